Context: an optimization exercise on an open-source flow, tuned for a short achievable clock period and few clock cycles. The choices shown serve that exercise and are no tape-out recipe. At most, simulation tests tie the RTL to the original design; equivalence was not proved. Runs are listed by start time; runs that overlapped did not see each other's results, and the first one shown may already differ from the original design. The series may have gaps, and a smaller design here may also do less where the tests do not look. Function not checked in runs 1 to 3: the RTL went through the layout flow alone. Power figures rest on the tool's default switching activity, not on a simulated workload.

`flow/run.sh`:
```
#!/bin/bash
# synth_recipe.tcl (not shown) runs the flow's synth.tcl, then flattens the netlist and writes it again
# the make line also repeats each setting of config.mk as NAME=value (left out here)
make -C /OpenROAD-flow-scripts/flow DESIGN_CONFIG=/design/flow/config.mk WORK_HOME=/design/flow/orfs CLKGATE_MAP_FILE= SYNTH_SCRIPT=/design/flow/synth_recipe.tcl finish
```
`flow/config.mk`:
```
export PLATFORM = sky130hd
export DESIGN_NAME = processor
export DESIGN_NICKNAME = processor
export VERILOG_FILES = /design/flow/design.v
export SDC_FILE = /design/flow/constraint.sdc
export NUM_CORES = 4
export LEC_CHECK = 0
export CAP_MARGIN = 20
export CORE_MARGIN = 2
export CORE_UTILIZATION = 40
export SETUP_SLACK_MARGIN = 3.0
export SLEW_MARGIN = 20
```
`flow/constraint.sdc`:
```
create_clock -name core_clock -period 5.5 [get_ports {clock}]
set_input_delay 1.1000 -clock core_clock [delete_from_list [all_inputs] [get_ports {clock}]]
set_output_delay 1.1000 -clock core_clock [all_outputs]
set_load 0.01 [all_outputs]
```
`flow/design.v`:
```
`default_nettype none
package isaPkg;
    localparam int wordWidth    = 32;
    localparam int regAddrWidth = 5;
    localparam int opWidth      = 5;
    localparam logic [opWidth-1:0] opAlu  = 5'd0;
    localparam logic [opWidth-1:0] opJ    = 5'd1;
    localparam logic [opWidth-1:0] opBne  = 5'd2;
    localparam logic [opWidth-1:0] opJal  = 5'd3;
    localparam logic [opWidth-1:0] opJr   = 5'd4;
    localparam logic [opWidth-1:0] opAddi = 5'd5;
    localparam logic [opWidth-1:0] opBlt  = 5'd6;
    localparam logic [opWidth-1:0] opSw   = 5'd7;
    localparam logic [opWidth-1:0] opLw   = 5'd8;
endpackage
`default_nettype wire
`default_nettype none
module instrDecoder (
    input  logic [31:0] instr,
    output logic [4:0]  readA,       
    output logic [4:0]  readB,       
    output logic        usesA,       
    output logic        usesB,       
    output logic        immB,        
    output logic [4:0]  dest,
    output logic        writes,      
    output logic        isLoad,
    output logic        isStore,
    output logic        isBne,
    output logic        isBlt,
    output logic        isJump,      
    output logic        isJal,
    output logic        isJr,
    output logic [5:0]  aluSel       
);
    logic [4:0] op, rd, funct;
    logic       isAlu, isAddi;
    assign op    = instr[31:27];
    assign rd    = instr[26:22];
    assign funct = instr[6:2];
    assign readA = instr[21:17];
    assign readB = (op[2] | op[1]) ? rd : instr[16:12];
    assign isAlu   = (op == isaPkg::opAlu);
    assign isAddi  = (op == isaPkg::opAddi);
    assign isLoad  = (op == isaPkg::opLw);
    assign isStore = (op == isaPkg::opSw);
    assign isBne   = (op == isaPkg::opBne);
    assign isBlt   = (op == isaPkg::opBlt);
    assign isJal   = (op == isaPkg::opJal);
    assign isJump  = (op == isaPkg::opJ) || isJal;
    assign isJr    = (op == isaPkg::opJr);
    assign usesA = isAlu || isAddi || isLoad || isStore || isBne || isBlt;
    assign usesB = isAlu || isBne || isBlt || isJr;
    assign immB  = isAddi || isLoad || isStore;
    assign dest   = isJal ? 5'd31 : rd;
    assign writes = (isAlu || isAddi || isLoad || isJal) && (dest != 5'd0);
    always_comb begin
        aluSel = 6'b000001;
        if (isAlu) begin
            case (funct)
                5'd1:    aluSel = 6'b000010;
                5'd2:    aluSel = 6'b000100;
                5'd3:    aluSel = 6'b001000;
                5'd4:    aluSel = 6'b010000;
                5'd5:    aluSel = 6'b100000;
                default: aluSel = 6'b000001;
            endcase
        end
    end
endmodule
`default_nettype wire
`default_nettype none
module alu (
    input  logic [31:0] opA,
    input  logic [31:0] opB,
    input  logic [5:0]  sel,         
    input  logic [4:0]  shamt,
    output logic [31:0] result
);
    logic [31:0] sum, sra;
    assign sra = $signed(opA) >>> shamt;    
    assign sum = sel[1] ? (opA - opB) : (opA + opB);
    assign result = ({32{sel[0] | sel[1]}} & sum)
                  | ({32{sel[2]}} & (opA & opB))
                  | ({32{sel[3]}} & (opA | opB))
                  | ({32{sel[4]}} & (opA << shamt))
                  | ({32{sel[5]}} & sra);
endmodule
`default_nettype wire
`default_nettype none
module processor (
    input  logic                            clock,
    input  logic                            rst,
    output logic [isaPkg::wordWidth-1:0]    address_imem,
    input  logic [isaPkg::wordWidth-1:0]    q_imem,
    output logic [isaPkg::wordWidth-1:0]    address_dmem,
    output logic [isaPkg::wordWidth-1:0]    data,
    output logic                            wren,
    input  logic [isaPkg::wordWidth-1:0]    q_dmem,
    output logic                            ctrl_writeEnable,
    output logic [isaPkg::regAddrWidth-1:0] ctrl_writeReg,
    output logic [isaPkg::regAddrWidth-1:0] ctrl_readRegA,
    output logic [isaPkg::regAddrWidth-1:0] ctrl_readRegB,
    output logic [isaPkg::wordWidth-1:0]    data_writeReg,
    input  logic [isaPkg::wordWidth-1:0]    data_readRegA,
    input  logic [isaPkg::wordWidth-1:0]    data_readRegB
);
    logic [31:0] pc, pc1, ras;
    logic [31:0] fImm, fBrTarget, fPredTarget, fNextPc;
    logic [4:0]  fReadA, fReadB, fDest;
    logic        fUsesA, fUsesB, fImmB, fWrites, fIsLoad, fIsStore;
    logic        fIsBne, fIsBlt, fIsJump, fIsJal, fIsJr, fPredTaken;
    logic [5:0]  fAluSel;
    logic        stall, redirect, fAdvance;
    logic [31:0] redirectPc;
    instrDecoder uDecode (
        .instr(q_imem), .readA(fReadA), .readB(fReadB), .usesA(fUsesA), .usesB(fUsesB),
        .immB(fImmB), .dest(fDest), .writes(fWrites), .isLoad(fIsLoad), .isStore(fIsStore),
        .isBne(fIsBne), .isBlt(fIsBlt), .isJump(fIsJump), .isJal(fIsJal), .isJr(fIsJr),
        .aluSel(fAluSel)
    );
    assign address_imem  = pc;
    assign ctrl_readRegA = fReadA;
    assign ctrl_readRegB = fReadB;
    assign pc1       = pc + 32'd1;
    assign fImm      = {{15{q_imem[16]}}, q_imem[16:0]};
    assign fBrTarget = pc1 + fImm;
    assign fPredTaken  = fIsBne || (fIsBlt && q_imem[16]);
    assign fPredTarget = fIsJump ? {5'd0, q_imem[26:0]} : (fIsJr ? ras : fBrTarget);
    assign fNextPc     = (fIsJump || fIsJr || fPredTaken) ? fPredTarget : pc1;
    logic        xValid, xWrites, xIsLoad, xIsStore, xIsBne, xIsBlt, xIsJr, xPredTaken;
    logic [4:0]  xDest, xShamt;
    logic [5:0]  xAluSel;
    logic [31:0] xA, xB, xAluB, xAlt;
    logic        xFwdA, xFwdB, xFwdAluB;
    assign stall    = xIsLoad && xWrites &&
                      ((fUsesA && fReadA == xDest) || (fUsesB && fReadB == xDest));
    assign fAdvance = !stall && !redirect;
    always_ff @(posedge clock) begin
        if (rst) begin
            pc  <= '0;
            ras <= '0;
        end else if (redirect) begin
            pc <= redirectPc;
        end else if (!stall) begin
            pc <= fNextPc;
            if (fIsJal) ras <= pc1;
        end
    end
    always_ff @(posedge clock) begin
        if (rst || !fAdvance) begin
            xValid   <= 1'b0;
            xWrites  <= 1'b0;
            xIsLoad  <= 1'b0;
            xIsStore <= 1'b0;
            xIsBne   <= 1'b0;
            xIsBlt   <= 1'b0;
            xIsJr    <= 1'b0;
        end else begin
            xValid   <= 1'b1;
            xWrites  <= fWrites;
            xIsLoad  <= fIsLoad;
            xIsStore <= fIsStore;
            xIsBne   <= fIsBne;
            xIsBlt   <= fIsBlt;
            xIsJr    <= fIsJr;
        end
    end
    always_ff @(posedge clock) begin
        xDest      <= fDest;
        xShamt     <= q_imem[11:7];
        xAluSel    <= fAluSel;
        xPredTaken <= fPredTaken;
        xAlt       <= fIsJr ? ras : (fPredTaken ? pc1 : fBrTarget);
        xA         <= fIsJal ? 32'd0 : data_readRegA;
        xB         <= data_readRegB;
        xAluB      <= fIsJal ? pc1 : (fImmB ? fImm : data_readRegB);
        xFwdA      <= xWrites && fReadA == xDest && !fIsJal;
        xFwdB      <= xWrites && fReadB == xDest;
        xFwdAluB   <= xWrites && fReadB == xDest && !fImmB && !fIsJal;
    end
    logic        mWrites, mIsLoad, mIsStore;
    logic [4:0]  mDest;
    logic [31:0] mResult, mStore;
    logic [31:0] fwdA, fwdB, aluB, aluResult, storeVal;
    logic        taken, brMiss, jrMiss;
    assign fwdA = xFwdA    ? mResult : xA;
    assign fwdB = xFwdB    ? mResult : xB;
    assign aluB = xFwdAluB ? mResult : xAluB;
    alu uAlu (.opA(fwdA), .opB(aluB), .sel(xAluSel), .shamt(xShamt), .result(aluResult));
    assign taken  = (xIsBne && (fwdB != fwdA)) || (xIsBlt && ($signed(fwdB) < $signed(fwdA)));
    assign brMiss = (xIsBne || xIsBlt) && (taken != xPredTaken);
    assign jrMiss = xIsJr && (fwdB != xAlt);
    assign redirect   = brMiss || jrMiss;
    assign redirectPc = xIsJr ? fwdB : xAlt;
    assign storeVal = (xFwdB && mIsLoad) ? q_dmem : fwdB;
    always_ff @(posedge clock) begin
        if (rst) begin
            mWrites  <= 1'b0;
            mIsLoad  <= 1'b0;
            mIsStore <= 1'b0;
        end else begin
            mWrites  <= xWrites;
            mIsLoad  <= xIsLoad;
            mIsStore <= xIsStore;
        end
    end
    always_ff @(posedge clock) begin
        mDest   <= xDest;
        mResult <= aluResult;
        mStore  <= storeVal;
    end
    assign address_dmem     = mResult;
    assign data             = mStore;
    assign wren             = mIsStore;
    assign ctrl_writeEnable = mWrites;
    assign ctrl_writeReg    = mDest;
    assign data_writeReg    = mIsLoad ? q_dmem : mResult;
endmodule
`default_nettype wire
```
==> impl_metrics.py, run 1 <==
metrics = {
    "sta": {
        "finalSetupTns_ps": 0,
        "finClkSkew_ps": 26.8,
        "rsz0062_at_grt": "yes",
        "slew_headroom_pct": 24.3,
        "worst_slack_ps": 1120,
        "setup_viol": 0,
        "worstMarginPinSlew_ps": 1140,
        "finalMaxSlewViolations": 0,
        "fin_crit_ps": 4380,
        "fin_crit_sh_pct": 79.6,
        "timing.hold.ws_ps": 416,
        "fmax_mhz": 229,
        "hold_viol": 0,
    },
    "cts": {
        "clk_pin_slew_ps": 70,
        "cts_max_path_buffers": 3,
        "clock_latency_ps": 580,
        "clockRootBuffer": "clkbuf_16",
        "cts_max_level": 2,
        "numCtsBuffers": 39,
        "hold_buffers": 0,
        "cts_sinks": 290,
        "cts_tree": "done",
    },
    "logic_synthesis": {
        "ys_seq_area_share_pct": 27.6,
        "synthCells": 2612,
        "ys_types": 76,
        "ys_ff_latch": 290,
        "syn_area_per_cell_um2": 8.05,
        "async_flop_share_pct": 0,
        "ys.flop_type": "dfxtp_1",
        "netlist_area_um2": 21000,
        "ys_warn_count": 2,
        "synth_edf_count": 0,
    },
    "layout": {
        "fin_cells": 3865,
        "nets": 3378,
        "nFillCells": 4278,
        "antenna_cells": 0,
        "final_area_um2": 33100,
        "postLayoutCoreUtil_pct": 63.3,
        "final_common_cell": "buf_4",
        "area_growth_pct": 57.2,
        "final_layout_size_suffix_gt1_share_pct": 37.7,
        "final_cell_mix": "247 x buf_4, 218 x dfxtp_1, 208 x nand2_1",
    },
    "floorplanning": {
        "die_x_um": 233,
        "core_um2": 52200,
        "io_pins": 275,
        "start_util_pct": 40.3,
        "die_area_um2": 54400,
        "num_rows": 84,
        "die-height_um": 233,
    },
    "setup_path": {
        "end_kind": "register",
        "critPathLaunchType": "register",
        "r2r_slack_ps": 1120,
        "crit_required_ps": 5940,
        "path_class": "register to register",
        "worst-path-max-fanout": 7,
        "cp.arrival_ps": 4810,
    },
    "global_route": {
        "grt-ovfl-total": 0,
        "grt_pass1_wl_um": 144000,
        "grt_antenna_before_repair": 1,
        "grt_max_degree": 66,
        "grt_usage_pct": 35.4,
        "grt_pass1_vias": 22400,
    },
    "placed_design": {
        "gp_congestion": 1.02,
        "post_dp_cell_area_um2": 25600,
        "hpwl_um": 70800,
        "dp_cells": 3483,
        "pre_cts_slack_ps": 326,
        "place.port_buffers": 274,
    },
    "min_path": {
        "worstHoldPathType": "register to register",
    },
    "routing": {
        "drtPass1Iterations": 6,
        "drc": 0,
        "ant_nets": 0,
        "wl_per_cell_um": 26.8,
        "vias": 24000,
        "avgViaCountPerCell": 6.22,
        "wl_um": 104000,
        "drtIter0Drc": 2993,
    },
    "power_and_ir_drop": {
        "p_per_area_nw_per_um2": 264,
        "leakagePower_nw": 13.5,
        "peakVddDrop_v": 0.000220,
        "total_power_mw": 8.72,
    },
    "flow_run": {
        "maxCapViolations": 0,
    },
    "outcome": {
        "run_status": "finished clean",
    },
}
cell usage after synthesis (48+ instances only):
library cell	n	area (um^2)
dfxtp_1	290	5810
mux2_2	79	890
a21oi_1	198	991
mux2i_1	163	1630
ha_1	98	1230
xor2_1	63	552
nor2_1	215	807
inv_1	101	379
o21ai_0	230	1150
a211oi_1	50	375
a21o_1	48	360
clkbuf_1	136	510
xnor2_1	94	823
nor3_1	58	290
nand2_1	227	852
flip-flops by register name, indices dropped and copies added (netlist names), 5 cells and up:
signal	count
xAluSel	6
xA	32
xB	32
pc	32
xAluB	32
mResult	32
xAlt	32
mDest	5
xDest	5
mStore	32
ras	32
xShamt	5
logic make-up (layout without fill, tap and decap cells):
kind of cell,Yosys count,count (layout),synth area share [%]
buffers and inverters,281,843,5.43
adders and majority gates,100,100,6.02
and+or+nand+nor,729,732,16.1
DFF,290,290,27.6
AOI/OAI and AO/OA,781,781,23.3
xor gates and xnor gates,157,157,6.54
muxes,274,274,15.0
timing repair:
item | in CTS | in global routing
cloned | 9 | 9
resized for setup | 1103 | 258
pin swaps | 117 | 118
setup endpoints to repair | 351 | 226
setup buffers | 187 | 107
layer usage:
metal | share of wire (%) | global-route usage (%) | vias to the layer above
met1 | 40 | 46.3 | 11600
li1 | - | - | 10600
met4 | 5.8 | 15.5 | 0
met3 | 9.3 | 6.95 | 351
met5 | 0 | 0 | -
met2 | 45 | 56.5 | 1565
worst max-delay path, stage by stage (launching register included):
cell and delay, ps:
dfxtp_4 430, buf_12 120, buf_12 150, mux2i_4 300, ha_1 300, a21oi_1 160
o21ai_1 80, a22o_1 240, or4_4 530, or4_4 440, nand3_2 90, or3b_4 420
buf_12 170, nor2_4 180, buf_6 150, clkbuf_16 160, mux2i_1 250, nor2_1 70
power breakdown:
| group | internal (mW) | total [mW] | switching [mW] |
|---|---|---|---|
| logic | 1.56 | 3.19 | 1.63 |
| registers | 2.38 | 2.82 | 0.445 |
| clock network | 1.62 | 2.71 | 1.09 |
| total | 5.56 | 8.72 | 3.17 |
layout make-up:
class / count / area, um^2 / area share (%)
multi-input combinational: 2044 / 17700 / 53.7
timing repair buffer: 670 / 6680 / 20.2
sequential: 290 / 6030 / 18.2
clock buffer: 53 / 1150 / 3.48
tap: 688 / 861 / 2.60
inverter: 103 / 397 / 1.20
clock inverter: 17 / 198 / 0.598
final timing paths:
check,from,endpoint,cells past startpoint
worst max-delay path,xFwdA,ras[18],17
worst min-delay path,xDest[4],mDest[4],0
worst max register to register,xFwdA,ras[18],17
worst min register to register,xDest[4],mDest[4],0
==> run 2: changes to the inputs <==
--- a/flow/design.v
+++ b/flow/design.v
@@ -73,12 +73,14 @@
 module alu (
     input  logic [31:0] opA,
-    input  logic [31:0] opB,
+    input  logic [31:0] opB,         
     input  logic [5:0]  sel,         
     input  logic [4:0]  shamt,
     output logic [31:0] result
 );
+    logic [32:0] sumWide;
     logic [31:0] sum, sra;
-    assign sra = $signed(opA) >>> shamt;    
-    assign sum = sel[1] ? (opA - opB) : (opA + opB);
+    assign sumWide = {opA, 1'b1} + {opB, sel[1]};
+    assign sum     = sumWide[32:1];
+    assign sra     = $signed(opA) >>> shamt;    
     assign result = ({32{sel[0] | sel[1]}} & sum)
                   | ({32{sel[2]}} & (opA & opB))
@@ -123,7 +125,14 @@
     assign ctrl_readRegA = fReadA;
     assign ctrl_readRegB = fReadB;
+    logic [18:0] fTgtLo;
+    logic [14:0] pcHiInc, pcHiDec;
     assign pc1       = pc + 32'd1;
     assign fImm      = {{15{q_imem[16]}}, q_imem[16:0]};
-    assign fBrTarget = pc1 + fImm;
+    assign pcHiInc   = pc[31:17] + 15'd1;
+    assign pcHiDec   = pc[31:17] - 15'd1;
+    assign fTgtLo    = {1'b0, pc[16:0], 1'b1} + {1'b0, q_imem[16:0], 1'b1};
+    assign fBrTarget[16:0]  = fTgtLo[17:1];
+    assign fBrTarget[31:17] = (fTgtLo[18] == q_imem[16]) ? pc[31:17]
+                            : (fTgtLo[18] ? pcHiInc : pcHiDec);
     assign fPredTaken  = fIsBne || (fIsBlt && q_imem[16]);
     assign fPredTarget = fIsJump ? {5'd0, q_imem[26:0]} : (fIsJr ? ras : fBrTarget);
@@ -133,5 +142,6 @@
     logic [5:0]  xAluSel;
     logic [31:0] xA, xB, xAluB, xAlt;
-    logic        xFwdA, xFwdB, xFwdAluB;
+    logic        xFwdA, xFwdB, xFwdAluB, xSub;
+    logic        xNePre, xLtPre, xJrMissPre;
     assign stall    = xIsLoad && xWrites &&
                       ((fUsesA && fReadA == xDest) || (fUsesB && fReadB == xDest));
@@ -143,7 +153,7 @@
         end else if (redirect) begin
             pc <= redirectPc;
-        end else if (!stall) begin
-            pc <= fNextPc;
-            if (fIsJal) ras <= pc1;
+        end else begin
+            if (!stall) pc <= fNextPc;
+            if (fIsJal) ras <= pc1;      
         end
     end
@@ -175,5 +185,9 @@
         xA         <= fIsJal ? 32'd0 : data_readRegA;
         xB         <= data_readRegB;
-        xAluB      <= fIsJal ? pc1 : (fImmB ? fImm : data_readRegB);
+        xAluB      <= fIsJal ? pc1 : (fImmB ? fImm : (fAluSel[1] ? ~data_readRegB : data_readRegB));
+        xSub       <= fAluSel[1];
+        xNePre     <= data_readRegB != data_readRegA;
+        xLtPre     <= $signed(data_readRegB) < $signed(data_readRegA);
+        xJrMissPre <= data_readRegB != ras;
         xFwdA      <= xWrites && fReadA == xDest && !fIsJal;
         xFwdB      <= xWrites && fReadB == xDest;
@@ -187,9 +201,18 @@
     assign fwdA = xFwdA    ? mResult : xA;
     assign fwdB = xFwdB    ? mResult : xB;
-    assign aluB = xFwdAluB ? mResult : xAluB;
+    assign aluB = xFwdAluB ? (xSub ? ~mResult : mResult) : xAluB;
     alu uAlu (.opA(fwdA), .opB(aluB), .sel(xAluSel), .shamt(xShamt), .result(aluResult));
-    assign taken  = (xIsBne && (fwdB != fwdA)) || (xIsBlt && ($signed(fwdB) < $signed(fwdA)));
+    logic ne, lt;
+    always_comb begin
+        case ({xFwdB, xFwdA})
+            2'b00: begin ne = xNePre;           lt = xLtPre; end
+            2'b01: begin ne = xB != mResult;    lt = $signed(xB) < $signed(mResult); end
+            2'b10: begin ne = mResult != xA;    lt = $signed(mResult) < $signed(xA); end
+            default: begin ne = 1'b0;           lt = 1'b0; end
+        endcase
+    end
+    assign taken  = (xIsBne && ne) || (xIsBlt && lt);
     assign brMiss = (xIsBne || xIsBlt) && (taken != xPredTaken);
-    assign jrMiss = xIsJr && (fwdB != xAlt);
+    assign jrMiss = xIsJr && (xFwdB ? (mResult != xAlt) : xJrMissPre);
     assign redirect   = brMiss || jrMiss;
     assign redirectPc = xIsJr ? fwdB : xAlt;
==> run 2 against run 1 <==
Net effect:
- sequential share of layout area decreased by 2.4 points
- highest routed layer unchanged
- sequential cell count increased by 3
- combinational power increased by 67%
- worst setup slack got worse by 140 ps
- synthesized cell count increased by 16%
- critical path type is now input pin to register
- via count increased by 18%
- still clean on timing, DRC and antenna
- largest cell class unchanged
- register-to-register slack improved by 70 ps
==> impl_metrics.py, run 2 <==
metrics = {
    "min_path": {
        "worstHoldPathType": "register to register",
    },
    "cts": {
        "clockRootBuffer": "clkbuf_16",
        "cts_tree": "done",
        "numCtsBuffers": 39,
        "cts_max_level": 2,
        "cts_max_path_buffers": 3,
        "hold_buffers": 0,
        "clock_latency_ps": 580,
        "clk_pin_slew_ps": 60,
        "cts_sinks": 293,
    },
    "sta": {
        "finalMaxSlewViolations": 0,
        "setup_viol": 0,
        "fmax_mhz": 221,
        "hold_viol": 0,
        "fin_crit_sh_pct": 82.1,
        "slew_headroom_pct": 21.9,
        "finalSetupTns_ps": 0,
        "worstMarginPinSlew_ps": 1170,
        "rsz0062_at_grt": "yes",
        "fin_crit_ps": 4520,
        "finClkSkew_ps": 35.1,
    },
    "setup_path": {
        "cpMostUsedCell": "o21a_1",
        "critPathLaunchType": "input pin",
        "cp_slowest_cell": "a2111o_1",
        "path_class": "input pin to register",
        "worstPathCellList": "buf_8, ha_4, or3_1, a21o_1, o21ai_4, a21oi_4, o41ai_4, buf_12, ha_1, o21a_1, o21a_1, a2111oi_4, nor3_2, a2111o_1, a21oi_2, xnor2_2, a21oi_1, o221a_2, a211oi_2",
        "end_kind": "register",
        "worst-path-max-fanout": 6,
        "cp.arrival_ps": 5000,
        "max_stage_delay_ps": 430,
        "crit_required_ps": 5980,
    },
    "floorplanning": {
        "start_util_pct": 40.4,
        "die_area_um2": 60100,
        "core_um2": 57600,
        "io_pins": 275,
        "num_rows": 88,
        "die-height_um": 245,
        "die_x_um": 245,
    },
    "layout": {
        "area_growth_pct": 65.3,
        "final_layout_size_suffix_gt1_share_pct": 41.2,
        "final_cell_mix": "371 x buf_4, 296 x nor2_1, 248 x buf_6",
        "final_common_cell": "buf_4",
        "postLayoutCoreUtil_pct": 66.7,
        "nets": 4125,
    },
    "logic_synthesis": {
        "synthCells": 3031,
        "ys.flop_type": "dfxtp_1",
        "synth_area_leader_cell": "dfxtp_1",
        "ys_types": 83,
        "yosys-top-cells-area": "dfxtp_1 25%, ha_1 10%, mux2i_1 6.2%, o21ai_0 5.8%, xnor2_1 5.7%",
        "syn_area_per_cell_um2": 7.67,
        "ys_ff_latch": 293,
        "ys_warn_count": 2,
        "synth_edf_count": 0,
        "yosysMostFrequentCell": "nor2_1",
        "async_flop_share_pct": 0,
        "yosys-top-cells-count": "336 x nor2_1, 293 x dfxtp_1, 282 x nand2_1",
        "ys_seq_area_share_pct": 25.2,
        "netlist_area_um2": 23200,
        "yosys.area.top_type_share_pct": 25.2,
    },
    "global_route": {
        "grt-ovfl-total": 0,
        "grt_pass1_wl_um": 176000,
        "grt_usage_pct": 39.0,
        "grt_antenna_before_repair": 7,
        "grt_max_degree": 66,
        "grt_pass1_vias": 27500,
    },
    "routing": {
        "top_layer": "met4",
        "wl_per_cell_um": 27.7,
        "ant_nets": 0,
        "drc": 0,
        "vias": 28400,
        "drtPass1Iterations": 8,
        "wl_um": 127000,
        "met3_length_um": 11400,
        "avgViaCountPerCell": 6.16,
        "dr_wl_met2_um": 57200,
        "drtIter0Drc": 3264,
        "wl_met1_um": 48300,
    },
    "placed_design": {
        "place.port_buffers": 274,
        "gp_congestion": 0.981,
        "hpwl_um": 82200,
    },
    "outcome": {
        "run_status": "finished clean",
    },
    "power_and_ir_drop": {
        "total_power_mw": 11.0,
        "p_per_area_nw_per_um2": 286,
        "peakVddDrop_v": 0.000218,
        "leakagePower_nw": 16.1,
    },
    "flow_run": {
        "maxCapViolations": 0,
    },
}
==> run 2: path summary, 6_finish.rpt <==
check,to,from,slack (ps),depth (start not counted)
setup / recovery,pc[30],q_imem[4],980,19
hold / removal,mDest[2],xDest[2],420,0
setup reg to reg,pc[30],pc[4],1190,18
hold reg to reg,mDest[2],xDest[2],420,0
==> run 2: layer usage <==
layer  up-vias  global-route usage, %
li1      12300                      -
met3       556                   5.96
met2      1824                   63.3
met4         0                   23.2
met1     13600                   48.8
met5         -                      0
==> run 2: cell families after synthesis <==
kind of cell | synth area share (%)
mux | 8.57
compound gates | 23.7
xor+xnor | 8.33
flops | 25.2
buf+inv | 7.13
fa+ha+maj | 10.5
simple gates | 16.5
==> run 2: what timing repair did <==
item / CTS / global route
cloned: 22 / 4
setup endpoints to repair: 334 / 228
setup buffers: 434 / 90
pin swaps: 256 / 161
resized for setup: 1412 / 464
==> run 2: area by class of cell <==
type | count | area (um^2)
clock inverters | 16 | 253
clock buffers | 56 | 1130
multi-input cells | 2319 | 20000
inverters | 230 | 903
diodes | 6 | 15.0
repair buffers | 918 | 9060
fillers | 4398 | 19200
well taps | 765 | 957
flip-flops and latches | 293 | 6110
==> run 2: worst max-delay path, delay by kind of cell <==
kind	cells	cell delay, ps
adders and majority gates	2	420
and+or+nand+nor	2	480
xor gates and xnor gates	1	130
AOI/OAI and AO/OA	12	2600
buffers and inverters	2	280
==> run 2: power breakdown <==
group	internal [mW]	switching [mW]	total (mW)
logic	2.67	2.66	5.33
registers	2.40	0.408	2.81
clock network	1.73	1.11	2.84
total	6.80	4.18	11.0
==> run 2: per-stage QoR <==
stage          cells  hold WS [ps]  worst slack, ps  cell area, um^2
4_1_cts         4503           399             1020            35800
6_report        4603           415              982            38400
3_3_place_gp    3975           393            -9.63            27800
5_1_grt         4601           410              829            38400
2_1_floorplan   3031           370              296            24400
3_5_place_dp    3975           388            -64.5            27800
==> run 3: changes to the inputs <==
==> flow/design.v (replaced) <==
`default_nettype none
package isaPkg;
    localparam int wordWidth    = 32;
    localparam int regAddrWidth = 5;
    localparam int opWidth      = 5;
    localparam logic [opWidth-1:0] opAlu  = 5'd0;
    localparam logic [opWidth-1:0] opJ    = 5'd1;
    localparam logic [opWidth-1:0] opBne  = 5'd2;
    localparam logic [opWidth-1:0] opJal  = 5'd3;
    localparam logic [opWidth-1:0] opJr   = 5'd4;
    localparam logic [opWidth-1:0] opAddi = 5'd5;
    localparam logic [opWidth-1:0] opBlt  = 5'd6;
    localparam logic [opWidth-1:0] opSw   = 5'd7;
    localparam logic [opWidth-1:0] opLw   = 5'd8;
endpackage
`default_nettype wire
`default_nettype none
module instrDecoder (
    input  logic [31:0] instr,
    output logic [4:0]  readA,       
    output logic [4:0]  readB,       
    output logic        usesA,       
    output logic        usesB,       
    output logic        immB,        
    output logic [4:0]  dest,
    output logic        writes,      
    output logic        isLoad,
    output logic        isStore,
    output logic        isBne,
    output logic        isBlt,
    output logic        isJump,      
    output logic        isJal,
    output logic        isJr,
    output logic [5:0]  aluSel       
);
    logic [4:0] op, rd, funct;
    logic       isAlu, isAddi;
    assign op    = instr[31:27];
    assign rd    = instr[26:22];
    assign funct = instr[6:2];
    assign readA = instr[21:17];
    assign readB = (op[2] | op[1]) ? rd : instr[16:12];
    assign isAlu   = (op == isaPkg::opAlu);
    assign isAddi  = (op == isaPkg::opAddi);
    assign isLoad  = (op == isaPkg::opLw);
    assign isStore = (op == isaPkg::opSw);
    assign isBne   = (op == isaPkg::opBne);
    assign isBlt   = (op == isaPkg::opBlt);
    assign isJal   = (op == isaPkg::opJal);
    assign isJump  = (op == isaPkg::opJ) || isJal;
    assign isJr    = (op == isaPkg::opJr);
    assign usesA = isAlu || isAddi || isLoad || isStore || isBne || isBlt;
    assign usesB = isAlu || isBne || isBlt || isJr;
    assign immB  = isAddi || isLoad || isStore;
    assign dest   = isJal ? 5'd31 : rd;
    assign writes = (isAlu || isAddi || isLoad || isJal) && (dest != 5'd0);
    always_comb begin
        aluSel = 6'b000001;
        if (isAlu) begin
            case (funct)
                5'd1:    aluSel = 6'b000010;
                5'd2:    aluSel = 6'b000100;
                5'd3:    aluSel = 6'b001000;
                5'd4:    aluSel = 6'b010000;
                5'd5:    aluSel = 6'b100000;
                default: aluSel = 6'b000001;
            endcase
        end
    end
endmodule
`default_nettype wire
`default_nettype none
module alu (
    input  logic [31:0] opA,
    input  logic [31:0] opB,         
    input  logic        sub,         
    input  logic [3:0]  logicSel,    
    input  logic [4:0]  shamt,
    output logic [31:0] sum,
    output logic [31:0] logicResult
);
    logic [31:0] sra;
    adder32 uAdd (.a(opA), .b(opB), .cin(sub), .sum(sum));
    assign sra     = $signed(opA) >>> shamt;    
    assign logicResult = ({32{logicSel[0]}} & (opA & opB))
                       | ({32{logicSel[1]}} & (opA | opB))
                       | ({32{logicSel[2]}} & (opA << shamt))
                       | ({32{logicSel[3]}} & sra);
endmodule
module adder32 (
    input  logic [31:0] a,
    input  logic [31:0] b,
    input  logic        cin,
    output logic [31:0] sum
);
    logic cout;
    addCarry #(.W(32)) uAdd (.a(a), .b(b), .cin(cin), .sum(sum), .cout(cout));
endmodule
module addCarry #(
    parameter int W = 32
) (
    input  logic [W-1:0] a,
    input  logic [W-1:0] b,
    input  logic         cin,
    output logic [W-1:0] sum,
    output logic         cout
);
    logic [W+1:0] sumWide;
    assign sumWide = {1'b0, a, 1'b1} + {1'b0, b, cin};
    assign sum     = sumWide[W:1];
    assign cout    = sumWide[W+1];
endmodule
module lessThan (
    input  logic [31:0] a,
    input  logic [31:0] b,
    output logic        lt
);
    assign lt = $signed(a) < $signed(b);
endmodule
`default_nettype wire
`default_nettype none
module processor (
    input  logic                            clock,
    input  logic                            rst,
    output logic [isaPkg::wordWidth-1:0]    address_imem,
    input  logic [isaPkg::wordWidth-1:0]    q_imem,
    output logic [isaPkg::wordWidth-1:0]    address_dmem,
    output logic [isaPkg::wordWidth-1:0]    data,
    output logic                            wren,
    input  logic [isaPkg::wordWidth-1:0]    q_dmem,
    output logic                            ctrl_writeEnable,
    output logic [isaPkg::regAddrWidth-1:0] ctrl_writeReg,
    output logic [isaPkg::regAddrWidth-1:0] ctrl_readRegA,
    output logic [isaPkg::regAddrWidth-1:0] ctrl_readRegB,
    output logic [isaPkg::wordWidth-1:0]    data_writeReg,
    input  logic [isaPkg::wordWidth-1:0]    data_readRegA,
    input  logic [isaPkg::wordWidth-1:0]    data_readRegB
);
    logic [31:0] pc, pc1, ras;
    logic [31:0] fImm, fBrTarget, fPredTarget, fNextPc;
    logic [4:0]  fReadA, fReadB, fDest;
    logic        fUsesA, fUsesB, fImmB, fWrites, fIsLoad, fIsStore;
    logic        fIsBne, fIsBlt, fIsJump, fIsJal, fIsJr, fPredTaken;
    logic [5:0]  fAluSel;
    logic        fSub, fLogicOp;
    logic        stall, redirect, fAdvance;
    logic [31:0] redirectPc;
    instrDecoder uDecode (
        .instr(q_imem), .readA(fReadA), .readB(fReadB), .usesA(fUsesA), .usesB(fUsesB),
        .immB(fImmB), .dest(fDest), .writes(fWrites), .isLoad(fIsLoad), .isStore(fIsStore),
        .isBne(fIsBne), .isBlt(fIsBlt), .isJump(fIsJump), .isJal(fIsJal), .isJr(fIsJr),
        .aluSel(fAluSel)
    );
    assign fSub     = fAluSel[1];
    assign fLogicOp = |fAluSel[5:2];
    assign address_imem  = pc;
    assign ctrl_readRegA = fReadA;
    assign ctrl_readRegB = fReadB;
    logic [16:0] fTgtLo;
    logic [14:0] pcHiInc, pcHiDec;
    logic        pc1Carry, hiIncCarry, hiDecCarry, fTgtCarry;
    assign fImm = {{15{q_imem[16]}}, q_imem[16:0]};
    addCarry #(.W(32)) uPc1   (.a(pc), .b(32'd0), .cin(1'b1), .sum(pc1), .cout(pc1Carry));
    addCarry #(.W(15)) uHiInc (.a(pc[31:17]), .b(15'd0), .cin(1'b1),
                               .sum(pcHiInc), .cout(hiIncCarry));
    addCarry #(.W(15)) uHiDec (.a(pc[31:17]), .b(15'h7fff), .cin(1'b0),
                               .sum(pcHiDec), .cout(hiDecCarry));
    addCarry #(.W(17)) uTgtLo (.a(pc[16:0]), .b(q_imem[16:0]), .cin(1'b1),
                               .sum(fTgtLo[16:0]), .cout(fTgtCarry));
    assign fBrTarget[16:0]  = fTgtLo[16:0];
    assign fBrTarget[31:17] = (fTgtCarry == q_imem[16]) ? pc[31:17]
                            : (fTgtCarry ? pcHiInc : pcHiDec);
    assign fPredTaken  = fIsBne || (fIsBlt && q_imem[16]);
    assign fPredTarget = fIsJump ? {5'd0, q_imem[26:0]} : (fIsJr ? ras : fBrTarget);
    assign fNextPc     = (fIsJump || fIsJr || fPredTaken) ? fPredTarget : pc1;
    logic        xBubble;
    logic        xWrites, xIsLoad, xIsStore, xIsJr;
    logic        xProdAdd, xProdLogic;      
    logic [4:0]  xDest, xShamt;
    logic [3:0]  xLogicSel;
    logic        xSub;
    logic [31:0] xA, xB, xAluB, xAlt;
    logic        xFaAdd, xFaLog;                         
    logic        xFbAdd, xFbAddN, xFbLog, xFbLogN;       
    logic        xFrAdd, xFrLog, xFrLoad;                
    logic        xBneN, xBneA, xBneB, xBneS;             
    logic        xBltTN, xBltTA, xBltTB, xBltTS;         
    logic        xBltNN, xBltNA, xBltNB;                 
    logic        xNePre, xLtPre, xJrMissPre;
    logic        xLive;
    logic        hitA, hitB, fLtPre, fIsBranch;
    lessThan uLtPre (.a(data_readRegB), .b(data_readRegA), .lt(fLtPre));
    assign xLive     = !xBubble;
    assign hitA      = xLive && xWrites && fReadA == xDest;
    assign hitB      = xLive && xWrites && fReadB == xDest;
    assign fIsBranch = fIsBne || fIsBlt;
    assign stall    = (xIsLoad && ((fUsesA && hitA) || (fUsesB && hitB)))
                   || (xProdLogic && fIsBranch && (hitA || hitB))
                   || (fIsJr && hitB);
    assign fAdvance = !stall && !redirect;
    always_ff @(posedge clock) begin
        if (rst) begin
            pc  <= '0;
            ras <= '0;
        end else begin
            if (redirect)    pc <= redirectPc;
            else if (!stall) pc <= fNextPc;
            if (fIsJal) ras <= pc1;      
        end
    end
    always_ff @(posedge clock) begin
        xBubble <= rst || !fAdvance;
    end
    logic fFa, fFbAlu;
    assign fFa    = hitA && !fIsJal;
    assign fFbAlu = hitB && !fImmB && !fIsJal;
    always_ff @(posedge clock) begin
        xWrites    <= fWrites;
        xIsLoad    <= fIsLoad;
        xIsStore   <= fIsStore;
        xIsJr      <= fIsJr;
        xProdAdd   <= fWrites && !fIsLoad && !fLogicOp;
        xProdLogic <= fWrites && fLogicOp;
        xDest      <= fDest;
        xShamt     <= q_imem[11:7];
        xLogicSel  <= fAluSel[5:2];
        xSub       <= fSub;
        xAlt       <= fIsJr ? ras : (fPredTaken ? pc1 : fBrTarget);
        xA         <= fIsJal ? 32'd0 : data_readRegA;
        xB         <= data_readRegB;
        xAluB      <= fIsJal ? pc1 : (fImmB ? fImm : (fSub ? ~data_readRegB : data_readRegB));
        xFaAdd     <= fFa && xProdAdd;
        xFaLog     <= fFa && xProdLogic;
        xFbAdd     <= fFbAlu && xProdAdd   && !fSub;
        xFbAddN    <= fFbAlu && xProdAdd   &&  fSub;
        xFbLog     <= fFbAlu && xProdLogic && !fSub;
        xFbLogN    <= fFbAlu && xProdLogic &&  fSub;
        xFrAdd     <= hitB && xProdAdd;
        xFrLog     <= hitB && xProdLogic;
        xFrLoad    <= hitB && xIsLoad;
        xBneN      <= fIsBne && !hitA && !hitB;
        xBneA      <= fIsBne &&  hitA && !hitB;
        xBneB      <= fIsBne && !hitA &&  hitB;
        xBneS      <= fIsBne &&  hitA &&  hitB;
        xBltTN     <= fIsBlt &&  fPredTaken && !hitA && !hitB;
        xBltTA     <= fIsBlt &&  fPredTaken &&  hitA && !hitB;
        xBltTB     <= fIsBlt &&  fPredTaken && !hitA &&  hitB;
        xBltTS     <= fIsBlt &&  fPredTaken &&  hitA &&  hitB;
        xBltNN     <= fIsBlt && !fPredTaken && !hitA && !hitB;
        xBltNA     <= fIsBlt && !fPredTaken &&  hitA && !hitB;
        xBltNB     <= fIsBlt && !fPredTaken && !hitA &&  hitB;
        xNePre     <= data_readRegB != data_readRegA;
        xLtPre     <= fLtPre;
        xJrMissPre <= data_readRegB != ras;
    end
    logic        mWrites, mIsLoad, mIsStore, mIsAdd;
    logic [4:0]  mDest;
    logic [31:0] mAdd, mAddN, mLog, mLogN, mStore;
    logic [31:0] opA, opB, sum, logicResult, valR, storeVal;
    logic        neA, neB, ltA, ltB, brMiss, jrMiss;
    assign opA = ({32{xFaAdd}} & mAdd) | ({32{xFaLog}} & mLog)
               | ({32{!xFaAdd && !xFaLog}} & xA);
    assign opB = ({32{xFbAdd}} & mAdd) | ({32{xFbAddN}} & mAddN)
               | ({32{xFbLog}} & mLog) | ({32{xFbLogN}} & mLogN)
               | ({32{!xFbAdd && !xFbAddN && !xFbLog && !xFbLogN}} & xAluB);
    alu uAlu (
        .opA(opA), .opB(opB), .sub(xSub), .logicSel(xLogicSel), .shamt(xShamt),
        .sum(sum), .logicResult(logicResult)
    );
    lessThan uLtA (.a(xB),   .b(mAdd), .lt(ltA));      
    lessThan uLtB (.a(mAdd), .b(xA),   .lt(ltB));      
    assign neA = xB != mAdd;
    assign neB = mAdd != xA;
    assign brMiss = (xBneN  && !xNePre) || (xBneA  && !neA) || (xBneB  && !neB) || xBneS
                 || (xBltTN && !xLtPre) || (xBltTA && !ltA) || (xBltTB && !ltB) || xBltTS
                 || (xBltNN &&  xLtPre) || (xBltNA &&  ltA) || (xBltNB &&  ltB);
    assign jrMiss = xIsJr && xJrMissPre;
    assign redirect   = xLive && (brMiss || jrMiss);
    assign redirectPc = xIsJr ? xB : xAlt;
    assign valR     = xFrAdd ? mAdd : (xFrLog ? mLog : xB);
    assign storeVal = (xFrLoad && mIsLoad) ? q_dmem : valR;
    always_ff @(posedge clock) begin
        if (rst) begin
            mWrites  <= 1'b0;
            mIsLoad  <= 1'b0;
            mIsStore <= 1'b0;
        end else begin
            mWrites  <= xLive && xWrites;
            mIsLoad  <= xLive && xIsLoad;
            mIsStore <= xLive && xIsStore;
        end
    end
    always_ff @(posedge clock) begin
        mDest  <= xDest;
        mIsAdd <= !(|xLogicSel);
        mAdd   <= sum;
        mAddN  <= ~sum;
        mLog   <= logicResult;
        mLogN  <= ~logicResult;
        mStore <= storeVal;
    end
    assign address_dmem     = mAdd;
    assign data             = mStore;
    assign wren             = mIsStore;
    assign ctrl_writeEnable = mWrites;
    assign ctrl_writeReg    = mDest;
    assign data_writeReg    = mIsLoad ? q_dmem : (mIsAdd ? mAdd : mLog);
endmodule
`default_nettype wire
--- a/flow/config.mk
+++ b/flow/config.mk
@@ -11,2 +11,3 @@
 export SETUP_SLACK_MARGIN = 3.0
 export SLEW_MARGIN = 20
+export SYNTH_HIERARCHICAL = 1
==> run 3 against run 2 <==
Net effect:
- critical endpoint is now pc[17]
- register-to-register slack better by 760 ps
- critical path type is now register to register
- sequential power up 53%
- worst hold slack better by 12 ps
- die area up 33%
- critical path depth down 11
- routed wire length up 10%
- still clean on timing, DRC and antenna
==> impl_metrics.py, run 3 <==
metrics = {
    "cts": {
        "hold_buffers": 0,
        "clk_pin_slew_ps": 60,
        "clock_latency_ps": 640,
        "cts_max_path_buffers": 3,
        "clockRootBuffer": "clkbuf_16",
        "cts_max_level": 2,
        "cts_sinks": 406,
        "cts_tree": "done",
        "numCtsBuffers": 50,
    },
    "sta": {
        "fmax_mhz": 281,
        "slew_headroom_pct": 24.7,
        "finalMaxSlewViolations": 0,
        "worst_slack_ps": 1950,
        "fin_crit_sh_pct": 64.6,
        "worstMarginPinSlew_ps": 1130,
        "fin_crit_ps": 3550,
        "rsz0062_at_grt": "yes",
        "finClkSkew_ps": 32.0,
        "finalSetupTns_ps": 0,
        "hold_viol": 0,
        "setup_viol": 0,
    },
    "layout": {
        "fin_cells": 5500,
        "final_area_um2": 45500,
        "final_common_cell": "nand2_1",
        "nets": 4759,
        "final_cell_mix": "326 x nand2_1, 304 x dfxtp_1, 262 x buf_4",
        "nFillCells": 6760,
        "final_layout_size_suffix_gt1_share_pct": 34.8,
        "area_growth_pct": 46.5,
    },
    "min_path": {
        "worstHoldPathCells": 0,
        "worstHoldPathType": "register to register",
        "min-delay-start": "xDest[0]",
        "hold_path_end": "mDest[0]",
    },
    "power_and_ir_drop": {
        "peakVddDrop_v": 0.000296,
        "p_per_area_nw_per_um2": 391,
        "leakagePower_nw": 19.2,
    },
    "floorplanning": {
        "die-height_um": 283,
        "die_x_um": 283,
        "io_pins": 275,
        "num_rows": 102,
        "core_um2": 77200,
        "start_util_pct": 40.2,
        "die_area_um2": 79900,
    },
    "setup_path": {
        "r2r_slack_ps": 1950,
        "timing.rr.end": "pc[17]",
        "critPathLaunchType": "register",
        "crit_required_ps": 6020,
        "cp.arrival_ps": 4080,
        "worstRegToRegCells": 8,
        "cpMostUsedCell": "buf_12",
        "max_stage_delay_ps": 640,
        "path_class": "register to register",
        "r2r-start": "mAdd[4]",
        "cp_slowest_cell": "nand3_2",
        "worst-path-max-fanout": 16,
        "worstPathCellList": "xnor2_1, nand4_1, nor4_1, nand3_2, and2_4, buf_12, buf_12, a311oi_1",
        "end_kind": "register",
    },
    "outcome": {
        "run_status": "finished clean",
    },
    "routing": {
        "vias": 32800,
        "drc": 0,
        "drtPass1Iterations": 6,
        "wl_um": 141000,
        "ant_nets": 0,
        "drtIter0Drc": 3200,
        "wl_per_cell_um": 25.6,
        "avgViaCountPerCell": 5.96,
    },
    "logic_synthesis": {
        "netlist_area_um2": 31100,
        "ys_warn_count": 8,
        "syn_area_per_cell_um2": 8.12,
        "synthCells": 3826,
    },
    "placed_design": {
        "place.port_buffers": 274,
        "pre_cts_slack_ps": 815,
        "dp_cells": 5006,
        "gp_congestion": 1.01,
        "post_dp_cell_area_um2": 35400,
        "hpwl_um": 96200,
    },
    "global_route": {
        "grt_pass1_vias": 30600,
        "grt_usage_pct": 33.3,
        "grt-ovfl-total": 0,
        "grt_max_degree": 65,
        "grt_antenna_before_repair": 1,
        "grt_pass1_wl_um": 199000,
    },
    "flow_run": {
        "maxCapViolations": 0,
    },
}
==> run 3: layout make-up <==
| class | instances | area [um^2] | area share, % |
|---|---|---|---|
| repair buffers | 734 | 7220 | 15.9 |
| clock inverters | 28 | 399 | 0.877 |
| well taps | 1040 | 1300 | 2.86 |
| multi-input cells | 3023 | 26000 | 57.1 |
| clock buffers | 63 | 1400 | 3.08 |
| diodes | 1 | 2.50 | 0.00550 |
| inverters | 205 | 781 | 1.71 |
| flip-flops and latches | 406 | 8420 | 18.5 |
==> run 3: worst max-delay path, delay by kind of cell (launching register included) <==
kind,cells,cell delay [ps]
xor+xnor,1,530
buf+inv,2,290
simple gates,4,1930
flops,1,390
compound gates,1,280
==> run 3: what timing repair did <==
action | in CTS | in global routing
pin swaps | 209 | 186
setup buffers | 260 | 121
cloned | 16 | 5
endpoints found under the setup margin | 470 | 298
gates resized for setup | 1321 | 454
==> run 3: worst max path at each step <==
stage	end	cells past startpoint	slack, ps	startpoint
CTS	pc[17]	16	1940	mAdd[13]
finish	pc[17]	8	1950	mAdd[4]
global route	pc[3]	16	1910	mAdd[13]
floorplan	pc[25]	14	1920	q_imem[0]
detailed placement	pc[24]	14	810	q_imem[0]
global placement	pc[22]	14	880	q_imem[0]
==> run 3: power by group <==
| group | internal [mW] | total (mW) | switching [mW] |
|---|---|---|---|
| registers | 3.54 | 4.29 | 0.742 |
| logic | 4.60 | 9.87 | 5.27 |
| clock network | 2.15 | 3.65 | 1.49 |
==> run 3: stage by stage <==
step	util [%]	total power [mW]	hold slack (ps)
floorplan	-	9.10	395
global placement	45.8	11.4	429
detailed placement	45.8	11.4	425
CTS	55.2	16.5	430
global route	59.0	18.6	431
finish	59.0	17.8	427
==> run 3: metal layers <==
metal | wire (um) | share of wire, % | global-route usage (%)
met5 | 0 | 0 | 0
met3 | 12900 | 9.2 | 7.62
met1 | 55300 | 39 | 41.7
met2 | 63900 | 45 | 54.0
met4 | 8700 | 6.2 | 16.2
==> run 4: changes to the inputs <==
--- a/flow/design.v
+++ b/flow/design.v
@@ -116,5 +116,19 @@
     output logic        lt
 );
-    assign lt = $signed(a) < $signed(b);
+    logic [31:0] ua, ub;
+    logic [5:0][31:0] l, e;
+    assign ua = {~a[31], a[30:0]};
+    assign ub = {~b[31], b[30:0]};
+    assign l[0] = ~ua & ub;
+    assign e[0] = ~(ua ^ ub);
+    for (genvar k = 1; k <= 5; k++) begin : level
+        for (genvar i = 0; i < (32 >> k); i++) begin : pair
+            assign l[k][i] = l[k-1][2*i+1] | (e[k-1][2*i+1] & l[k-1][2*i]);
+            assign e[k][i] = e[k-1][2*i+1] & e[k-1][2*i];
+        end
+        assign l[k][31:(32 >> k)] = '0;
+        assign e[k][31:(32 >> k)] = '0;
+    end
+    assign lt = l[5][0];
 endmodule
 `default_nettype wire
@@ -181,20 +195,21 @@
     logic        xSub;
     logic [31:0] xA, xB, xAluB, xAlt;
-    logic        xFaAdd, xFaLog;                         
-    logic        xFbAdd, xFbAddN, xFbLog, xFbLogN;       
+    logic        xFaAdd, xFaLog, xFaNone;                
+    logic        xFbAdd, xFbNone;                        
     logic        xFrAdd, xFrLog, xFrLoad;                
-    logic        xBneN, xBneA, xBneB, xBneS;             
-    logic        xBltTN, xBltTA, xBltTB, xBltTS;         
-    logic        xBltNN, xBltNA, xBltNB;                 
-    logic        xNePre, xLtPre, xJrMissPre;
+    logic        xMissPre, xBneA, xBneB, xBneS;
     logic        xLive;
-    logic        hitA, hitB, fLtPre, fIsBranch;
+    logic        hitA, hitB, fLtPre, fIsBranch, fRtAlu, fNePre;
     lessThan uLtPre (.a(data_readRegB), .b(data_readRegA), .lt(fLtPre));
+    assign fNePre = data_readRegB != data_readRegA;
     assign xLive     = !xBubble;
     assign hitA      = xLive && xWrites && fReadA == xDest;
     assign hitB      = xLive && xWrites && fReadB == xDest;
     assign fIsBranch = fIsBne || fIsBlt;
+    assign fRtAlu    = fUsesB && !fIsBranch && !fIsJr;     
     assign stall    = (xIsLoad && ((fUsesA && hitA) || (fUsesB && hitB)))
-                   || (xProdLogic && fIsBranch && (hitA || hitB))
+                   || (xProdLogic && ((fIsBranch && (hitA || hitB)) || (fRtAlu && hitB)))
+                   || (fIsBlt && (hitA || hitB))
+                   || (fRtAlu && fSub && hitB)
                    || (fIsJr && hitB);
     assign fAdvance = !stall && !redirect;
@@ -232,49 +247,33 @@
         xFaAdd     <= fFa && xProdAdd;
         xFaLog     <= fFa && xProdLogic;
-        xFbAdd     <= fFbAlu && xProdAdd   && !fSub;
-        xFbAddN    <= fFbAlu && xProdAdd   &&  fSub;
-        xFbLog     <= fFbAlu && xProdLogic && !fSub;
-        xFbLogN    <= fFbAlu && xProdLogic &&  fSub;
+        xFaNone    <= !(fFa && (xProdAdd || xProdLogic));
+        xFbAdd     <= fFbAlu && xProdAdd;
+        xFbNone    <= !(fFbAlu && xProdAdd);
         xFrAdd     <= hitB && xProdAdd;
         xFrLog     <= hitB && xProdLogic;
         xFrLoad    <= hitB && xIsLoad;
-        xBneN      <= fIsBne && !hitA && !hitB;
+        xMissPre   <= (fIsBne && !hitA && !hitB && !fNePre)
+                   || (fIsBlt && (fLtPre != fPredTaken))
+                   || (fIsJr && (data_readRegB != ras));
         xBneA      <= fIsBne &&  hitA && !hitB;
         xBneB      <= fIsBne && !hitA &&  hitB;
         xBneS      <= fIsBne &&  hitA &&  hitB;
-        xBltTN     <= fIsBlt &&  fPredTaken && !hitA && !hitB;
-        xBltTA     <= fIsBlt &&  fPredTaken &&  hitA && !hitB;
-        xBltTB     <= fIsBlt &&  fPredTaken && !hitA &&  hitB;
-        xBltTS     <= fIsBlt &&  fPredTaken &&  hitA &&  hitB;
-        xBltNN     <= fIsBlt && !fPredTaken && !hitA && !hitB;
-        xBltNA     <= fIsBlt && !fPredTaken &&  hitA && !hitB;
-        xBltNB     <= fIsBlt && !fPredTaken && !hitA &&  hitB;
-        xNePre     <= data_readRegB != data_readRegA;
-        xLtPre     <= fLtPre;
-        xJrMissPre <= data_readRegB != ras;
     end
     logic        mWrites, mIsLoad, mIsStore, mIsAdd;
     logic [4:0]  mDest;
-    logic [31:0] mAdd, mAddN, mLog, mLogN, mStore;
+    logic [31:0] mAdd, mLog, mStore;
     logic [31:0] opA, opB, sum, logicResult, valR, storeVal;
-    logic        neA, neB, ltA, ltB, brMiss, jrMiss;
+    logic        neA, neB, brMiss;
     assign opA = ({32{xFaAdd}} & mAdd) | ({32{xFaLog}} & mLog)
-               | ({32{!xFaAdd && !xFaLog}} & xA);
-    assign opB = ({32{xFbAdd}} & mAdd) | ({32{xFbAddN}} & mAddN)
-               | ({32{xFbLog}} & mLog) | ({32{xFbLogN}} & mLogN)
-               | ({32{!xFbAdd && !xFbAddN && !xFbLog && !xFbLogN}} & xAluB);
+               | ({32{xFaNone}} & xA);
+    assign opB = ({32{xFbAdd}} & mAdd) | ({32{xFbNone}} & xAluB);
     alu uAlu (
         .opA(opA), .opB(opB), .sub(xSub), .logicSel(xLogicSel), .shamt(xShamt),
         .sum(sum), .logicResult(logicResult)
     );
-    lessThan uLtA (.a(xB),   .b(mAdd), .lt(ltA));      
-    lessThan uLtB (.a(mAdd), .b(xA),   .lt(ltB));      
     assign neA = xB != mAdd;
     assign neB = mAdd != xA;
-    assign brMiss = (xBneN  && !xNePre) || (xBneA  && !neA) || (xBneB  && !neB) || xBneS
-                 || (xBltTN && !xLtPre) || (xBltTA && !ltA) || (xBltTB && !ltB) || xBltTS
-                 || (xBltNN &&  xLtPre) || (xBltNA &&  ltA) || (xBltNB &&  ltB);
-    assign jrMiss = xIsJr && xJrMissPre;
-    assign redirect   = xLive && (brMiss || jrMiss);
+    assign brMiss = xMissPre || (xBneA && !neA) || (xBneB && !neB) || xBneS;
+    assign redirect   = xLive && brMiss;
     assign redirectPc = xIsJr ? xB : xAlt;
     assign valR     = xFrAdd ? mAdd : (xFrLog ? mLog : xB);
@@ -295,7 +294,5 @@
         mIsAdd <= !(|xLogicSel);
         mAdd   <= sum;
-        mAddN  <= ~sum;
         mLog   <= logicResult;
-        mLogN  <= ~logicResult;
         mStore <= storeVal;
     end
==> run 4 against run 3 <==
Net effect:
- still clean
- power decreased by 14%
- die area decreased by 12%
- design area decreased by 16%
- utilization decreased by 1.8 points
- worst hold slack got worse by 20 ps
- routed wire length decreased by 9.2%
- critical path depth increased by 12
- synthesized cell count decreased by 13%
- first-iteration DRC count decreased by 2.5%
- register-to-register slack improved by 210 ps
- via count decreased by 11%
- critical endpoint is now pc[7]
- largest cell class unchanged
==> impl_metrics.py, run 4 <==
metrics = {
    "outcome": {
        "run_status": "finished clean",
    },
    "power_and_ir_drop": {
        "peakVddDrop_v": 0.000288,
        "total_power_mw": 15.4,
        "p_per_area_nw_per_um2": 400,
        "leakagePower_nw": 16.0,
    },
    "global_route": {
        "grt-ovfl-total": 0,
        "grt_max_degree": 67,
        "grt_pass1_vias": 27600,
        "grt_pass1_wl_um": 183000,
        "grt_usage_pct": 34.8,
        "grt_antenna_before_repair": 3,
    },
    "routing": {
        "vias": 29100,
        "drc": 0,
        "wl_um": 128000,
        "drtIter0Drc": 3121,
        "drtPass1Iterations": 9,
        "ant_nets": 0,
        "avgViaCountPerCell": 6.19,
        "wl_per_cell_um": 27.2,
    },
    "floorplanning": {
        "die-height_um": 265,
        "die_x_um": 265,
        "die_area_um2": 70000,
        "core_um2": 67200,
        "io_pins": 275,
        "num_rows": 95,
        "start_util_pct": 40.5,
    },
    "cts": {
        "hold_buffers": 0,
        "clock_latency_ps": 590,
        "clockRootBuffer": "clkbuf_16",
        "cts_tree": "done",
        "numCtsBuffers": 42,
        "clk_pin_slew_ps": 60,
        "cts_max_level": 2,
        "cts_max_path_buffers": 3,
        "cts_sinks": 331,
    },
    "placed_design": {
        "hpwl_um": 87000,
        "pre_cts_slack_ps": 749,
        "place.port_buffers": 274,
        "gp_congestion": 1.04,
        "dp_cells": 4328,
        "post_dp_cell_area_um2": 31000,
    },
    "sta": {
        "slew_headroom_pct": 24.7,
        "hold_viol": 0,
        "finalSetupTns_ps": 0,
        "setup_viol": 0,
        "finClkSkew_ps": 28.3,
        "fin_crit_ps": 3340,
        "rsz0062_at_grt": "yes",
        "fin_crit_sh_pct": 60.8,
        "worst_slack_ps": 2160,
        "finalMaxSlewViolations": 0,
        "timing.hold.ws_ps": 408,
        "fmax_mhz": 299,
        "worstMarginPinSlew_ps": 1130,
    },
    "min_path": {
        "worstHoldPathType": "register to register",
    },
    "layout": {
        "area_growth_pct": 41.4,
        "final_area_um2": 38400,
        "final_common_cell": "nand2_1",
        "fin_cells": 4703,
        "final_cell_mix": "278 x nand2_1, 252 x dfxtp_1, 210 x buf_4",
        "final_layout_size_suffix_gt1_share_pct": 33.9,
        "postLayoutCoreUtil_pct": 57.2,
        "nets": 4074,
    },
    "setup_path": {
        "crit_required_ps": 5930,
        "r2r_slack_ps": 2160,
        "critPathLaunchType": "register",
        "end_kind": "register",
        "path_class": "register to register",
        "worst-path-max-fanout": 5,
        "cp.arrival_ps": 3770,
    },
    "logic_synthesis": {
        "synthCells": 3323,
        "netlist_area_um2": 27200,
        "ys_warn_count": 8,
        "syn_area_per_cell_um2": 8.18,
    },
    "flow_run": {
        "maxCapViolations": 0,
    },
}
[run 4: cell count changes in the layout (fill, tap and decap cells not counted), moves of 37 or more]
cell	previous run	this run
inv_1	196	65
a22oi_1	73	2
xor2_1	49	110
o21ai_0	97	156
ha_1	130	73
buf_4	262	210
dfxtp_1	304	252
nand2_1	326	278
buf_6	151	106
a211oi_2	7	48
a21o_1	96	59
[run 4: worst max-delay path, cell delays in order, from the launching register on]
cell	delay (ps)
dfxtp_4	400
fa_2	210
a21o_1	140
nand4_1	190
buf_4	210
buf_6	110
buf_6	100
buf_6	110
buf_6	100
buf_6	100
buf_6	110
buf_6	110
buf_6	100
buf_6	110
a31oi_4	180
xor2_2	120
mux2_4	280
o21ai_2	100
nor3_1	60
nor4_2	290
a211oi_2	70
[run 4: repair_timing]
item | CTS | global route
cloned | 18 | 3
pin swaps | 215 | 187
endpoints found under the setup margin | 382 | 236
setup buffers | 184 | 93
resized for setup | 1400 | 316
[run 4: path summary, 6_finish.rpt]
path | cells after the start | end | startpoint
hold / removal | 0 | mDest[0] | xDest[0]
hold reg to reg | 0 | mDest[0] | xDest[0]
setup reg to reg | 20 | pc[7] | pc[0]
setup / recovery | 20 | pc[7] | pc[0]
[run 4: report_power, final]
part / switching [mW] / internal [mW] / total [mW]
registers: 0.726 / 2.90 / 3.63
logic: 4.65 / 4.03 / 8.68
clock network: 1.22 / 1.86 / 3.08
[run 4: routing by layer]
layer  wire, um  share of wire, %  up-vias  GRT usage (%)
met5         25             0.020        -              0
met3      13300                10      446           8.81
li1           -                 -    13000              -
met1      49300                39    13900           43.4
met4       9510               7.4        4           19.7
met2      55700                44     1770           54.7
[run 4: cell type report]
| cell class | count | area [um^2] |
|---|---|---|
| tap | 873 | 1090 |
| sequential | 331 | 6870 |
| fill | 5932 | 28700 |
| clock buffer | 55 | 1190 |
| antenna | 1 | 2.50 |
| multi-input combinational | 2699 | 22600 |
| clock inverter | 21 | 314 |
| timing repair buffer | 616 | 5980 |
| inverter | 107 | 420 |
Testbench counts for the RTL of run 4, summed over its fixed seeds: cycles 12,921.
==> run 5: changes to the inputs <==
--- a/flow/design.v
+++ b/flow/design.v
@@ -151,6 +151,6 @@
     input  logic [isaPkg::wordWidth-1:0]    data_readRegB
 );
-    logic [31:0] pc, pc1, ras;
-    logic [31:0] fImm, fBrTarget, fPredTarget, fNextPc;
+    logic [31:0] pc1, ras;
+    logic [31:0] fImm, fBrTarget;
     logic [4:0]  fReadA, fReadB, fDest;
     logic        fUsesA, fUsesB, fImmB, fWrites, fIsLoad, fIsStore;
@@ -168,24 +168,47 @@
     assign fSub     = fAluSel[1];
     assign fLogicOp = |fAluSel[5:2];
-    assign address_imem  = pc;
     assign ctrl_readRegA = fReadA;
     assign ctrl_readRegB = fReadB;
-    logic [16:0] fTgtLo;
-    logic [14:0] pcHiInc, pcHiDec;
-    logic        pc1Carry, hiIncCarry, hiDecCarry, fTgtCarry;
+    logic [16:0] pcLo;
+    logic [14:0] pcHi, pcTrueHi, pcTrueHi1, pcTrueHiM1;
+    logic [1:0]  pcAdj;                          
+    logic [14:0] pcHiP1, pcHiP2, pcHiM1, pcHiM2;
+    logic        cP1, cP2, cM1, cM2;
+    assign address_imem = {pcHi, pcLo};
+    addCarry #(.W(15)) uHiP1 (.a(pcHi), .b(15'd0),    .cin(1'b1), .sum(pcHiP1), .cout(cP1));
+    addCarry #(.W(15)) uHiP2 (.a(pcHi), .b(15'd1),    .cin(1'b1), .sum(pcHiP2), .cout(cP2));
+    addCarry #(.W(15)) uHiM1 (.a(pcHi), .b(15'h7fff), .cin(1'b0), .sum(pcHiM1), .cout(cM1));
+    addCarry #(.W(15)) uHiM2 (.a(pcHi), .b(15'h7ffe), .cin(1'b0), .sum(pcHiM2), .cout(cM2));
+    always_comb begin
+        case (pcAdj)
+            2'b01:   begin pcTrueHi = pcHiP1; pcTrueHi1 = pcHiP2; pcTrueHiM1 = pcHi;   end
+            2'b10:   begin pcTrueHi = pcHiM1; pcTrueHi1 = pcHi;   pcTrueHiM1 = pcHiM2; end
+            default: begin pcTrueHi = pcHi;   pcTrueHi1 = pcHiP1; pcTrueHiM1 = pcHiM1; end
+        endcase
+    end
+    logic [16:0] lo1, tgtLo;
+    logic        c1, cTgt;
+    addCarry #(.W(17)) uLo1   (.a(pcLo), .b(17'd0),        .cin(1'b1), .sum(lo1),   .cout(c1));
+    addCarry #(.W(17)) uTgtLo (.a(pcLo), .b(q_imem[16:0]), .cin(1'b1), .sum(tgtLo), .cout(cTgt));
     assign fImm = {{15{q_imem[16]}}, q_imem[16:0]};
-    addCarry #(.W(32)) uPc1   (.a(pc), .b(32'd0), .cin(1'b1), .sum(pc1), .cout(pc1Carry));
-    addCarry #(.W(15)) uHiInc (.a(pc[31:17]), .b(15'd0), .cin(1'b1),
-                               .sum(pcHiInc), .cout(hiIncCarry));
-    addCarry #(.W(15)) uHiDec (.a(pc[31:17]), .b(15'h7fff), .cin(1'b0),
-                               .sum(pcHiDec), .cout(hiDecCarry));
-    addCarry #(.W(17)) uTgtLo (.a(pc[16:0]), .b(q_imem[16:0]), .cin(1'b1),
-                               .sum(fTgtLo[16:0]), .cout(fTgtCarry));
-    assign fBrTarget[16:0]  = fTgtLo[16:0];
-    assign fBrTarget[31:17] = (fTgtCarry == q_imem[16]) ? pc[31:17]
-                            : (fTgtCarry ? pcHiInc : pcHiDec);
-    assign fPredTaken  = fIsBne || (fIsBlt && q_imem[16]);
-    assign fPredTarget = fIsJump ? {5'd0, q_imem[26:0]} : (fIsJr ? ras : fBrTarget);
-    assign fNextPc     = (fIsJump || fIsJr || fPredTaken) ? fPredTarget : pc1;
+    assign pc1  = {c1 ? pcTrueHi1 : pcTrueHi, lo1};
+    assign fBrTarget[16:0]  = tgtLo;
+    assign fBrTarget[31:17] = (cTgt == q_imem[16]) ? pcTrueHi : (cTgt ? pcTrueHi1 : pcTrueHiM1);
+    assign fPredTaken = fIsBne || (fIsBlt && q_imem[16]);
+    logic [16:0] fNextLo;
+    logic [14:0] fNextHi;
+    logic [1:0]  fNextAdj;
+    always_comb begin
+        if (fIsJump) begin
+            fNextLo = q_imem[16:0];  fNextHi = {5'd0, q_imem[26:17]};  fNextAdj = 2'b00;
+        end else if (fIsJr) begin
+            fNextLo = ras[16:0];     fNextHi = ras[31:17];             fNextAdj = 2'b00;
+        end else if (fPredTaken) begin
+            fNextLo  = tgtLo;        fNextHi = pcTrueHi;
+            fNextAdj = (cTgt == q_imem[16]) ? 2'b00 : (cTgt ? 2'b01 : 2'b10);
+        end else begin
+            fNextLo = lo1;           fNextHi = pcTrueHi;               fNextAdj = {1'b0, c1};
+        end
+    end
     logic        xBubble;
     logic        xWrites, xIsLoad, xIsStore, xIsJr;
@@ -216,9 +239,18 @@
     always_ff @(posedge clock) begin
         if (rst) begin
-            pc  <= '0;
-            ras <= '0;
+            pcLo  <= '0;
+            pcHi  <= '0;
+            pcAdj <= 2'b00;
+            ras   <= '0;
         end else begin
-            if (redirect)    pc <= redirectPc;
-            else if (!stall) pc <= fNextPc;
+            if (redirect) begin
+                pcLo  <= redirectPc[16:0];
+                pcHi  <= redirectPc[31:17];
+                pcAdj <= 2'b00;
+            end else if (!stall) begin
+                pcLo  <= fNextLo;
+                pcHi  <= fNextHi;
+                pcAdj <= fNextAdj;
+            end
             if (fIsJal) ras <= pc1;      
         end
==> run 5 against run 4 <==
Net effect:
- synthesized cell count increased by 7.7%
- critical path depth decreased by 14
- worst hold slack improved by 0.67 ps
- cell count increased by 8.4%
- count of clock-buffer cells in the layout decreased by 7
- sequential share of layout area decreased by 1.2 points
==> impl_metrics.py, run 5 <==
metrics = {
    "outcome": {
        "run_status": "finished clean",
    },
    "floorplanning": {
        "die-height_um": 273,
        "die_x_um": 273,
        "core_um2": 71600,
        "io_pins": 275,
        "num_rows": 98,
        "die_area_um2": 74600,
        "start_util_pct": 40.4,
    },
    "sta": {
        "slew_headroom_pct": 26.8,
        "finClkSkew_ps": 29.2,
        "setup_viol": 0,
        "hold_viol": 0,
        "fin_crit_sh_pct": 57.5,
        "fin_crit_ps": 3160,
        "worstMarginPinSlew_ps": 1100,
        "finalSetupTns_ps": 0,
        "rsz0062_at_grt": "yes",
        "worst_slack_ps": 2340,
        "fmax_mhz": 316,
        "finalMaxSlewViolations": 0,
    },
    "global_route": {
        "grt_usage_pct": 34.8,
        "grt-ovfl-total": 0,
        "grt_max_degree": 66,
        "grt_antenna_before_repair": 3,
        "grt_pass1_wl_um": 196000,
        "grt_pass1_vias": 29900,
    },
    "cts": {
        "hold_buffers": 0,
        "cts_max_path_buffers": 3,
        "clock_latency_ps": 600,
        "cts_sinks": 333,
        "numCtsBuffers": 41,
        "cts_tree": "done",
        "clk_pin_slew_ps": 60,
        "clockRootBuffer": "clkbuf_16",
        "cts_max_level": 2,
    },
    "layout": {
        "final_common_cell": "nand2_1",
        "fin_cells": 5099,
        "nets": 4414,
        "final_layout_size_suffix_gt1_share_pct": 35.2,
        "final_cell_mix": "319 x nand2_1, 257 x dfxtp_1, 251 x buf_4",
        "area_growth_pct": 43.0,
        "nFillCells": 6467,
        "antenna_cells": 0,
        "postLayoutCoreUtil_pct": 57.8,
    },
    "setup_path": {
        "cpMostUsedCell": "buf_6",
        "worst-path-max-fanout": 5,
        "cp.arrival_ps": 2060,
        "timing.rr.end": "pcHi[9]",
        "max_stage_delay_ps": 300,
        "path_class": "input pin to primary output",
        "r2r_slack_ps": 2480,
        "end_kind": "primary output",
        "crit_required_ps": 4400,
        "worstPathCellList": "buf_6, buf_6, nor2_4, buf_6, mux2_4, buf_6",
        "worstRegToRegCells": 12,
        "r2r-start": "pcHi[0]",
        "crit_buf_inv": 4,
        "crit_family": "buffers and inverters",
        "critPathLaunchType": "input pin",
        "cp_slowest_cell": "mux2_4",
    },
    "routing": {
        "wl_um": 137000,
        "drtPass1Iterations": 13,
        "drtIter0Drc": 3840,
        "wl_per_cell_um": 26.8,
        "drc": 0,
        "avgViaCountPerCell": 6.16,
        "ant_nets": 0,
        "vias": 31400,
    },
    "power_and_ir_drop": {
        "netSwitchingFraction_pct": 41.9,
        "p_per_area_nw_per_um2": 332,
        "seqPwrFrac_pct": 24.9,
        "clkPwrFrac_pct": 21.6,
        "power_switching_mw": 5.77,
        "peakVddDrop_v": 0.000239,
        "leakagePower_nw": 17.4,
        "combPwrFrac_pct": 53.5,
        "p_int_mw": 8.00,
    },
    "placed_design": {
        "pre_cts_slack_ps": 1010,
        "dp_cells": 4659,
        "hpwl_um": 92100,
        "gp_congestion": 1.02,
        "place.port_buffers": 274,
    },
    "min_path": {
        "min-delay-start": "xDest[0]",
        "hold_path_end": "mDest[0]",
        "worstHoldPathCells": 0,
        "worstHoldPathType": "register to register",
    },
    "flow_run": {
        "maxCapViolations": 0,
    },
    "logic_synthesis": {
        "ys_warn_count": 8,
        "syn_area_per_cell_um2": 8.09,
        "synthCells": 3579,
        "netlist_area_um2": 29000,
    },
}
run 5: power groups by stage:
stage               clock network [mW]  registers [mW]  logic [mW]
global route                      3.06            3.46        7.81
CTS                               2.97            3.39        6.58
global placement                     0            3.40        5.54
floorplan                            0            3.09        4.08
detailed placement                   0            3.39        5.55
finish                            2.97            3.43        7.37
run 5: per-stage QoR:
stage / power [mW] / instance area (um^2) / hold WS [ps]
2_1_floorplan: 7.17 / 30300 / 373
3_3_place_gp: 8.94 / 32900 / 395
3_5_place_dp: 8.95 / 32900 / 392
4_1_cts: 12.9 / 39200 / 404
5_1_grt: 14.3 / 41400 / 415
6_report: 13.8 / 41400 / 408
run 5: area by class of cell:
cell class,instances,area (um^2),area share (%)
clock buffers,48,1070,2.59
clock inverters,28,353,0.852
inverters,122,473,1.14
multi-input cells,2941,24900,60.2
flip-flops and latches,333,6890,16.6
well taps,950,1190,2.87
repair buffers,676,6500,15.7
repair inverters,1,7.51,0.0181
run 5: worst max-delay path by stage:
stage	to	start	slack [ps]	depth (start not counted)
2_1_floorplan	pcHi[6]	q_imem[28]	2230	12
3_3_place_gp	pcAdj[1]	q_imem[31]	1070	11
3_5_place_dp	pcAdj[1]	q_imem[31]	1010	11
4_1_cts	ctrl_readRegB[3]	q_imem[29]	2360	6
5_1_grt	ctrl_readRegB[3]	q_imem[29]	2320	6
6_report	ctrl_readRegB[1]	q_imem[29]	2340	6
run 5: what timing repair did:
| item | 4_1_cts | 5_1_grt |
|---|---|---|
| setup endpoints to repair | 384 | 232 |
| resized for setup | 1476 | 333 |
| pin swaps | 210 | 183 |
| setup buffers | 251 | 93 |
| gates cloned | 18 | 2 |
run 5: per-layer routing:
layer / vias to the layer above / GRT usage, % / part of all wire, %
met3: 463 / 8.55 / 10
li1: 14200 / - / -
met4: 6 / 19.8 / 6.6
met5: - / 0 / 0.026
met2: 1852 / 53.7 / 44
met1: 14900 / 44.1 / 39
Testbench counts for the RTL of run 5, summed over its fixed seeds: cycles 12,921.
==> run 6: changes to the inputs <==
--- a/flow/design.v
+++ b/flow/design.v
@@ -40,5 +40,5 @@
     assign funct = instr[6:2];
     assign readA = instr[21:17];
-    assign readB = (op[2] | op[1]) ? rd : instr[16:12];
+    assign readB = op[1] ? rd : (op[2] ? rd : instr[16:12]);
     assign isAlu   = (op == isaPkg::opAlu);
     assign isAddi  = (op == isaPkg::opAddi);
@@ -152,5 +152,5 @@
 );
     logic [31:0] pc1, ras;
-    logic [31:0] fImm, fBrTarget;
+    logic [31:0] fImm;
     logic [4:0]  fReadA, fReadB, fDest;
     logic        fUsesA, fUsesB, fImmB, fWrites, fIsLoad, fIsStore;
@@ -171,18 +171,17 @@
     assign ctrl_readRegB = fReadB;
     logic [16:0] pcLo;
-    logic [14:0] pcHi, pcTrueHi, pcTrueHi1, pcTrueHiM1;
+    logic [14:0] pcHi, pcTrueHi, pcTrueHi1;
     logic [1:0]  pcAdj;                          
-    logic [14:0] pcHiP1, pcHiP2, pcHiM1, pcHiM2;
-    logic        cP1, cP2, cM1, cM2;
+    logic [14:0] pcHiP1, pcHiP2, pcHiM1;
+    logic        cP1, cP2, cM1;
     assign address_imem = {pcHi, pcLo};
     addCarry #(.W(15)) uHiP1 (.a(pcHi), .b(15'd0),    .cin(1'b1), .sum(pcHiP1), .cout(cP1));
     addCarry #(.W(15)) uHiP2 (.a(pcHi), .b(15'd1),    .cin(1'b1), .sum(pcHiP2), .cout(cP2));
     addCarry #(.W(15)) uHiM1 (.a(pcHi), .b(15'h7fff), .cin(1'b0), .sum(pcHiM1), .cout(cM1));
-    addCarry #(.W(15)) uHiM2 (.a(pcHi), .b(15'h7ffe), .cin(1'b0), .sum(pcHiM2), .cout(cM2));
     always_comb begin
         case (pcAdj)
-            2'b01:   begin pcTrueHi = pcHiP1; pcTrueHi1 = pcHiP2; pcTrueHiM1 = pcHi;   end
-            2'b10:   begin pcTrueHi = pcHiM1; pcTrueHi1 = pcHi;   pcTrueHiM1 = pcHiM2; end
-            default: begin pcTrueHi = pcHi;   pcTrueHi1 = pcHiP1; pcTrueHiM1 = pcHiM1; end
+            2'b01:   begin pcTrueHi = pcHiP1; pcTrueHi1 = pcHiP2; end
+            2'b10:   begin pcTrueHi = pcHiM1; pcTrueHi1 = pcHi;   end
+            default: begin pcTrueHi = pcHi;   pcTrueHi1 = pcHiP1; end
         endcase
     end
@@ -193,6 +192,4 @@
     assign fImm = {{15{q_imem[16]}}, q_imem[16:0]};
     assign pc1  = {c1 ? pcTrueHi1 : pcTrueHi, lo1};
-    assign fBrTarget[16:0]  = tgtLo;
-    assign fBrTarget[31:17] = (cTgt == q_imem[16]) ? pcTrueHi : (cTgt ? pcTrueHi1 : pcTrueHiM1);
     assign fPredTaken = fIsBne || (fIsBlt && q_imem[16]);
     logic [16:0] fNextLo;
@@ -211,29 +208,29 @@
         end
     end
-    logic        xBubble;
-    logic        xWrites, xIsLoad, xIsStore, xIsJr;
+    logic        xBubble, xLive;
+    logic        xWrites, xIsLoad, xIsStore, xIsBne, xIsBlt, xIsJr, xPredTaken;
     logic        xProdAdd, xProdLogic;      
     logic [4:0]  xDest, xShamt;
     logic [3:0]  xLogicSel;
-    logic        xSub;
-    logic [31:0] xA, xB, xAluB, xAlt;
-    logic        xFaAdd, xFaLog, xFaNone;                
-    logic        xFbAdd, xFbNone;                        
-    logic        xFrAdd, xFrLog, xFrLoad;                
-    logic        xMissPre, xBneA, xBneB, xBneS;
-    logic        xLive;
-    logic        hitA, hitB, fLtPre, fIsBranch, fRtAlu, fNePre;
+    logic        xSub, xIsAdd;
+    logic [31:0] xA, xB, xAluB, xAlt;       
+    logic [1:0]  xAltAdj;
+    logic        xFrLoad;                   
+    logic        xLtPre;
+    logic [31:0] sum, logicResult;
+    logic        hitA, hitB, fLtPre, fIsBranch, fRtAlu;
     lessThan uLtPre (.a(data_readRegB), .b(data_readRegA), .lt(fLtPre));
-    assign fNePre = data_readRegB != data_readRegA;
     assign xLive     = !xBubble;
-    assign hitA      = xLive && xWrites && fReadA == xDest;
-    assign hitB      = xLive && xWrites && fReadB == xDest;
+    logic xLW, hitRs, hitRt, hitRd;
+    assign xLW   = xLive && xWrites;
+    assign hitRs = q_imem[21:17] == xDest;
+    assign hitRt = q_imem[16:12] == xDest;
+    assign hitRd = q_imem[26:22] == xDest;
+    assign hitA  = xLW && hitRs;
+    assign hitB  = xLW && ((q_imem[29] || q_imem[28]) ? hitRd : hitRt);
     assign fIsBranch = fIsBne || fIsBlt;
     assign fRtAlu    = fUsesB && !fIsBranch && !fIsJr;     
     assign stall    = (xIsLoad && ((fUsesA && hitA) || (fUsesB && hitB)))
-                   || (xProdLogic && ((fIsBranch && (hitA || hitB)) || (fRtAlu && hitB)))
-                   || (fIsBlt && (hitA || hitB))
-                   || (fRtAlu && fSub && hitB)
-                   || (fIsJr && hitB);
+                   || (fIsBlt && (hitA || hitB));
     assign fAdvance = !stall && !redirect;
     always_ff @(posedge clock) begin
@@ -247,5 +244,5 @@
                 pcLo  <= redirectPc[16:0];
                 pcHi  <= redirectPc[31:17];
-                pcAdj <= 2'b00;
+                pcAdj <= xIsJr ? 2'b00 : xAltAdj;
             end else if (!stall) begin
                 pcLo  <= fNextLo;
@@ -259,56 +256,67 @@
         xBubble <= rst || !fAdvance;
     end
-    logic fFa, fFbAlu;
-    assign fFa    = hitA && !fIsJal;
-    assign fFbAlu = hitB && !fImmB && !fIsJal;
+    logic fAdd2A, fLog2A, fAdd2B, fLog2B, fAdd2AluB, fAddN2AluB, fLog2AluB, fLogN2AluB;
+    logic fFbAlu;
+    assign fFbAlu     = hitB && !fImmB && !fIsJal;
+    assign fAdd2A     = hitA && xProdAdd   && !fIsJal;
+    assign fLog2A     = hitA && xProdLogic && !fIsJal;
+    assign fAdd2B     = hitB && xProdAdd;
+    assign fLog2B     = hitB && xProdLogic;
+    assign fAdd2AluB  = fFbAlu && xProdAdd   && !fSub;
+    assign fAddN2AluB = fFbAlu && xProdAdd   &&  fSub;
+    assign fLog2AluB  = fFbAlu && xProdLogic && !fSub;
+    assign fLogN2AluB = fFbAlu && xProdLogic &&  fSub;
+    logic [31:0] fA, fB, fAluB;
+    assign fA    = fIsJal ? 32'd0 : data_readRegA;
+    assign fB    = data_readRegB;
+    assign fAluB = fIsJal ? pc1 : (fImmB ? fImm : (fSub ? ~data_readRegB : data_readRegB));
     always_ff @(posedge clock) begin
         xWrites    <= fWrites;
         xIsLoad    <= fIsLoad;
         xIsStore   <= fIsStore;
+        xIsBne     <= fIsBne;
+        xIsBlt     <= fIsBlt;
         xIsJr      <= fIsJr;
+        xPredTaken <= fPredTaken;
         xProdAdd   <= fWrites && !fIsLoad && !fLogicOp;
         xProdLogic <= fWrites && fLogicOp;
+        xIsAdd     <= !fLogicOp;
         xDest      <= fDest;
         xShamt     <= q_imem[11:7];
         xLogicSel  <= fAluSel[5:2];
         xSub       <= fSub;
-        xAlt       <= fIsJr ? ras : (fPredTaken ? pc1 : fBrTarget);
-        xA         <= fIsJal ? 32'd0 : data_readRegA;
-        xB         <= data_readRegB;
-        xAluB      <= fIsJal ? pc1 : (fImmB ? fImm : (fSub ? ~data_readRegB : data_readRegB));
-        xFaAdd     <= fFa && xProdAdd;
-        xFaLog     <= fFa && xProdLogic;
-        xFaNone    <= !(fFa && (xProdAdd || xProdLogic));
-        xFbAdd     <= fFbAlu && xProdAdd;
-        xFbNone    <= !(fFbAlu && xProdAdd);
-        xFrAdd     <= hitB && xProdAdd;
-        xFrLog     <= hitB && xProdLogic;
+        if (fIsJr) begin
+            xAlt <= ras;                  xAltAdj <= 2'b00;
+        end else if (fPredTaken) begin
+            xAlt <= {pcTrueHi, lo1};      xAltAdj <= {1'b0, c1};
+        end else begin
+            xAlt <= {pcTrueHi, tgtLo};
+            xAltAdj <= (cTgt == q_imem[16]) ? 2'b00 : (cTgt ? 2'b01 : 2'b10);
+        end
+        xA         <= ({32{fAdd2A}} & sum) | ({32{fLog2A}} & logicResult)
+                    | ({32{!fAdd2A && !fLog2A}} & fA);
+        xB         <= ({32{fAdd2B}} & sum) | ({32{fLog2B}} & logicResult)
+                    | ({32{!fAdd2B && !fLog2B}} & fB);
+        xAluB      <= ({32{fAdd2AluB}} & sum) | ({32{fAddN2AluB}} & ~sum)
+                    | ({32{fLog2AluB}} & logicResult) | ({32{fLogN2AluB}} & ~logicResult)
+                    | ({32{!fAdd2AluB && !fAddN2AluB && !fLog2AluB && !fLogN2AluB}} & fAluB);
         xFrLoad    <= hitB && xIsLoad;
-        xMissPre   <= (fIsBne && !hitA && !hitB && !fNePre)
-                   || (fIsBlt && (fLtPre != fPredTaken))
-                   || (fIsJr && (data_readRegB != ras));
-        xBneA      <= fIsBne &&  hitA && !hitB;
-        xBneB      <= fIsBne && !hitA &&  hitB;
-        xBneS      <= fIsBne &&  hitA &&  hitB;
+        xLtPre     <= fLtPre;
     end
-    logic        mWrites, mIsLoad, mIsStore, mIsAdd;
-    logic [4:0]  mDest;
-    logic [31:0] mAdd, mLog, mStore;
-    logic [31:0] opA, opB, sum, logicResult, valR, storeVal;
-    logic        neA, neB, brMiss;
-    assign opA = ({32{xFaAdd}} & mAdd) | ({32{xFaLog}} & mLog)
-               | ({32{xFaNone}} & xA);
-    assign opB = ({32{xFbAdd}} & mAdd) | ({32{xFbNone}} & xAluB);
     alu uAlu (
-        .opA(opA), .opB(opB), .sub(xSub), .logicSel(xLogicSel), .shamt(xShamt),
+        .opA(xA), .opB(xAluB), .sub(xSub), .logicSel(xLogicSel), .shamt(xShamt),
         .sum(sum), .logicResult(logicResult)
     );
-    assign neA = xB != mAdd;
-    assign neB = mAdd != xA;
-    assign brMiss = xMissPre || (xBneA && !neA) || (xBneB && !neB) || xBneS;
-    assign redirect   = xLive && brMiss;
+    logic        mWrites, mIsLoad, mIsStore, mIsAdd;
+    logic [4:0]  mDest;
+    logic [31:0] mAdd, mLog, mStore;
+    logic [31:0] storeVal;
+    logic        ne, brMiss, jrMiss;
+    assign ne     = xA != xB;
+    assign brMiss = (xIsBne && !ne) || (xIsBlt && (xLtPre != xPredTaken));
+    assign jrMiss = xIsJr && (xB != xAlt);
+    assign redirect   = xLive && (brMiss || jrMiss);
     assign redirectPc = xIsJr ? xB : xAlt;
-    assign valR     = xFrAdd ? mAdd : (xFrLog ? mLog : xB);
-    assign storeVal = (xFrLoad && mIsLoad) ? q_dmem : valR;
+    assign storeVal = (xFrLoad && mIsLoad) ? q_dmem : xB;
     always_ff @(posedge clock) begin
         if (rst) begin
@@ -324,5 +332,5 @@
     always_ff @(posedge clock) begin
         mDest  <= xDest;
-        mIsAdd <= !(|xLogicSel);
+        mIsAdd <= xIsAdd;
         mAdd   <= sum;
         mLog   <= logicResult;
==> run 6 against run 5 <==
Net effect:
- still clean on timing, DRC and antenna
- worst setup slack worse by 32 ps
- global-route usage up 1.4 points
- clock power down 8.1%
- cell count down 8.1%
- register-to-register slack worse by 50 ps
- worst hold slack worse by 61 ps
- utilization up 2.4 points
- area after synthesis down 8.0%
- critical path type is now input pin to register
- largest power group unchanged
- highest routed layer is now met4
==> impl_metrics.py, run 6 <==
metrics = {
    "floorplanning": {
        "core_um2": 65900,
        "die_x_um": 262,
        "io_pins": 275,
        "die_area_um2": 68700,
        "start_util_pct": 40.4,
        "num_rows": 94,
        "die-height_um": 262,
    },
    "logic_synthesis": {
        "synthCells": 3196,
        "ys_warn_count": 8,
        "syn_area_per_cell_um2": 8.33,
        "netlist_area_um2": 26600,
    },
    "setup_path": {
        "end_kind": "register",
        "path_class": "input pin to register",
        "worst-path-max-fanout": 24,
        "cp.arrival_ps": 3640,
        "crit_required_ps": 5950,
        "r2r_slack_ps": 2430,
        "critPathLaunchType": "input pin",
    },
    "cts": {
        "cts_tree": "done",
        "cts_max_path_buffers": 3,
        "clock_latency_ps": 580,
        "clockRootBuffer": "clkbuf_16",
        "numCtsBuffers": 39,
        "cts_sinks": 329,
        "cts_max_level": 2,
        "clk_pin_slew_ps": 70,
    },
    "sta": {
        "slew_headroom_pct": 27.6,
        "fin_crit_ps": 3190,
        "fmax_mhz": 313,
        "fin_crit_sh_pct": 58.1,
        "worstMarginPinSlew_ps": 1090,
        "finalSetupTns_ps": 0,
        "setup_viol": 0,
        "worst_slack_ps": 2310,
        "finClkSkew_ps": 24.8,
        "rsz0062_at_grt": "yes",
        "finalMaxSlewViolations": 0,
        "hold_viol": 0,
    },
    "routing": {
        "avgViaCountPerCell": 6.42,
        "drtPass1Iterations": 7,
        "ant_nets": 0,
        "wl_um": 134000,
        "drc": 0,
        "drtIter0Drc": 3895,
        "vias": 30100,
        "wl_per_cell_um": 28.5,
    },
    "power_and_ir_drop": {
        "p_int_mw": 7.18,
        "seqPwrFrac_pct": 26.4,
        "p_per_area_nw_per_um2": 303,
        "peakVddDrop_v": 0.000261,
        "combPwrFrac_pct": 50.9,
        "clkPwrFrac_pct": 22.8,
        "netSwitchingFraction_pct": 40.2,
        "leakagePower_nw": 16.5,
        "total_power_mw": 12.0,
        "power_switching_mw": 4.83,
    },
    "layout": {
        "final_common_cell": "nand2_1",
        "final_cell_mix": "333 x nand2_1, 284 x buf_4, 244 x dfxtp_1",
        "postLayoutCoreUtil_pct": 60.2,
        "area_growth_pct": 49.0,
        "final_area_um2": 39700,
        "nets": 4074,
        "nFillCells": 5563,
        "final_layout_size_suffix_gt1_share_pct": 37.4,
    },
    "global_route": {
        "grt_antenna_before_repair": 1,
        "grt_pass1_vias": 28700,
        "grt-ovfl-total": 0,
        "grt_pass1_wl_um": 186000,
        "grt_usage_pct": 36.2,
        "grt_max_degree": 71,
    },
    "outcome": {
        "run_status": "finished clean",
    },
    "min_path": {
        "worstHoldPathType": "register to register",
    },
    "flow_run": {
        "maxCapViolations": 0,
    },
    "placed_design": {
        "gp_congestion": 1.03,
        "pre_cts_slack_ps": 730,
        "post_dp_cell_area_um2": 30600,
        "place.port_buffers": 274,
        "hpwl_um": 88000,
    },
}
==> run 6: cell count changes in the layout (fill, tap and decap cells not counted), moves of 30 or more <==
cell and delta:
a211oi_1 +30, a22o_1 -36, nor2_1 -66, mux2i_1 -64, a222oi_1 +32, xnor2_1 -73, inv_1 +61, a21oi_1 -71
inv_2 -35, buf_4 +33, o21ai_1 -40, o21ai_0 -61, o211ai_1 -44
==> run 6: path summary, 6_finish.rpt <==
path | end | cells after the start | from
worst max-delay path | xAluB[16] | 12 | q_imem[16]
worst min-delay path | mIsAdd | 0 | xIsAdd
worst max register to register | xAluB[14] | 11 | xShamt[0]
worst min register to register | mIsAdd | 0 | xIsAdd
==> run 6: power by group through the flow <==
stage	combinational [mW]	clock, mW	sequential (mW)
after floorplan	2.86	0	3.02
after global placement	4.25	0	3.15
after detailed placement	4.29	0	3.15
after CTS	5.29	2.74	3.12
after global routing	6.44	2.84	3.18
final	6.11	2.73	3.16
==> run 6: critical path, stage by stage <==
cell           delay (ps)
dlygate4sd2_1         240
buf_6                 130
xnor2_2               120
o2111a_1              230
a22oi_2                70
buf_6                 170
buf_4                 140
nor4b_4               450
clkbuf_16             310
a222oi_1              150
nor2b_1               170
o31ai_1               360
==> run 6: timing repair <==
action / in CTS / in global routing
setup buffers: 254 / 106
gates cloned: 20 / 10
pin swaps: 231 / 217
endpoints found under the hold margin: 0 / 0
resized for setup: 1257 / 403
hold buffers: 0 / 0
setup endpoints to repair: 396 / 225
==> run 6: area by class of cell <==
| cell class | count | area (um^2) | share of cell area (%) |
|---|---|---|---|
| Antenna cell | 1 | 2.50 | 0.00631 |
| Clock buffer | 56 | 1140 | 2.88 |
| Clock inverter | 13 | 175 | 0.442 |
| Inverter | 145 | 567 | 1.43 |
| Multi-Input combinational cell | 2562 | 22800 | 57.5 |
| Sequential cell | 329 | 6830 | 17.2 |
| Tap cell | 864 | 1080 | 2.72 |
| Timing Repair Buffer | 717 | 7070 | 17.8 |
==> run 6: metrics by stage <==
stage               instances  hold WS, ps
floorplan                3273          310
global placement         4227          313
detailed placement       4227          313
CTS                      4570          346
global route             4686          348
finish                   4687          347
==> run 6: per-layer routing <==
metal	track usage [%]	wire, um
met5	0	0
met4	19.2	8220
met3	5.39	12700
met2	58.2	60900
met1	47.0	51800
Testbench counts for the RTL of run 6, summed over its fixed seeds: cycles 12,824.
==> run 7: changes to the inputs <==
--- a/flow/design.v
+++ b/flow/design.v
@@ -111,4 +111,11 @@
     assign cout    = sumWide[W+1];
 endmodule
+module notEqual (
+    input  logic [31:0] a,
+    input  logic [31:0] b,
+    output logic        ne
+);
+    assign ne = |(a ^ b);
+endmodule
 module lessThan (
     input  logic [31:0] a,
@@ -157,7 +164,7 @@
     logic        fIsBne, fIsBlt, fIsJump, fIsJal, fIsJr, fPredTaken;
     logic [5:0]  fAluSel;
-    logic        fSub, fLogicOp;
-    logic        stall, redirect, fAdvance;
+    logic        redirect;
     logic [31:0] redirectPc;
+    logic [1:0]  redirectAdj;
     instrDecoder uDecode (
         .instr(q_imem), .readA(fReadA), .readB(fReadB), .usesA(fUsesA), .usesB(fUsesB),
@@ -166,8 +173,4 @@
         .aluSel(fAluSel)
     );
-    assign fSub     = fAluSel[1];
-    assign fLogicOp = |fAluSel[5:2];
-    assign ctrl_readRegA = fReadA;
-    assign ctrl_readRegB = fReadB;
     logic [16:0] pcLo;
     logic [14:0] pcHi, pcTrueHi, pcTrueHi1;
@@ -208,30 +211,4 @@
         end
     end
-    logic        xBubble, xLive;
-    logic        xWrites, xIsLoad, xIsStore, xIsBne, xIsBlt, xIsJr, xPredTaken;
-    logic        xProdAdd, xProdLogic;      
-    logic [4:0]  xDest, xShamt;
-    logic [3:0]  xLogicSel;
-    logic        xSub, xIsAdd;
-    logic [31:0] xA, xB, xAluB, xAlt;       
-    logic [1:0]  xAltAdj;
-    logic        xFrLoad;                   
-    logic        xLtPre;
-    logic [31:0] sum, logicResult;
-    logic        hitA, hitB, fLtPre, fIsBranch, fRtAlu;
-    lessThan uLtPre (.a(data_readRegB), .b(data_readRegA), .lt(fLtPre));
-    assign xLive     = !xBubble;
-    logic xLW, hitRs, hitRt, hitRd;
-    assign xLW   = xLive && xWrites;
-    assign hitRs = q_imem[21:17] == xDest;
-    assign hitRt = q_imem[16:12] == xDest;
-    assign hitRd = q_imem[26:22] == xDest;
-    assign hitA  = xLW && hitRs;
-    assign hitB  = xLW && ((q_imem[29] || q_imem[28]) ? hitRd : hitRt);
-    assign fIsBranch = fIsBne || fIsBlt;
-    assign fRtAlu    = fUsesB && !fIsBranch && !fIsJr;     
-    assign stall    = (xIsLoad && ((fUsesA && hitA) || (fUsesB && hitB)))
-                   || (fIsBlt && (hitA || hitB));
-    assign fAdvance = !stall && !redirect;
     always_ff @(posedge clock) begin
         if (rst) begin
@@ -244,6 +221,6 @@
                 pcLo  <= redirectPc[16:0];
                 pcHi  <= redirectPc[31:17];
-                pcAdj <= xIsJr ? 2'b00 : xAltAdj;
-            end else if (!stall) begin
+                pcAdj <= redirectAdj;
+            end else begin
                 pcLo  <= fNextLo;
                 pcHi  <= fNextHi;
@@ -253,22 +230,15 @@
         end
     end
+    logic        xBubble, xLive;
+    logic        xWrites, xIsLoad, xIsStore, xIsBne, xIsBlt, xIsJr, xPredTaken;
+    logic        xIsAdd, xSub, xUseK, xZeroA;
+    logic [4:0]  xDest, xShamt, xPortA, xPortB;
+    logic [3:0]  xLogicSel;
+    logic [31:0] xK;                        
+    logic [31:0] xAlt;                      
+    logic [1:0]  xAltAdj;
     always_ff @(posedge clock) begin
-        xBubble <= rst || !fAdvance;
+        xBubble <= rst || redirect;
     end
-    logic fAdd2A, fLog2A, fAdd2B, fLog2B, fAdd2AluB, fAddN2AluB, fLog2AluB, fLogN2AluB;
-    logic fFbAlu;
-    assign fFbAlu     = hitB && !fImmB && !fIsJal;
-    assign fAdd2A     = hitA && xProdAdd   && !fIsJal;
-    assign fLog2A     = hitA && xProdLogic && !fIsJal;
-    assign fAdd2B     = hitB && xProdAdd;
-    assign fLog2B     = hitB && xProdLogic;
-    assign fAdd2AluB  = fFbAlu && xProdAdd   && !fSub;
-    assign fAddN2AluB = fFbAlu && xProdAdd   &&  fSub;
-    assign fLog2AluB  = fFbAlu && xProdLogic && !fSub;
-    assign fLogN2AluB = fFbAlu && xProdLogic &&  fSub;
-    logic [31:0] fA, fB, fAluB;
-    assign fA    = fIsJal ? 32'd0 : data_readRegA;
-    assign fB    = data_readRegB;
-    assign fAluB = fIsJal ? pc1 : (fImmB ? fImm : (fSub ? ~data_readRegB : data_readRegB));
     always_ff @(posedge clock) begin
         xWrites    <= fWrites;
@@ -279,11 +249,14 @@
         xIsJr      <= fIsJr;
         xPredTaken <= fPredTaken;
-        xProdAdd   <= fWrites && !fIsLoad && !fLogicOp;
-        xProdLogic <= fWrites && fLogicOp;
-        xIsAdd     <= !fLogicOp;
+        xIsAdd     <= !(|fAluSel[5:2]);
+        xSub       <= fAluSel[1];
+        xUseK      <= fImmB || fIsJal;
+        xZeroA     <= fIsJal;
         xDest      <= fDest;
         xShamt     <= q_imem[11:7];
         xLogicSel  <= fAluSel[5:2];
-        xSub       <= fSub;
+        xPortA     <= fReadA;
+        xPortB     <= fReadB;
+        xK         <= fIsJal ? pc1 : fImm;
         if (fIsJr) begin
             xAlt <= ras;                  xAltAdj <= 2'b00;
@@ -294,29 +267,30 @@
             xAltAdj <= (cTgt == q_imem[16]) ? 2'b00 : (cTgt ? 2'b01 : 2'b10);
         end
-        xA         <= ({32{fAdd2A}} & sum) | ({32{fLog2A}} & logicResult)
-                    | ({32{!fAdd2A && !fLog2A}} & fA);
-        xB         <= ({32{fAdd2B}} & sum) | ({32{fLog2B}} & logicResult)
-                    | ({32{!fAdd2B && !fLog2B}} & fB);
-        xAluB      <= ({32{fAdd2AluB}} & sum) | ({32{fAddN2AluB}} & ~sum)
-                    | ({32{fLog2AluB}} & logicResult) | ({32{fLogN2AluB}} & ~logicResult)
-                    | ({32{!fAdd2AluB && !fAddN2AluB && !fLog2AluB && !fLogN2AluB}} & fAluB);
-        xFrLoad    <= hitB && xIsLoad;
-        xLtPre     <= fLtPre;
     end
+    assign xLive         = !xBubble;
+    assign ctrl_readRegA = xPortA;         
+    assign ctrl_readRegB = xPortB;         
+    logic [31:0] opA, opB, sum, logicResult;
+    assign opA = xZeroA ? 32'd0 : data_readRegA;
+    assign opB = xUseK ? xK : (xSub ? ~data_readRegB : data_readRegB);
     alu uAlu (
-        .opA(xA), .opB(xAluB), .sub(xSub), .logicSel(xLogicSel), .shamt(xShamt),
+        .opA(opA), .opB(opB), .sub(xSub), .logicSel(xLogicSel), .shamt(xShamt),
         .sum(sum), .logicResult(logicResult)
     );
+    logic ne, lt, neJr, brMiss, jrMiss, bltMiss, mBltMiss, xGo;
+    notEqual uNe   (.a(data_readRegA), .b(data_readRegB), .ne(ne));
+    notEqual uNeJr (.a(data_readRegB), .b(xAlt),          .ne(neJr));
+    lessThan uLt   (.a(data_readRegB), .b(data_readRegA), .lt(lt));
+    assign xGo     = xLive && !mBltMiss;     
+    assign brMiss  = xIsBne && !ne;
+    assign jrMiss  = xIsJr && neJr;
+    assign bltMiss = xIsBlt && (lt != xPredTaken);
+    assign redirect    = mBltMiss || (xGo && (brMiss || jrMiss));
+    assign redirectPc  = mBltMiss ? mAlt : (xIsJr ? data_readRegB : xAlt);
+    assign redirectAdj = mBltMiss ? mAltAdj : (xIsJr ? 2'b00 : xAltAdj);
     logic        mWrites, mIsLoad, mIsStore, mIsAdd;
     logic [4:0]  mDest;
-    logic [31:0] mAdd, mLog, mStore;
-    logic [31:0] storeVal;
-    logic        ne, brMiss, jrMiss;
-    assign ne     = xA != xB;
-    assign brMiss = (xIsBne && !ne) || (xIsBlt && (xLtPre != xPredTaken));
-    assign jrMiss = xIsJr && (xB != xAlt);
-    assign redirect   = xLive && (brMiss || jrMiss);
-    assign redirectPc = xIsJr ? xB : xAlt;
-    assign storeVal = (xFrLoad && mIsLoad) ? q_dmem : xB;
+    logic [31:0] mAdd, mLog, mStore, mAlt;
+    logic [1:0]  mAltAdj;
     always_ff @(posedge clock) begin
         if (rst) begin
@@ -324,8 +298,10 @@
             mIsLoad  <= 1'b0;
             mIsStore <= 1'b0;
+            mBltMiss <= 1'b0;
         end else begin
-            mWrites  <= xLive && xWrites;
-            mIsLoad  <= xLive && xIsLoad;
-            mIsStore <= xLive && xIsStore;
+            mWrites  <= xGo && xWrites;
+            mIsLoad  <= xGo && xIsLoad;
+            mIsStore <= xGo && xIsStore;
+            mBltMiss <= xGo && bltMiss;
         end
     end
@@ -335,5 +311,7 @@
         mAdd   <= sum;
         mLog   <= logicResult;
-        mStore <= storeVal;
+        mStore <= data_readRegB;
+        mAlt    <= xAlt;
+        mAltAdj <= xAltAdj;
     end
     assign address_dmem     = mAdd;
==> run 7 against run 6 <==
Net effect:
- maximum frequency is 8.7% higher
- first-iteration DRC count is 40% lower
- via count is 12% lower
- combinational power is 23% higher
- largest cell class unchanged
==> impl_metrics.py, run 7 <==
metrics = {
    "sta": {
        "worst_slack_ps": 2560,
        "setup_viol": 0,
        "finClkSkew_ps": 18.9,
        "fin_crit_ps": 2940,
        "hold_viol": 0,
        "slew_headroom_pct": 32.0,
        "worstMarginPinSlew_ps": 1020,
        "fmax_mhz": 340,
        "finalSetupTns_ps": 0,
        "fin_crit_sh_pct": 53.4,
        "rsz0062_at_grt": "yes",
        "timing.hold.ws_ps": 327,
        "finalMaxSlewViolations": 0,
    },
    "floorplanning": {
        "io_pins": 275,
        "core_um2": 59100,
        "die_area_um2": 61900,
        "start_util_pct": 40.5,
        "die_x_um": 249,
        "num_rows": 89,
        "die-height_um": 249,
    },
    "flow_run": {
        "maxCapViolations": 0,
    },
    "global_route": {
        "grt_pass1_wl_um": 164000,
        "grt_usage_pct": 35.0,
        "grt_pass1_vias": 25500,
        "grt-ovfl-total": 0,
        "grt_max_degree": 90,
        "grt_antenna_before_repair": 2,
    },
    "setup_path": {
        "max_stage_delay_ps": 290,
        "r2r_slack_ps": 2600,
        "critPathLaunchType": "input pin",
        "path_class": "input pin to register",
        "worstPathCellList": "buf_12, xnor2_4, o21ai_4, ha_4, a211oi_4, o21bai_2, a211oi_4, buf_6, nor3_4, buf_6, nor2_4, nor3_4, a2111oi_4, xnor2_1",
        "cp.arrival_ps": 3370,
        "end_kind": "register",
        "worst-path-max-fanout": 3,
        "crit_required_ps": 5940,
        "cp_slowest_cell": "a2111oi_4",
    },
    "routing": {
        "drc": 0,
        "ant_nets": 0,
        "vias": 26300,
        "drtIter0Drc": 2340,
        "wl_per_cell_um": 27.0,
        "avgViaCountPerCell": 6.15,
        "drtPass1Iterations": 7,
        "wl_um": 116000,
    },
    "cts": {
        "clk_pin_slew_ps": 60,
        "cts_sinks": 308,
        "cts_max_path_buffers": 3,
        "cts_max_level": 2,
        "clock_latency_ps": 570,
        "cts_tree": "done",
        "numCtsBuffers": 35,
        "clockRootBuffer": "clkbuf_16",
    },
    "layout": {
        "final_layout_size_suffix_gt1_share_pct": 38.8,
        "final_common_cell": "nand2_1",
        "area_growth_pct": 52.3,
        "nets": 3763,
        "final_area_um2": 36500,
        "final_cell_mix": "292 x nand2_1, 281 x buf_4, 266 x dfxtp_1",
        "postLayoutCoreUtil_pct": 61.7,
    },
    "placed_design": {
        "gp_congestion": 0.990,
        "pre_cts_slack_ps": 909,
        "post_dp_cell_area_um2": 28100,
        "hpwl_um": 77200,
        "place.port_buffers": 274,
    },
    "logic_synthesis": {
        "synthCells": 2886,
        "syn_area_per_cell_um2": 8.30,
        "netlist_area_um2": 24000,
        "ys_warn_count": 8,
    },
    "power_and_ir_drop": {
        "peakVddDrop_v": 0.000312,
        "leakagePower_nw": 15.4,
        "p_per_area_nw_per_um2": 356,
    },
    "outcome": {
        "run_status": "finished clean",
    },
    "min_path": {
        "worstHoldPathType": "register to register",
    },
}
==> run 7: what timing repair did <==
action	4_1_cts	5_1_grt
gates resized for setup	1374	346
hold buffers	0	0
cloned	7	9
endpoints found under the setup margin	346	171
pin swaps	227	237
setup buffers	235	103
==> run 7: final cells by class <==
class / count / area [um^2]
Fill cell: 4920 / 22600
Multi-Input combinational cell: 2351 / 21300
Timing Repair Buffer: 686 / 6450
Sequential cell: 308 / 6280
Tap cell: 773 / 967
Clock buffer: 47 / 961
Inverter: 101 / 428
Clock inverter: 14 / 128
Antenna cell: 1 / 2.50
==> run 7: stage by stage <==
| step | std cells | total power, mW |
|---|---|---|
| 2_1_floorplan | 2963 | 6.59 |
| 3_3_place_gp | 3865 | 8.25 |
| 3_5_place_dp | 3865 | 8.31 |
| 4_1_cts | 4168 | 11.9 |
| 5_1_grt | 4281 | 13.5 |
| 6_report | 4281 | 13.0 |
==> run 7: metal layers <==
| layer | share of wire [%] | vias up | wire [um] | GRT usage [%] |
|---|---|---|---|---|
| met5 | 0.0087 | - | 10 | 0 |
| met4 | 6.4 | 2 | 7450 | 18.1 |
| met3 | 6.8 | 351 | 7900 | 5.16 |
| met2 | 47 | 1335 | 54400 | 59.2 |
| met1 | 40 | 12900 | 45900 | 43.2 |
| li1 | - | 11700 | - | - |
==> run 7: worst max-delay path: cells and delay by family <==
kind | cells | cell delay (ps)
compound gates | 5 | 1130
simple gates | 3 | 260
fa+ha+maj | 1 | 250
xor+xnor | 2 | 220
buf+inv | 3 | 410
==> run 7: worst paths after layout <==
check | from | to | cells past startpoint
max | data_readRegB[0] | mAdd[22] | 14
min reg2reg | xDest[0] | mDest[0] | 0
max reg2reg | pcLo[4] | pcLo[9] | 9
min | xDest[0] | mDest[0] | 0
==> run 7: report_power, final <==
part | internal (mW) | switching, mW
logic | 3.68 | 3.86
clock network | 1.28 | 1.01
registers | 2.69 | 0.464
Testbench counts for the RTL of run 7, summed over its fixed seeds: cycles 12,772.
==> run 8: changes to the inputs <==
--- a/flow/design.v
+++ b/flow/design.v
@@ -232,5 +232,5 @@
     logic        xBubble, xLive;
     logic        xWrites, xIsLoad, xIsStore, xIsBne, xIsBlt, xIsJr, xPredTaken;
-    logic        xIsAdd, xSub, xUseK, xZeroA;
+    logic        xIsAdd, xSub, xUseK, xIsJal;
     logic [4:0]  xDest, xShamt, xPortA, xPortB;
     logic [3:0]  xLogicSel;
@@ -249,8 +249,8 @@
         xIsJr      <= fIsJr;
         xPredTaken <= fPredTaken;
-        xIsAdd     <= !(|fAluSel[5:2]);
+        xIsAdd     <= !(|fAluSel[5:2]) && !fIsJal;
         xSub       <= fAluSel[1];
-        xUseK      <= fImmB || fIsJal;
-        xZeroA     <= fIsJal;
+        xUseK      <= fImmB;
+        xIsJal     <= fIsJal;
         xDest      <= fDest;
         xShamt     <= q_imem[11:7];
@@ -272,5 +272,5 @@
     assign ctrl_readRegB = xPortB;         
     logic [31:0] opA, opB, sum, logicResult;
-    assign opA = xZeroA ? 32'd0 : data_readRegA;
+    assign opA = data_readRegA;
     assign opB = xUseK ? xK : (xSub ? ~data_readRegB : data_readRegB);
     alu uAlu (
@@ -310,5 +310,5 @@
         mIsAdd <= xIsAdd;
         mAdd   <= sum;
-        mLog   <= logicResult;
+        mLog   <= logicResult | ({32{xIsJal}} & xK);    
         mStore <= data_readRegB;
         mAlt    <= xAlt;
==> run 8 against run 7 <==
Net effect:
- still clean on timing, DRC and antenna
- combinational power down 3.1%
- area after synthesis increased by 0.29%
- critical path depth shrank 1
- sequential power is essentially flat
- clock skew down 3.2 ps
- critical path type unchanged
- largest cell class unchanged
- largest power group unchanged
==> impl_metrics.py, run 8 <==
metrics = {
    "outcome": {
        "run_status": "finished clean",
    },
    "setup_path": {
        "path_class": "input pin to register",
        "worstPathCellList": "buf_6, xnor2_4, o21ai_4, ha_4, a21oi_4, a21boi_2, o21ai_2, a311oi_4, buf_4, nor2_4, nor3_4, a2111oi_4, xnor2_1",
        "r2r_slack_ps": 2570,
        "r2r-start": "xSub",
        "crit_family": "compound AO/OA/AOI/OAI gates",
        "cp.arrival_ps": 3440,
        "worst-path-max-fanout": 6,
        "crit_buf_inv": 2,
        "worstRegToRegCells": 13,
        "critPathLaunchType": "input pin",
        "cp_slowest_cell": "a2111oi_4",
        "crit_required_ps": 5990,
        "end_kind": "register",
        "timing.rr.end": "mAdd[28]",
        "max_stage_delay_ps": 300,
    },
    "cts": {
        "numCtsBuffers": 37,
        "hold_buffers": 0,
        "clockRootBuffer": "clkbuf_16",
        "cts_max_level": 2,
        "clock_latency_ps": 570,
        "cts_max_path_buffers": 3,
        "cts_sinks": 308,
        "clk_pin_slew_ps": 60,
        "cts_tree": "done",
    },
    "sta": {
        "fin_crit_ps": 2960,
        "finalSetupTns_ps": 0,
        "finalMaxSlewViolations": 0,
        "hold_viol": 0,
        "worstMarginPinSlew_ps": 1120,
        "fin_crit_sh_pct": 53.7,
        "slew_headroom_pct": 25.4,
        "timing.hold.ws_ps": 323,
        "finClkSkew_ps": 15.7,
        "setup_viol": 0,
        "fmax_mhz": 338,
        "rsz0062_at_grt": "yes",
    },
    "routing": {
        "ant_nets": 0,
        "drtIter0Drc": 2530,
        "wl_per_cell_um": 27.2,
        "drc": 0,
        "vias": 26500,
        "drtPass1Iterations": 6,
        "wl_um": 117000,
        "avgViaCountPerCell": 6.18,
    },
    "layout": {
        "regArea_um2": 6290,
        "nets": 3761,
        "final_cell_mix": "288 x nand2_1, 270 x buf_4, 263 x dfxtp_1",
        "final_layout_size_suffix_gt1_share_pct": 38.1,
        "nFillCells": 4901,
        "area_growth_pct": 52.9,
        "multi_input_area_um2": 21200,
        "final_common_cell": "nand2_1",
    },
    "power_and_ir_drop": {
        "p_per_area_nw_per_um2": 358,
        "peakVddDrop_v": 0.000274,
        "leakagePower_nw": 15.5,
        "clkPwrFrac_pct": 20.2,
        "netSwitchingFraction_pct": 40.8,
        "power_switching_mw": 5.36,
        "seqPwrFrac_pct": 24.2,
        "p_int_mw": 7.78,
        "combPwrFrac_pct": 55.6,
    },
    "min_path": {
        "worstHoldPathCells": 0,
        "hold_path_end": "mIsAdd",
        "worstHoldPathType": "register to register",
        "min-delay-start": "xIsAdd",
    },
    "flow_run": {
        "maxCapViolations": 0,
    },
    "floorplanning": {
        "die-height_um": 249,
        "num_rows": 89,
        "core_um2": 59200,
        "start_util_pct": 40.6,
        "io_pins": 275,
        "die_area_um2": 62100,
        "die_x_um": 249,
    },
    "global_route": {
        "met2_usage_pct": 56.9,
        "grt_pass1_vias": 25600,
        "grt_use_met3_pct": 6.46,
        "grt_antenna_before_repair": 2,
        "top_usage_layer": "met2",
        "grt_pass1_wl_um": 168000,
        "grt_usage_pct": 35.6,
        "grt-ovfl-total": 0,
        "grt_max_degree": 68,
        "use_met1_pct": 46.4,
    },
    "logic_synthesis": {
        "synthCells": 2885,
        "netlist_area_um2": 24000,
        "ys_warn_count": 8,
        "syn_area_per_cell_um2": 8.33,
    },
    "placed_design": {
        "hpwl_um": 77600,
        "gp_congestion": 1.06,
        "place.port_buffers": 274,
    },
}
run 8: stage by stage:
stage	power [mW]	instance area (um^2)	instances	worst slack, ps	util, %
2_1_floorplan	6.57	25200	2962	2300	-
3_3_place_gp	8.20	28300	3878	1120	47.7
3_5_place_dp	8.27	28300	3878	1060	47.7
4_1_cts	12.2	34400	4191	2620	58.0
5_1_grt	13.7	36700	4281	2530	62.0
6_report	13.1	36700	4282	2540	62.0
run 8: repair_timing:
action                                  in CTS  in global routing
gates resized for setup                   1359                338
gates cloned                                10                  3
endpoints found under the setup margin     343                164
setup buffers                              237                 87
pin swaps                                  255                224
run 8: power by group through the flow:
stage	Clock, mW	Sequential [mW]	Combinational (mW)
2_1_floorplan	0	3.04	3.54
3_3_place_gp	0	3.16	5.05
3_5_place_dp	0	3.16	5.11
4_1_cts	2.68	3.14	6.34
5_1_grt	2.77	3.21	7.73
6_report	2.66	3.18	7.31
run 8: routing by layer:
metal  vias to the layer above  share of wire (%)
met1                     12900                 41
met4                         0                6.1
met2                      1450                 45
met5                         -                  0
li1                      11800                  -
met3                       385                8.3
run 8: worst max path at each step:
stage               slack, ps  cells past startpoint         startpoint  endpoint
floorplan                2300                     10          q_imem[5]   pcLo[9]
global placement         1120                     12  data_readRegB[11]  mAdd[28]
detailed placement       1060                     12  data_readRegB[11]  mAdd[28]
CTS                      2620                     12  data_readRegB[12]  mAdd[28]
global route             2530                     13  data_readRegB[10]  mAdd[28]
finish                   2540                     13   data_readRegB[7]  mAdd[22]
run 8: final cells by class:
class | count | share of cell area [%]
Antenna cell | 1 | 0.00681
Clock buffer | 47 | 2.79
Clock inverter | 19 | 0.715
Inverter | 102 | 1.14
Multi-Input combinational cell | 2347 | 57.7
Sequential cell | 308 | 17.1
Tap cell | 773 | 2.63
Timing Repair Buffer | 685 | 17.9
Testbench counts for the RTL of run 8, summed over its fixed seeds: cycles 12,772.
==> run 9: changes to the inputs <==
--- a/flow/design.v
+++ b/flow/design.v
@@ -77,10 +77,16 @@
     input  logic [3:0]  logicSel,    
     input  logic [4:0]  shamt,
-    output logic [31:0] sum,
+    output logic [15:0] sumLo,       
+    output logic        carry16,
+    output logic [15:0] sumHi0,      
+    output logic [15:0] sumHi1,      
     output logic [31:0] logicResult
 );
     logic [31:0] sra;
-    adder32 uAdd (.a(opA), .b(opB), .cin(sub), .sum(sum));
-    assign sra     = $signed(opA) >>> shamt;    
+    logic        cHi0, cHi1;
+    addCarry #(.W(16)) uLo  (.a(opA[15:0]),  .b(opB[15:0]),  .cin(sub),  .sum(sumLo),  .cout(carry16));
+    addCarry #(.W(16)) uHi0 (.a(opA[31:16]), .b(opB[31:16]), .cin(1'b0), .sum(sumHi0), .cout(cHi0));
+    addCarry #(.W(16)) uHi1 (.a(opA[31:16]), .b(opB[31:16]), .cin(1'b1), .sum(sumHi1), .cout(cHi1));
+    assign sra = $signed(opA) >>> shamt;    
     assign logicResult = ({32{logicSel[0]}} & (opA & opB))
                        | ({32{logicSel[1]}} & (opA | opB))
@@ -88,13 +94,4 @@
                        | ({32{logicSel[3]}} & sra);
 endmodule
-module adder32 (
-    input  logic [31:0] a,
-    input  logic [31:0] b,
-    input  logic        cin,
-    output logic [31:0] sum
-);
-    logic cout;
-    addCarry #(.W(32)) uAdd (.a(a), .b(b), .cin(cin), .sum(sum), .cout(cout));
-endmodule
 module addCarry #(
     parameter int W = 32
@@ -111,4 +108,17 @@
     assign cout    = sumWide[W+1];
 endmodule
+module ownedAdd (
+    input  logic [21:0] a,
+    input  logic [7:0]  d,
+    input  logic        cin,
+    output logic [21:0] sum
+);
+    logic [13:0] hiP1, hiM1;
+    logic        c8, cP1, cM1;
+    addCarry #(.W(8))  uLo  (.a(a[7:0]),  .b(d),         .cin(cin),  .sum(sum[7:0]), .cout(c8));
+    addCarry #(.W(14)) uInc (.a(a[21:8]), .b(14'd0),     .cin(1'b1), .sum(hiP1),     .cout(cP1));
+    addCarry #(.W(14)) uDec (.a(a[21:8]), .b(14'h3fff),  .cin(1'b0), .sum(hiM1),     .cout(cM1));
+    assign sum[21:8] = (c8 == d[7]) ? a[21:8] : (c8 ? hiP1 : hiM1);
+endmodule
 module notEqual (
     input  logic [31:0] a,
@@ -165,6 +175,8 @@
     logic [5:0]  fAluSel;
     logic        redirect;
-    logic [31:0] redirectPc;
-    logic [1:0]  redirectAdj;
+    logic [9:0]  redirectLo;
+    logic [21:0] redirectHi;
+    logic [7:0]  redirectD, redirectDP1;
+    logic        redirectC;
     instrDecoder uDecode (
         .instr(q_imem), .readA(fReadA), .readB(fReadB), .usesA(fUsesA), .usesB(fUsesB),
@@ -173,40 +185,38 @@
         .aluSel(fAluSel)
     );
-    logic [16:0] pcLo;
-    logic [14:0] pcHi, pcTrueHi, pcTrueHi1;
-    logic [1:0]  pcAdj;                          
-    logic [14:0] pcHiP1, pcHiP2, pcHiM1;
-    logic        cP1, cP2, cM1;
+    logic [9:0]  pcLo;
+    logic [21:0] pcHi, pcTrueHi, pcTrueHi1;
+    logic [7:0]  pcD, pcDP1;
+    logic        pcC;
     assign address_imem = {pcHi, pcLo};
-    addCarry #(.W(15)) uHiP1 (.a(pcHi), .b(15'd0),    .cin(1'b1), .sum(pcHiP1), .cout(cP1));
-    addCarry #(.W(15)) uHiP2 (.a(pcHi), .b(15'd1),    .cin(1'b1), .sum(pcHiP2), .cout(cP2));
-    addCarry #(.W(15)) uHiM1 (.a(pcHi), .b(15'h7fff), .cin(1'b0), .sum(pcHiM1), .cout(cM1));
-    always_comb begin
-        case (pcAdj)
-            2'b01:   begin pcTrueHi = pcHiP1; pcTrueHi1 = pcHiP2; end
-            2'b10:   begin pcTrueHi = pcHiM1; pcTrueHi1 = pcHi;   end
-            default: begin pcTrueHi = pcHi;   pcTrueHi1 = pcHiP1; end
-        endcase
-    end
-    logic [16:0] lo1, tgtLo;
+    ownedAdd uTrueHi  (.a(pcHi), .d(pcD),   .cin(pcC), .sum(pcTrueHi));
+    ownedAdd uTrueHi1 (.a(pcHi), .d(pcDP1), .cin(pcC), .sum(pcTrueHi1));
+    logic [9:0]  lo1, tgtLo;
     logic        c1, cTgt;
-    addCarry #(.W(17)) uLo1   (.a(pcLo), .b(17'd0),        .cin(1'b1), .sum(lo1),   .cout(c1));
-    addCarry #(.W(17)) uTgtLo (.a(pcLo), .b(q_imem[16:0]), .cin(1'b1), .sum(tgtLo), .cout(cTgt));
+    logic [7:0]  fImmD, fImmDP1;            
+    logic        cImmD;
+    addCarry #(.W(10)) uLo1   (.a(pcLo), .b(10'd0),       .cin(1'b1), .sum(lo1),   .cout(c1));
+    addCarry #(.W(10)) uTgtLo (.a(pcLo), .b(q_imem[9:0]), .cin(1'b1), .sum(tgtLo), .cout(cTgt));
+    assign fImmD = {q_imem[16], q_imem[16:10]};
+    addCarry #(.W(8))  uImmD  (.a(fImmD), .b(8'd0), .cin(1'b1), .sum(fImmDP1), .cout(cImmD));
     assign fImm = {{15{q_imem[16]}}, q_imem[16:0]};
     assign pc1  = {c1 ? pcTrueHi1 : pcTrueHi, lo1};
     assign fPredTaken = fIsBne || (fIsBlt && q_imem[16]);
-    logic [16:0] fNextLo;
-    logic [14:0] fNextHi;
-    logic [1:0]  fNextAdj;
+    logic [9:0]  fNextLo;
+    logic [21:0] fNextHi;
+    logic [7:0]  fNextD, fNextDP1;
+    logic        fNextC;
     always_comb begin
+        fNextD   = 8'd0;
+        fNextDP1 = 8'd1;
         if (fIsJump) begin
-            fNextLo = q_imem[16:0];  fNextHi = {5'd0, q_imem[26:17]};  fNextAdj = 2'b00;
+            fNextLo = q_imem[9:0];   fNextHi = {5'd0, q_imem[26:10]};  fNextC = 1'b0;
         end else if (fIsJr) begin
-            fNextLo = ras[16:0];     fNextHi = ras[31:17];             fNextAdj = 2'b00;
+            fNextLo = ras[9:0];      fNextHi = ras[31:10];             fNextC = 1'b0;
         end else if (fPredTaken) begin
-            fNextLo  = tgtLo;        fNextHi = pcTrueHi;
-            fNextAdj = (cTgt == q_imem[16]) ? 2'b00 : (cTgt ? 2'b01 : 2'b10);
+            fNextLo = tgtLo;         fNextHi = pcTrueHi;               fNextC = cTgt;
+            fNextD  = fImmD;         fNextDP1 = fImmDP1;
         end else begin
-            fNextLo = lo1;           fNextHi = pcTrueHi;               fNextAdj = {1'b0, c1};
+            fNextLo = lo1;           fNextHi = pcTrueHi;               fNextC = c1;
         end
     end
@@ -215,15 +225,21 @@
             pcLo  <= '0;
             pcHi  <= '0;
-            pcAdj <= 2'b00;
+            pcD   <= '0;
+            pcDP1 <= 8'd1;
+            pcC   <= 1'b0;
             ras   <= '0;
         end else begin
             if (redirect) begin
-                pcLo  <= redirectPc[16:0];
-                pcHi  <= redirectPc[31:17];
-                pcAdj <= redirectAdj;
+                pcLo  <= redirectLo;
+                pcHi  <= redirectHi;
+                pcD   <= redirectD;
+                pcDP1 <= redirectDP1;
+                pcC   <= redirectC;
             end else begin
                 pcLo  <= fNextLo;
                 pcHi  <= fNextHi;
-                pcAdj <= fNextAdj;
+                pcD   <= fNextD;
+                pcDP1 <= fNextDP1;
+                pcC   <= fNextC;
             end
             if (fIsJal) ras <= pc1;      
@@ -236,6 +252,8 @@
     logic [3:0]  xLogicSel;
     logic [31:0] xK;                        
-    logic [31:0] xAlt;                      
-    logic [1:0]  xAltAdj;
+    logic [9:0]  xAltLo;
+    logic [21:0] xAltHi;
+    logic [7:0]  xAltD, xAltDP1;
+    logic        xAltC;
     always_ff @(posedge clock) begin
         xBubble <= rst || redirect;
@@ -259,11 +277,13 @@
         xPortB     <= fReadB;
         xK         <= fIsJal ? pc1 : fImm;
+        xAltD   <= 8'd0;
+        xAltDP1 <= 8'd1;
         if (fIsJr) begin
-            xAlt <= ras;                  xAltAdj <= 2'b00;
+            xAltHi <= ras[31:10];  xAltLo <= ras[9:0];  xAltC <= 1'b0;
         end else if (fPredTaken) begin
-            xAlt <= {pcTrueHi, lo1};      xAltAdj <= {1'b0, c1};
+            xAltHi <= pcTrueHi;    xAltLo <= lo1;       xAltC <= c1;
         end else begin
-            xAlt <= {pcTrueHi, tgtLo};
-            xAltAdj <= (cTgt == q_imem[16]) ? 2'b00 : (cTgt ? 2'b01 : 2'b10);
+            xAltHi <= pcTrueHi;    xAltLo <= tgtLo;     xAltC <= cTgt;
+            xAltD  <= fImmD;       xAltDP1 <= fImmDP1;
         end
     end
@@ -271,14 +291,17 @@
     assign ctrl_readRegA = xPortA;         
     assign ctrl_readRegB = xPortB;         
-    logic [31:0] opA, opB, sum, logicResult;
+    logic [31:0] opA, opB, logicResult;
+    logic [15:0] sumLo, sumHi0, sumHi1;
+    logic        carry16;
     assign opA = data_readRegA;
     assign opB = xUseK ? xK : (xSub ? ~data_readRegB : data_readRegB);
     alu uAlu (
         .opA(opA), .opB(opB), .sub(xSub), .logicSel(xLogicSel), .shamt(xShamt),
-        .sum(sum), .logicResult(logicResult)
+        .sumLo(sumLo), .carry16(carry16), .sumHi0(sumHi0), .sumHi1(sumHi1),
+        .logicResult(logicResult)
     );
     logic ne, lt, neJr, brMiss, jrMiss, bltMiss, mBltMiss, xGo;
     notEqual uNe   (.a(data_readRegA), .b(data_readRegB), .ne(ne));
-    notEqual uNeJr (.a(data_readRegB), .b(xAlt),          .ne(neJr));
+    notEqual uNeJr (.a(data_readRegB), .b({xAltHi, xAltLo}), .ne(neJr));
     lessThan uLt   (.a(data_readRegB), .b(data_readRegA), .lt(lt));
     assign xGo     = xLive && !mBltMiss;     
@@ -287,10 +310,26 @@
     assign bltMiss = xIsBlt && (lt != xPredTaken);
     assign redirect    = mBltMiss || (xGo && (brMiss || jrMiss));
-    assign redirectPc  = mBltMiss ? mAlt : (xIsJr ? data_readRegB : xAlt);
-    assign redirectAdj = mBltMiss ? mAltAdj : (xIsJr ? 2'b00 : xAltAdj);
+    always_comb begin
+        if (mBltMiss) begin
+            redirectLo = mAltLo;  redirectHi = mAltHi;  redirectC = mAltC;
+            redirectD  = mAltD;   redirectDP1 = mAltDP1;
+        end else if (xIsJr) begin
+            redirectLo = data_readRegB[9:0];  redirectHi = data_readRegB[31:10];  redirectC = 1'b0;
+            redirectD  = 8'd0;    redirectDP1 = 8'd1;
+        end else begin
+            redirectLo = xAltLo;  redirectHi = xAltHi;  redirectC = xAltC;
+            redirectD  = xAltD;   redirectDP1 = xAltDP1;
+        end
+    end
     logic        mWrites, mIsLoad, mIsStore, mIsAdd;
     logic [4:0]  mDest;
-    logic [31:0] mAdd, mLog, mStore, mAlt;
-    logic [1:0]  mAltAdj;
+    logic [31:0] mLog, mStore;
+    logic [15:0] mLo, mHi0, mHi1;
+    logic        mC16;
+    logic        mSelLo, mSelHi0, mSelHi1, mSelLog;   
+    logic [9:0]  mAltLo;
+    logic [21:0] mAltHi;
+    logic [7:0]  mAltD, mAltDP1;
+    logic        mAltC;
     always_ff @(posedge clock) begin
         if (rst) begin
@@ -307,18 +346,30 @@
     end
     always_ff @(posedge clock) begin
-        mDest  <= xDest;
-        mIsAdd <= xIsAdd;
-        mAdd   <= sum;
-        mLog   <= logicResult | ({32{xIsJal}} & xK);    
-        mStore <= data_readRegB;
-        mAlt    <= xAlt;
-        mAltAdj <= xAltAdj;
+        mDest   <= xDest;
+        mIsAdd  <= xIsAdd;
+        mLo     <= sumLo;
+        mHi0    <= sumHi0;
+        mHi1    <= sumHi1;
+        mC16    <= carry16;
+        mSelLo  <= !xIsLoad &&  xIsAdd;
+        mSelHi0 <= !xIsLoad &&  xIsAdd && !carry16;
+        mSelHi1 <= !xIsLoad &&  xIsAdd &&  carry16;
+        mSelLog <= !xIsLoad && !xIsAdd;
+        mLog    <= logicResult | ({32{xIsJal}} & xK);    
+        mStore  <= data_readRegB;
+        mAltLo  <= xAltLo;
+        mAltHi  <= xAltHi;
+        mAltD   <= xAltD;
+        mAltDP1 <= xAltDP1;
+        mAltC   <= xAltC;
     end
-    assign address_dmem     = mAdd;
+    assign address_dmem     = {mC16 ? mHi1 : mHi0, mLo};
     assign data             = mStore;
     assign wren             = mIsStore;
     assign ctrl_writeEnable = mWrites;
     assign ctrl_writeReg    = mDest;
-    assign data_writeReg    = mIsLoad ? q_dmem : (mIsAdd ? mAdd : mLog);
+    assign data_writeReg    = ({32{mIsLoad}} & q_dmem)
+                            | {({16{mSelHi0}} & mHi0) | ({16{mSelHi1}} & mHi1), {16{mSelLo}} & mLo}
+                            | ({32{mSelLog}} & mLog);
 endmodule
 `default_nettype wire
==> run 9 against run 8 <==
Net effect:
- still clean on timing, DRC and antenna
- critical path depth fell by 9
- maximum frequency rose by 3.0%
- non-clock buffer count fell by 76
- sequential power rose by 4%
- count of clock-buffer cells in the layout rose by 7
- sequential share of layout area rose by 2.3 points
- utilization fell by 4.2 points
- critical endpoint is now data_writeReg[3]
- highest routed layer is now met5
==> impl_metrics.py, run 9 <==
metrics = {
    "routing": {
        "avgViaCountPerCell": 6.03,
        "drtIter0Drc": 2562,
        "drc": 0,
        "ant_nets": 0,
        "vias": 27400,
        "drtPass1Iterations": 6,
        "wl_um": 118000,
        "wl_per_cell_um": 26.0,
    },
    "floorplanning": {
        "io_pins": 275,
        "die-height_um": 265,
        "start_util_pct": 40.4,
        "die_x_um": 265,
        "num_rows": 95,
        "die_area_um2": 70000,
        "core_um2": 67200,
    },
    "power_and_ir_drop": {
        "peakVddDrop_v": 0.000303,
        "leakagePower_nw": 16.2,
        "p_per_area_nw_per_um2": 269,
    },
    "global_route": {
        "grt_max_degree": 72,
        "grt_pass1_vias": 26400,
        "grt_antenna_before_repair": 6,
        "grt_usage_pct": 31.9,
        "grt-ovfl-total": 0,
        "grt_pass1_wl_um": 170000,
    },
    "setup_path": {
        "cpMostUsedCell": "buf_6",
        "max_stage_delay_ps": 310,
        "path_class": "input pin to primary output",
        "cp.arrival_ps": 1770,
        "end_kind": "primary output",
        "crit_required_ps": 4400,
        "critPathLaunchType": "input pin",
        "cp_slowest_cell": "a222oi_1",
        "worstPathCellList": "buf_6, a222oi_1, inv_1, buf_6",
        "worst-path-max-fanout": 1,
    },
    "cts": {
        "cts_tree": "done",
        "cts_max_path_buffers": 3,
        "clock_latency_ps": 610,
        "clockRootBuffer": "clkbuf_16",
        "cts_max_level": 2,
        "hold_buffers": 0,
        "clk_pin_slew_ps": 60,
        "cts_sinks": 370,
        "numCtsBuffers": 44,
    },
    "sta": {
        "worstMarginPinSlew_ps": 1220,
        "rsz0062_at_grt": "yes",
        "fin_crit_ps": 2870,
        "finalMaxSlewViolations": 0,
        "fmax_mhz": 349,
        "slew_headroom_pct": 18.5,
        "finClkSkew_ps": 32.0,
        "hold_viol": 0,
        "fin_crit_sh_pct": 52.2,
        "setup_viol": 0,
        "finalSetupTns_ps": 0,
    },
    "placed_design": {
        "gp_congestion": 1.04,
        "place.port_buffers": 274,
        "post_dp_cell_area_um2": 31400,
        "hpwl_um": 80700,
    },
    "layout": {
        "final_common_cell": "dfxtp_1",
        "antenna_cells": 0,
        "nets": 3961,
        "final_area_um2": 38800,
        "final_cell_mix": "323 x dfxtp_1, 248 x nand2_1, 236 x buf_4",
        "final_layout_size_suffix_gt1_share_pct": 36.2,
        "area_growth_pct": 43.0,
    },
    "logic_synthesis": {
        "synthCells": 3064,
        "ys_warn_count": 8,
        "syn_area_per_cell_um2": 8.86,
        "netlist_area_um2": 27200,
    },
    "min_path": {
        "worstHoldPathType": "register to register",
    },
    "flow_run": {
        "maxCapViolations": 0,
    },
    "outcome": {
        "run_status": "finished clean",
    },
}
## run 9: power by group
part / total [mW] / internal (mW) / switching (mW) / leakage, nW
Sequential: 3.32 / 3.02 / 0.300 / 3.09
Clock: 3.15 / 1.85 / 1.30 / 0.752
Combinational: 4.00 / 1.95 / 2.05 / 12.3
## run 9: critical path: cells and delay by family
family / cells / cell delay, ps
buf+inv: 3 / 360
compound gates: 1 / 310
## run 9: final cells by class
class | count | area (um^2)
clock buffer | 54 | 1190
clock inverter | 27 | 362
fill | 5844 | 28300
inverter | 113 | 434
multi-input combinational | 2502 | 22400
sequential | 370 | 7540
tap | 873 | 1090
timing repair buffer | 609 | 5830
## run 9: routing by layer
| metal | wire, um | part of all wire (%) | vias up | global-route usage, % |
|---|---|---|---|---|
| li1 | - | - | 12400 | - |
| met2 | 54100 | 46 | 1362 | 52.0 |
| met4 | 6160 | 5.2 | 6 | 13.3 |
| met5 | 41 | 0.035 | - | 0 |
| met1 | 48700 | 41 | 13400 | 41.8 |
| met3 | 9430 | 8.0 | 338 | 5.42 |
## run 9: timing repair
item	in CTS	in global routing
cloned	6	9
pin swaps	220	191
gates resized for setup	1299	374
setup buffers	195	60
setup endpoints to repair	387	196
## run 9: path summary, 6_finish.rpt
path | slack (ps) | to | cells after the start | startpoint
worst max register to register | 2750 | pcHi[10] | 13 | pcHi[0]
worst min-delay path | 330 | mDest[0] | 0 | xDest[0]
worst max-delay path | 2630 | data_writeReg[3] | 4 | q_dmem[3]
worst min register to register | 330 | mDest[0] | 0 | xDest[0]
## run 9: metrics by stage
stage	util (%)	setup WS (ps)	power, mW	hold WS [ps]	instances
6_report	57.8	2630	10.5	325	4548
5_1_grt	57.8	2600	10.9	332	4548
4_1_cts	54.4	2590	10.0	327	4479
3_5_place_dp	46.8	1170	6.52	313	4197
3_3_place_gp	46.8	1160	6.48	313	4197
2_1_floorplan	-	2600	5.30	310	3158
Testbench counts for the RTL of run 9, summed over its fixed seeds: cycles 12,772.
==> run 10: changes to the inputs <==
--- a/flow/design.v
+++ b/flow/design.v
@@ -202,5 +202,8 @@
     assign fImm = {{15{q_imem[16]}}, q_imem[16:0]};
     assign pc1  = {c1 ? pcTrueHi1 : pcTrueHi, lo1};
-    assign fPredTaken = fIsBne || (fIsBlt && q_imem[16]);
+    logic [7:0]  bhtValid, bhtTaken;
+    logic        fBltGuess;
+    assign fBltGuess  = bhtValid[pcLo[2:0]] ? bhtTaken[pcLo[2:0]] : q_imem[16];
+    assign fPredTaken = fIsBne || (fIsBlt && fBltGuess);
     logic [9:0]  fNextLo;
     logic [21:0] fNextHi;
@@ -250,4 +253,5 @@
     logic        xIsAdd, xSub, xUseK, xIsJal;
     logic [4:0]  xDest, xShamt, xPortA, xPortB;
+    logic [2:0]  xBhtIdx;
     logic [3:0]  xLogicSel;
     logic [31:0] xK;                        
@@ -267,4 +271,5 @@
         xIsJr      <= fIsJr;
         xPredTaken <= fPredTaken;
+        xBhtIdx    <= pcLo[2:0];
         xIsAdd     <= !(|fAluSel[5:2]) && !fIsJal;
         xSub       <= fAluSel[1];
@@ -332,4 +337,6 @@
     logic [7:0]  mAltD, mAltDP1;
     logic        mAltC;
+    logic        mBltDone, mBltTaken;
+    logic [2:0]  mBhtIdx;
     always_ff @(posedge clock) begin
         if (rst) begin
@@ -338,4 +345,5 @@
             mIsStore <= 1'b0;
             mBltMiss <= 1'b0;
+            mBltDone <= 1'b0;
         end else begin
             mWrites  <= xGo && xWrites;
@@ -343,4 +351,5 @@
             mIsStore <= xGo && xIsStore;
             mBltMiss <= xGo && bltMiss;
+            mBltDone <= xGo && xIsBlt;
         end
     end
@@ -363,4 +372,16 @@
         mAltDP1 <= xAltDP1;
         mAltC   <= xAltC;
+        mBltTaken <= lt;
+        mBhtIdx   <= xBhtIdx;
+    end
+    always_ff @(posedge clock) begin
+        if (rst) begin
+            bhtValid <= '0;
+        end else if (mBltDone) begin
+            bhtValid[mBhtIdx] <= 1'b1;
+        end
+    end
+    always_ff @(posedge clock) begin
+        if (mBltDone) bhtTaken[mBhtIdx] <= mBltTaken;
     end
     assign address_dmem     = {mC16 ? mHi1 : mHi0, mLo};
==> run 10 against run 9 <==
Net effect:
- critical path type unchanged
- non-clock buffer count up 39
- register-to-register slack better by 20 ps
- synthesized cell count up 4.6%
- routed wire length up 2.4%
- clock skew down 1.2 ps
- maximum frequency up 1.9%
- still clean
- worst setup slack better by 55 ps
- cell count up 5.4%
- critical path depth unchanged
- design area up 5.2%
- power up 4.7%
==> impl_metrics.py, run 10 <==
metrics = {
    "outcome": {
        "run_status": "finished clean",
    },
    "sta": {
        "hold_viol": 0,
        "finalMaxSlewViolations": 0,
        "fmax_mhz": 355,
        "rsz0062_at_grt": "yes",
        "fin_crit_ps": 2810,
        "finalSetupTns_ps": 0,
        "fin_crit_sh_pct": 51.2,
        "setup_viol": 0,
        "slew_headroom_pct": 23.1,
        "worstMarginPinSlew_ps": 1150,
        "finClkSkew_ps": 30.8,
    },
    "placed_design": {
        "gp_congestion": 1.05,
        "hpwl_um": 79500,
        "post_dp_cell_area_um2": 33000,
        "place.port_buffers": 274,
        "dp_cells": 4394,
    },
    "global_route": {
        "grt_pass1_wl_um": 174000,
        "grt_max_degree": 94,
        "grt_usage_pct": 31.1,
        "grt_antenna_before_repair": 8,
        "grt_pass1_vias": 26900,
        "grt-ovfl-total": 0,
    },
    "routing": {
        "wl_um": 121000,
        "wl_per_cell_um": 25.3,
        "avgViaCountPerCell": 5.96,
        "drtPass1Iterations": 7,
        "vias": 28600,
        "ant_nets": 0,
        "drtIter0Drc": 2878,
        "drc": 0,
    },
    "floorplanning": {
        "die-height_um": 271,
        "io_pins": 275,
        "num_rows": 97,
        "core_um2": 70300,
        "die_area_um2": 73300,
        "start_util_pct": 40.5,
        "die_x_um": 271,
    },
    "power_and_ir_drop": {
        "total_power_mw": 10.9,
        "seqPwrFrac_pct": 32.4,
        "clkPwrFrac_pct": 28.1,
        "p_per_area_nw_per_um2": 268,
        "power_switching_mw": 3.87,
        "p_int_mw": 7.08,
        "netSwitchingFraction_pct": 35.4,
        "peakVddDrop_v": 0.000198,
        "leakagePower_nw": 16.8,
        "combPwrFrac_pct": 39.5,
    },
    "setup_path": {
        "cp.arrival_ps": 1710,
        "path_class": "input pin to primary output",
        "crit_required_ps": 4400,
        "worst-path-max-fanout": 1,
        "critPathLaunchType": "input pin",
        "end_kind": "primary output",
        "worstRegToRegCells": 12,
    },
    "cts": {
        "clock_latency_ps": 620,
        "clk_pin_slew_ps": 60,
        "numCtsBuffers": 45,
        "cts_tree": "done",
        "cts_max_path_buffers": 3,
        "cts_max_level": 2,
        "cts_sinks": 394,
        "clockRootBuffer": "clkbuf_16",
    },
    "layout": {
        "fin_cells": 4794,
        "postLayoutCoreUtil_pct": 58.1,
        "final_common_cell": "dfxtp_1",
        "nets": 4144,
        "area_growth_pct": 43.4,
        "final_cell_mix": "337 x dfxtp_1, 252 x nand2_1, 250 x buf_4",
        "final_layout_size_suffix_gt1_share_pct": 36.0,
        "final_area_um2": 40800,
    },
    "logic_synthesis": {
        "syn_area_per_cell_um2": 8.89,
        "synthCells": 3204,
        "ys_warn_count": 8,
        "netlist_area_um2": 28500,
    },
    "min_path": {
        "worstHoldPathCells": 0,
        "worstHoldPathType": "register to register",
    },
    "flow_run": {
        "maxCapViolations": 0,
    },
}
-- run 10: repair_timing --
item	CTS	global route
gates resized for setup	1310	338
hold buffers	0	0
setup buffers	189	100
gates cloned	19	10
endpoints found under the setup margin	398	229
pin swaps	209	227
-- run 10: power groups by stage --
stage               sequential (mW)  clock, mW  combinational (mW)
finish                         3.54       3.08                4.33
global route                   3.57       3.24                4.60
CTS                            3.52       3.12                3.90
detailed placement             3.61          0                3.40
global placement               3.61          0                3.39
floorplan                      3.48          0                2.25
-- run 10: final cells by class --
| class | count | area [um^2] |
|---|---|---|
| multi-input combinational | 2607 | 23200 |
| sequential | 394 | 8110 |
| clock buffer | 68 | 1280 |
| antenna | 1 | 2.50 |
| fill | 6084 | 29400 |
| clock inverter | 13 | 198 |
| inverter | 123 | 478 |
| tap | 940 | 1180 |
| timing repair buffer | 648 | 6420 |
-- run 10: worst max-delay path, stage by stage --
cell and delay (ps):
buf_6 90, a222oi_1 320, inv_1 60, buf_2 140
-- run 10: routing by layer --
metal | wire, um | global-route usage (%) | share of wire [%]
met3 | 10900 | 5.96 | 9.0
met4 | 6520 | 13.8 | 5.4
met5 | 39 | 0 | 0.032
met1 | 49800 | 41.1 | 41
met2 | 53900 | 49.0 | 45
-- run 10: per-stage QoR --
step	hold WS, ps	setup WS (ps)
after floorplan	310	2600
after global placement	310	1140
after detailed placement	313	1110
after CTS	326	2680
after global routing	332	2630
final	327	2690
-- run 10: path summary, 6_finish.rpt --
check	from	to	slack, ps
worst max-delay path	q_dmem[7]	data_writeReg[7]	2690
worst min-delay path	xBhtIdx[2]	mBhtIdx[2]	330
worst max register to register	xSub	mSelHi1	2770
worst min register to register	xBhtIdx[2]	mBhtIdx[2]	330
Testbench counts for the RTL of run 10, summed over its fixed seeds: cycles 12,558.
==> run 11: changes to the inputs <==
--- a/flow/design.v
+++ b/flow/design.v
@@ -121,4 +121,16 @@
     assign sum[21:8] = (c8 == d[7]) ? a[21:8] : (c8 ? hiP1 : hiM1);
 endmodule
+module latePick #(
+    parameter int W = 49
+) (
+    input  logic [W-1:0] a,
+    input  logic [W-1:0] b,
+    input  logic [W-1:0] c,
+    input  logic         selA,
+    input  logic         selB,
+    output logic [W-1:0] y
+);
+    assign y = selA ? a : (selB ? b : c);
+endmodule
 module notEqual (
     input  logic [31:0] a,
@@ -201,9 +213,19 @@
     addCarry #(.W(8))  uImmD  (.a(fImmD), .b(8'd0), .cin(1'b1), .sum(fImmDP1), .cout(cImmD));
     assign fImm = {{15{q_imem[16]}}, q_imem[16:0]};
+    logic [31:0] fNegImm;
+    logic        cNeg;
+    addCarry #(.W(32)) uNegImm (.a(~fImm), .b(32'd0), .cin(1'b1), .sum(fNegImm), .cout(cNeg));
     assign pc1  = {c1 ? pcTrueHi1 : pcTrueHi, lo1};
     logic [7:0]  bhtValid, bhtTaken;
     logic        fBltGuess;
     assign fBltGuess  = bhtValid[pcLo[2:0]] ? bhtTaken[pcLo[2:0]] : q_imem[16];
-    assign fPredTaken = fIsBne || (fIsBlt && fBltGuess);
+    logic        fFused, fFusedTaken, xAddiW, eqNegK;
+    logic [31:0] xNegK;
+    assign fFused = xAddiW && fIsBne && q_imem[26:22] == xDest && q_imem[21:17] == 5'd0;
+    notEqual uNegK (.a(data_readRegA), .b(xNegK), .ne(fFusedTaken));
+    logic        fPredNorm, fOvr;
+    assign fPredNorm  = fIsBne || (fIsBlt && fBltGuess);    
+    assign fOvr       = fFused && !fFusedTaken;              
+    assign fPredTaken = fPredNorm && !fOvr;
     logic [9:0]  fNextLo;
     logic [21:0] fNextHi;
@@ -217,5 +239,5 @@
         end else if (fIsJr) begin
             fNextLo = ras[9:0];      fNextHi = ras[31:10];             fNextC = 1'b0;
-        end else if (fPredTaken) begin
+        end else if (fPredNorm) begin
             fNextLo = tgtLo;         fNextHi = pcTrueHi;               fNextC = cTgt;
             fNextD  = fImmD;         fNextDP1 = fImmDP1;
@@ -224,4 +246,13 @@
         end
     end
+    logic [48:0] pcPicked;
+    latePick #(.W(27)) uPcPickLo (
+        .a({redirectLo, redirectD, redirectDP1, redirectC}),
+        .b({lo1, 8'd0, 8'd1, c1}),
+        .c({fNextLo, fNextD, fNextDP1, fNextC}),
+        .selA(redirect), .selB(fOvr),
+        .y({pcPicked[48:39], pcPicked[16:0]})
+    );
+    assign pcPicked[38:17] = redirect ? redirectHi : fNextHi;
     always_ff @(posedge clock) begin
         if (rst) begin
@@ -233,17 +264,5 @@
             ras   <= '0;
         end else begin
-            if (redirect) begin
-                pcLo  <= redirectLo;
-                pcHi  <= redirectHi;
-                pcD   <= redirectD;
-                pcDP1 <= redirectDP1;
-                pcC   <= redirectC;
-            end else begin
-                pcLo  <= fNextLo;
-                pcHi  <= fNextHi;
-                pcD   <= fNextD;
-                pcDP1 <= fNextDP1;
-                pcC   <= fNextC;
-            end
+            {pcLo, pcHi, pcD, pcDP1, pcC} <= pcPicked;
             if (fIsJal) ras <= pc1;      
         end
@@ -260,7 +279,19 @@
     logic [7:0]  xAltD, xAltDP1;
     logic        xAltC;
+    logic [9:0]  xTgtLo;
+    logic [7:0]  xTgtD, xTgtDP1;
+    logic        xTgtC, xOvr;
+    logic [9:0]  altLo;
+    logic [7:0]  altD, altDP1;
+    logic        altC;
     always_ff @(posedge clock) begin
         xBubble <= rst || redirect;
     end
+    logic [48:0] altNorm;
+    always_comb begin
+        if (fIsJr)          altNorm = {ras[9:0], ras[31:10], 8'd0, 8'd1, 1'b0};
+        else if (fPredNorm) altNorm = {lo1, pcTrueHi, 8'd0, 8'd1, c1};
+        else                altNorm = {tgtLo, pcTrueHi, fImmD, fImmDP1, cTgt};
+    end
     always_ff @(posedge clock) begin
         xWrites    <= fWrites;
@@ -273,4 +304,6 @@
         xBhtIdx    <= pcLo[2:0];
         xIsAdd     <= !(|fAluSel[5:2]) && !fIsJal;
+        xAddiW     <= fWrites && q_imem[31:27] == isaPkg::opAddi;
+        xNegK      <= fNegImm;
         xSub       <= fAluSel[1];
         xUseK      <= fImmB;
@@ -282,16 +315,11 @@
         xPortB     <= fReadB;
         xK         <= fIsJal ? pc1 : fImm;
-        xAltD   <= 8'd0;
-        xAltDP1 <= 8'd1;
-        if (fIsJr) begin
-            xAltHi <= ras[31:10];  xAltLo <= ras[9:0];  xAltC <= 1'b0;
-        end else if (fPredTaken) begin
-            xAltHi <= pcTrueHi;    xAltLo <= lo1;       xAltC <= c1;
-        end else begin
-            xAltHi <= pcTrueHi;    xAltLo <= tgtLo;     xAltC <= cTgt;
-            xAltD  <= fImmD;       xAltDP1 <= fImmDP1;
-        end
+        {xAltLo, xAltHi, xAltD, xAltDP1, xAltC} <= altNorm;
+        {xTgtLo, xTgtD, xTgtDP1, xTgtC}         <= {tgtLo, fImmD, fImmDP1, cTgt};
+        xOvr       <= fOvr;
     end
     assign xLive         = !xBubble;
+    assign {altLo, altD, altDP1, altC} = xOvr ? {xTgtLo, xTgtD, xTgtDP1, xTgtC}
+                                              : {xAltLo, xAltD, xAltDP1, xAltC};
     assign ctrl_readRegA = xPortA;         
     assign ctrl_readRegB = xPortB;         
@@ -311,5 +339,5 @@
     lessThan uLt   (.a(data_readRegB), .b(data_readRegA), .lt(lt));
     assign xGo     = xLive && !mBltMiss;     
-    assign brMiss  = xIsBne && !ne;
+    assign brMiss  = xIsBne && (ne != xPredTaken);
     assign jrMiss  = xIsJr && neJr;
     assign bltMiss = xIsBlt && (lt != xPredTaken);
@@ -323,6 +351,6 @@
             redirectD  = 8'd0;    redirectDP1 = 8'd1;
         end else begin
-            redirectLo = xAltLo;  redirectHi = xAltHi;  redirectC = xAltC;
-            redirectD  = xAltD;   redirectDP1 = xAltDP1;
+            redirectLo = altLo;   redirectHi = xAltHi;  redirectC = altC;
+            redirectD  = altD;    redirectDP1 = altDP1;
         end
     end
@@ -367,9 +395,9 @@
         mLog    <= logicResult | ({32{xIsJal}} & xK);    
         mStore  <= data_readRegB;
-        mAltLo  <= xAltLo;
+        mAltLo  <= altLo;
         mAltHi  <= xAltHi;
-        mAltD   <= xAltD;
-        mAltDP1 <= xAltDP1;
-        mAltC   <= xAltC;
+        mAltD   <= altD;
+        mAltDP1 <= altDP1;
+        mAltC   <= altC;
         mBltTaken <= lt;
         mBhtIdx   <= xBhtIdx;
==> run 11 against run 10 <==
Net effect:
- combinational power grew 17%
- clock skew grew 21 ps
- sequential share of layout area grew 0.55 points
- largest cell class unchanged
- design area grew 11%
- highest routed layer is now met4
- count of clock-buffer cells in the layout is the same
- first-iteration DRC count grew 4.9%
- register-to-register slack lost 90 ps
- power grew 18%
- die area grew 14%
- routed wire length grew 10%
- still clean
- worst hold slack lost 1.4 ps
==> impl_metrics.py, run 11 <==
metrics = {
    "floorplanning": {
        "die_x_um": 289,
        "num_rows": 104,
        "core_um2": 80400,
        "io_pins": 275,
        "die-height_um": 289,
        "start_util_pct": 40.4,
        "die_area_um2": 83500,
    },
    "cts": {
        "numCtsBuffers": 52,
        "clk_pin_slew_ps": 60,
        "cts_max_path_buffers": 3,
        "cts_max_level": 2,
        "cts_tree": "done",
        "cts_sinks": 453,
        "clockRootBuffer": "clkbuf_16",
        "clock_latency_ps": 650,
    },
    "sta": {
        "finalSetupTns_ps": 0,
        "finalMaxSlewViolations": 0,
        "finClkSkew_ps": 51.7,
        "rsz0062_at_grt": "yes",
        "hold_viol": 0,
        "fmax_mhz": 341,
        "worstMarginPinSlew_ps": 1030,
        "timing.hold.ws_ps": 325,
        "setup_viol": 0,
        "slew_headroom_pct": 31.0,
        "fin_crit_ps": 2940,
        "fin_crit_sh_pct": 53.4,
    },
    "setup_path": {
        "crit_family": "simple AND/OR/NAND/NOR gates",
        "cpMostUsedCell": "buf_12",
        "cp_slowest_cell": "nor4_2",
        "end_kind": "register",
        "cp.arrival_ps": 3470,
        "crit_required_ps": 6030,
        "path_class": "input pin to register",
        "worstPathCellList": "buf_6, buf_8, xnor2_4, nand4_1, nor4_2, nand2_1, xor2_1, a22oi_2, o21bai_4, buf_12, buf_12, buf_12, nand3b_1, a21oi_2",
        "critPathLaunchType": "input pin",
        "crit_buf_inv": 5,
        "worstRegToRegCells": 10,
        "cp.depth": 14,
        "worst-path-max-fanout": 7,
        "r2r_slack_ps": 2680,
        "max_stage_delay_ps": 300,
    },
    "power_and_ir_drop": {
        "peakVddDrop_v": 0.000299,
        "p_per_area_nw_per_um2": 284,
        "total_power_mw": 12.9,
        "leakagePower_nw": 19.0,
    },
    "routing": {
        "vias": 31500,
        "wl_um": 134000,
        "drtPass1Iterations": 6,
        "drc": 0,
        "wl_per_cell_um": 24.8,
        "ant_nets": 0,
        "avgViaCountPerCell": 5.86,
        "drtIter0Drc": 3018,
    },
    "min_path": {
        "worstHoldPathType": "register to register",
        "worstHoldPathCells": 0,
    },
    "global_route": {
        "grt_pass1_wl_um": 194000,
        "grt_usage_pct": 30.6,
        "grt_antenna_before_repair": 5,
        "grt-ovfl-total": 0,
        "grt_max_degree": 96,
        "grt_pass1_vias": 29800,
    },
    "layout": {
        "final_area_um2": 45500,
        "regArea_um2": 9280,
        "final_layout_size_suffix_gt1_share_pct": 32.9,
        "final_cell_mix": "395 x dfxtp_1, 279 x nand2_1, 258 x buf_4",
        "final_common_cell": "dfxtp_1",
        "multi_input_area_um2": 26100,
        "area_growth_pct": 40.2,
        "nets": 4634,
        "nFillCells": 7100,
    },
    "outcome": {
        "run_status": "finished clean",
    },
    "placed_design": {
        "post_dp_cell_area_um2": 37600,
        "gp_congestion": 1.03,
        "hpwl_um": 93700,
        "place.port_buffers": 274,
    },
    "logic_synthesis": {
        "netlist_area_um2": 32500,
        "syn_area_per_cell_um2": 8.98,
        "ys_warn_count": 8,
        "synthCells": 3616,
    },
    "flow_run": {
        "maxCapViolations": 0,
    },
}
==> run 11: layer usage <==
layer	vias up	track usage, %	share of wire (%)
met5	-	0	0
met3	302	5.32	9.0
met4	0	11.9	4.5
li1	14400	-	-
met2	1569	47.7	44
met1	15200	42.1	43
==> run 11: cell type report <==
cell class / count / share of cell area (%)
multi-input cells: 3000 / 57.4
flip-flops and latches: 453 / 20.4
repair buffers: 647 / 14.1
clock buffers: 68 / 3.29
well taps: 1060 / 2.91
inverters: 123 / 1.14
clock inverters: 27 / 0.817
diodes: 1 / 0.00550
==> run 11: path summary, 6_finish.rpt <==
check / from / to
setup / recovery: data_readRegB[31] / pcHi[18]
hold reg to reg: xBhtIdx[2] / mBhtIdx[2]
setup reg to reg: pcLo[0] / pcD[4]
hold / removal: xBhtIdx[2] / mBhtIdx[2]
==> run 11: where the power goes <==
part | leakage, nW | internal (mW) | switching [mW] | total [mW]
Clock | 0.893 | 2.22 | 1.51 | 3.72
Combinational | 14.3 | 2.43 | 2.61 | 5.05
Sequential | 3.79 | 3.77 | 0.370 | 4.14
Total | 19.0 | 8.41 | 4.49 | 12.9
==> run 11: through the flow <==
stage / utilization, % / worst slack, ps / cells
after floorplan: - / 2490 / 3762
after global placement: 46.7 / 1070 / 4996
after detailed placement: 46.7 / 1010 / 4996
after CTS: 53.1 / 2600 / 5258
after global routing: 56.6 / 2510 / 5378
final: 56.6 / 2560 / 5379
==> run 11: what timing repair did <==
item                        CTS  global route
setup buffers               152           114
pin swaps                   202           218
hold buffers                  0             0
setup endpoints to repair   414           249
cloned                       15             6
resized for setup          1291           416
Testbench counts for the RTL of run 11, summed over its fixed seeds: cycles 12,406.
==> run 12: changes to the inputs <==
--- a/flow/design.v
+++ b/flow/design.v
@@ -121,16 +121,4 @@
     assign sum[21:8] = (c8 == d[7]) ? a[21:8] : (c8 ? hiP1 : hiM1);
 endmodule
-module latePick #(
-    parameter int W = 49
-) (
-    input  logic [W-1:0] a,
-    input  logic [W-1:0] b,
-    input  logic [W-1:0] c,
-    input  logic         selA,
-    input  logic         selB,
-    output logic [W-1:0] y
-);
-    assign y = selA ? a : (selB ? b : c);
-endmodule
 module notEqual (
     input  logic [31:0] a,
@@ -213,19 +201,9 @@
     addCarry #(.W(8))  uImmD  (.a(fImmD), .b(8'd0), .cin(1'b1), .sum(fImmDP1), .cout(cImmD));
     assign fImm = {{15{q_imem[16]}}, q_imem[16:0]};
-    logic [31:0] fNegImm;
-    logic        cNeg;
-    addCarry #(.W(32)) uNegImm (.a(~fImm), .b(32'd0), .cin(1'b1), .sum(fNegImm), .cout(cNeg));
     assign pc1  = {c1 ? pcTrueHi1 : pcTrueHi, lo1};
     logic [7:0]  bhtValid, bhtTaken;
     logic        fBltGuess;
     assign fBltGuess  = bhtValid[pcLo[2:0]] ? bhtTaken[pcLo[2:0]] : q_imem[16];
-    logic        fFused, fFusedTaken, xAddiW, eqNegK;
-    logic [31:0] xNegK;
-    assign fFused = xAddiW && fIsBne && q_imem[26:22] == xDest && q_imem[21:17] == 5'd0;
-    notEqual uNegK (.a(data_readRegA), .b(xNegK), .ne(fFusedTaken));
-    logic        fPredNorm, fOvr;
-    assign fPredNorm  = fIsBne || (fIsBlt && fBltGuess);    
-    assign fOvr       = fFused && !fFusedTaken;              
-    assign fPredTaken = fPredNorm && !fOvr;
+    assign fPredTaken = fIsBne || (fIsBlt && fBltGuess);
     logic [9:0]  fNextLo;
     logic [21:0] fNextHi;
@@ -239,5 +217,5 @@
         end else if (fIsJr) begin
             fNextLo = ras[9:0];      fNextHi = ras[31:10];             fNextC = 1'b0;
-        end else if (fPredNorm) begin
+        end else if (fPredTaken) begin
             fNextLo = tgtLo;         fNextHi = pcTrueHi;               fNextC = cTgt;
             fNextD  = fImmD;         fNextDP1 = fImmDP1;
@@ -246,26 +224,23 @@
         end
     end
-    logic [48:0] pcPicked;
-    latePick #(.W(27)) uPcPickLo (
-        .a({redirectLo, redirectD, redirectDP1, redirectC}),
-        .b({lo1, 8'd0, 8'd1, c1}),
-        .c({fNextLo, fNextD, fNextDP1, fNextC}),
-        .selA(redirect), .selB(fOvr),
-        .y({pcPicked[48:39], pcPicked[16:0]})
-    );
-    assign pcPicked[38:17] = redirect ? redirectHi : fNextHi;
     always_ff @(posedge clock) begin
-        if (rst) begin
-            pcLo  <= '0;
-            pcHi  <= '0;
-            pcD   <= '0;
-            pcDP1 <= 8'd1;
-            pcC   <= 1'b0;
-            ras   <= '0;
+        if (rst || redirect) begin
+            pcLo  <= rst ? 10'd0 : redirectLo;
+            pcHi  <= rst ? 22'd0 : redirectHi;
+            pcD   <= rst ? 8'd0  : redirectD;
+            pcDP1 <= rst ? 8'd1  : redirectDP1;
+            pcC   <= rst ? 1'b0  : redirectC;
         end else begin
-            {pcLo, pcHi, pcD, pcDP1, pcC} <= pcPicked;
-            if (fIsJal) ras <= pc1;      
+            pcLo  <= fNextLo;
+            pcHi  <= fNextHi;
+            pcD   <= fNextD;
+            pcDP1 <= fNextDP1;
+            pcC   <= fNextC;
         end
     end
+    always_ff @(posedge clock) begin
+        if (rst)         ras <= '0;
+        else if (fIsJal) ras <= pc1;     
+    end
     logic        xBubble, xLive;
     logic        xWrites, xIsLoad, xIsStore, xIsBne, xIsBlt, xIsJr, xPredTaken;
@@ -279,19 +254,7 @@
     logic [7:0]  xAltD, xAltDP1;
     logic        xAltC;
-    logic [9:0]  xTgtLo;
-    logic [7:0]  xTgtD, xTgtDP1;
-    logic        xTgtC, xOvr;
-    logic [9:0]  altLo;
-    logic [7:0]  altD, altDP1;
-    logic        altC;
     always_ff @(posedge clock) begin
         xBubble <= rst || redirect;
     end
-    logic [48:0] altNorm;
-    always_comb begin
-        if (fIsJr)          altNorm = {ras[9:0], ras[31:10], 8'd0, 8'd1, 1'b0};
-        else if (fPredNorm) altNorm = {lo1, pcTrueHi, 8'd0, 8'd1, c1};
-        else                altNorm = {tgtLo, pcTrueHi, fImmD, fImmDP1, cTgt};
-    end
     always_ff @(posedge clock) begin
         xWrites    <= fWrites;
@@ -304,6 +267,4 @@
         xBhtIdx    <= pcLo[2:0];
         xIsAdd     <= !(|fAluSel[5:2]) && !fIsJal;
-        xAddiW     <= fWrites && q_imem[31:27] == isaPkg::opAddi;
-        xNegK      <= fNegImm;
         xSub       <= fAluSel[1];
         xUseK      <= fImmB;
@@ -315,11 +276,16 @@
         xPortB     <= fReadB;
         xK         <= fIsJal ? pc1 : fImm;
-        {xAltLo, xAltHi, xAltD, xAltDP1, xAltC} <= altNorm;
-        {xTgtLo, xTgtD, xTgtDP1, xTgtC}         <= {tgtLo, fImmD, fImmDP1, cTgt};
-        xOvr       <= fOvr;
+        xAltD   <= 8'd0;
+        xAltDP1 <= 8'd1;
+        if (fIsJr) begin
+            xAltHi <= ras[31:10];  xAltLo <= ras[9:0];  xAltC <= 1'b0;
+        end else if (fPredTaken) begin
+            xAltHi <= pcTrueHi;    xAltLo <= lo1;       xAltC <= c1;
+        end else begin
+            xAltHi <= pcTrueHi;    xAltLo <= tgtLo;     xAltC <= cTgt;
+            xAltD  <= fImmD;       xAltDP1 <= fImmDP1;
+        end
     end
     assign xLive         = !xBubble;
-    assign {altLo, altD, altDP1, altC} = xOvr ? {xTgtLo, xTgtD, xTgtDP1, xTgtC}
-                                              : {xAltLo, xAltD, xAltDP1, xAltC};
     assign ctrl_readRegA = xPortA;         
     assign ctrl_readRegB = xPortB;         
@@ -334,4 +300,7 @@
         .logicResult(logicResult)
     );
+    logic [31:0] addr;
+    logic        cAddr;
+    addCarry #(.W(32)) uAddr (.a(data_readRegA), .b(xK), .cin(1'b0), .sum(addr), .cout(cAddr));
     logic ne, lt, neJr, brMiss, jrMiss, bltMiss, mBltMiss, xGo;
     notEqual uNe   (.a(data_readRegA), .b(data_readRegB), .ne(ne));
@@ -339,8 +308,14 @@
     lessThan uLt   (.a(data_readRegB), .b(data_readRegA), .lt(lt));
     assign xGo     = xLive && !mBltMiss;     
-    assign brMiss  = xIsBne && (ne != xPredTaken);
+    assign brMiss  = xIsBne && !ne;
     assign jrMiss  = xIsJr && neJr;
     assign bltMiss = xIsBlt && (lt != xPredTaken);
-    assign redirect    = mBltMiss || (xGo && (brMiss || jrMiss));
+    logic kBneT, kBneN, kJr;
+    always_ff @(posedge clock) begin
+        kBneT <= !rst && !redirect && !(xGo && bltMiss) && fIsBne &&  fPredTaken;
+        kBneN <= !rst && !redirect && !(xGo && bltMiss) && fIsBne && !fPredTaken;
+        kJr   <= !rst && !redirect && !(xGo && bltMiss) && fIsJr;
+    end
+    assign redirect    = mBltMiss || (kBneT && !ne) || (kBneN && ne) || (kJr && neJr);
     always_comb begin
         if (mBltMiss) begin
@@ -351,6 +326,6 @@
             redirectD  = 8'd0;    redirectDP1 = 8'd1;
         end else begin
-            redirectLo = altLo;   redirectHi = xAltHi;  redirectC = altC;
-            redirectD  = altD;    redirectDP1 = altDP1;
+            redirectLo = xAltLo;  redirectHi = xAltHi;  redirectC = xAltC;
+            redirectD  = xAltD;   redirectDP1 = xAltDP1;
         end
     end
@@ -360,4 +335,5 @@
     logic [15:0] mLo, mHi0, mHi1;
     logic        mC16;
+    logic [31:0] mAddr;
     logic        mSelLo, mSelHi0, mSelHi1, mSelLog;   
     logic [9:0]  mAltLo;
@@ -389,4 +365,5 @@
         mHi1    <= sumHi1;
         mC16    <= carry16;
+        mAddr   <= addr;
         mSelLo  <= !xIsLoad &&  xIsAdd;
         mSelHi0 <= !xIsLoad &&  xIsAdd && !carry16;
@@ -395,9 +372,9 @@
         mLog    <= logicResult | ({32{xIsJal}} & xK);    
         mStore  <= data_readRegB;
-        mAltLo  <= altLo;
+        mAltLo  <= xAltLo;
         mAltHi  <= xAltHi;
-        mAltD   <= altD;
-        mAltDP1 <= altDP1;
-        mAltC   <= altC;
+        mAltD   <= xAltD;
+        mAltDP1 <= xAltDP1;
+        mAltC   <= xAltC;
         mBltTaken <= lt;
         mBhtIdx   <= xBhtIdx;
@@ -413,5 +390,5 @@
         if (mBltDone) bhtTaken[mBhtIdx] <= mBltTaken;
     end
-    assign address_dmem     = {mC16 ? mHi1 : mHi0, mLo};
+    assign address_dmem     = mAddr;
     assign data             = mStore;
     assign wren             = mIsStore;
==> run 12 against run 11 <==
Net effect:
- still clean on timing, DRC and antenna
- critical path depth down 1
- count of clock-buffer cells in the layout decreased by 4
- utilization increased by 1.2 points
- synthesized cell count fell by 6.3%
- die area fell by 6.3%
- combinational power up 28%
- register-to-register slack better by 110 ps
- area after synthesis decreased by 6.4%
- routed wire length is 2.6% lower
- critical endpoint is now pcLo[6]
- highest routed layer is now met5
==> impl_metrics.py, run 12 <==
metrics = {
    "layout": {
        "final_common_cell": "dfxtp_1",
        "final_cell_mix": "365 x dfxtp_1, 250 x buf_4, 231 x nand2_1",
        "final_area_um2": 43700,
        "nets": 4388,
        "final_layout_size_suffix_gt1_share_pct": 36.1,
        "area_growth_pct": 43.8,
        "fin_cells": 5053,
    },
    "min_path": {
        "min-delay-start": "xBhtIdx[2]",
        "worstHoldPathType": "register to register",
        "hold_path_end": "mBhtIdx[2]",
        "worstHoldPathCells": 0,
    },
    "global_route": {
        "grt_pass1_vias": 28600,
        "grt-ovfl-total": 0,
        "grt_antenna_before_repair": 10,
        "grt_usage_pct": 31.2,
        "grt_pass1_wl_um": 184000,
        "grt_max_degree": 57,
    },
    "routing": {
        "drc": 0,
        "wl_um": 130000,
        "dr_wl_met2_um": 59100,
        "vias": 30300,
        "top_layer": "met5",
        "drtIter0Drc": 3148,
        "wl_met1_um": 53200,
        "met3_length_um": 11700,
        "drtPass1Iterations": 6,
        "wl_per_cell_um": 25.8,
        "avgViaCountPerCell": 6.00,
        "ant_nets": 0,
    },
    "power_and_ir_drop": {
        "leakagePower_nw": 18.3,
        "seqPwrFrac_pct": 29.7,
        "clkPwrFrac_pct": 25.0,
        "netSwitchingFraction_pct": 38.2,
        "power_switching_mw": 5.42,
        "combPwrFrac_pct": 45.3,
        "p_per_area_nw_per_um2": 325,
        "p_int_mw": 8.78,
        "peakVddDrop_v": 0.000251,
    },
    "placed_design": {
        "gp_congestion": 1.00,
        "dp_cells": 4632,
        "place.port_buffers": 274,
        "hpwl_um": 86900,
        "post_dp_cell_area_um2": 35100,
    },
    "sta": {
        "finalMaxSlewViolations": 0,
        "fin_crit_sh_pct": 54.8,
        "fmax_mhz": 332,
        "fin_crit_ps": 3020,
        "finalSetupTns_ps": 0,
        "slew_headroom_pct": 32.0,
        "finClkSkew_ps": 40.6,
        "worstMarginPinSlew_ps": 1010,
        "hold_viol": 0,
        "setup_viol": 0,
        "rsz0062_at_grt": "yes",
    },
    "logic_synthesis": {
        "ys_warn_count": 8,
        "netlist_area_um2": 30400,
        "syn_area_per_cell_um2": 8.97,
        "synthCells": 3389,
    },
    "cts": {
        "cts_max_level": 2,
        "clk_pin_slew_ps": 70,
        "hold_buffers": 0,
        "cts_tree": "done",
        "cts_max_path_buffers": 3,
        "cts_sinks": 427,
        "clock_latency_ps": 630,
        "clockRootBuffer": "clkbuf_16",
        "numCtsBuffers": 50,
    },
    "setup_path": {
        "cp.arrival_ps": 3560,
        "path_class": "input pin to register",
        "max_stage_delay_ps": 370,
        "r2r_slack_ps": 2790,
        "timing.rr.end": "pcHi[18]",
        "worstPathCellList": "buf_2, xnor2_1, nand4_1, nor4_1, nand2_1, mux2_4, nor2_4, inv_4, buf_6, buf_12, buf_16, o22ai_1, a311o_1",
        "critPathLaunchType": "input pin",
        "crit_buf_inv": 5,
        "crit_required_ps": 6050,
        "cp_slowest_cell": "mux2_4",
        "crit_family": "simple AND/OR/NAND/NOR gates",
        "worst-path-max-fanout": 7,
        "worstRegToRegCells": 12,
        "end_kind": "register",
        "r2r-start": "pcHi[0]",
    },
    "floorplanning": {
        "num_rows": 101,
        "io_pins": 275,
        "start_util_pct": 40.2,
        "die_area_um2": 78200,
        "core_um2": 75600,
        "die-height_um": 280,
        "die_x_um": 280,
    },
    "outcome": {
        "run_status": "finished clean",
    },
    "flow_run": {
        "maxCapViolations": 0,
    },
}
[run 12: cell types whose count changed in the layout (fill, tap and decap cells not counted), moves of 30 or more]
| cell | delta |
|---|---|
| dfxtp_1 | -30 |
| nand2_1 | -48 |
| o21ai_1 | -31 |
| mux2_1 | -31 |
| conb_1 | -48 |
| mux2i_1 | -77 |
[run 12: how the worst max path moves through the flow]
stage	startpoint	slack, ps	end	cells past startpoint
floorplan	data_readRegB[13]	2490	pcC	10
global placement	data_readRegB[23]	1080	pcLo[6]	11
detailed placement	data_readRegB[17]	1080	pcLo[7]	11
CTS	q_dmem[6]	2500	data_writeReg[6]	4
global route	data_readRegB[27]	2410	pcLo[6]	12
finish	data_readRegA[29]	2480	pcLo[6]	13
[run 12: through the flow]
step | util, % | hold WS [ps] | worst slack, ps | total power, mW
after floorplan | - | 310 | 2490 | 7.59
after global placement | 46.4 | 310 | 1080 | 9.28
after detailed placement | 46.4 | 314 | 1080 | 9.30
after CTS | 54.3 | 329 | 2500 | 13.5
after global routing | 57.8 | 335 | 2410 | 14.9
final | 57.8 | 327 | 2480 | 14.2
[run 12: metal layers]
metal	vias to the layer above	GRT usage (%)
met5	-	0
met3	330	5.60
met1	14700	41.6
met4	6	12.2
met2	1491	50.1
li1	13700	-
[run 12: area by class of cell]
type | instances | area, um^2
Antenna cell | 4 | 10.0
Clock buffer | 64 | 1430
Clock inverter | 29 | 322
Fill cell | 6503 | 31900
Inverter | 129 | 509
Multi-Input combinational cell | 2755 | 24800
Sequential cell | 427 | 8770
Tap cell | 978 | 1220
Timing Repair Buffer | 666 | 6660
Timing Repair inverter | 1 | 7.51
[run 12: repair_timing]
| action | 4_1_cts | 5_1_grt |
|---|---|---|
| gates resized for setup | 1343 | 355 |
| setup buffers | 192 | 104 |
| gates cloned | 18 | 10 |
| pin swaps | 276 | 223 |
| setup endpoints to repair | 419 | 244 |
[run 12: power groups by stage]
stage          Sequential, mW  Clock (mW)  Combinational (mW)
2_1_floorplan            4.09           0                3.50
3_3_place_gp             4.27           0                5.01
3_5_place_dp             4.27           0                5.03
4_1_cts                  4.20        3.58                5.75
5_1_grt                  4.26        3.72                6.87
6_report                 4.22        3.55                6.44
[run 12: worst register-to-register path: stages, from the launching register on]
cell and delay, ps:
dfxtp_4 360, buf_6 120, ha_4 250, a21o_1 160, a21oi_4 90, o31ai_4 280
buf_6 160, a31o_4 200, buf_12 130, mux2i_1 180, mux2i_1 130, mux2_4 310
a22o_1 220
Testbench counts for the RTL of run 12, summed over its fixed seeds: cycles 12,558.
==> run 13: changes to the inputs <==
--- a/flow/design.v
+++ b/flow/design.v
@@ -225,22 +225,28 @@
     end
     always_ff @(posedge clock) begin
-        if (rst || redirect) begin
-            pcLo  <= rst ? 10'd0 : redirectLo;
-            pcHi  <= rst ? 22'd0 : redirectHi;
-            pcD   <= rst ? 8'd0  : redirectD;
-            pcDP1 <= rst ? 8'd1  : redirectDP1;
-            pcC   <= rst ? 1'b0  : redirectC;
+        if (rst) begin
+            pcLo  <= '0;
+            pcHi  <= '0;
+            pcD   <= '0;
+            pcDP1 <= 8'd1;
+            pcC   <= 1'b0;
+            ras   <= '0;
         end else begin
-            pcLo  <= fNextLo;
-            pcHi  <= fNextHi;
-            pcD   <= fNextD;
-            pcDP1 <= fNextDP1;
-            pcC   <= fNextC;
+            if (redirect) begin
+                pcLo  <= redirectLo;
+                pcHi  <= redirectHi;
+                pcD   <= redirectD;
+                pcDP1 <= redirectDP1;
+                pcC   <= redirectC;
+            end else begin
+                pcLo  <= fNextLo;
+                pcHi  <= fNextHi;
+                pcD   <= fNextD;
+                pcDP1 <= fNextDP1;
+                pcC   <= fNextC;
+            end
+            if (fIsJal) ras <= pc1;      
         end
     end
-    always_ff @(posedge clock) begin
-        if (rst)         ras <= '0;
-        else if (fIsJal) ras <= pc1;     
-    end
     logic        xBubble, xLive;
     logic        xWrites, xIsLoad, xIsStore, xIsBne, xIsBlt, xIsJr, xPredTaken;
@@ -300,7 +306,4 @@
         .logicResult(logicResult)
     );
-    logic [31:0] addr;
-    logic        cAddr;
-    addCarry #(.W(32)) uAddr (.a(data_readRegA), .b(xK), .cin(1'b0), .sum(addr), .cout(cAddr));
     logic ne, lt, neJr, brMiss, jrMiss, bltMiss, mBltMiss, xGo;
     notEqual uNe   (.a(data_readRegA), .b(data_readRegB), .ne(ne));
@@ -335,5 +338,4 @@
     logic [15:0] mLo, mHi0, mHi1;
     logic        mC16;
-    logic [31:0] mAddr;
     logic        mSelLo, mSelHi0, mSelHi1, mSelLog;   
     logic [9:0]  mAltLo;
@@ -365,5 +367,4 @@
         mHi1    <= sumHi1;
         mC16    <= carry16;
-        mAddr   <= addr;
         mSelLo  <= !xIsLoad &&  xIsAdd;
         mSelHi0 <= !xIsLoad &&  xIsAdd && !carry16;
@@ -390,5 +391,5 @@
         if (mBltDone) bhtTaken[mBhtIdx] <= mBltTaken;
     end
-    assign address_dmem     = mAddr;
+    assign address_dmem     = {mC16 ? mHi1 : mHi0, mLo};
     assign data             = mStore;
     assign wren             = mIsStore;
==> run 13 against run 12 <==
Net effect:
- still clean
- die area is 6.9% lower
- area after synthesis shrank 7.0%
- combinational power is 27% lower
- utilization is 0.060 points lower
- design area decreased by 7.4%
- register-to-register slack got worse by 20 ps
- sequential share of layout area barely moved
- power shrank 18%
- global-route usage fell by 1.2 points
- non-clock buffer count is 39 lower
- worst hold slack got worse by 2.3 ps
- synthesized cell count shrank 6.4%
- critical path type is now input pin to primary output
- critical endpoint is now data_writeReg[8]
==> impl_metrics.py, run 13 <==
metrics = {
    "setup_path": {
        "critPathLaunchType": "input pin",
        "cpMostUsedCell": "buf_6",
        "startpoint": "q_dmem[8]",
        "crit_required_ps": 4400,
        "r2r-start": "pcHi[8]",
        "path_class": "input pin to primary output",
        "cp.arrival_ps": 1700,
        "crit_family": "buffers and inverters",
        "r2r_slack_ps": 2770,
        "worst-path-max-fanout": 1,
        "worstRegToRegCells": 14,
        "max_stage_delay_ps": 290,
        "crit_buf_inv": 3,
        "end_kind": "primary output",
        "worstPathCellList": "buf_6, a222oi_1, inv_1, buf_6",
        "timing.rr.end": "pcHi[16]",
        "cp.depth": 4,
        "cp_slowest_cell": "a222oi_1",
    },
    "logic_synthesis": {
        "syn_area_per_cell_um2": 8.91,
        "ys_warn_count": 8,
        "synthCells": 3173,
        "netlist_area_um2": 28300,
    },
    "cts": {
        "cts_tree": "done",
        "clockRootBuffer": "clkbuf_16",
        "clk_pin_slew_ps": 60,
        "clock_latency_ps": 610,
        "cts_max_path_buffers": 3,
        "numCtsBuffers": 47,
        "cts_sinks": 396,
        "cts_max_level": 2,
    },
    "sta": {
        "finalMaxSlewViolations": 0,
        "fin_crit_sh_pct": 51.0,
        "hold_viol": 0,
        "fin_crit_ps": 2800,
        "fmax_mhz": 357,
        "slew_headroom_pct": 24.0,
        "finalSetupTns_ps": 0,
        "setup_viol": 0,
        "finClkSkew_ps": 12.6,
        "rsz0062_at_grt": "yes",
        "worstMarginPinSlew_ps": 1140,
    },
    "routing": {
        "drtPass1Iterations": 6,
        "wl_um": 116000,
        "vias": 27900,
        "drc": 0,
        "drtIter0Drc": 2901,
        "avgViaCountPerCell": 5.88,
        "wl_per_cell_um": 24.3,
        "ant_nets": 0,
    },
    "power_and_ir_drop": {
        "peakVddDrop_v": 0.000274,
        "netSwitchingFraction_pct": 35.9,
        "p_per_area_nw_per_um2": 287,
        "leakagePower_nw": 16.7,
        "power_switching_mw": 4.18,
        "seqPwrFrac_pct": 31.1,
        "p_int_mw": 7.44,
        "clkPwrFrac_pct": 28.6,
        "combPwrFrac_pct": 40.2,
    },
    "placed_design": {
        "gp_congestion": 1.06,
        "place.port_buffers": 274,
        "hpwl_um": 77900,
        "post_dp_cell_area_um2": 32800,
    },
    "floorplanning": {
        "start_util_pct": 40.4,
        "die_area_um2": 72800,
        "num_rows": 97,
        "core_um2": 70000,
        "die_x_um": 270,
        "die-height_um": 270,
        "io_pins": 275,
    },
    "global_route": {
        "grt-ovfl-total": 0,
        "grt_pass1_vias": 26800,
        "grt_pass1_wl_um": 168000,
        "grt_max_degree": 61,
        "grt_usage_pct": 30.1,
        "grt_antenna_before_repair": 6,
    },
    "min_path": {
        "worstHoldPathCells": 0,
        "hold_path_end": "mDest[1]",
        "min-delay-start": "xDest[1]",
        "worstHoldPathType": "register to register",
    },
    "layout": {
        "final_layout_size_suffix_gt1_share_pct": 36.2,
        "nets": 4095,
        "final_common_cell": "dfxtp_1",
        "area_growth_pct": 43.1,
        "postLayoutCoreUtil_pct": 57.8,
        "final_cell_mix": "344 x dfxtp_1, 244 x nand2_1, 223 x buf_4",
        "final_area_um2": 40400,
    },
    "flow_run": {
        "maxCapViolations": 0,
    },
    "outcome": {
        "run_status": "finished clean",
    },
}
run 13: power groups by stage:
| stage | sequential, mW | combinational, mW | clock (mW) |
|---|---|---|---|
| floorplan | 3.56 | 2.43 | 0 |
| global route | 3.66 | 4.97 | 3.49 |
| global placement | 3.68 | 3.62 | 0 |
| CTS | 3.60 | 4.18 | 3.37 |
| detailed placement | 3.68 | 3.63 | 0 |
| finish | 3.62 | 4.68 | 3.33 |
run 13: repair_timing:
| item | in CTS | in global routing |
|---|---|---|
| gates cloned | 16 | 4 |
| pin swaps | 208 | 227 |
| resized for setup | 1308 | 341 |
| hold endpoints to repair | 0 | 0 |
| endpoints found under the setup margin | 392 | 237 |
| hold buffers | 0 | 0 |
| setup buffers | 179 | 83 |
run 13: worst max path at each step:
stage	end	slack [ps]
after floorplan	mHi1[13]	2600
after global placement	pcLo[0]	1190
after detailed placement	pcLo[0]	1150
after CTS	data_writeReg[1]	2680
after global routing	data_writeReg[2]	2600
final	data_writeReg[8]	2700
run 13: stage by stage:
| step | setup WS (ps) | total power [mW] | hold WS, ps | std cells |
|---|---|---|---|---|
| 6_report | 2700 | 11.6 | 325 | 4752 |
| 5_1_grt | 2600 | 12.1 | 331 | 4747 |
| 4_1_cts | 2680 | 11.2 | 328 | 4660 |
| 3_5_place_dp | 1150 | 7.31 | 314 | 4379 |
| 3_3_place_gp | 1190 | 7.30 | 311 | 4379 |
| 2_1_floorplan | 2600 | 5.99 | 310 | 3268 |
run 13: per-layer routing:
metal | share of wire (%) | up-vias | global-route usage, %
li1 | - | 12800 | -
met1 | 41 | 13500 | 38.7
met2 | 44 | 1344 | 47.2
met3 | 9.1 | 343 | 7.97
met4 | 5.2 | 4 | 13.5
met5 | 0.029 | - | 0
run 13: layout make-up:
cell class / count / area, um^2
tap: 940 / 1180
fill: 6127 / 29600
inverter: 112 / 432
clock inverter: 29 / 349
clock buffer: 57 / 1280
timing repair buffer: 627 / 6130
multi-input combinational: 2586 / 22900
sequential: 396 / 8140
antenna: 5 / 12.5
Testbench counts for the RTL of run 13, summed over its fixed seeds: cycles 12,558.
==> run 14: changes to the inputs <==
--- a/flow/design.v
+++ b/flow/design.v
@@ -205,5 +205,6 @@
     logic        fBltGuess;
     assign fBltGuess  = bhtValid[pcLo[2:0]] ? bhtTaken[pcLo[2:0]] : q_imem[16];
-    assign fPredTaken = fIsBne || (fIsBlt && fBltGuess);
+    logic [7:0]  exitNext;
+    assign fPredTaken = (fIsBne && !exitNext[pcLo[2:0]]) || (fIsBlt && fBltGuess);
     logic [9:0]  fNextLo;
     logic [21:0] fNextHi;
@@ -343,5 +344,5 @@
     logic [7:0]  mAltD, mAltDP1;
     logic        mAltC;
-    logic        mBltDone, mBltTaken;
+    logic        mBltDone, mBltTaken, mBneDone, mBneEnding;
     logic [2:0]  mBhtIdx;
     always_ff @(posedge clock) begin
@@ -352,4 +353,5 @@
             mBltMiss <= 1'b0;
             mBltDone <= 1'b0;
+            mBneDone <= 1'b0;
         end else begin
             mWrites  <= xGo && xWrites;
@@ -358,4 +360,5 @@
             mBltMiss <= xGo && bltMiss;
             mBltDone <= xGo && xIsBlt;
+            mBneDone <= xGo && xIsBne;
         end
     end
@@ -379,4 +382,5 @@
         mAltC   <= xAltC;
         mBltTaken <= lt;
+        mBneEnding <= ne && xPortA == 5'd0 && data_readRegB == 32'd1;
         mBhtIdx   <= xBhtIdx;
     end
@@ -391,4 +395,11 @@
         if (mBltDone) bhtTaken[mBhtIdx] <= mBltTaken;
     end
+    always_ff @(posedge clock) begin
+        if (rst) begin
+            exitNext <= '0;
+        end else if (mBneDone) begin
+            exitNext[mBhtIdx] <= mBneEnding;
+        end
+    end
     assign address_dmem     = {mC16 ? mHi1 : mHi0, mLo};
     assign data             = mStore;
==> run 14 against run 13 <==
Net effect:
- still clean
- sequential power about the same
- largest power group unchanged
- count of clock-buffer cells in the layout up 7
- first-iteration DRC count grew 8.7%
==> impl_metrics.py, run 14 <==
metrics = {
    "outcome": {
        "run_status": "finished clean",
    },
    "floorplanning": {
        "start_util_pct": 40.3,
        "die_x_um": 272,
        "io_pins": 275,
        "num_rows": 98,
        "core_um2": 71400,
        "die-height_um": 272,
        "die_area_um2": 74100,
    },
    "logic_synthesis": {
        "netlist_area_um2": 28800,
        "ys_warn_count": 8,
        "synthCells": 3239,
        "syn_area_per_cell_um2": 8.88,
    },
    "setup_path": {
        "worst-path-max-fanout": 5,
        "path_class": "input pin to register",
        "max_stage_delay_ps": 340,
        "r2r-start": "pcHi[0]",
        "timing.rr.end": "ras[29]",
        "worstRegToRegCells": 14,
        "worstPathCellList": "buf_6, buf_8, buf_6, xnor2_2, nand4_1, nor4_2, nand2_2, mux2i_4, and2_4, buf_12, buf_12, buf_16, nor2_2, a41oi_2, nor2_1",
        "cp.arrival_ps": 3360,
        "r2r_slack_ps": 2730,
        "crit_required_ps": 5970,
        "crit_buf_inv": 6,
        "cp_slowest_cell": "nor4_2",
        "end_kind": "register",
        "critPathLaunchType": "input pin",
        "crit_family": "simple AND/OR/NAND/NOR gates",
    },
    "sta": {
        "fin_crit_sh_pct": 52.5,
        "slew_headroom_pct": 11.6,
        "finalSetupTns_ps": 0,
        "fin_crit_ps": 2890,
        "rsz0062_at_grt": "yes",
        "fmax_mhz": 346,
        "worstMarginPinSlew_ps": 1320,
        "setup_viol": 0,
        "hold_viol": 0,
        "worst_slack_ps": 2610,
        "finalMaxSlewViolations": 0,
        "finClkSkew_ps": 22.2,
    },
    "min_path": {
        "hold_path_end": "mBhtIdx[1]",
        "worstHoldPathType": "register to register",
        "min-delay-start": "xBhtIdx[1]",
        "worstHoldPathCells": 0,
    },
    "routing": {
        "wl_per_cell_um": 25.6,
        "drtIter0Drc": 3152,
        "drtPass1Iterations": 8,
        "avgViaCountPerCell": 5.98,
        "wl_um": 124000,
        "vias": 29000,
        "ant_nets": 0,
        "drc": 0,
    },
    "power_and_ir_drop": {
        "p_per_area_nw_per_um2": 272,
        "total_power_mw": 11.3,
        "power_switching_mw": 4.02,
        "peakVddDrop_v": 0.000239,
        "leakagePower_nw": 17.3,
        "netSwitchingFraction_pct": 35.5,
        "combPwrFrac_pct": 38.7,
        "seqPwrFrac_pct": 32.1,
        "clkPwrFrac_pct": 29.2,
        "p_int_mw": 7.31,
    },
    "layout": {
        "fin_cells": 4851,
        "multi_input_area_um2": 23400,
        "area_growth_pct": 44.8,
        "final_cell_mix": "343 x dfxtp_1, 239 x nand2_1, 231 x buf_4",
        "nets": 4185,
        "regArea_um2": 8380,
        "nFillCells": 6107,
        "postLayoutCoreUtil_pct": 58.4,
        "final_layout_size_suffix_gt1_share_pct": 37.6,
        "final_common_cell": "dfxtp_1",
    },
    "cts": {
        "cts_max_path_buffers": 3,
        "numCtsBuffers": 45,
        "clock_latency_ps": 630,
        "cts_max_level": 2,
        "clockRootBuffer": "clkbuf_16",
        "cts_sinks": 407,
        "cts_tree": "done",
        "clk_pin_slew_ps": 60,
    },
    "placed_design": {
        "gp_congestion": 1.03,
        "hpwl_um": 81600,
        "pre_cts_slack_ps": 1180,
        "dp_cells": 4451,
        "place.port_buffers": 274,
    },
    "global_route": {
        "grt_usage_pct": 31.8,
        "grt_pass1_vias": 27700,
        "grt_antenna_before_repair": 15,
        "grt-ovfl-total": 0,
        "grt_max_degree": 76,
        "grt_pass1_wl_um": 179000,
    },
    "flow_run": {
        "maxCapViolations": 0,
    },
}
==> run 14: power groups by stage <==
stage / Combinational (mW) / Sequential, mW / Clock, mW
6_report: 4.39 / 3.63 / 3.31
5_1_grt: 4.64 / 3.66 / 3.47
4_1_cts: 3.83 / 3.62 / 3.34
3_5_place_dp: 3.43 / 3.72 / 0
3_3_place_gp: 3.43 / 3.72 / 0
2_1_floorplan: 2.25 / 3.58 / 0
==> run 14: worst max-delay path by stage <==
stage | from | end | depth (start not counted)
after detailed placement | data_readRegB[8] | pcHi[10] | 11
after global routing | data_readRegB[2] | pcD[1] | 14
after global placement | data_readRegB[23] | pcDP1[0] | 10
after floorplan | data_readRegB[24] | mHi1[13] | 9
final | data_readRegB[0] | pcD[3] | 15
after CTS | q_dmem[5] | data_writeReg[5] | 4
==> run 14: final cells by class <==
type | count | share of cell area, %
multi-input cells | 2637 | 56.1
flip-flops and latches | 407 | 20.1
repair buffers | 656 | 15.9
clock buffers | 64 | 3.19
well taps | 950 | 2.85
inverters | 112 | 1.09
clock inverters | 18 | 0.685
repair inverters | 2 | 0.0300
diodes | 5 | 0.0300
==> run 14: per-stage QoR <==
step           hold WS (ps)  instance area, um^2
5_1_grt                 331                41600
6_report                325                41700
3_5_place_dp            313                33400
3_3_place_gp            310                33400
4_1_cts                 327                39300
2_1_floorplan           310                30100
==> run 14: layer usage <==
metal	GRT usage (%)	share of wire, %
met2	50.9	45
met4	13.3	5.1
met1	39.8	39
met5	0	0.11
met3	9.35	10
==> run 14: repair_timing <==
action                                  4_1_cts  5_1_grt
cloned                                       25        4
pin swaps                                   226      190
endpoints found under the setup margin      397      244
gates resized for setup                    1300      393
hold buffers                                  0        0
setup buffers                               201       83
Testbench counts for the RTL of run 14, summed over its fixed seeds: cycles 12,410.
==> run 15: changes to the inputs <==
==> flow/flow/run.sh (new file) <==
#!/bin/bash
# The standard layout (standard.sh: the standard flow's synthesis and ORFS steps, unchanged),
# with one difference: the buffers ORFS puts on every input and output port are
# plain sky130_fd_sc_hd__buf_4 cells instead of the delay-buffer cell buffer_ports
# would pick by itself. All of make's output goes to flow_make.log here.
set -euo pipefail
export BUFFER_PORTS_ARGS="-buffer_cell sky130_fd_sc_hd__buf_4"
bash standard.sh > flow_make.log 2>&1
==> flow/standard.sh (new file) <==
#!/bin/bash
# synth_recipe.tcl (not shown) runs the flow's synth.tcl, then flattens the netlist and writes it again
# the make line also repeats each setting of config.mk as NAME=value (left out here)
make -C /OpenROAD-flow-scripts/flow DESIGN_CONFIG=/design/flow/config.mk WORK_HOME=/design/flow/orfs CLKGATE_MAP_FILE= SYNTH_SCRIPT=/design/flow/synth_recipe.tcl "${@:-finish}"
removed: flow/run.sh
==> run 15 against run 14 <==
Net effect:
- sequential power is essentially flat
- first-iteration DRC count shrank 13%
- clock power grew 3%
- largest cell class unchanged
- highest routed layer unchanged
==> impl_metrics.py, run 15 <==
metrics = {
    "outcome": {
        "run_status": "finished clean",
    },
    "cts": {
        "cts_max_path_buffers": 3,
        "clock_latency_ps": 610,
        "cts_tree": "done",
        "clockRootBuffer": "clkbuf_16",
        "numCtsBuffers": 47,
        "cts_sinks": 407,
        "clk_pin_slew_ps": 60,
        "cts_max_level": 2,
    },
    "min_path": {
        "min-delay-start": "xDest[1]",
        "worstHoldPathType": "register to register",
        "hold_path_end": "mDest[1]",
        "worstHoldPathCells": 0,
    },
    "routing": {
        "vias": 28100,
        "ant_nets": 0,
        "avgViaCountPerCell": 5.93,
        "drtIter0Drc": 2757,
        "drtPass1Iterations": 5,
        "wl_um": 119000,
        "drc": 0,
        "wl_per_cell_um": 25.2,
    },
    "setup_path": {
        "r2r-start": "pcHi[0]",
        "cpMostUsedCell": "buf_6",
        "crit_buf_inv": 3,
        "critPathLaunchType": "input pin",
        "cp.arrival_ps": 1750,
        "timing.rr.end": "pcHi[10]",
        "worstPathCellList": "buf_6, a222oi_1, inv_1, buf_6",
        "path_class": "input pin to primary output",
        "cp_slowest_cell": "a222oi_1",
        "r2r_slack_ps": 2710,
        "crit_required_ps": 4400,
        "max_stage_delay_ps": 330,
        "crit_family": "compound AO/OA/AOI/OAI gates",
        "worst-path-max-fanout": 1,
        "worstRegToRegCells": 14,
        "end_kind": "primary output",
        "startpoint": "q_dmem[2]",
    },
    "floorplanning": {
        "die_x_um": 272,
        "num_rows": 98,
        "core_um2": 71400,
        "io_pins": 275,
        "die_area_um2": 74100,
        "start_util_pct": 40.3,
        "die-height_um": 272,
    },
    "logic_synthesis": {
        "synthCells": 3239,
        "netlist_area_um2": 28800,
        "syn_area_per_cell_um2": 8.88,
        "ys_warn_count": 8,
    },
    "sta": {
        "rsz0062_at_grt": "yes",
        "setup_viol": 0,
        "finalSetupTns_ps": 0,
        "finalMaxSlewViolations": 0,
        "slew_headroom_pct": 30.9,
        "fin_crit_sh_pct": 51.8,
        "finClkSkew_ps": 25.4,
        "worstMarginPinSlew_ps": 1020,
        "hold_viol": 0,
        "fin_crit_ps": 2850,
        "fmax_mhz": 351,
    },
    "flow_run": {
        "maxCapViolations": 0,
    },
    "power_and_ir_drop": {
        "total_power_mw": 11.3,
        "leakagePower_nw": 16.7,
        "peakVddDrop_v": 0.000230,
        "p_per_area_nw_per_um2": 277,
    },
    "placed_design": {
        "place.port_buffers": 274,
        "gp_congestion": 1.02,
        "hpwl_um": 80500,
    },
    "global_route": {
        "grt_pass1_vias": 26600,
        "grt_usage_pct": 30.2,
        "grt_antenna_before_repair": 9,
        "grt-ovfl-total": 0,
        "grt_pass1_wl_um": 171000,
        "grt_max_degree": 96,
    },
    "layout": {
        "final_cell_mix": "359 x dfxtp_1, 338 x buf_4, 246 x nand2_1",
        "area_growth_pct": 41.7,
        "final_common_cell": "dfxtp_1",
        "regArea_um2": 8350,
        "nets": 4079,
        "final_layout_size_suffix_gt1_share_pct": 37.0,
        "multi_input_area_um2": 23200,
        "nFillCells": 6141,
    },
}
[run 15: worst max-delay path by stage]
stage / endpoint / depth (start not counted)
after CTS: data_writeReg[11] / 4
after global routing: data_writeReg[10] / 4
after detailed placement: pcHi[3] / 11
after floorplan: mHi1[13] / 9
final: data_writeReg[2] / 4
after global placement: pcHi[9] / 11
[run 15: report_power, final]
group,leakage [nW],internal [mW],total (mW),switching (mW)
clock network,0.807,1.98,3.40,1.41
registers,3.39,3.32,3.65,0.333
logic,12.5,2.04,4.24,2.21
[run 15: metrics by stage]
stage	worst slack, ps	cells	area [um^2]	hold WS, ps	utilization [%]
2_1_floorplan	2600	3333	30100	310	-
3_3_place_gp	1700	4405	32400	310	45.4
3_5_place_dp	1620	4405	32400	317	45.4
4_1_cts	2670	4657	38500	328	53.9
5_1_grt	2580	4745	40800	332	57.1
6_report	2650	4745	40800	324	57.1
[run 15: area by class of cell]
class	instances	area share [%]
repair buffers	551	14.4
well taps	950	2.92
clock buffers	60	3.28
inverters	112	1.11
flip-flops and latches	407	20.5
multi-input cells	2636	56.9
clock inverters	28	0.835
diodes	1	0.00614
[run 15: layer usage]
metal  global-route usage, %  wire [um]  vias up
met5                       0         92        -
met4                    14.1       6170       14
met3                    5.62       9850      307
met2                    47.6      53700     1372
met1                    40.0      49700    13600
li1                        -          -    12800
[run 15: timing repair]
item                       in CTS  in global routing
resized for setup             578                313
hold buffers                    0                  0
cloned                         18                  5
setup buffers                 146                 81
setup endpoints to repair     289                212
pin swaps                     206                187
[run 15: worst register-to-register path: stages, from the launching register on]
cell and delay (ps):
dfxtp_4 360, ha_4 230, a21o_1 180, a21oi_4 210
o31ai_4 70, buf_6 140, a31o_4 280, buf_12 160
mux2i_2 230, mux2i_2 140, mux2_2 310, mux2i_1 130
nor2_1 60, a21oi_2 100, nor2_1 40
==> run 16: changes to the inputs <==
--- a/flow/design.v
+++ b/flow/design.v
@@ -121,4 +121,28 @@
     assign sum[21:8] = (c8 == d[7]) ? a[21:8] : (c8 ? hiP1 : hiM1);
 endmodule
+module nandGate2 (
+    input  logic a,
+    input  logic b,
+    output logic y
+);
+    assign y = ~(a & b);
+endmodule
+module nandGate3 (
+    input  logic a,
+    input  logic b,
+    input  logic c,
+    output logic y
+);
+    assign y = ~(a & b & c);
+endmodule
+module nandGate4 (
+    input  logic a,
+    input  logic b,
+    input  logic c,
+    input  logic d,
+    output logic y
+);
+    assign y = ~(a & b & c & d);
+endmodule
 module notEqual (
     input  logic [31:0] a,
@@ -317,7 +341,7 @@
     logic kBneT, kBneN, kJr;
     always_ff @(posedge clock) begin
-        kBneT <= !rst && !redirect && !(xGo && bltMiss) && fIsBne &&  fPredTaken;
-        kBneN <= !rst && !redirect && !(xGo && bltMiss) && fIsBne && !fPredTaken;
-        kJr   <= !rst && !redirect && !(xGo && bltMiss) && fIsJr;
+        kBneT <= !rst && !redirect && fIsBne &&  fPredTaken;
+        kBneN <= !rst && !redirect && fIsBne && !fPredTaken;
+        kJr   <= !rst && !redirect && fIsJr;
     end
     assign redirect    = mBltMiss || (kBneT && !ne) || (kBneN && ne) || (kJr && neJr);
@@ -402,12 +426,33 @@
         end
     end
-    assign address_dmem     = {mC16 ? mHi1 : mHi0, mLo};
+    logic mAddrHi1, mAddrHi0;
+    always_ff @(posedge clock) begin
+        mAddrHi1 <=  carry16;
+        mAddrHi0 <= !carry16;
+    end
+    assign address_dmem[15:0] = mLo;
+    for (genvar i = 0; i < 16; i++) begin : ad
+        logic n0, n1;
+        nandGate2 uA (.a(mHi0[i]), .b(mAddrHi0), .y(n0));
+        nandGate2 uB (.a(mHi1[i]), .b(mAddrHi1), .y(n1));
+        nandGate2 uY (.a(n0), .b(n1), .y(address_dmem[16+i]));
+    end
     assign data             = mStore;
     assign wren             = mIsStore;
     assign ctrl_writeEnable = mWrites;
     assign ctrl_writeReg    = mDest;
-    assign data_writeReg    = ({32{mIsLoad}} & q_dmem)
-                            | {({16{mSelHi0}} & mHi0) | ({16{mSelHi1}} & mHi1), {16{mSelLo}} & mLo}
-                            | ({32{mSelLog}} & mLog);
+    for (genvar i = 0; i < 32; i++) begin : wb
+        logic nq, nl, n0, n1;
+        nandGate2 uQ (.a(q_dmem[i]), .b(mIsLoad), .y(nq));
+        nandGate2 uL (.a(mLog[i]),   .b(mSelLog), .y(nl));
+        if (i < 16) begin : lo
+            nandGate2 uA (.a(mLo[i]), .b(mSelLo), .y(n0));
+            nandGate3 uY (.a(nq), .b(nl), .c(n0), .y(data_writeReg[i]));
+        end else begin : hi
+            nandGate2 uA (.a(mHi0[i-16]), .b(mSelHi0), .y(n0));
+            nandGate2 uB (.a(mHi1[i-16]), .b(mSelHi1), .y(n1));
+            nandGate4 uY (.a(nq), .b(nl), .c(n0), .d(n1), .y(data_writeReg[i]));
+        end
+    end
 endmodule
 `default_nettype wire
==> run 16 against run 15 <==
Net effect:
- still clean
- die area up 0.18%
- worst hold slack got worse by 2.9 ps
- design area is 4.2% lower
- synthesized cell count rose by 2.4%
==> impl_metrics.py, run 16 <==
metrics = {
    "outcome": {
        "run_status": "finished clean",
    },
    "routing": {
        "avgViaCountPerCell": 5.86,
        "drtIter0Drc": 2660,
        "vias": 28000,
        "drc": 0,
        "ant_nets": 0,
        "drtPass1Iterations": 6,
        "wl_um": 115000,
        "wl_per_cell_um": 24.1,
    },
    "setup_path": {
        "cp_slowest_cell": "dfxtp_4",
        "worstRegToRegCells": 14,
        "max_stage_delay_ps": 350,
        "critPathLaunchType": "register",
        "cpMostUsedCell": "buf_12",
        "worstPathCellList": "buf_4, buf_6, ha_4, a21o_1, a21oi_4, o31ai_4, buf_12, a31o_4, buf_12, mux2i_4, mux2i_2, mux2i_1, and2_4, nor3_1",
        "cp.arrival_ps": 3300,
        "path_class": "register to register",
        "crit_required_ps": 6010,
        "end_kind": "register",
        "worst-path-max-fanout": 7,
    },
    "global_route": {
        "grt_max_degree": 96,
        "grt_pass1_wl_um": 169000,
        "grt_antenna_before_repair": 5,
        "grt-ovfl-total": 0,
        "grt_usage_pct": 29.8,
        "grt_pass1_vias": 26800,
    },
    "floorplanning": {
        "die-height_um": 272,
        "num_rows": 98,
        "die_x_um": 272,
        "core_um2": 71400,
        "io_pins": 275,
        "die_area_um2": 74200,
        "start_util_pct": 40.4,
    },
    "sta": {
        "finalSetupTns_ps": 0,
        "finClkSkew_ps": 32.3,
        "fin_crit_sh_pct": 50.8,
        "slew_headroom_pct": 19.7,
        "finalMaxSlewViolations": 0,
        "rsz0062_at_grt": "yes",
        "fin_crit_ps": 2790,
        "hold_viol": 0,
        "fmax_mhz": 358,
        "setup_viol": 0,
        "worstMarginPinSlew_ps": 1200,
    },
    "layout": {
        "multi_input_area_um2": 22700,
        "final_cell_mix": "356 x dfxtp_1, 346 x nand2_1, 344 x buf_4",
        "area_growth_pct": 35.4,
        "final_common_cell": "dfxtp_1",
        "nets": 4113,
        "regArea_um2": 8380,
        "nFillCells": 6450,
        "final_area_um2": 39000,
        "final_layout_size_suffix_gt1_share_pct": 33.1,
    },
    "min_path": {
        "worstHoldPathType": "register to register",
        "worstHoldPathCells": 0,
    },
    "placed_design": {
        "hpwl_um": 78700,
        "place.port_buffers": 274,
        "gp_congestion": 1.04,
        "post_dp_cell_area_um2": 32400,
    },
    "cts": {
        "cts_max_level": 2,
        "hold_buffers": 0,
        "cts_tree": "done",
        "numCtsBuffers": 45,
        "cts_sinks": 408,
        "cts_max_path_buffers": 3,
        "clockRootBuffer": "clkbuf_16",
        "clock_latency_ps": 610,
        "clk_pin_slew_ps": 60,
    },
    "power_and_ir_drop": {
        "p_int_mw": 6.99,
        "seqPwrFrac_pct": 33.8,
        "power_switching_mw": 3.74,
        "p_per_area_nw_per_um2": 275,
        "netSwitchingFraction_pct": 34.9,
        "peakVddDrop_v": 0.000285,
        "total_power_mw": 10.7,
        "leakagePower_nw": 16.3,
        "clkPwrFrac_pct": 30.4,
        "combPwrFrac_pct": 35.8,
    },
    "logic_synthesis": {
        "ys_warn_count": 8,
        "syn_area_per_cell_um2": 8.69,
        "netlist_area_um2": 28800,
        "synthCells": 3317,
    },
    "flow_run": {
        "maxCapViolations": 0,
    },
}
==> run 16: cell types whose count changed in the layout (fill, tap and decap cells not counted), moves of 20 or more <==
cell	previous run	this run
nand2_1	246	346
mux2i_1	186	222
buf_6	116	85
nand2_4	1	28
buf_12	61	35
a22oi_2	22	0
nand2_2	14	34
==> run 16: what timing repair did <==
item / 4_1_cts / 5_1_grt
cloned: 18 / 6
resized for setup: 476 / 211
setup endpoints to repair: 281 / 203
setup buffers: 117 / 54
pin swaps: 138 / 122
==> run 16: per-stage QoR <==
stage	instances	hold WS (ps)	util [%]	setup slack [ps]
3_3_place_gp	4497	311	45.4	1600
6_report	4779	322	54.7	2710
4_1_cts	4716	325	52.6	2740
2_1_floorplan	3411	310	-	2560
3_5_place_dp	4497	314	45.4	1540
5_1_grt	4777	326	54.7	2590
==> run 16: critical path: cells and delay by family, from the launching register on <==
family / cells / cell delay [ps]
compound gates: 4 / 710
mux: 3 / 520
fa+ha+maj: 1 / 220
buf+inv: 4 / 540
flops: 1 / 350
simple gates: 2 / 330
==> run 16: final cells by class <==
cell class | instances | area share, %
diodes | 3 | 0.0192
clock buffers | 56 | 3.14
clock inverters | 28 | 0.981
inverters | 98 | 0.968
multi-input cells | 2748 | 58.1
flip-flops and latches | 408 | 21.5
well taps | 950 | 3.04
repair buffers | 488 | 12.2
==> run 16: per-layer routing <==
layer	up-vias	GRT usage [%]	wire (um)
met5	-	0	14
met4	2	14.6	6450
met3	286	4.98	8570
met2	1287	48.6	52400
met1	13500	38.1	47600
li1	12900	-	-
==> run 16: power groups by stage <==
stage / clock network, mW / logic, mW / registers (mW)
2_1_floorplan: 0 / 2.15 / 3.60
3_3_place_gp: 0 / 3.16 / 3.70
3_5_place_dp: 0 / 3.18 / 3.70
4_1_cts: 3.31 / 3.52 / 3.63
5_1_grt: 3.44 / 4.10 / 3.66
6_report: 3.26 / 3.84 / 3.63
==> run 16: final timing paths <==
| path | startpoint | endpoint | slack, ps |
|---|---|---|---|
| setup reg to reg | pcHi[0] | ras[22] | 2710 |
| hold reg to reg | xDest[0] | mDest[0] | 320 |
| hold / removal | xDest[0] | mDest[0] | 320 |
| setup / recovery | pcHi[0] | ras[22] | 2710 |
Testbench counts for the RTL of run 16, summed over its fixed seeds: cycles 12,410.
==> run 17: changes to the inputs <==
--- a/flow/design.v
+++ b/flow/design.v
@@ -229,6 +229,5 @@
     logic        fBltGuess;
     assign fBltGuess  = bhtValid[pcLo[2:0]] ? bhtTaken[pcLo[2:0]] : q_imem[16];
-    logic [7:0]  exitNext;
-    assign fPredTaken = (fIsBne && !exitNext[pcLo[2:0]]) || (fIsBlt && fBltGuess);
+    assign fPredTaken = fIsBne || (fIsBlt && fBltGuess);
     logic [9:0]  fNextLo;
     logic [21:0] fNextHi;
@@ -368,5 +367,5 @@
     logic [7:0]  mAltD, mAltDP1;
     logic        mAltC;
-    logic        mBltDone, mBltTaken, mBneDone, mBneEnding;
+    logic        mBltDone, mBltTaken;
     logic [2:0]  mBhtIdx;
     always_ff @(posedge clock) begin
@@ -377,5 +376,4 @@
             mBltMiss <= 1'b0;
             mBltDone <= 1'b0;
-            mBneDone <= 1'b0;
         end else begin
             mWrites  <= xGo && xWrites;
@@ -384,5 +382,4 @@
             mBltMiss <= xGo && bltMiss;
             mBltDone <= xGo && xIsBlt;
-            mBneDone <= xGo && xIsBne;
         end
     end
@@ -406,5 +403,4 @@
         mAltC   <= xAltC;
         mBltTaken <= lt;
-        mBneEnding <= ne && xPortA == 5'd0 && data_readRegB == 32'd1;
         mBhtIdx   <= xBhtIdx;
     end
@@ -419,11 +415,4 @@
         if (mBltDone) bhtTaken[mBhtIdx] <= mBltTaken;
     end
-    always_ff @(posedge clock) begin
-        if (rst) begin
-            exitNext <= '0;
-        end else if (mBneDone) begin
-            exitNext[mBhtIdx] <= mBneEnding;
-        end
-    end
     logic mAddrHi1, mAddrHi0;
     always_ff @(posedge clock) begin
==> run 17 against run 16 <==
Net effect:
- global-route usage fell by 0.29 points
- combinational power rose by 13%
- power rose by 3.1%
- routed wire length fell by 0.61%
- area after synthesis fell by 1.8%
- sequential share of layout area fell by 0.59 points
- first-iteration DRC count fell by 7.4%
- clock skew fell by 13 ps
- critical path type is now input pin to register
==> impl_metrics.py, run 17 <==
metrics = {
    "cts": {
        "hold_buffers": 0,
        "clk_pin_slew_ps": 60,
        "cts_max_path_buffers": 3,
        "cts_max_level": 2,
        "cts_sinks": 397,
        "cts_tree": "done",
        "clock_latency_ps": 610,
        "numCtsBuffers": 45,
        "clockRootBuffer": "clkbuf_16",
    },
    "sta": {
        "worstMarginPinSlew_ps": 1130,
        "worst_slack_ps": 2750,
        "finalMaxSlewViolations": 0,
        "slew_headroom_pct": 24.7,
        "finalSetupTns_ps": 0,
        "setup_viol": 0,
        "fin_crit_ps": 2750,
        "finClkSkew_ps": 18.9,
        "fmax_mhz": 363,
        "rsz0062_at_grt": "yes",
        "hold_viol": 0,
        "fin_crit_sh_pct": 50.1,
    },
    "routing": {
        "drtPass1Iterations": 6,
        "wl_per_cell_um": 24.2,
        "vias": 27500,
        "drtIter0Drc": 2462,
        "wl_um": 114000,
        "avgViaCountPerCell": 5.82,
        "ant_nets": 0,
        "drc": 0,
    },
    "power_and_ir_drop": {
        "p_per_area_nw_per_um2": 283,
        "peakVddDrop_v": 0.000219,
        "leakagePower_nw": 16.2,
    },
    "placed_design": {
        "hpwl_um": 77100,
        "pre_cts_slack_ps": 1570,
        "place.port_buffers": 274,
        "gp_congestion": 1.03,
    },
    "flow_run": {
        "maxCapViolations": 0,
    },
    "min_path": {
        "min-delay-start": "xBhtIdx[0]",
        "worstHoldPathCells": 0,
        "hold_path_end": "mBhtIdx[0]",
        "worstHoldPathType": "register to register",
    },
    "floorplanning": {
        "num_rows": 97,
        "die_area_um2": 72900,
        "die-height_um": 270,
        "io_pins": 275,
        "core_um2": 70000,
        "start_util_pct": 40.4,
        "die_x_um": 270,
    },
    "setup_path": {
        "max_stage_delay_ps": 320,
        "worstRegToRegCells": 14,
        "path_class": "input pin to register",
        "cp_slowest_cell": "nor4_2",
        "worstPathCellList": "buf_12, xnor2_2, nand4_1, nor4_2, nand2_1, mux2i_4, and2_4, buf_6, buf_6, buf_12, nand2b_4, nand2b_4, o32ai_2",
        "crit_required_ps": 6010,
        "crit_buf_inv": 4,
        "cp.arrival_ps": 3260,
        "worst-path-max-fanout": 6,
        "crit_family": "simple AND/OR/NAND/NOR gates",
        "r2r-start": "pcHi[5]",
        "end_kind": "register",
        "r2r_slack_ps": 2820,
        "timing.rr.end": "pcHi[10]",
        "startpoint": "data_readRegB[17]",
        "critPathLaunchType": "input pin",
    },
    "logic_synthesis": {
        "netlist_area_um2": 28300,
        "syn_area_per_cell_um2": 8.69,
        "ys_warn_count": 8,
        "synthCells": 3257,
    },
    "layout": {
        "final_common_cell": "nand2_1",
        "final_cell_mix": "356 x nand2_1, 355 x buf_4, 346 x dfxtp_1",
        "nFillCells": 6221,
        "postLayoutCoreUtil_pct": 55.8,
        "final_layout_size_suffix_gt1_share_pct": 34.0,
        "regArea_um2": 8150,
        "nets": 4071,
        "area_growth_pct": 37.9,
        "multi_input_area_um2": 22700,
    },
    "global_route": {
        "grt_antenna_before_repair": 6,
        "grt_pass1_vias": 25800,
        "grt_use_met3_pct": 5.56,
        "grt-ovfl-total": 0,
        "top_usage_layer": "met2",
        "met2_usage_pct": 47.1,
        "use_met1_pct": 38.8,
        "grt_usage_pct": 29.5,
        "grt_pass1_wl_um": 166000,
        "grt_max_degree": 96,
    },
    "outcome": {
        "run_status": "finished clean",
    },
}
[run 17: changes by cell type in the layout (fill, tap and decap cells not counted), sizes merged, moves of 4 or more]
cell    before  now
a21oi      168  162
and2        64   58
buf        485  498
bufinv       6    2
clkbuf      59   69
clkinv      16   11
dfxtp      400  389
nand2      412  401
nand3      130  126
nor2       235  231
nor4        15    6
[run 17: how the worst max path moves through the flow]
| stage | cells after the start | to |
|---|---|---|
| 6_report | 13 | pcC |
| 5_1_grt | 14 | pcHi[10] |
| 2_1_floorplan | 9 | mSelHi1 |
| 3_5_place_dp | 10 | pcLo[9] |
| 3_3_place_gp | 10 | pcLo[9] |
| 4_1_cts | 5 | data_writeReg[17] |
[run 17: metrics by stage]
stage | power, mW | instances | area (um^2) | hold slack, ps
2_1_floorplan | 5.99 | 3352 | 29600 | 310
3_3_place_gp | 7.19 | 4431 | 31900 | 311
3_5_place_dp | 7.19 | 4431 | 31900 | 312
4_1_cts | 10.7 | 4633 | 37000 | 326
5_1_grt | 11.6 | 4719 | 39000 | 334
6_report | 11.1 | 4719 | 39000 | 326
[run 17: timing repair]
| action | in CTS | in global routing |
|---|---|---|
| resized for setup | 491 | 271 |
| endpoints found under the setup margin | 279 | 205 |
| setup buffers | 109 | 74 |
| pin swaps | 162 | 152 |
| cloned | 14 | 11 |
[run 17: cell type report]
type / instances / area share (%)
well taps: 940 / 3.01
inverters: 99 / 0.984
clock inverters: 18 / 0.522
multi-input cells: 2697 / 58.3
diodes: 1 / 0.00641
flip-flops and latches: 397 / 20.9
clock buffers: 61 / 3.27
repair buffers: 506 / 13.1
[run 17: per-layer routing]
layer	share of wire, %	routed length (um)
met1	42	47600
met2	45	52000
met3	8.0	9100
met4	4.9	5630
met5	0.020	23
[run 17: report_power, final]
part	switching [mW]	internal, mW
logic	2.32	2.03
clock network	1.32	1.74
registers	0.370	3.29
Testbench counts for the RTL of run 17, summed over its fixed seeds: cycles 12,558.
==> run 18: changes to the inputs <==
--- a/flow/design.v
+++ b/flow/design.v
@@ -145,4 +145,68 @@
     assign y = ~(a & b & c & d);
 endmodule
+module invGate (
+    input  logic a,
+    output logic y
+);
+    assign y = ~a;
+endmodule
+module pcBit (
+    input  logic j, r, t, s,
+    input  logic sJ, sR, sT, sS,
+    input  logic x, rA, nrA,
+    output logic d
+);
+    logic a, b, c, e, f, g, h;
+    nandGate2 uJ (.a(j), .b(sJ), .y(a));
+    nandGate2 uR (.a(r), .b(sR), .y(b));
+    nandGate2 uT (.a(t), .b(sT), .y(c));
+    nandGate2 uS (.a(s), .b(sS), .y(e));
+    nandGate4 uF (.a(a), .b(b), .c(c), .d(e), .y(f));
+    nandGate2 uX (.a(x), .b(rA),  .y(g));
+    nandGate2 uN (.a(f), .b(nrA), .y(h));
+    nandGate2 uD (.a(g), .b(h),   .y(d));
+endmodule
+module nextSel (
+    input  logic [4:0] op,
+    input  logic       bneExit,     
+    input  logic       bltValid,    
+    input  logic       bltTaken,    
+    input  logic       immNeg,      
+    output logic       sJ, sR, sT, sS
+);
+    logic bltGuess;
+    assign bltGuess = bltValid ? bltTaken : immNeg;
+    assign sJ = (op == 5'd1) || (op == 5'd3);
+    assign sR = (op == 5'd4);
+    assign sT = ((op == 5'd2) && !bneExit) || ((op == 5'd6) && bltGuess);
+    assign sS = !(sJ || sR || sT);
+endmodule
+module pick8 (
+    input  logic [7:0] a,
+    input  logic [2:0] sel,
+    output logic       y
+);
+    assign y = a[sel];
+endmodule
+module passGate (
+    input  logic a,
+    output logic y
+);
+    assign y = a;
+endmodule
+module redirectSel (
+    input  logic t0, t1, t2, t3,
+    output logic rA, nrA
+);
+    nandGate4 uA (.a(t0), .b(t1), .c(t2), .d(t3), .y(rA));
+    invGate   uN (.a(rA), .y(nrA));
+endmodule
+module equal16 (
+    input  logic [15:0] a,
+    input  logic [15:0] b,
+    output logic        eq
+);
+    assign eq = (a == b);
+endmodule
 module notEqual (
     input  logic [31:0] a,
@@ -199,4 +263,5 @@
     logic [5:0]  fAluSel;
     logic        redirect;
+    logic        kBneT, kBneN, kJr, neJr, mBltMiss;    
     logic [9:0]  redirectLo;
     logic [21:0] redirectHi;
@@ -229,47 +294,44 @@
     logic        fBltGuess;
     assign fBltGuess  = bhtValid[pcLo[2:0]] ? bhtTaken[pcLo[2:0]] : q_imem[16];
-    assign fPredTaken = fIsBne || (fIsBlt && fBltGuess);
-    logic [9:0]  fNextLo;
-    logic [21:0] fNextHi;
-    logic [7:0]  fNextD, fNextDP1;
-    logic        fNextC;
-    always_comb begin
-        fNextD   = 8'd0;
-        fNextDP1 = 8'd1;
-        if (fIsJump) begin
-            fNextLo = q_imem[9:0];   fNextHi = {5'd0, q_imem[26:10]};  fNextC = 1'b0;
-        end else if (fIsJr) begin
-            fNextLo = ras[9:0];      fNextHi = ras[31:10];             fNextC = 1'b0;
-        end else if (fPredTaken) begin
-            fNextLo = tgtLo;         fNextHi = pcTrueHi;               fNextC = cTgt;
-            fNextD  = fImmD;         fNextDP1 = fImmDP1;
-        end else begin
-            fNextLo = lo1;           fNextHi = pcTrueHi;               fNextC = c1;
-        end
+    logic [7:0]  exitNext;
+    assign fPredTaken = (fIsBne && !exitNext[pcLo[2:0]]) || (fIsBlt && fBltGuess);
+    logic [48:0] nxJ, nxR, nxT, nxS, nxX, nxD;
+    assign nxJ = {q_imem[9:0], 5'd0, q_imem[26:10], 8'd0, 8'd1, 1'b0};
+    assign nxR = {ras[9:0], ras[31:10], 8'd0, 8'd1, 1'b0};
+    assign nxT = {tgtLo, pcTrueHi, fImmD, fImmDP1, cTgt};
+    assign nxS = {lo1, pcTrueHi, 8'd0, 8'd1, c1};
+    assign nxX = rst ? {10'd0, 22'd0, 8'd0, 8'd1, 1'b0}
+                     : {redirectLo, redirectHi, redirectD, redirectDP1, redirectC};
+    logic       bneExitNow, bltValidNow, bltTakenNow;
+    pick8 uPickExit  (.a(exitNext), .sel(pcLo[2:0]), .y(bneExitNow));
+    pick8 uPickValid (.a(bhtValid), .sel(pcLo[2:0]), .y(bltValidNow));
+    pick8 uPickTaken (.a(bhtTaken), .sel(pcLo[2:0]), .y(bltTakenNow));
+    logic eqHi, eqLo, neBne, tRst, tBneT, tBneN, tJr;
+    equal16   uEqHi (.a(data_readRegA[31:16]), .b(data_readRegB[31:16]), .eq(eqHi));
+    equal16   uEqLo (.a(data_readRegA[15:0]),  .b(data_readRegB[15:0]),  .eq(eqLo));
+    nandGate2 uNeB  (.a(eqHi), .b(eqLo), .y(neBne));
+    assign tRst = !(mBltMiss || rst);
+    nandGate3 uTBT  (.a(kBneT), .b(eqHi), .c(eqLo), .y(tBneT));
+    nandGate2 uTBN  (.a(kBneN), .b(neBne), .y(tBneN));
+    nandGate2 uTJr  (.a(kJr),   .b(neJr),  .y(tJr));
+    logic [4:0] gJ, gR, gT, gS, gA, gNA;
+    for (genvar g = 0; g < 5; g++) begin : grp
+        nextSel uSel (.op(q_imem[31:27]), .bneExit(bneExitNow), .bltValid(bltValidNow),
+                      .bltTaken(bltTakenNow), .immNeg(q_imem[16]),
+                      .sJ(gJ[g]), .sR(gR[g]), .sT(gT[g]), .sS(gS[g]));
+        redirectSel uRed (.t0(tRst), .t1(tBneT), .t2(tBneN), .t3(tJr), .rA(gA[g]), .nrA(gNA[g]));
+    end
+    for (genvar i = 0; i < 49; i++) begin : nx
+        localparam int G = (i >= 39) ? 0 : (i >= 28) ? 1 : (i >= 17) ? 2 : 3;
+        pcBit uBit (.j(nxJ[i]), .r(nxR[i]), .t(nxT[i]), .s(nxS[i]),
+                    .sJ(gJ[G]), .sR(gR[G]), .sT(gT[G]), .sS(gS[G]),
+                    .x(nxX[i]), .rA(gA[G]), .nrA(gNA[G]), .d(nxD[i]));
     end
     always_ff @(posedge clock) begin
-        if (rst) begin
-            pcLo  <= '0;
-            pcHi  <= '0;
-            pcD   <= '0;
-            pcDP1 <= 8'd1;
-            pcC   <= 1'b0;
-            ras   <= '0;
-        end else begin
-            if (redirect) begin
-                pcLo  <= redirectLo;
-                pcHi  <= redirectHi;
-                pcD   <= redirectD;
-                pcDP1 <= redirectDP1;
-                pcC   <= redirectC;
-            end else begin
-                pcLo  <= fNextLo;
-                pcHi  <= fNextHi;
-                pcD   <= fNextD;
-                pcDP1 <= fNextDP1;
-                pcC   <= fNextC;
-            end
-            if (fIsJal) ras <= pc1;      
-        end
+        {pcLo, pcHi, pcD, pcDP1, pcC} <= nxD;
+    end
+    always_ff @(posedge clock) begin
+        if (rst)         ras <= '0;
+        else if (fIsJal) ras <= pc1;     
     end
     logic        xBubble, xLive;
@@ -285,5 +347,5 @@
     logic        xAltC;
     always_ff @(posedge clock) begin
-        xBubble <= rst || redirect;
+        xBubble <= redirect;
     end
     always_ff @(posedge clock) begin
@@ -324,5 +386,15 @@
     logic        carry16;
     assign opA = data_readRegA;
-    assign opB = xUseK ? xK : (xSub ? ~data_readRegB : data_readRegB);
+    logic [3:0] xSubC, xUseKC, fSubC, fUseKC;
+    for (genvar q = 0; q < 4; q++) begin : opb
+        passGate uS (.a(fAluSel[1]), .y(fSubC[q]));
+        passGate uK (.a(fImmB),      .y(fUseKC[q]));
+        assign opB[8*q+7:8*q] = xUseKC[q] ? xK[8*q+7:8*q]
+                              : (xSubC[q] ? ~data_readRegB[8*q+7:8*q] : data_readRegB[8*q+7:8*q]);
+    end
+    always_ff @(posedge clock) begin
+        xSubC  <= fSubC;
+        xUseKC <= fUseKC;
+    end
     alu uAlu (
         .opA(opA), .opB(opB), .sub(xSub), .logicSel(xLogicSel), .shamt(xShamt),
@@ -330,5 +402,5 @@
         .logicResult(logicResult)
     );
-    logic ne, lt, neJr, brMiss, jrMiss, bltMiss, mBltMiss, xGo;
+    logic ne, lt, brMiss, jrMiss, bltMiss, xGo;
     notEqual uNe   (.a(data_readRegA), .b(data_readRegB), .ne(ne));
     notEqual uNeJr (.a(data_readRegB), .b({xAltHi, xAltLo}), .ne(neJr));
@@ -338,5 +410,4 @@
     assign jrMiss  = xIsJr && neJr;
     assign bltMiss = xIsBlt && (lt != xPredTaken);
-    logic kBneT, kBneN, kJr;
     always_ff @(posedge clock) begin
         kBneT <= !rst && !redirect && fIsBne &&  fPredTaken;
@@ -344,5 +415,5 @@
         kJr   <= !rst && !redirect && fIsJr;
     end
-    assign redirect    = mBltMiss || (kBneT && !ne) || (kBneN && ne) || (kJr && neJr);
+    assign redirect    = gA[4];     
     always_comb begin
         if (mBltMiss) begin
@@ -362,10 +433,18 @@
     logic [15:0] mLo, mHi0, mHi1;
     logic        mC16;
-    logic        mSelLo, mSelHi0, mSelHi1, mSelLog;   
+    logic [3:0]  mSelLo, mSelHi0, mSelHi1, mSelLog, mLoadW;
+    logic [3:0]  mSelLoD, mSelHi0D, mSelHi1D, mSelLogD, mLoadWD;
+    for (genvar q = 0; q < 4; q++) begin : msel
+        passGate uLo  (.a(!xIsLoad &&  xIsAdd),             .y(mSelLoD[q]));
+        passGate uH0  (.a(!xIsLoad &&  xIsAdd && !carry16), .y(mSelHi0D[q]));
+        passGate uH1  (.a(!xIsLoad &&  xIsAdd &&  carry16), .y(mSelHi1D[q]));
+        passGate uLg  (.a(!xIsLoad && !xIsAdd),             .y(mSelLogD[q]));
+        passGate uLd  (.a(xIsLoad),                         .y(mLoadWD[q]));
+    end
     logic [9:0]  mAltLo;
     logic [21:0] mAltHi;
     logic [7:0]  mAltD, mAltDP1;
     logic        mAltC;
-    logic        mBltDone, mBltTaken;
+    logic        mBltDone, mBltTaken, mBneDone, mBneEnding;
     logic [2:0]  mBhtIdx;
     always_ff @(posedge clock) begin
@@ -376,4 +455,5 @@
             mBltMiss <= 1'b0;
             mBltDone <= 1'b0;
+            mBneDone <= 1'b0;
         end else begin
             mWrites  <= xGo && xWrites;
@@ -382,4 +462,5 @@
             mBltMiss <= xGo && bltMiss;
             mBltDone <= xGo && xIsBlt;
+            mBneDone <= xGo && xIsBne;
         end
     end
@@ -391,8 +472,9 @@
         mHi1    <= sumHi1;
         mC16    <= carry16;
-        mSelLo  <= !xIsLoad &&  xIsAdd;
-        mSelHi0 <= !xIsLoad &&  xIsAdd && !carry16;
-        mSelHi1 <= !xIsLoad &&  xIsAdd &&  carry16;
-        mSelLog <= !xIsLoad && !xIsAdd;
+        mSelLo  <= mSelLoD;
+        mSelHi0 <= mSelHi0D;
+        mSelHi1 <= mSelHi1D;
+        mSelLog <= mSelLogD;
+        mLoadW  <= mLoadWD;
         mLog    <= logicResult | ({32{xIsJal}} & xK);    
         mStore  <= data_readRegB;
@@ -403,4 +485,5 @@
         mAltC   <= xAltC;
         mBltTaken <= lt;
+        mBneEnding <= ne && xPortA == 5'd0 && data_readRegB == 32'd1;
         mBhtIdx   <= xBhtIdx;
     end
@@ -415,4 +498,11 @@
         if (mBltDone) bhtTaken[mBhtIdx] <= mBltTaken;
     end
+    always_ff @(posedge clock) begin
+        if (rst) begin
+            exitNext <= '0;
+        end else if (mBneDone) begin
+            exitNext[mBhtIdx] <= mBneEnding;
+        end
+    end
     logic mAddrHi1, mAddrHi0;
     always_ff @(posedge clock) begin
@@ -432,13 +522,14 @@
     assign ctrl_writeReg    = mDest;
     for (genvar i = 0; i < 32; i++) begin : wb
+        localparam int Q = i / 8;
         logic nq, nl, n0, n1;
-        nandGate2 uQ (.a(q_dmem[i]), .b(mIsLoad), .y(nq));
-        nandGate2 uL (.a(mLog[i]),   .b(mSelLog), .y(nl));
+        nandGate2 uQ (.a(q_dmem[i]), .b(mLoadW[Q]),  .y(nq));
+        nandGate2 uL (.a(mLog[i]),   .b(mSelLog[Q]), .y(nl));
         if (i < 16) begin : lo
-            nandGate2 uA (.a(mLo[i]), .b(mSelLo), .y(n0));
+            nandGate2 uA (.a(mLo[i]), .b(mSelLo[Q]), .y(n0));
             nandGate3 uY (.a(nq), .b(nl), .c(n0), .y(data_writeReg[i]));
         end else begin : hi
-            nandGate2 uA (.a(mHi0[i-16]), .b(mSelHi0), .y(n0));
-            nandGate2 uB (.a(mHi1[i-16]), .b(mSelHi1), .y(n1));
+            nandGate2 uA (.a(mHi0[i-16]), .b(mSelHi0[Q]), .y(n0));
+            nandGate2 uB (.a(mHi1[i-16]), .b(mSelHi1[Q]), .y(n1));
             nandGate4 uY (.a(nq), .b(nl), .c(n0), .d(n1), .y(data_writeReg[i]));
         end
==> run 18 against run 17 <==
Net effect:
- clock power rose by 12%
- cell count rose by 13%
- design area rose by 8.1%
- largest cell class unchanged
- register-to-register slack improved by 20 ps
- critical path depth fell by 1
- die area rose by 9.3%
- power rose by 56%
- sequential power rose by 22%
- largest power group unchanged
- worst hold slack got worse by 1.8 ps
- combinational power rose by 110%
- maximum frequency rose by 3.4%
- non-clock buffer count rose by 30
==> impl_metrics.py, run 18 <==
metrics = {
    "setup_path": {
        "startpoint": "pcLo[0]",
        "worst-path-max-fanout": 6,
        "crit_required_ps": 6030,
        "timing.rr.end": "ras[28]",
        "r2r_slack_ps": 2840,
        "end_kind": "register",
        "critPathLaunchType": "register",
        "cp.arrival_ps": 3190,
        "worstRegToRegCells": 12,
        "path_class": "register to register",
        "r2r-start": "pcLo[0]",
    },
    "logic_synthesis": {
        "synthCells": 3702,
        "syn_area_per_cell_um2": 8.37,
        "netlist_area_um2": 31000,
        "ys_warn_count": 8,
    },
    "routing": {
        "avgViaCountPerCell": 5.75,
        "ant_nets": 0,
        "drc": 0,
        "met3_length_um": 9530,
        "wl_per_cell_um": 23.5,
        "top_layer": "met5",
        "wl_um": 126000,
        "dr_wl_met2_um": 57200,
        "vias": 30700,
        "drtIter0Drc": 3064,
        "wl_met1_um": 50900,
        "drtPass1Iterations": 7,
    },
    "cts": {
        "numCtsBuffers": 49,
        "clk_pin_slew_ps": 60,
        "clock_latency_ps": 630,
        "hold_buffers": 0,
        "cts_max_path_buffers": 3,
        "cts_sinks": 425,
        "cts_tree": "done",
        "cts_max_level": 2,
        "clockRootBuffer": "clkbuf_16",
    },
    "floorplanning": {
        "core_um2": 77100,
        "die_area_um2": 79700,
        "num_rows": 102,
        "io_pins": 275,
        "die-height_um": 282,
        "die_x_um": 282,
        "start_util_pct": 40.2,
    },
    "layout": {
        "nFillCells": 7073,
        "final_cell_mix": "605 x nand2_1, 366 x buf_4, 359 x dfxtp_1",
        "final_layout_size_suffix_gt1_share_pct": 33.0,
        "fin_cells": 5348,
        "nets": 4594,
        "area_growth_pct": 36.2,
        "final_common_cell": "nand2_1",
    },
    "sta": {
        "fmax_mhz": 376,
        "finClkSkew_ps": 40.5,
        "slew_headroom_pct": 27.1,
        "rsz0062_at_grt": "yes",
        "worstMarginPinSlew_ps": 1090,
        "fin_crit_ps": 2660,
        "finalMaxSlewViolations": 0,
        "setup_viol": 0,
        "fin_crit_sh_pct": 48.4,
        "hold_viol": 0,
        "finalSetupTns_ps": 0,
    },
    "global_route": {
        "grt-ovfl-total": 0,
        "grt_pass1_vias": 28600,
        "grt_antenna_before_repair": 7,
        "grt_pass1_wl_um": 179000,
        "grt_usage_pct": 29.6,
        "grt_max_degree": 66,
    },
    "power_and_ir_drop": {
        "clkPwrFrac_pct": 19.8,
        "combPwrFrac_pct": 54.2,
        "netSwitchingFraction_pct": 40.9,
        "peakVddDrop_v": 0.000277,
        "p_per_area_nw_per_um2": 408,
        "power_switching_mw": 7.04,
        "total_power_mw": 17.2,
        "p_int_mw": 10.2,
        "leakagePower_nw": 17.8,
        "seqPwrFrac_pct": 26.0,
    },
    "min_path": {
        "worstHoldPathType": "register to register",
        "worstHoldPathCells": 0,
        "hold_path_end": "mBhtIdx[0]",
        "min-delay-start": "xBhtIdx[0]",
    },
    "placed_design": {
        "dp_cells": 5025,
        "hpwl_um": 87100,
        "place.port_buffers": 274,
        "gp_congestion": 1.02,
    },
    "outcome": {
        "run_status": "finished clean",
    },
    "flow_run": {
        "maxCapViolations": 0,
    },
}
run 18: power by group through the flow:
stage	clock [mW]	combinational [mW]	sequential, mW
floorplan	0	5.03	4.21
global placement	0	6.78	4.47
detailed placement	0	6.81	4.47
CTS	3.46	8.04	4.43
global route	3.58	9.98	4.53
finish	3.41	9.33	4.47
run 18: layout make-up:
cell class	count	area, um^2	share of cell area, %
multi-input cells	3154	24900	59.0
flip-flops and latches	425	8740	20.7
repair buffers	536	5170	12.2
clock buffers	61	1360	3.23
well taps	1040	1300	3.08
inverters	103	422	0.999
clock inverters	27	312	0.738
repair inverters	1	7.51	0.0178
diodes	1	2.50	0.00593
run 18: critical path, stage by stage (launching register included):
cell	delay [ps]
dfxtp_4	360
buf_6	130
buf_6	120
ha_4	220
a211oi_4	270
o21ai_2	110
a31oi_1	220
o21ai_1	180
a21o_4	310
clkbuf_16	200
mux2i_1	120
and2_1	190
nor3_1	140
run 18: worst max-delay path by stage:
stage | to | slack, ps | cells after the start
2_1_floorplan | mSelHi1[2] | 2440 | 10
3_3_place_gp | pcHi[11] | 1760 | 10
3_5_place_dp | pcHi[11] | 1790 | 10
4_1_cts | data_writeReg[20] | 2840 | 4
5_1_grt | xK[27] | 2790 | 11
6_report | ras[28] | 2840 | 12
run 18: per-layer routing:
layer	global-route usage (%)	vias to the layer above
met5	0	-
met4	15.6	2
met3	4.91	391
met2	47.8	1464
met1	37.7	14600
li1	-	14300
run 18: what timing repair did:
item                                    4_1_cts  5_1_grt
pin swaps                                   143      225
setup buffers                               135       82
endpoints found under the setup margin      286      225
resized for setup                           456      385
gates cloned                                  7       10
run 18: per-stage QoR:
step	instance area [um^2]	utilization (%)	hold slack, ps	setup slack [ps]
floorplan	32200	-	310	2440
global placement	34700	45.0	310	1760
detailed placement	34700	45.0	312	1790
CTS	39600	51.4	325	2840
global route	42200	54.7	331	2790
finish	42200	54.8	325	2840
Testbench counts for the RTL of run 18, summed over its fixed seeds: cycles 12,410.
==> run 19: changes to the inputs <==
--- a/flow/design.v
+++ b/flow/design.v
@@ -386,14 +386,23 @@
     logic        carry16;
     assign opA = data_readRegA;
-    logic [3:0] xSubC, xUseKC, fSubC, fUseKC;
-    for (genvar q = 0; q < 4; q++) begin : opb
-        passGate uS (.a(fAluSel[1]), .y(fSubC[q]));
-        passGate uK (.a(fImmB),      .y(fUseKC[q]));
-        assign opB[8*q+7:8*q] = xUseKC[q] ? xK[8*q+7:8*q]
-                              : (xSubC[q] ? ~data_readRegB[8*q+7:8*q] : data_readRegB[8*q+7:8*q]);
+    logic [3:0] xSelK, xSelB, xSelBn, fSelK, fSelB, fSelBn;
+    for (genvar q = 0; q < 4; q++) begin : opbs
+        passGate uK (.a(fImmB),                  .y(fSelK[q]));
+        passGate uB (.a(!fImmB && !fAluSel[1]),  .y(fSelB[q]));
+        passGate uN (.a(!fImmB &&  fAluSel[1]),  .y(fSelBn[q]));
     end
     always_ff @(posedge clock) begin
-        xSubC  <= fSubC;
-        xUseKC <= fUseKC;
+        xSelK  <= fSelK;
+        xSelB  <= fSelB;
+        xSelBn <= fSelBn;
+    end
+    for (genvar i = 0; i < 32; i++) begin : opb
+        localparam int Q = i / 8;
+        logic nb, tk, tb, tn;
+        invGate   uI (.a(data_readRegB[i]), .y(nb));
+        nandGate2 uK (.a(xK[i]),            .b(xSelK[Q]),  .y(tk));
+        nandGate2 uB (.a(data_readRegB[i]), .b(xSelB[Q]),  .y(tb));
+        nandGate2 uN (.a(nb),               .b(xSelBn[Q]), .y(tn));
+        nandGate3 uY (.a(tk), .b(tb), .c(tn), .y(opB[i]));
     end
     alu uAlu (
==> run 19 against run 18 <==
Net effect:
- maximum frequency rose by 2.0%
- still clean on timing, DRC and antenna
- utilization is 0.46 points lower
- power fell by 1.3%
- critical endpoint is now address_imem[18]
- highest routed layer unchanged
==> impl_metrics.py, run 19 <==
metrics = {
    "global_route": {
        "grt_pass1_wl_um": 184000,
        "grt_pass1_vias": 29300,
        "grt-ovfl-total": 0,
        "grt_antenna_before_repair": 9,
        "grt_usage_pct": 29.4,
        "grt_max_degree": 70,
    },
    "routing": {
        "wl_per_cell_um": 23.3,
        "wl_um": 126000,
        "vias": 31100,
        "drtIter0Drc": 3498,
        "avgViaCountPerCell": 5.75,
        "ant_nets": 0,
        "drtPass1Iterations": 6,
        "drc": 0,
    },
    "sta": {
        "finalSetupTns_ps": 0,
        "fin_crit_ps": 2610,
        "fmax_mhz": 383,
        "finClkSkew_ps": 23.3,
        "rsz0062_at_grt": "yes",
        "finalMaxSlewViolations": 0,
        "hold_viol": 0,
        "slew_headroom_pct": 18.8,
        "worst_slack_ps": 2890,
        "fin_crit_sh_pct": 47.5,
        "setup_viol": 0,
        "timing.hold.ws_ps": 326,
        "worstMarginPinSlew_ps": 1210,
    },
    "min_path": {
        "worstHoldPathType": "register to register",
    },
    "cts": {
        "hold_buffers": 0,
        "clk_pin_slew_ps": 60,
        "numCtsBuffers": 47,
        "clock_latency_ps": 610,
        "cts_tree": "done",
        "clockRootBuffer": "clkbuf_16",
        "cts_sinks": 429,
        "cts_max_path_buffers": 3,
        "cts_max_level": 2,
    },
    "layout": {
        "final_layout_size_suffix_gt1_share_pct": 31.8,
        "postLayoutCoreUtil_pct": 54.3,
        "final_area_um2": 42000,
        "final_common_cell": "nand2_1",
        "multi_input_area_um2": 24700,
        "area_growth_pct": 34.7,
        "regArea_um2": 8800,
        "nets": 4642,
        "nFillCells": 7083,
        "final_cell_mix": "668 x nand2_1, 368 x dfxtp_1, 348 x buf_4",
        "fin_cells": 5402,
    },
    "placed_design": {
        "post_dp_cell_area_um2": 35100,
        "pre_cts_slack_ps": 1790,
        "place.port_buffers": 274,
        "dp_cells": 5098,
        "hpwl_um": 87100,
        "gp_congestion": 1.01,
    },
    "setup_path": {
        "cp.arrival_ps": 1510,
        "max_stage_delay_ps": 410,
        "crit_required_ps": 4400,
        "cpMostUsedCell": "buf_6",
        "end_kind": "primary output",
        "path_class": "register to primary output",
        "worst-path-max-fanout": 8,
        "cp_slowest_cell": "dfxtp_4",
        "critPathLaunchType": "register",
        "worstPathCellList": "buf_8, buf_12, buf_6, buf_6",
    },
    "logic_synthesis": {
        "synthCells": 3776,
        "syn_area_per_cell_um2": 8.25,
        "ys_warn_count": 8,
        "netlist_area_um2": 31200,
    },
    "floorplanning": {
        "die_area_um2": 80200,
        "start_util_pct": 40.3,
        "core_um2": 77300,
        "die-height_um": 283,
        "die_x_um": 283,
        "num_rows": 102,
        "io_pins": 275,
    },
    "power_and_ir_drop": {
        "total_power_mw": 17.0,
        "leakagePower_nw": 18.0,
        "p_per_area_nw_per_um2": 404,
        "peakVddDrop_v": 0.000245,
    },
    "outcome": {
        "run_status": "finished clean",
    },
    "flow_run": {
        "maxCapViolations": 0,
    },
}
==> run 19: cell types whose count changed in the layout (fill, tap and decap cells not counted), moves of 12 or more <==
cell / previous run / this run
xnor2_1: 171 / 155
mux2i_4: 26 / 14
inv_1: 82 / 107
nand3_4: 1 / 24
nand2_1: 605 / 668
o21ai_2: 32 / 12
nand2_2: 70 / 87
buf_4: 366 / 348
==> run 19: timing repair <==
action	CTS	global route
cloned	6	11
pin swaps	134	164
endpoints found under the hold margin	0	0
gates resized for setup	434	350
setup buffers	127	66
setup endpoints to repair	266	227
==> run 19: metal layers <==
metal	GRT usage (%)	part of all wire (%)
met5	0.595	0.010
met4	12.6	5.0
met3	4.32	7.6
met2	47.1	45
met1	39.2	42
==> run 19: layout make-up <==
type | count | area share [%]
Multi-Input combinational cell | 3190 | 58.7
Clock buffer | 57 | 3.06
Inverter | 135 | 1.48
Antenna cell | 6 | 0.0358
Sequential cell | 429 | 21.0
Timing Repair inverter | 4 | 0.0894
Clock inverter | 31 | 0.882
Timing Repair Buffer | 510 | 11.7
Tap cell | 1040 | 3.10
==> run 19: path summary, 6_finish.rpt <==
path            start          endpoint  slack [ps]  cells after the start
min reg2reg  xDest[2]          mDest[2]         330                      0
min          xDest[2]          mDest[2]         330                      0
max reg2reg   pcHi[0]            xK[22]        2900                     12
max           pcHi[8]  address_imem[18]        2890                      4
==> run 19: power by group <==
part | internal [mW] | switching [mW] | total (mW) | leakage (nW)
Clock | 1.97 | 1.43 | 3.40 | 0.798
Combinational | 4.33 | 4.77 | 9.09 | 13.6
Sequential | 3.77 | 0.713 | 4.49 | 3.59
==> run 19: critical path: cells and delay by family, from the launching register on <==
family / cells / cell delay, ps
buf+inv: 4 / 490
flops: 1 / 410
Testbench counts for the RTL of run 19, summed over its fixed seeds: cycles 12,410.
==> run 20: changes to the inputs <==
--- a/flow/design.v
+++ b/flow/design.v
@@ -108,4 +108,12 @@
     assign cout    = sumWide[W+1];
 endmodule
+module incDec14 (
+    input  logic [13:0] a,
+    output logic [13:0] inc,
+    output logic [13:0] dec
+);
+    assign inc = a + 14'd1;
+    assign dec = a - 14'd1;
+endmodule
 module ownedAdd (
     input  logic [21:0] a,
@@ -115,8 +123,7 @@
 );
     logic [13:0] hiP1, hiM1;
-    logic        c8, cP1, cM1;
+    logic        c8;
     addCarry #(.W(8))  uLo  (.a(a[7:0]),  .b(d),         .cin(cin),  .sum(sum[7:0]), .cout(c8));
-    addCarry #(.W(14)) uInc (.a(a[21:8]), .b(14'd0),     .cin(1'b1), .sum(hiP1),     .cout(cP1));
-    addCarry #(.W(14)) uDec (.a(a[21:8]), .b(14'h3fff),  .cin(1'b0), .sum(hiM1),     .cout(cM1));
+    incDec14 uInc (.a(a[21:8]), .inc(hiP1), .dec(hiM1));
     assign sum[21:8] = (c8 == d[7]) ? a[21:8] : (c8 ? hiP1 : hiM1);
 endmodule
@@ -196,9 +203,105 @@
 endmodule
 module redirectSel (
-    input  logic t0, t1, t2, t3,
+    input  logic t0, t1, t2, t3, t4, t5,
     output logic rA, nrA
 );
-    nandGate4 uA (.a(t0), .b(t1), .c(t2), .d(t3), .y(rA));
-    invGate   uN (.a(rA), .y(nrA));
+    logic nu, nv;
+    nandGate3 uU  (.a(t0), .b(t1), .c(t2), .y(nu));
+    nandGate3 uV  (.a(t3), .b(t4), .c(t5), .y(nv));
+    nor2Gate  uNA (.a(nu), .b(nv), .y(nrA));
+    or2Gate   uA  (.a(nu), .b(nv), .y(rA));
+endmodule
+module or2Gate (
+    input  logic a,
+    input  logic b,
+    output logic y
+);
+    assign y = a | b;
+endmodule
+module nor2Gate (
+    input  logic a,
+    input  logic b,
+    output logic y
+);
+    assign y = ~(a | b);
+endmodule
+module aoi21Gate (
+    input  logic a,
+    input  logic b,
+    input  logic c,
+    output logic y
+);
+    assign y = ~((a & b) | c);
+endmodule
+module oai21Gate (
+    input  logic a,
+    input  logic b,
+    input  logic c,
+    output logic y
+);
+    assign y = ~((a | b) & c);
+endmodule
+module ltLeaf (
+    input  logic a,
+    input  logic b,
+    output logic l,
+    output logic e
+);
+    ltLess  uL (.a(a), .b(b), .y(l));
+    ltEqual uE (.a(a), .b(b), .y(e));
+endmodule
+module ltLess (
+    input  logic a,
+    input  logic b,
+    output logic y
+);
+    assign y = a & ~b;
+endmodule
+module ltEqual (
+    input  logic a,
+    input  logic b,
+    output logic y
+);
+    assign y = ~(a ^ b);
+endmodule
+module lessThanTree (
+    input  logic [31:0] a,
+    input  logic [31:0] b,
+    output logic        lt,
+    output logic        ge
+);
+    logic [31:0] l0, e0;
+    logic [15:0] l1, e1;
+    logic [7:0]  l2, e2;
+    logic [3:0]  l3, e3;
+    logic [1:0]  l4, e4;
+    logic        l5, e5;
+    for (genvar i = 0; i < 32; i++) begin : leaf
+        if (i == 31) begin : sgn
+            ltLeaf u (.a(b[i]), .b(a[i]), .l(l0[i]), .e(e0[i]));
+        end else begin : mag
+            ltLeaf u (.a(a[i]), .b(b[i]), .l(l0[i]), .e(e0[i]));
+        end
+    end
+    for (genvar i = 0; i < 16; i++) begin : lv1
+        aoi21Gate uL (.a(e0[2*i+1]), .b(l0[2*i]), .c(l0[2*i+1]), .y(l1[i]));
+        nandGate2 uE (.a(e0[2*i+1]), .b(e0[2*i]), .y(e1[i]));
+    end
+    for (genvar i = 0; i < 8; i++) begin : lv2
+        oai21Gate uL (.a(e1[2*i+1]), .b(l1[2*i]), .c(l1[2*i+1]), .y(l2[i]));
+        nor2Gate  uE (.a(e1[2*i+1]), .b(e1[2*i]), .y(e2[i]));
+    end
+    for (genvar i = 0; i < 4; i++) begin : lv3
+        aoi21Gate uL (.a(e2[2*i+1]), .b(l2[2*i]), .c(l2[2*i+1]), .y(l3[i]));
+        nandGate2 uE (.a(e2[2*i+1]), .b(e2[2*i]), .y(e3[i]));
+    end
+    for (genvar i = 0; i < 2; i++) begin : lv4
+        oai21Gate uL (.a(e3[2*i+1]), .b(l3[2*i]), .c(l3[2*i+1]), .y(l4[i]));
+        nor2Gate  uE (.a(e3[2*i+1]), .b(e3[2*i]), .y(e4[i]));
+    end
+    aoi21Gate uL5 (.a(e4[1]), .b(l4[0]), .c(l4[1]), .y(l5));
+    assign e5 = 1'b0;                     
+    assign ge = l5;                       
+    invGate uLt (.a(l5), .y(lt));
 endmodule
 module equal16 (
@@ -263,5 +366,5 @@
     logic [5:0]  fAluSel;
     logic        redirect;
-    logic        kBneT, kBneN, kJr, neJr, mBltMiss;    
+    logic        kBneT, kBneN, kBltT, kBltN, kJr, neJr, lt, ge;    
     logic [9:0]  redirectLo;
     logic [21:0] redirectHi;
@@ -284,9 +387,8 @@
     logic        c1, cTgt;
     logic [7:0]  fImmD, fImmDP1;            
-    logic        cImmD;
-    addCarry #(.W(10)) uLo1   (.a(pcLo), .b(10'd0),       .cin(1'b1), .sum(lo1),   .cout(c1));
+    assign {c1, lo1} = {1'b0, pcLo} + 11'd1;      
     addCarry #(.W(10)) uTgtLo (.a(pcLo), .b(q_imem[9:0]), .cin(1'b1), .sum(tgtLo), .cout(cTgt));
     assign fImmD = {q_imem[16], q_imem[16:10]};
-    addCarry #(.W(8))  uImmD  (.a(fImmD), .b(8'd0), .cin(1'b1), .sum(fImmDP1), .cout(cImmD));
+    assign fImmDP1 = fImmD + 8'd1;
     assign fImm = {{15{q_imem[16]}}, q_imem[16:0]};
     assign pc1  = {c1 ? pcTrueHi1 : pcTrueHi, lo1};
@@ -307,21 +409,24 @@
     pick8 uPickValid (.a(bhtValid), .sel(pcLo[2:0]), .y(bltValidNow));
     pick8 uPickTaken (.a(bhtTaken), .sel(pcLo[2:0]), .y(bltTakenNow));
-    logic eqHi, eqLo, neBne, tRst, tBneT, tBneN, tJr;
+    logic eqHi, eqLo, neBne, tRst, tBneT, tBneN, tJr, tBltT, tBltN;
     equal16   uEqHi (.a(data_readRegA[31:16]), .b(data_readRegB[31:16]), .eq(eqHi));
     equal16   uEqLo (.a(data_readRegA[15:0]),  .b(data_readRegB[15:0]),  .eq(eqLo));
     nandGate2 uNeB  (.a(eqHi), .b(eqLo), .y(neBne));
-    assign tRst = !(mBltMiss || rst);
+    assign tRst = !rst;
+    nandGate2 uTLT  (.a(kBltT), .b(ge), .y(tBltT));
+    nandGate2 uTLN  (.a(kBltN), .b(lt), .y(tBltN));
     nandGate3 uTBT  (.a(kBneT), .b(eqHi), .c(eqLo), .y(tBneT));
     nandGate2 uTBN  (.a(kBneN), .b(neBne), .y(tBneN));
     nandGate2 uTJr  (.a(kJr),   .b(neJr),  .y(tJr));
-    logic [4:0] gJ, gR, gT, gS, gA, gNA;
-    for (genvar g = 0; g < 5; g++) begin : grp
+    logic [6:0] gJ, gR, gT, gS, gA, gNA;
+    for (genvar g = 0; g < 7; g++) begin : grp
         nextSel uSel (.op(q_imem[31:27]), .bneExit(bneExitNow), .bltValid(bltValidNow),
                       .bltTaken(bltTakenNow), .immNeg(q_imem[16]),
                       .sJ(gJ[g]), .sR(gR[g]), .sT(gT[g]), .sS(gS[g]));
-        redirectSel uRed (.t0(tRst), .t1(tBneT), .t2(tBneN), .t3(tJr), .rA(gA[g]), .nrA(gNA[g]));
+        redirectSel uRed (.t0(tRst), .t1(tBneT), .t2(tBneN), .t3(tJr), .t4(tBltT), .t5(tBltN),
+                          .rA(gA[g]), .nrA(gNA[g]));
     end
     for (genvar i = 0; i < 49; i++) begin : nx
-        localparam int G = (i >= 39) ? 0 : (i >= 28) ? 1 : (i >= 17) ? 2 : 3;
+        localparam int G = (i >= 39) ? 0 : (i >= 31) ? 1 : (i >= 24) ? 2 : (i >= 17) ? 3 : (i >= 9) ? 4 : 5;
         pcBit uBit (.j(nxJ[i]), .r(nxR[i]), .t(nxT[i]), .s(nxS[i]),
                     .sJ(gJ[G]), .sR(gR[G]), .sT(gT[G]), .sS(gS[G]),
@@ -411,9 +516,9 @@
         .logicResult(logicResult)
     );
-    logic ne, lt, brMiss, jrMiss, bltMiss, xGo;
+    logic ne, brMiss, jrMiss, bltMiss, xGo;
     notEqual uNe   (.a(data_readRegA), .b(data_readRegB), .ne(ne));
     notEqual uNeJr (.a(data_readRegB), .b({xAltHi, xAltLo}), .ne(neJr));
-    lessThan uLt   (.a(data_readRegB), .b(data_readRegA), .lt(lt));
-    assign xGo     = xLive && !mBltMiss;     
+    lessThanTree uLt (.a(data_readRegA), .b(data_readRegB), .lt(lt), .ge(ge));    
+    assign xGo     = xLive;                  
     assign brMiss  = xIsBne && !ne;
     assign jrMiss  = xIsJr && neJr;
@@ -423,11 +528,10 @@
         kBneN <= !rst && !redirect && fIsBne && !fPredTaken;
         kJr   <= !rst && !redirect && fIsJr;
+        kBltT <= !rst && !redirect && fIsBlt &&  fPredTaken;
+        kBltN <= !rst && !redirect && fIsBlt && !fPredTaken;
     end
-    assign redirect    = gA[4];     
+    assign redirect    = gA[6];     
     always_comb begin
-        if (mBltMiss) begin
-            redirectLo = mAltLo;  redirectHi = mAltHi;  redirectC = mAltC;
-            redirectD  = mAltD;   redirectDP1 = mAltDP1;
-        end else if (xIsJr) begin
+        if (xIsJr) begin
             redirectLo = data_readRegB[9:0];  redirectHi = data_readRegB[31:10];  redirectC = 1'b0;
             redirectD  = 8'd0;    redirectDP1 = 8'd1;
@@ -451,8 +555,4 @@
         passGate uLd  (.a(xIsLoad),                         .y(mLoadWD[q]));
     end
-    logic [9:0]  mAltLo;
-    logic [21:0] mAltHi;
-    logic [7:0]  mAltD, mAltDP1;
-    logic        mAltC;
     logic        mBltDone, mBltTaken, mBneDone, mBneEnding;
     logic [2:0]  mBhtIdx;
@@ -462,5 +562,4 @@
             mIsLoad  <= 1'b0;
             mIsStore <= 1'b0;
-            mBltMiss <= 1'b0;
             mBltDone <= 1'b0;
             mBneDone <= 1'b0;
@@ -469,5 +568,4 @@
             mIsLoad  <= xGo && xIsLoad;
             mIsStore <= xGo && xIsStore;
-            mBltMiss <= xGo && bltMiss;
             mBltDone <= xGo && xIsBlt;
             mBneDone <= xGo && xIsBne;
@@ -488,9 +586,4 @@
         mLog    <= logicResult | ({32{xIsJal}} & xK);    
         mStore  <= data_readRegB;
-        mAltLo  <= xAltLo;
-        mAltHi  <= xAltHi;
-        mAltD   <= xAltD;
-        mAltDP1 <= xAltDP1;
-        mAltC   <= xAltC;
         mBltTaken <= lt;
         mBneEnding <= ne && xPortA == 5'd0 && data_readRegB == 32'd1;
==> run 20 against run 19 <==
Net effect:
- power is 22% lower
- die area shrank 10%
- critical path type is now input pin to primary output
- critical endpoint is now data_writeReg[21]
- global-route usage grew 0.47 points
- still clean on timing, DRC and antenna
- critical path depth stayed put
- non-clock buffer count shrank 78
- sequential share of layout area rose by 0.084 points
- sequential cell count fell by 48
- largest cell class unchanged
- first-iteration DRC count shrank 21%
==> impl_metrics.py, run 20 <==
metrics = {
    "layout": {
        "fin_cells": 4719,
        "final_cell_mix": "665 x nand2_1, 322 x dfxtp_1, 276 x buf_4",
        "final_layout_size_suffix_gt1_share_pct": 32.4,
        "final_common_cell": "nand2_1",
        "final_area_um2": 37200,
        "postLayoutCoreUtil_pct": 54.0,
        "area_growth_pct": 33.2,
        "nets": 3975,
    },
    "sta": {
        "fmax_mhz": 379,
        "fin_crit_ps": 2640,
        "finalMaxSlewViolations": 0,
        "timing.hold.ws_ps": 326,
        "setup_viol": 0,
        "slew_headroom_pct": 29.5,
        "worstMarginPinSlew_ps": 1040,
        "finClkSkew_ps": 22.9,
        "finalSetupTns_ps": 0,
        "rsz0062_at_grt": "yes",
        "worst_slack_ps": 2860,
        "hold_viol": 0,
        "fin_crit_sh_pct": 47.9,
    },
    "power_and_ir_drop": {
        "peakVddDrop_v": 0.000291,
        "total_power_mw": 13.2,
        "leakagePower_nw": 15.4,
        "p_per_area_nw_per_um2": 355,
    },
    "cts": {
        "clockRootBuffer": "clkbuf_16",
        "cts_max_level": 2,
        "clock_latency_ps": 610,
        "numCtsBuffers": 44,
        "cts_max_path_buffers": 3,
        "cts_sinks": 381,
        "clk_pin_slew_ps": 50,
        "cts_tree": "done",
    },
    "floorplanning": {
        "die_area_um2": 71900,
        "core_um2": 68800,
        "io_pins": 275,
        "die_x_um": 268,
        "die-height_um": 268,
        "num_rows": 96,
        "start_util_pct": 40.6,
    },
    "flow_run": {
        "maxCapViolations": 0,
    },
    "logic_synthesis": {
        "synthCells": 3385,
        "netlist_area_um2": 27900,
        "syn_area_per_cell_um2": 8.25,
        "ys_warn_count": 8,
    },
    "placed_design": {
        "gp_congestion": 0.994,
        "post_dp_cell_area_um2": 31300,
        "pre_cts_slack_ps": 2000,
        "hpwl_um": 78000,
        "place.port_buffers": 274,
        "dp_cells": 4504,
    },
    "global_route": {
        "grt_max_degree": 120,
        "grt_pass1_wl_um": 163000,
        "grt_usage_pct": 29.8,
        "grt-ovfl-total": 0,
        "grt_pass1_vias": 25600,
        "grt_antenna_before_repair": 1,
    },
    "routing": {
        "drtPass1Iterations": 6,
        "wl_um": 113000,
        "drc": 0,
        "avgViaCountPerCell": 5.79,
        "ant_nets": 0,
        "vias": 27300,
        "drtIter0Drc": 2779,
        "wl_per_cell_um": 23.9,
    },
    "setup_path": {
        "path_class": "input pin to primary output",
        "worst-path-max-fanout": 1,
        "critPathLaunchType": "input pin",
        "cp.arrival_ps": 1540,
        "crit_required_ps": 4400,
        "end_kind": "primary output",
    },
    "outcome": {
        "run_status": "finished clean",
    },
    "min_path": {
        "worstHoldPathType": "register to register",
    },
}
-- run 20: final cells by class --
class | count | area [um^2]
Fill cell | 6220 | 31600
Multi-Input combinational cell | 2810 | 22000
Sequential cell | 381 | 7830
Timing Repair Buffer | 432 | 4290
Clock buffer | 61 | 1270
Tap cell | 931 | 1160
Inverter | 86 | 384
Clock inverter | 16 | 289
Antenna cell | 2 | 5.00
-- run 20: repair_timing --
action                                  in CTS  in global routing
hold endpoints to repair                     0                  0
gates cloned                                 8                  2
hold buffers                                 0                  0
pin swaps                                   92                140
gates resized for setup                    379                324
setup buffers                               68                 58
endpoints found under the setup margin     253                214
-- run 20: per-layer routing --
metal / part of all wire, % / wire, um / up-vias / global-route usage (%)
met5: 0 / 0 / - / 0
met4: 4.4 / 4980 / 0 / 12.1
met3: 8.4 / 9440 / 276 / 5.61
met2: 46 / 51300 / 1261 / 47.6
met1: 42 / 46900 / 13100 / 39.6
li1: - / - / 12700 / -
-- run 20: where the power goes --
part,internal [mW],switching [mW]
clock network,1.90,1.27
logic,2.88,3.27
registers,3.22,0.639
-- run 20: critical path, cell delays in order --
cell,delay (ps)
buf_6,90
nand2_2,50
nand4_1,120
buf_4,180
-- run 20: worst paths after layout --
check | slack [ps] | from | cells after the start | endpoint
hold reg to reg | 330 | xDest[3] | 0 | mDest[3]
setup reg to reg | 2950 | pcHi[0] | 13 | pcHi[15]
setup / recovery | 2860 | q_dmem[21] | 4 | data_writeReg[21]
hold / removal | 330 | xDest[3] | 0 | mDest[3]
Testbench counts for the RTL of run 20, summed over its fixed seeds: cycles 12,350.
==> run 21: changes to the inputs <==
--- a/flow/design.v
+++ b/flow/design.v
@@ -319,25 +319,4 @@
     assign ne = |(a ^ b);
 endmodule
-module lessThan (
-    input  logic [31:0] a,
-    input  logic [31:0] b,
-    output logic        lt
-);
-    logic [31:0] ua, ub;
-    logic [5:0][31:0] l, e;
-    assign ua = {~a[31], a[30:0]};
-    assign ub = {~b[31], b[30:0]};
-    assign l[0] = ~ua & ub;
-    assign e[0] = ~(ua ^ ub);
-    for (genvar k = 1; k <= 5; k++) begin : level
-        for (genvar i = 0; i < (32 >> k); i++) begin : pair
-            assign l[k][i] = l[k-1][2*i+1] | (e[k-1][2*i+1] & l[k-1][2*i]);
-            assign e[k][i] = e[k-1][2*i+1] & e[k-1][2*i];
-        end
-        assign l[k][31:(32 >> k)] = '0;
-        assign e[k][31:(32 >> k)] = '0;
-    end
-    assign lt = l[5][0];
-endmodule
 `default_nettype wire
 `default_nettype none
@@ -441,6 +420,6 @@
     end
     logic        xBubble, xLive;
-    logic        xWrites, xIsLoad, xIsStore, xIsBne, xIsBlt, xIsJr, xPredTaken;
-    logic        xIsAdd, xSub, xUseK, xIsJal;
+    logic        xWrites, xIsLoad, xIsStore, xIsBne, xIsBlt, xIsJr;
+    logic        xIsAdd, xSub, xIsJal;
     logic [4:0]  xDest, xShamt, xPortA, xPortB;
     logic [2:0]  xBhtIdx;
@@ -461,9 +440,7 @@
         xIsBlt     <= fIsBlt;
         xIsJr      <= fIsJr;
-        xPredTaken <= fPredTaken;
         xBhtIdx    <= pcLo[2:0];
         xIsAdd     <= !(|fAluSel[5:2]) && !fIsJal;
         xSub       <= fAluSel[1];
-        xUseK      <= fImmB;
         xIsJal     <= fIsJal;
         xDest      <= fDest;
@@ -516,12 +493,9 @@
         .logicResult(logicResult)
     );
-    logic ne, brMiss, jrMiss, bltMiss, xGo;
+    logic ne, xGo;
     notEqual uNe   (.a(data_readRegA), .b(data_readRegB), .ne(ne));
     notEqual uNeJr (.a(data_readRegB), .b({xAltHi, xAltLo}), .ne(neJr));
     lessThanTree uLt (.a(data_readRegA), .b(data_readRegB), .lt(lt), .ge(ge));    
     assign xGo     = xLive;                  
-    assign brMiss  = xIsBne && !ne;
-    assign jrMiss  = xIsJr && neJr;
-    assign bltMiss = xIsBlt && (lt != xPredTaken);
     always_ff @(posedge clock) begin
         kBneT <= !rst && !redirect && fIsBne &&  fPredTaken;
@@ -541,9 +515,8 @@
         end
     end
-    logic        mWrites, mIsLoad, mIsStore, mIsAdd;
+    logic        mWrites, mIsLoad, mIsStore;
     logic [4:0]  mDest;
     logic [31:0] mLog, mStore;
     logic [15:0] mLo, mHi0, mHi1;
-    logic        mC16;
     logic [3:0]  mSelLo, mSelHi0, mSelHi1, mSelLog, mLoadW;
     logic [3:0]  mSelLoD, mSelHi0D, mSelHi1D, mSelLogD, mLoadWD;
@@ -574,9 +547,7 @@
     always_ff @(posedge clock) begin
         mDest   <= xDest;
-        mIsAdd  <= xIsAdd;
         mLo     <= sumLo;
         mHi0    <= sumHi0;
         mHi1    <= sumHi1;
-        mC16    <= carry16;
         mSelLo  <= mSelLoD;
         mSelHi0 <= mSelHi0D;
==> run 21 against run 20 <==
Net effect:
- highest routed layer unchanged
- synthesized cell count barely moved
- routed wire length rose by 0.61%
- first-iteration DRC count increased by 2.8%
- clock power down 3%
- still clean on timing, DRC and antenna
- count of clock-buffer cells in the layout rose by 2
==> impl_metrics.py, run 21 <==
metrics = {
    "setup_path": {
        "crit_required_ps": 4400,
        "path_class": "input pin to primary output",
        "worstRegToRegCells": 11,
        "cp.arrival_ps": 1510,
        "r2r_slack_ps": 2920,
        "worst-path-max-fanout": 1,
        "critPathLaunchType": "input pin",
        "timing.rr.end": "ras[18]",
        "r2r-start": "pcHi[0]",
        "end_kind": "primary output",
    },
    "power_and_ir_drop": {
        "p_per_area_nw_per_um2": 355,
        "peakVddDrop_v": 0.000242,
        "leakagePower_nw": 15.1,
    },
    "placed_design": {
        "dp_cells": 4504,
        "hpwl_um": 78900,
        "pre_cts_slack_ps": 2030,
        "gp_congestion": 1.03,
        "place.port_buffers": 274,
    },
    "sta": {
        "rsz0062_at_grt": "yes",
        "timing.hold.ws_ps": 325,
        "worstMarginPinSlew_ps": 1250,
        "finClkSkew_ps": 35.5,
        "worst_slack_ps": 2890,
        "setup_viol": 0,
        "slew_headroom_pct": 16.1,
        "hold_viol": 0,
        "fmax_mhz": 382,
        "finalMaxSlewViolations": 0,
        "fin_crit_sh_pct": 47.5,
        "finalSetupTns_ps": 0,
        "fin_crit_ps": 2610,
    },
    "cts": {
        "cts_max_path_buffers": 3,
        "cts_max_level": 2,
        "clock_latency_ps": 590,
        "clk_pin_slew_ps": 60,
        "hold_buffers": 0,
        "clockRootBuffer": "clkbuf_16",
        "numCtsBuffers": 45,
        "cts_sinks": 381,
        "cts_tree": "done",
    },
    "routing": {
        "ant_nets": 0,
        "wl_um": 113000,
        "avgViaCountPerCell": 5.84,
        "drc": 0,
        "drtIter0Drc": 2856,
        "drtPass1Iterations": 6,
        "vias": 27500,
        "wl_per_cell_um": 24.1,
    },
    "global_route": {
        "grt_antenna_before_repair": 1,
        "grt-ovfl-total": 0,
        "grt_pass1_wl_um": 164000,
        "grt_max_degree": 119,
        "grt_pass1_vias": 25800,
        "grt_usage_pct": 30.0,
    },
    "floorplanning": {
        "die_x_um": 268,
        "die-height_um": 268,
        "num_rows": 96,
        "core_um2": 68800,
        "start_util_pct": 40.6,
        "io_pins": 275,
        "die_area_um2": 71900,
    },
    "logic_synthesis": {
        "ys_warn_count": 8,
        "syn_area_per_cell_um2": 8.25,
        "synthCells": 3384,
        "netlist_area_um2": 27900,
    },
    "flow_run": {
        "maxCapViolations": 0,
    },
    "layout": {
        "postLayoutCoreUtil_pct": 53.2,
        "nets": 3955,
        "fin_cells": 4702,
        "area_growth_pct": 31.0,
        "final_common_cell": "nand2_1",
        "antenna_cells": 0,
        "final_cell_mix": "689 x nand2_1, 324 x dfxtp_1, 272 x buf_4",
        "final_layout_size_suffix_gt1_share_pct": 31.7,
    },
    "min_path": {
        "worstHoldPathType": "register to register",
        "worstHoldPathCells": 0,
        "min-delay-start": "xBhtIdx[2]",
        "hold_path_end": "mBhtIdx[2]",
    },
    "outcome": {
        "run_status": "finished clean",
    },
}
==> run 21: worst max-delay path: stages <==
cell,delay (ps)
buf_6,90
nand2_2,50
nand4_1,100
buf_4,170
==> run 21: metal layers <==
metal	track usage, %	part of all wire, %	vias up
li1	-	-	12600
met1	40.1	42	13200
met2	48.0	46	1343
met3	5.31	8.3	258
met4	11.3	4.2	0
met5	0	0	-
==> run 21: worst max path at each step <==
stage / from / end / slack, ps / cells after the start
3_3_place_gp: data_readRegB[23] / mHi0[13] / 2050 / 10
5_1_grt: pcLo[0] / pcHi[21] / 2860 / 11
6_report: q_dmem[22] / data_writeReg[22] / 2890 / 4
4_1_cts: q_dmem[20] / data_writeReg[20] / 2850 / 4
3_5_place_dp: data_readRegB[23] / mHi0[13] / 2030 / 10
2_1_floorplan: data_readRegB[1] / mSelHi0[2] / 2530 / 12
==> run 21: timing repair <==
| item | in CTS | in global routing |
|---|---|---|
| pin swaps | 82 | 92 |
| resized for setup | 368 | 251 |
| hold endpoints to repair | 0 | 0 |
| endpoints found under the setup margin | 262 | 203 |
| setup buffers | 60 | 45 |
| cloned | 8 | 3 |
==> run 21: where the power goes <==
part	internal, mW	leakage (nW)	switching, mW
logic	2.81	11.2	3.22
registers	3.22	3.18	0.643
clock network	1.80	0.737	1.28
total	7.83	15.1	5.15
==> run 21: metrics by stage <==
| step | cell area [um^2] | power [mW] |
|---|---|---|
| floorplan | 29000 | 7.17 |
| global placement | 31300 | 8.75 |
| detailed placement | 31300 | 8.76 |
| CTS | 35100 | 12.5 |
| global route | 36600 | 13.6 |
| finish | 36600 | 13.0 |
==> run 21: area by class of cell <==
cell class	instances	area, um^2
fill	6298	32200
multi-input combinational	2811	21700
clock buffer	63	1340
clock inverter	19	175
timing repair buffer	415	4000
sequential	381	7820
inverter	82	367
tap	931	1160
Testbench counts for the RTL of run 21, summed over its fixed seeds: cycles 12,350.

[port drivers added, routing unchanged]
The flow's constraints put no driver on any port. The routed layouts listed below were extracted and timed again, unchanged, in two steps. Step 1 (the two cells are an assumption about what drives the block):
set clk [get_ports {clock}]
set_driving_cell -lib_cell sky130_fd_sc_hd__clkbuf_16 $clk
set_driving_cell -lib_cell sky130_fd_sc_hd__buf_2 [delete_from_list [all_inputs] $clk]
Step 2 times the ports against the registers' clock, not the clock port: input delays grow and output delays shrink by t, the midpoint of the rising clock arrivals with the driver on. Three values: ideal ports, drivers, drivers and shift; two values: the first two.
run | t (ns) | setup WS [ns] | pins driven straight from the clock port
run 1 | 0.615 | 1.125 / 1.125 / 1.125 | 1
run 2 | 0.625 | 0.982 / 1.003 / 0.379 | 1
run 3 | 0.690 | 1.945 / 1.945 / 1.536 | 1
run 4 | 0.647 | 2.158 / 2.158 / 1.524 | 1
run 5 | 0.649 | 2.339 / 2.252 / 1.754 | 1
run 6 | 0.630 | 2.307 / 2.348 / 1.718 | 1
run 7 | 0.626 | 2.563 / 2.576 / 1.950 | 1
run 8 | 0.637 | 2.544 / 2.565 / 1.927 | 1
run 9 | 0.653 | 2.632 / 2.590 / 2.265 | 1
run 10 | 0.668 | 2.686 / 2.647 / 2.109 | 1
run 11 | 0.691 | 2.565 / 2.585 / 1.906 | 1
run 12 | 0.683 | 2.483 / 2.523 / 1.840 | 1
run 13 | 0.671 | 2.697 / 2.661 / 2.176 | 1
run 14 | 0.676 | 2.613 / 2.641 / 1.967 | 1
run 15 | 0.657 | 2.649 / 2.612 / 2.053 | 1
run 16 | 0.659 | 2.707 / 2.707 / 2.123 | 1
run 17 | 0.661 | 2.747 / 2.746 / 2.085 | 1
run 18 | 0.671 | 2.838 / 2.792 / 2.191 | 1
run 19 | 0.666 | 2.890 / 2.825 / 2.236 | 1
run 20 | 0.659 | 2.863 / 2.827 / 2.230 | 1
run 21 | 0.643 | 2.886 / 2.855 / 2.264 | 1
After both steps setup and hold are still met in every run listed. The setup slack of run 17, which loses most, moves by -0.001 ns with the drivers and by -0.662 ns with both steps.
